Source: an optimization exercise on an open RTL-to-GDS flow (aim: small area, a short achievable clock period and few clock cycles per item). Production flows keep margins and buffers that such runs may drop. Where RTL was checked, it was by simulation tests only, not by an equivalence proof against the original. Runs are listed by start time; runs that overlapped did not see each other's results, and the first one shown may already differ from the original design. The series may have gaps, and a smaller design here may also do less where the tests do not look. No functional check of the RTL was part of runs 3 to 10, 13 to 15 and 24. Power figures rest on the tool's default switching activity, not on a simulated workload.

==> config.mk <==
export PLATFORM = sky130hd
export DESIGN_NAME = wildcard_string_matcher_core
export DESIGN_NICKNAME = wildcard_string_matcher_core
export VERILOG_FILES = /design/flow/design.v
export SDC_FILE = /design/flow/constraint.sdc
export NUM_CORES = 4
export LEC_CHECK = 0
export CAP_MARGIN = 20
export CORE_MARGIN = 2
export CORE_UTILIZATION = 40
export SLEW_MARGIN = 20
==> constraint.sdc <==
create_clock -name core_clock -period 5.0 [get_ports {clock}]
set_input_delay 1.0000 -clock core_clock [delete_from_list [all_inputs] [get_ports {clock}]]
set_output_delay 1.0000 -clock core_clock [all_outputs]
set_load 0.01 [all_outputs]
==> design.v <==
package wsm_pkg;
   localparam int CHAR_W = 8;
   localparam int CMD_W  = 2;
   localparam logic [CMD_W-1:0] CMD_CLEAR  = 2'd0;
   localparam logic [CMD_W-1:0] CMD_APPEND = 2'd1;
   localparam logic [CMD_W-1:0] CMD_TEXT   = 2'd2;
   localparam logic [CMD_W-1:0] CMD_FINISH = 2'd3;
   localparam logic [CHAR_W-1:0] WILD_ONE = 8'h3F;
   localparam logic [CHAR_W-1:0] WILD_RUN = 8'h2A;
   typedef struct packed {
      logic              valid;
      logic [CHAR_W-1:0] text;
      logic              left_new;
      logic              left_old;
   } wave_type;
endpackage
module wsm_cell (
   input  logic                       clock,
   input  logic                       reset,
   input  logic                       kill,
   input  logic                       wr_en,
   input  logic [wsm_pkg::CHAR_W-1:0] wr_char,
   input  logic                       wr_bit,
   input  wsm_pkg::wave_type          wave_in,
   output wsm_pkg::wave_type          wave_out,
   output logic                       match_bit
);
   logic [wsm_pkg::CHAR_W-1:0] pat_ff;
   logic                       bit_ff;
   logic                       bit_in;
   wsm_pkg::wave_type          wave_ff;
   wsm_pkg::wave_type          wave_in_next;
   logic                       new_bit;
   always_comb begin
      if (pat_ff == wsm_pkg::WILD_ONE || pat_ff == wave_in.text) begin
         new_bit = wave_in.left_old;
      end else if (pat_ff == wsm_pkg::WILD_RUN) begin
         new_bit = wave_in.left_new | bit_ff;
      end else begin
         new_bit = 1'b0;
      end
   end
   always_comb begin
      bit_in                = bit_ff;
      wave_in_next.valid    = wave_in.valid;
      wave_in_next.text     = wave_in.text;
      wave_in_next.left_new = new_bit;
      wave_in_next.left_old = bit_ff;
      if (wr_en) begin
         bit_in = wr_bit;
      end else if (wave_in.valid) begin
         bit_in = new_bit;
      end
   end
   always_ff @(posedge clock) begin
      if (wr_en) begin
         pat_ff <= wr_char;
      end
      bit_ff <= bit_in;
      if (reset || kill) begin
         wave_ff.valid <= 1'b0;
      end else begin
         wave_ff <= wave_in_next;
      end
   end
   assign wave_out  = wave_ff;
   assign match_bit = bit_ff;
endmodule
module wildcard_string_matcher_core #(
   parameter int MAX_PATTERN = 64
) (
   input  logic        clock,
   input  logic        reset,
   input  logic        req_tvalid,
   output logic        req_tready,
   input  logic [7:0]  req_tdata,    
   input  logic [1:0]  req_tuser,    
   output logic        rsp_tvalid,
   input  logic        rsp_tready,
   output logic [7:0]  rsp_tdata     
);
   localparam int LEN_W = $clog2(MAX_PATTERN + 1);
   localparam logic ST_IDLE = 1'b0;
   localparam logic ST_WAVE = 1'b1;
   logic                 state_ff, state_in;
   logic [LEN_W-1:0]     len_ff, len_in;
   logic [LEN_W-1:0]     cnt_ff, cnt_in;
   logic                 ovf_ff, ovf_in;
   logic                 seen_ff, seen_in;
   logic                 bit0_ff, bit0_in;
   wsm_pkg::wave_type    launch_ff, launch_in;
   logic                 rsp_valid_ff, rsp_valid_in;
   logic                 rsp_match_ff, rsp_match_in;
   logic                 rsp_ovf_ff, rsp_ovf_in;
   logic                 slot_free;
   logic                 accept;
   logic                 kill;
   logic                 wr_go;
   logic                 wr_bit;
   logic                 full;
   logic [MAX_PATTERN:0] row;
   localparam int WAVE_W = wsm_pkg::CHAR_W + 3;
   logic [(MAX_PATTERN+1)*WAVE_W-1:0] wave_chain;
   assign slot_free  = !rsp_valid_ff || rsp_tready;
   assign req_tready = (state_ff == ST_IDLE) && slot_free;
   assign accept     = req_tvalid && req_tready;
   assign full       = (len_ff == LEN_W'(MAX_PATTERN));
   assign wr_go  = accept && (req_tuser == wsm_pkg::CMD_APPEND) && !seen_ff && !full;
   assign wr_bit = (req_tdata == wsm_pkg::WILD_RUN) && row[len_ff];
   assign row[0]        = bit0_ff;
   assign wave_chain[0 +: WAVE_W] = launch_ff;
   genvar j;
   generate
      for (j = 1; j <= MAX_PATTERN; j++) begin : g_cell
         wsm_cell u_cell (
            .clock     (clock),
            .reset     (reset),
            .kill      (kill),
            .wr_en     (wr_go && (len_ff == LEN_W'(j - 1))),
            .wr_char   (req_tdata),
            .wr_bit    (wr_bit),
            .wave_in   (wave_chain[(j-1)*WAVE_W +: WAVE_W]),
            .wave_out  (wave_chain[j*WAVE_W +: WAVE_W]),
            .match_bit (row[j])
         );
      end
   endgenerate
   always_comb begin
      state_in          = state_ff;
      len_in            = len_ff;
      cnt_in            = cnt_ff;
      ovf_in            = ovf_ff;
      seen_in           = seen_ff;
      bit0_in           = bit0_ff;
      kill              = 1'b0;
      launch_in.valid    = 1'b0;
      launch_in.text     = req_tdata;
      launch_in.left_new = 1'b0;
      launch_in.left_old = bit0_ff;
      rsp_valid_in      = rsp_valid_ff && !rsp_tready;
      rsp_match_in      = rsp_match_ff;
      rsp_ovf_in        = rsp_ovf_ff;
      case (state_ff)
         ST_IDLE: begin
            if (accept) begin
               case (req_tuser)
                  wsm_pkg::CMD_CLEAR: begin
                     len_in  = '0;
                     ovf_in  = 1'b0;
                     seen_in = 1'b0;
                     bit0_in = 1'b1;
                     kill    = 1'b1;
                  end
                  wsm_pkg::CMD_APPEND: begin
                     if (!seen_ff) begin
                        if (full) begin
                           ovf_in = 1'b1;
                        end else begin
                           len_in = len_ff + LEN_W'(1);
                        end
                     end
                  end
                  wsm_pkg::CMD_TEXT: begin
                     seen_in = 1'b1;
                     bit0_in = 1'b0;
                     if (len_ff == '0) begin
                        rsp_valid_in = 1'b1;
                        rsp_match_in = 1'b0;
                        rsp_ovf_in   = ovf_ff;
                     end else begin
                        launch_in.valid = 1'b1;
                        cnt_in          = len_ff;
                        state_in        = ST_WAVE;
                     end
                  end
                  wsm_pkg::CMD_FINISH: begin
                     rsp_valid_in = 1'b1;
                     rsp_match_in = row[len_ff];
                     rsp_ovf_in   = ovf_ff;
                  end
                  default: begin
                  end
               endcase
            end
         end
         ST_WAVE: begin
            if (cnt_ff != '0) begin
               cnt_in = cnt_ff - LEN_W'(1);
            end else if (slot_free) begin
               rsp_valid_in = 1'b1;
               rsp_match_in = row[len_ff];
               rsp_ovf_in   = ovf_ff;
               state_in     = ST_IDLE;
            end
         end
         default: begin
            state_in = ST_IDLE;
         end
      endcase
   end
   always_ff @(posedge clock) begin
      if (reset) begin
         state_ff        <= ST_IDLE;
         len_ff          <= '0;
         cnt_ff          <= '0;
         ovf_ff          <= 1'b0;
         seen_ff         <= 1'b0;
         bit0_ff         <= 1'b1;
         launch_ff.valid <= 1'b0;
         rsp_valid_ff    <= 1'b0;
      end else begin
         state_ff     <= state_in;
         len_ff       <= len_in;
         cnt_ff       <= cnt_in;
         ovf_ff       <= ovf_in;
         seen_ff      <= seen_in;
         bit0_ff      <= bit0_in;
         launch_ff    <= launch_in;
         rsp_valid_ff <= rsp_valid_in;
      end
      rsp_match_ff <= rsp_match_in;
      rsp_ovf_ff   <= rsp_ovf_in;
   end
   assign rsp_tvalid = rsp_valid_ff;
   assign rsp_tdata  = {6'b0, rsp_ovf_ff, rsp_match_ff};
endmodule
==> run.sh <==
#!/bin/bash
# synth_recipe.tcl (not shown) runs the flow's synth.tcl, then flattens the netlist and writes it again
# the make line also repeats each setting of config.mk as NAME=value (left out here)
make -C /OpenROAD-flow-scripts/flow DESIGN_CONFIG=/design/flow/config.mk WORK_HOME=/design/flow/orfs CLKGATE_MAP_FILE= SYNTH_SCRIPT=/design/flow/synth_recipe.tcl finish
==> results of run 1 <==
[critical path: stages, from the launching register on]
cell and delay (ns):
dfxtp_2 0.95, buf_12 0.26, mux2i_1 0.44, a22oi_1 0.16, nand3_1 0.12, nand4_1 0.18, o311ai_4 0.35, buf_4 0.66
mux2i_1 0.23
[state kept, by name, indices dropped and copies added, names as in the netlist]
| register | flops |
|---|---|
| ovf_ff | 1 |
| g_cell.u_cell.bit_ff | 64 |
| launch_ff | 10 |
| g_cell.u_cell.wave_ff | 693 |
| rsp_valid_ff | 1 |
| bit0_ff | 1 |
| state_ff | 1 |
| g_cell.u_cell.pat_ff | 512 |
| rsp_ovf_ff | 1 |
| rsp_match_ff | 1 |
| cnt_ff | 7 |
| len_ff | 7 |
| seen_ff | 1 |
[metal layers]
metal	routed length [um]	up-vias	GRT usage, %
met3	6180	147	3.16
met5	0	-	0
li1	-	11970	-
met2	50200	730	27.0
met4	2210	0	4.83
met1	47700	12889	23.1
[cells in the final DEF (no fill, tap or decap), types with 7 or more instances in the layout]
cell type        Yosys  final
a211oi_1             7      7
a21oi_1             62     62
a22oi_1             23     23
and2_1              66     66
buf_12               0      9
buf_4               10     84
bufinv_16            0     12
clkbuf_1            22     24
clkbuf_16            0    133
clkdlybuf4s50_1      0      9
clkinv_1             0     18
clkinv_2             0     23
clkinvlp_4           0      9
dfxtp_1             83     82
edfxtp_1          1217   1217
inv_1               76     75
mux2i_1             92     92
nand2_1             52     52
nand3_1             78     77
nand4_1            165    165
nor2_1             216    216
nor2b_1             10     10
nor3_1             115    115
nor4_1              34     34
o21ai_0             83     83
o21bai_1            48     48
or2_2               64     64
xnor2_1            386    386
xor2_1             132    132
[synthesized netlist by cell type, types with 9 or more instances]
| cell | n |
|---|---|
| and2_1 | 66 |
| inv_1 | 76 |
| a22oi_1 | 23 |
| dfxtp_1 | 83 |
| nand4_1 | 165 |
| nor3_1 | 115 |
| nand3_1 | 78 |
| clkbuf_1 | 22 |
| xnor2_1 | 386 |
| nor4_1 | 34 |
| o21ai_0 | 83 |
| xor2_1 | 132 |
| buf_6 | 9 |
| nor2_1 | 216 |
| nor2b_1 | 10 |
| o21bai_1 | 48 |
| or2_2 | 64 |
| a21oi_1 | 62 |
| nand2_1 | 52 |
| edfxtp_1 | 1217 |
| mux2i_1 | 92 |
| buf_4 | 10 |
[path summary, 6_finish.rpt]
check	cells past startpoint	slack, ns	to	start
max	8	1.30	g_cell[29].u_cell.bit_ff	len_ff[1]
min	1	0.44	g_cell[17].u_cell.wave_ff[10]	g_cell[16].u_cell.wave_ff[10]
max reg2reg	8	1.30	g_cell[29].u_cell.bit_ff	len_ff[1]
min reg2reg	1	0.44	g_cell[17].u_cell.wave_ff[10]	g_cell[16].u_cell.wave_ff[10]
[area by class of cell]
type	instances	area share, %
multi-input cells	1680	19.8
repair buffers	102	1.58
clock buffers	163	6.14
well taps	1637	3.59
inverters	76	0.513
flip-flops and latches	1300	67.0
clock inverters	77	1.37
[metrics by stage]
| step | setup WS [ns] | cell area (um2) | power, mW |
|---|---|---|---|
| after CTS | 1.33 | 57000 | 23.0 |
| final | 1.30 | 57000 | 22.8 |
| after floorplan | 0.186 | 50100 | 13.0 |
| after global routing | 1.22 | 57000 | 23.5 |
| after global placement | 0.514 | 52700 | 13.3 |
| after detailed placement | 0.907 | 52800 | 13.3 |
[where the power goes]
| part | switching [mW] | internal, mW | leakage, nW |
|---|---|---|---|
| clock network | 4.07 | 5.63 | 2.08 |
| logic | 0.397 | 0.202 | 4.36 |
| registers | 0.244 | 12.3 | 12.1 |
[cell families after synthesis]
kind of cell / Yosys count / share of synthesized area [%]
other cells: 1 / 0.00749
simple gates: 818 / 8.47
fa+ha+maj: 6 / 0.150
xor+xnor: 518 / 9.07
compound gates: 237 / 2.89
flops: 1300 / 76.3
mux: 95 / 1.95
buf+inv: 120 / 1.12
==> results.txt, run 1 <==
status=finished clean; dominant synthesized flop cell=edfxtp_1; cells after synthesis=3095; Seq/Total Area, Yosys=76.3%; Crit. End Element=flop; TNS Setup=0 ns; # fillers=10.7k; Mapped Avg Cell Area=16.2 um2; H-tree Lvls=4; Final Non-Filler Cells=5035; post_cts resized=0; leading area contributor after synthesis=edfxtp_1; Post-synth EDFFs=1217; Worst EP arrival=4.14 ns; core area=124000 um2; PortBufs=17; asr flop ratio synth=0%; count of state elements after synthesis=1300; post-DP HPWL=67500 um; total leakage power=18.5 nW; YS warnings=2; fin nets=3312; Cell Area, Synth=50000 um2; die area=128000 um2; CTS sink cnt=1300; RSZ-0062 raised after global routing=false; Synth top area share=73.0%; Worst Path Required=5.44 ns; root buffer cell=clkbuf_16; Max FO, Critical Path=46; Fmax=270 MHz; DR WL/cell=21.1 um; HP Class=reg -> reg; area growth from synthesis to layout=14.0%; drt pass-1 iters=7; total CTS buffers=132; final setup fails=0; GRT Residual Overflow=0; vias in the first global route=25.8k; first-pass GRT wire length=159000 um; Site Rows=129; Least-Margin Pin Slew=1.10 ns; Critical Path Start Type=flop; Slew Viols, Final=0; initial antenna violation count=2; DIE HEIGHT=358 um; Power Density=400 nW/um2; final hold slack=0.444 ns; Post-CTS Hold Buffers=0; Max Cap Viol=0; n_diodes=0; Final Hold Vio Count=0; Skew-Pair Late Insertion Delay=0.75 ns; gr usage total=16.7%; Post-DRT Antenna Nets=0; Clk pin slew, worst setup/hold paths=0.06 ns; Final Core Density=46.0%; largest net degree at the start of global routing=113; clock period minus worst slack=3.70 ns; post-detailed-routing wire length=106000 um; Via Count=25.7k; gpl congestion=0.829; Area contributors post-synth=edfxtp_1 (73%), xnor2_1 (6.8%), dfxtp_1 (3.3%); Worst slew margin=25.9%; worst-case clock buffer depth=3; multi-input gate area in the final layout=11300 um2; Cells after DPL=4795; Setup Buffers After CTS=0; die extent in x=358 um; DRC=0; Reg area=38200 um2; CTS tree=built; share of cells above drive strength 1=10.7%; I/O pin total=24; Final Skew=0.0337 ns; initial core utilization=40.4%; initial DRC count=2111; DR vias/cell=5.11; Max IR drop VDD=0.276 mV; final critical-path share of the clock period=74.1%; crit path kind=reg -> reg; Synth cell types=50
Testbench counts, summed over its fixed seeds: cycles 205,058, items 5,396.
==> run 2, diff against run 1 <==
==> design.v (replaced) <==
package wsm_pkg;
   localparam int CHAR_W = 8;
   localparam int CMD_W  = 2;
   localparam logic [CMD_W-1:0] CMD_CLEAR  = 2'd0;
   localparam logic [CMD_W-1:0] CMD_APPEND = 2'd1;
   localparam logic [CMD_W-1:0] CMD_TEXT   = 2'd2;
   localparam logic [CMD_W-1:0] CMD_FINISH = 2'd3;
   localparam logic [CHAR_W-1:0] WILD_ONE = 8'h3F;
   localparam logic [CHAR_W-1:0] WILD_RUN = 8'h2A;
   typedef struct packed {
      logic              valid;
      logic [CHAR_W-1:0] text;
      logic              left_new;
      logic              left_old;
   } wave_type;
endpackage
module wsm_cell (
   input  logic                       clock,
   input  logic                       wr_en,
   input  logic [wsm_pkg::CHAR_W-1:0] wr_char,
   input  logic [wsm_pkg::CHAR_W-1:0] text,
   input  logic                       text_star,
   output logic                       diag,
   output logic                       run
);
   logic [wsm_pkg::CHAR_W-1:0] pat_ff;
   always_ff @(posedge clock) begin
      if (wr_en) begin
         pat_ff <= wr_char;
      end
   end
   assign diag = (pat_ff == text) || (pat_ff == wsm_pkg::WILD_ONE);
   assign run  = (pat_ff == wsm_pkg::WILD_RUN) && !text_star;
endmodule
module wildcard_string_matcher_core #(
   parameter int MAX_PATTERN = 64
) (
   input  logic        clock,
   input  logic        reset,
   input  logic        req_tvalid,
   output logic        req_tready,
   input  logic [7:0]  req_tdata,    
   input  logic [1:0]  req_tuser,    
   output logic        rsp_tvalid,
   input  logic        rsp_tready,
   output logic [7:0]  rsp_tdata     
);
   localparam int N     = MAX_PATTERN;
   localparam int LEN_W = $clog2(N + 1);
   localparam int LVL   = $clog2(N);
   localparam int QD    = 4;              
   localparam int CNT_W = $clog2(QD + 1);
   logic             rdy_ff;
   logic             accept;
   logic             acc_clr, acc_app, acc_txt, acc_fin;
   logic [LEN_W-1:0] len_ff;
   logic             seen_ff;       
   logic             ovf_ff;
   logic             run0_ff;       
   logic             full;
   logic             do_app;
   logic             text_star;
   logic [N:1]       wsel;
   assign req_tready = rdy_ff;
   assign accept     = req_tvalid && rdy_ff;
   assign acc_clr    = accept && (req_tuser == wsm_pkg::CMD_CLEAR);
   assign acc_app    = accept && (req_tuser == wsm_pkg::CMD_APPEND);
   assign acc_txt    = accept && (req_tuser == wsm_pkg::CMD_TEXT);
   assign acc_fin    = accept && (req_tuser == wsm_pkg::CMD_FINISH);
   assign full       = (len_ff == LEN_W'(N));
   assign do_app     = acc_app && !seen_ff && !full;
   assign text_star  = (req_tdata == wsm_pkg::WILD_RUN);
   logic [N:1] diag_in, run_in;
   logic [N:1] diag_ff, run_ff;
   logic       txt_ff, fin_ff, first_ff;
   logic [N:1] m_ff;
   genvar j;
   generate
      for (j = 1; j <= N; j++) begin : g_cell
         assign wsel[j] = (len_ff == LEN_W'(j - 1));
         wsm_cell u_cell (
            .clock     (clock),
            .wr_en     (do_app && wsel[j]),
            .wr_char   (req_tdata),
            .text      (req_tdata),
            .text_star (text_star),
            .diag      (diag_in[j]),
            .run       (run_in[j])
         );
      end
   endgenerate
   always_ff @(posedge clock) begin
      diag_ff  <= diag_in;
      run_ff   <= run_in;
      first_ff <= !seen_ff;
      if (reset) begin
         txt_ff <= 1'b0;
         fin_ff <= 1'b0;
      end else begin
         txt_ff <= acc_txt;
         fin_ff <= acc_fin;
      end
   end
   always_ff @(posedge clock) begin
      if (reset) begin
         len_ff  <= '0;
         seen_ff <= 1'b0;
         ovf_ff  <= 1'b0;
         run0_ff <= 1'b1;
      end else if (acc_clr) begin
         len_ff  <= '0;
         seen_ff <= 1'b0;
         ovf_ff  <= 1'b0;
         run0_ff <= 1'b1;
      end else if (acc_app) begin
         if (!seen_ff) begin
            if (full) begin
               ovf_ff <= 1'b1;
            end else begin
               len_ff  <= len_ff + LEN_W'(1);
               run0_ff <= run0_ff && text_star;
            end
         end
      end else if (acc_txt) begin
         seen_ff <= 1'b1;
      end
   end
   logic [N:0] old_row;
   logic [N:1] new_row;
   assign old_row = {m_ff, first_ff};
   always_comb begin
      logic [N-1:0] gg, pp;
      for (int k = 0; k < N; k++) begin
         gg[k] = (diag_ff[k+1] && old_row[k]) || (run_ff[k+1] && old_row[k+1]);
         pp[k] = run_ff[k+1];
      end
      for (int l = 0; l < LVL; l++) begin
         for (int k = 0; k < N; k++) begin
            if (k & (1 << l)) begin
               gg[k] = gg[k] || (pp[k] && gg[((k >> l) << l) - 1]);
               pp[k] = pp[k] && pp[((k >> l) << l) - 1];
            end
         end
      end
      new_row = gg;
   end
   always_ff @(posedge clock) begin
      for (int k = 1; k <= N; k++) begin
         if (txt_ff) begin
            m_ff[k] <= new_row[k];
         end else if (do_app && wsel[k]) begin
            m_ff[k] <= run0_ff && text_star;
         end
      end
   end
   logic             rv_ff;
   logic [LEN_W-1:0] rlen_ff;
   logic             rm0_ff;
   logic             rovf_ff;
   logic [127:0]     sel_row;
   logic             r_match;
   always_ff @(posedge clock) begin
      rlen_ff <= len_ff;
      rm0_ff  <= fin_ff && !seen_ff;
      rovf_ff <= ovf_ff;
      if (reset) begin
         rv_ff <= 1'b0;
      end else begin
         rv_ff <= txt_ff || fin_ff;
      end
   end
   assign sel_row = {{(127 - N){1'b0}}, m_ff, rm0_ff};
   assign r_match = sel_row[rlen_ff];
   logic [QD-1:0] qv_ff;
   logic [1:0]    qd_ff [QD];
   logic [CNT_W-1:0] cnt_ff;
   logic          pop;
   assign pop = qv_ff[0] && rsp_tready;
   always_ff @(posedge clock) begin
      logic [QD:0] nv;
      logic [1:0]  nd [QD+1];
      for (int k = 0; k < QD; k++) begin
         nv[k] = qv_ff[k];
         nd[k] = qd_ff[k];
      end
      nv[QD] = 1'b0;
      nd[QD] = 2'b00;
      if (pop) begin
         for (int k = 0; k < QD; k++) begin
            nv[k] = nv[k+1];
            nd[k] = nd[k+1];
         end
      end
      for (int k = QD - 1; k >= 0; k--) begin
         if (rv_ff && !nv[k] && (k == 0 || nv[k-1])) begin
            nv[k] = 1'b1;
            nd[k] = {rovf_ff, r_match};
         end
      end
      for (int k = 0; k < QD; k++) begin
         qd_ff[k] <= nd[k];
      end
      if (reset) begin
         qv_ff <= '0;
      end else begin
         qv_ff <= nv[QD-1:0];
      end
   end
   always_ff @(posedge clock) begin
      logic [CNT_W-1:0] c;
      c = cnt_ff + CNT_W'(acc_txt || acc_fin) - CNT_W'(pop);
      if (reset) begin
         cnt_ff <= '0;
         rdy_ff <= 1'b1;
      end else begin
         cnt_ff <= c;
         rdy_ff <= (c < CNT_W'(QD));
      end
   end
   assign rsp_tvalid = qv_ff[0];
   assign rsp_tdata  = {6'b0, qd_ff[0]};
endmodule
==> run 2 against run 1 <==
- still clean
- die area fell by 34%
- sequential power fell by 46%
- final cell count fell by 26%
- non-clock buffer count fell by 54
- wire length fell by 26%
- clock skew fell by 0.010 ns
- count of clock-buffer cells in the layout fell by 55
- register-to-register slack improved by 0.35 ns
- critical path type unchanged
==> results.txt, run 2 <==
status=finished clean (unchanged); RSZ-0062 raised after global routing=false (unchanged); Mapped Avg Cell Area=12.9 um2 (was 16.2 um2); core area=81700 um2 (was 124000 um2); YS warnings=5 (was 2); final setup fails=0 (unchanged); CTS tree=built (unchanged); dpl ws=1.56 ns (was 0.907 ns); n_diodes=0 (unchanged); die extent in x=290 um (was 358 um); Setup Buffers After CTS=0 (unchanged); HP Class=reg -> reg (unchanged); clock network fraction of total power=45.0% (was 42.5%); DRC=0 (unchanged); # fillers=7216 (was 10.7k); max reg flops=512 (was 693); Final Hold Vio Count=0 (unchanged); post_cts resized=0 (unchanged); Top delay family on crit path=multiplexers (was flip-flops); asr flop ratio synth=0% (unchanged); Post-synth EDFFs=584 (was 1217); Cell Area, Synth=32800 um2 (was 50000 um2); initial antenna violation count=3 (was 2); final critical-path share of the clock period=67.1% (was 74.1%); fin nets=2595 (was 3312); Largest Register=g_cell.u_cell.pat_ff (was g_cell.u_cell.wave_ff); die area=84400 um2 (was 128000 um2); Worst EP arrival=3.72 ns (was 4.14 ns); Skew-Pair Late Insertion Delay=0.63 ns (was 0.75 ns); DR WL/cell=21.2 um (was 21.1 um); CTS sink cnt=743 (was 1300); Site Rows=105 (was 129); gpl congestion=0.817 (was 0.829); Fmax=298 MHz (was 270 MHz); Synth cell types=75 (was 50); Seq/Total Area, Yosys=63.1% (was 76.3%); Int Pwr=10.5 mW (was 18.1 mW); commonest non-fill, non-tap cell in the layout=edfxtp_1 (unchanged); multi-input gate area in the final layout=11500 um2 (was 11300 um2); Buf+Inv Stages, Crit Path=1 (was 2); initial DRC count=1725 (was 2111); Worst slew margin=31.0% (was 25.9%); share of cells above drive strength 1=7.35% (was 10.7%); I/O pin total=24 (unchanged); Crit-path slowest cell=dfxtp_1 (was dfxtp_2); largest net degree at the start of global routing=129 (was 113); drt pass-1 iters=6 (was 7); Crit. End Element=flop (unchanged); post-DP HPWL=47400 um (was 67500 um); Max FO, Critical Path=9 (was 46); Via Count=20.7k (was 25.7k); Reg area=20700 um2 (was 38200 um2); setup ws final=1.65 ns (was 1.30 ns); most frequent cells in the layout=edfxtp_1 (584), xnor2_1 (516), nand4_1 (203) (was edfxtp_1 (1217), xnor2_1 (386), nor2_1 (216)); total CTS buffers=78 (was 132); list of most frequent post-synthesis cells=edfxtp_1 (584), xnor2_1 (516), nand4_1 (203), nor2_1 (160), dfxtp_1 (159) (was edfxtp_1 (1217), xnor2_1 (386), nor2_1 (216), nand4_1 (165), xor2_1 (132)); Max Cap Viol=0 (unchanged); cells along the critical path=buf_4 > mux4_1 > mux4_2 > mux2_4 > a21oi_2 > o21ai_2 > mux2_2 (was buf_12 > mux2i_1 > a22oi_1 > nand3_1 > nand4_1 > o311ai_4 > buf_4 > mux2i_1); DIE HEIGHT=290 um (was 358 um); Max IR drop VDD=0.206 mV (was 0.276 mV); crit-path max cell delay=0.78 ns (was 0.95 ns); TNS Setup=0 ns (unchanged); dominant synthesized flop cell=edfxtp_1 (unchanged); Post-CTS Hold Buffers=0 (unchanged); switching power=2.71 mW (was 4.71 mW); cells after synthesis=2553 (was 3095); PortBufs=17 (unchanged); Worst Path Required=5.36 ns (was 5.44 ns); sequential power share=50.8% (was 54.9%); Least-Margin Pin Slew=1.03 ns (was 1.10 ns); worst-case clock buffer depth=3 (unchanged); area growth from synthesis to layout=12.2% (was 14.0%); crit path kind=reg -> reg (unchanged); vias in the first global route=21.3k (was 25.8k); H-tree Lvls=3 (was 4); Final Skew=0.0236 ns (was 0.0337 ns); leading area contributor after synthesis=edfxtp_1 (unchanged); post-detailed-routing wire length=78500 um (was 106000 um); Critical Path Start Type=flop (unchanged); count of state elements after synthesis=743 (was 1300); DR vias/cell=5.58 (was 5.11); GRT Residual Overflow=0 (unchanged); total leakage power=11.2 nW (was 18.5 nW); top-count cell post-synth=edfxtp_1 (unchanged); Clk pin slew, worst setup/hold paths=0.06 ns (about the same); root buffer cell=clkbuf_16 (unchanged); clock period minus worst slack=3.35 ns (was 3.70 ns); first-pass GRT wire length=122000 um (was 159000 um); Comb power frac=4.3% (was 2.6%); Area contributors post-synth=edfxtp_1 (53%), xnor2_1 (14%), dfxtp_1 (9.7%) (was edfxtp_1 (73%), xnor2_1 (6.8%), dfxtp_1 (3.3%)); Post-DRT Antenna Nets=0 (unchanged); Slew Viols, Final=0 (unchanged); initial core utilization=40.2% (was 40.4%); Sw Ratio=20.5% (was 20.6%); gr usage total=18.4% (was 16.7%); Power Density=359 nW/um2 (was 400 nW/um2); Synth top area share=53.4% (was 73.0%)
## run 2: cell families (layout without fill, tap and decap cells)
kind of cell	after synthesis	after routing	synth area share [%]
DFF	743	743	63.1
and+or+nand+nor	735	735	11.6
xor gates and xnor gates	519	519	13.8
AOI/OAI and AO/OA	369	369	7.39
buffers and inverters	150	231	1.89
muxes	29	29	1.86
adders and majority gates	7	7	0.290
other	1	6	0.0114
## run 2: path summary, 6_finish.rpt
check        startpoint     endpoint  slack [ns]  cells past startpoint
max          rlen_ff[0]  qd_ff[0][0]        1.65                      7
min              ovf_ff      rovf_ff        0.38                      0
max reg2reg  rlen_ff[0]  qd_ff[0][0]        1.65                      7
min reg2reg      ovf_ff      rovf_ff        0.38                      0
## run 2: metal layers
metal	GRT usage (%)	up-vias	routed length [um]
met5	0	-	0
met4	6.71	0	1920
met3	2.68	116	4540
met2	30.4	613	37100
met1	24.7	10357	34900
li1	-	9611	-
## run 2: power groups by stage
stage,Clock [mW],Sequential [mW],Combinational (mW)
6_report,5.94,6.70,0.563
5_1_grt,6.32,6.70,0.614
4_1_cts,6.07,6.70,0.571
3_5_place_dp,0,6.83,0.569
3_3_place_gp,0,6.83,0.556
2_1_floorplan,0,6.82,0.365
## run 2: stage by stage
stage / instances / area (um2) / hold slack [ns] / power (mW) / util, %
after floorplan: 2558 / 32800 / 0.329 / 7.19 / -
after global placement: 3564 / 34200 / 0.364 / 7.39 / 41.8
after detailed placement: 3564 / 34200 / 0.362 / 7.40 / 41.8
after CTS: 3709 / 36800 / 0.371 / 13.3 / 45.1
after global routing: 3709 / 36800 / 0.372 / 13.6 / 45.1
final: 3709 / 36800 / 0.376 / 13.2 / 45.1
## run 2: cell type report
type                       instances  share of cell area (%)
multi-input combinational       1665                    31.3
inverter                          38                   0.387
timing repair buffer              48                    1.22
clock buffer                     108                    5.99
sequential                       743                    56.3
clock inverter                    37                    1.24
tap                             1070                    3.64
Testbench counts for the RTL of run 2, summed over its fixed seeds: cycles 9,983, items 5,396.
==> run 3, diff against run 2 <==
--- a/design.v
+++ b/design.v
@@ -19,9 +19,8 @@
    input  logic                       wr_en,
    input  logic [wsm_pkg::CHAR_W-1:0] wr_char,
    input  logic [wsm_pkg::CHAR_W-1:0] text,
-   input  logic                       text_star,
    output logic                       diag,
-   output logic                       run
+   output logic                       star
 );
    logic [wsm_pkg::CHAR_W-1:0] pat_ff;
    always_ff @(posedge clock) begin
@@ -30,7 +29,7 @@
       end
    end
    assign diag = (pat_ff == text) || (pat_ff == wsm_pkg::WILD_ONE);
-   assign run  = (pat_ff == wsm_pkg::WILD_RUN) && !text_star;
+   assign star = (pat_ff == wsm_pkg::WILD_RUN);
 endmodule
 module wildcard_string_matcher_core #(
    parameter int MAX_PATTERN = 64
@@ -70,8 +69,9 @@
    assign full       = (len_ff == LEN_W'(N));
    assign do_app     = acc_app && !seen_ff && !full;
    assign text_star  = (req_tdata == wsm_pkg::WILD_RUN);
-   logic [N:1] diag_in, run_in;
-   logic [N:1] diag_ff, run_ff;
+   logic [N:1] diag_in, star;
+   logic [N:1] diag_ff, run;
+   logic       tstar_ff;
    logic       txt_ff, fin_ff, first_ff;
    logic [N:1] m_ff;
    genvar j;
@@ -83,15 +83,14 @@
             .wr_en     (do_app && wsel[j]),
             .wr_char   (req_tdata),
             .text      (req_tdata),
-            .text_star (text_star),
             .diag      (diag_in[j]),
-            .run       (run_in[j])
+            .star      (star[j])
          );
       end
    endgenerate
    always_ff @(posedge clock) begin
       diag_ff  <= diag_in;
-      run_ff   <= run_in;
+      tstar_ff <= text_star;
       first_ff <= !seen_ff;
       if (reset) begin
          txt_ff <= 1'b0;
@@ -128,11 +127,12 @@
    logic [N:0] old_row;
    logic [N:1] new_row;
    assign old_row = {m_ff, first_ff};
+   assign run     = star & {N{!tstar_ff}};
    always_comb begin
       logic [N-1:0] gg, pp;
       for (int k = 0; k < N; k++) begin
-         gg[k] = (diag_ff[k+1] && old_row[k]) || (run_ff[k+1] && old_row[k+1]);
-         pp[k] = run_ff[k+1];
+         gg[k] = (diag_ff[k+1] && old_row[k]) || (run[k+1] && old_row[k+1]);
+         pp[k] = run[k+1];
       end
       for (int l = 0; l < LVL; l++) begin
          for (int k = 0; k < N; k++) begin
@@ -157,7 +157,7 @@
    logic [LEN_W-1:0] rlen_ff;
    logic             rm0_ff;
    logic             rovf_ff;
-   logic [127:0]     sel_row;
+   logic [N:0]       row_sel;
    logic             r_match;
    always_ff @(posedge clock) begin
       rlen_ff <= len_ff;
@@ -169,8 +169,12 @@
          rv_ff <= txt_ff || fin_ff;
       end
    end
-   assign sel_row = {{(127 - N){1'b0}}, m_ff, rm0_ff};
-   assign r_match = sel_row[rlen_ff];
+   always_comb begin
+      for (int k = 0; k <= N; k++) begin
+         row_sel[k] = (rlen_ff == LEN_W'(k));
+      end
+   end
+   assign r_match = |(row_sel & {m_ff, rm0_ff});
    logic [QD-1:0] qv_ff;
    logic [1:0]    qd_ff [QD];
    logic [CNT_W-1:0] cnt_ff;
--- a/config.mk
+++ b/config.mk
@@ -8,4 +8,5 @@
 export CAP_MARGIN = 20
 export CORE_MARGIN = 2
 export CORE_UTILIZATION = 40
+export SETUP_SLACK_MARGIN = 2.2
 export SLEW_MARGIN = 20
==> run 3 against run 2 <==
- first-iteration DRC count grew 10%
- utilization grew 2.4 points
- still clean
- clock skew grew 0.010 ns
- sequential share of layout area shrank 5.1 points
- largest power group unchanged
- power shrank 7.4%
- sequential power shrank 7.3%
- die area shrank 1.8%
- critical path type unchanged
- largest cell class unchanged
- critical path depth grew 6
- fmax grew 8.7%
- non-clock buffer count grew 87
- setup slack gained 0.27 ns
==> results.txt, run 3 <==
status=finished clean (unchanged); commonest non-fill, non-tap cell in the layout=edfxtp_1 (unchanged); most frequent cells in the layout=edfxtp_1 (584), xnor2_1 (515), nand2_1 (178) (was edfxtp_1 (584), xnor2_1 (516), nand4_1 (203)); top-count cell post-synth=edfxtp_1 (unchanged); Synth top area share=54.4% (was 53.4%); first-pass GRT wire length=131000 um (was 122000 um); YS warnings=5 (unchanged); I/O pin total=24 (unchanged); worst-case clock buffer depth=3 (unchanged); Synth cell types=91 (was 75); die extent in x=288 um (was 290 um); Max Cap Viol=0 (unchanged); Mapped Avg Cell Area=12.0 um2 (was 12.9 um2); DR WL/cell=21.9 um (was 21.2 um); leading area contributor after synthesis=edfxtp_1 (unchanged); Final Skew=0.0340 ns (was 0.0236 ns); Power Density=321 nW/um2 (was 359 nW/um2); final setup fails=0 (unchanged); HP Class=reg -> reg (unchanged); H-tree Lvls=3 (unchanged); Site Rows=104 (was 105); list of most frequent post-synthesis cells=edfxtp_1 (584), xnor2_1 (515), nor2_1 (187), nand2_1 (183), nand4_1 (151) (was edfxtp_1 (584), xnor2_1 (516), nand4_1 (203), nor2_1 (160), dfxtp_1 (159)); root buffer cell=clkbuf_16 (unchanged); Final Core Density=47.5% (was 45.1%); reg-to-reg startpoint=tstar_ff (was rlen_ff[0]); terminus of the critical flop-to-flop path=m_ff[61] (was qd_ff[0][0]); HP Start=ovf_ff (unchanged); Max FO, Critical Path=12 (was 9); final hold slack=0.402 ns (was 0.376 ns); n_diodes=0 (unchanged); DIE HEIGHT=288 um (was 290 um); die area=82900 um2 (was 84400 um2); Post-synth EDFFs=584 (unchanged); register-to-register setup slack=1.91 ns (was 1.65 ns); Slew Viols, Final=0 (unchanged); CTS sink cnt=680 (was 743); # fillers=7002 (was 7216); drt pass-1 iters=7 (was 6); count of state elements after synthesis=680 (was 743); worst hold path cell count=0 (unchanged); dominant synthesized flop cell=edfxtp_1 (unchanged); Area contributors post-synth=edfxtp_1 (54%), xnor2_1 (14%), dfxtp_1 (6.0%) (was edfxtp_1 (53%), xnor2_1 (14%), dfxtp_1 (9.7%)); total leakage power=11.6 nW (was 11.2 nW); RSZ-0062 raised after global routing=true (was false); core area=80200 um2 (was 81700 um2); Via Count=22.2k (was 20.7k); Post-CTS Hold Buffers=0 (unchanged); crit path kind=reg -> reg (unchanged); GRT Residual Overflow=0 (unchanged); post-detailed-routing wire length=85400 um (was 78500 um); Worst slew margin=21.1% (was 31.0%); Worst Path Required=5.46 ns (was 5.36 ns); gpl congestion=0.827 (was 0.817); final critical-path share of the clock period=61.7% (was 67.1%); Crit. End Element=flop (unchanged); PortBufs=17 (unchanged); largest net degree at the start of global routing=97 (was 129); Crit-path slowest cell=dfxtp_4 (was dfxtp_1); TNS Setup=0 ns (unchanged); DR vias/cell=5.69 (was 5.58); Skew-Pair Late Insertion Delay=0.63 ns (about the same); asr flop ratio synth=0% (unchanged); Critical Path Start Type=flop (unchanged); clock period minus worst slack=3.09 ns (was 3.35 ns); cells after synthesis=2682 (was 2553); Reg area=19500 um2 (was 20700 um2); biggest regs=g_cell.u_cell.pat_ff (512), diag_ff (64), m_ff (64); Final Hold Vio Count=0 (unchanged); Fmax=324 MHz (was 298 MHz); initial core utilization=40.2% (about the same); cells along the critical path=buf_12 > buf_16 > nor4_2 > nand3_1 > nor4_4 > nand3_2 > nor3_4 > inv_1 > o21ai_4 > a21oi_4 > buf_4 > o21a_1 > o21ai_2 (was buf_4 > mux4_1 > mux4_2 > mux2_4 > a21oi_2 > o21ai_2 > mux2_2); share of cells above drive strength 1=16.1% (was 7.35%); total CTS buffers=73 (was 78); Worst EP arrival=3.55 ns (was 3.72 ns); initial antenna violation count=1 (was 3); max reg flops=512 (unchanged); fin nets=2799 (was 2595); Least-Margin Pin Slew=1.18 ns (was 1.03 ns); Post-DRT Antenna Nets=0 (unchanged); vias in the first global route=22.4k (was 21.3k); Seq/Total Area, Yosys=60.4% (was 63.1%); post-DP HPWL=50100 um (was 47400 um); Largest Register=g_cell.u_cell.pat_ff (unchanged); area growth from synthesis to layout=18.0% (was 12.2%); multi-input gate area in the final layout=13300 um2 (was 11500 um2); DRC=0 (unchanged); gr usage total=20.5% (was 18.4%); initial DRC count=1899 (was 1725); crit-path max cell delay=0.42 ns (was 0.78 ns); Max IR drop VDD=0.190 mV (was 0.206 mV); FF-to-FF path depth=13 (was 7); CTS tree=built (unchanged); worst hold endpoint=rovf_ff (unchanged); Clk pin slew, worst setup/hold paths=0.06 ns (about the same); Cell Area, Synth=32200 um2 (was 32800 um2)
-- run 3: cell count changes after synthesis, moves of 32 or more --
cell	change
a21oi_1	+32
and3_1	+47
dfxtp_1	-63
nand2_1	+93
nand3_1	+47
nand4_1	-52
nor3_1	-57
nor4_1	+57
or3_1	-63
-- run 3: worst max path at each step --
stage	end	cells after the start	from	slack [ns]
2_1_floorplan	g_cell[64].u_cell.pat_ff[0]	5	req_tvalid	2.20
3_3_place_gp	g_cell[1].u_cell.pat_ff[6]	5	req_tvalid	0.93
3_5_place_dp	m_ff[45]	10	tstar_ff	1.17
4_1_cts	m_ff[63]	13	tstar_ff	1.95
5_1_grt	m_ff[61]	13	tstar_ff	1.82
6_report	m_ff[61]	13	tstar_ff	1.91
-- run 3: layer usage --
layer,up-vias,track usage (%),wire (um)
met5,-,0,0
met4,0,8.91,3440
met3,182,3.15,5210
met2,749,33.8,40400
met1,11078,26.9,36300
li1,10164,-,-
-- run 3: cell type report --
cell class,count,share of cell area [%]
tap,1060,3.49
clock inverter,34,1.01
clock buffer,97,5.37
sequential,680,51.2
multi-input combinational,1850,34.9
inverter,38,0.375
timing repair buffer,135,3.61
-- run 3: what timing repair did --
action,in CTS,in global routing
setup endpoints to repair,565,409
gates resized for setup,191,104
cloned,2,1
setup buffers,71,16
hold endpoints to repair,0,0
pin swaps,51,28
-- run 3: cells by family after synthesis --
group | count (synthesis) | synth area share, %
other | 1 | 0.0116
multiplexers | 19 | 0.625
adder cells (fa/ha/maj) | 7 | 0.295
AND/OR/NAND/NOR | 880 | 14.3
flip-flops | 680 | 60.4
XOR/XNOR | 519 | 14.1
buffers and inverters | 157 | 2.02
AO/OA/AOI/OAI | 419 | 8.24
-- run 3: critical path, delay by kind of cell (launching register included) --
family	cells	cell delay [ns]
flip-flops	1	0.42
AND/OR/NAND/NOR	5	1.15
buffers and inverters	4	0.61
AO/OA/AOI/OAI	4	0.72
-- run 3: through the flow --
step	worst slack (ns)	instance area (um2)	power, mW	instances
global route	1.82	38000	12.6	3894
global placement	0.930	33500	6.88	3673
floorplan	2.20	32300	6.67	2687
detailed placement	1.17	33500	6.89	3673
CTS	1.95	37400	12.3	3877
finish	1.91	38000	12.2	3894
-- run 3: power by group --
group / internal (mW) / leakage [nW] / total, mW / switching [mW]
sequential: 6.17 / 6.05 / 6.21 / 0.0333
combinational: 0.207 / 4.39 / 0.580 / 0.373
clock: 3.28 / 1.17 / 5.44 / 2.16
==> run 4, diff against run 3 <==
--- a/config.mk
+++ b/config.mk
@@ -8,5 +8,5 @@
 export CAP_MARGIN = 20
 export CORE_MARGIN = 2
 export CORE_UTILIZATION = 40
-export SETUP_SLACK_MARGIN = 2.2
+export SETUP_SLACK_MARGIN = 2.7
 export SLEW_MARGIN = 20
==> run 4 against run 3 <==
- final area grew 0.47%
- utilization grew 0.22 points
- wire length grew 2.2%
- final cell count shrank 0.26%
- count of clock-buffer cells in the layout grew 4
- flip-flop and latch count is the same
- critical path type unchanged
- critical endpoint is now m_ff[62]
==> results.txt, run 4 <==
RSZ-0062 raised after global routing=true (unchanged); GRT Residual Overflow=0 (unchanged); initial core utilization=40.2% (unchanged); share of cells above drive strength 1=17.0% (was 16.1%); cells after synthesis=2682 (unchanged); Sw Ratio=21.5% (was 21.0%); register-to-register setup slack=1.91 ns (about the same); leading area contributor after synthesis=edfxtp_1 (unchanged); Critical path origin=tstar_ff (unchanged); initial DRC count=1903 (was 1899); area growth from synthesis to layout=18.6% (was 18.0%); clock period minus worst slack=3.09 ns (about the same); Crit-path slowest cell=dfxtp_4 (unchanged); final critical-path share of the clock period=61.8% (was 61.7%); total CTS buffers=75 (was 73); Site Rows=104 (unchanged); worst-case clock buffer depth=3 (unchanged); status=finished clean (unchanged); Least-Margin Pin Slew=0.927 ns (was 1.18 ns); CP most frequent cell=buf_4; DIE HEIGHT=288 um (unchanged); biggest regs=g_cell.u_cell.pat_ff (512), diag_ff (64), m_ff (64) (unchanged); most frequent cells in the layout=edfxtp_1 (584), xnor2_1 (515), nand2_1 (168) (was edfxtp_1 (584), xnor2_1 (515), nand2_1 (178)); Critical Path Start Type=flop (unchanged); Synth cell types=91 (unchanged); fin nets=2783 (was 2799); top-count cell post-synth=edfxtp_1 (unchanged); sequential power share=49.9% (was 50.8%); Fmax=324 MHz (about the same); Comb power frac=4.9% (was 4.7%); Largest Register=g_cell.u_cell.pat_ff (unchanged); vias in the first global route=22.1k (was 22.4k); gr usage total=20.6% (was 20.5%); Crit. End Element=flop (unchanged); Worst EP arrival=3.44 ns (was 3.55 ns); Max IR drop VDD=0.199 mV (was 0.190 mV); crit path kind=reg -> reg (unchanged); Via Count=22.2k (about the same); post-DP HPWL=51600 um (was 50100 um); max reg flops=512 (unchanged); first-pass GRT wire length=131000 um (about the same); Worst slew margin=38.0% (was 21.1%); Worst Path Required=5.35 ns (was 5.46 ns); Max FO, Critical Path=6 (was 12); drt pass-1 iters=5 (was 7); initial antenna violation count=1 (unchanged); Mapped Avg Cell Area=12.0 um2 (unchanged); # fillers=7001 (was 7002); Clk pin slew, worst setup/hold paths=0.06 ns (about the same); Post-synth EDFFs=584 (unchanged); die area=82900 um2 (unchanged); Seq/Total Area, Yosys=60.4% (unchanged); Slew Viols, Final=0 (unchanged); HP Start=ovf_ff (unchanged); Cell Area, Synth=32200 um2 (unchanged); Area contributors post-synth=edfxtp_1 (54%), xnor2_1 (14%), dfxtp_1 (6.0%) (unchanged); Final Skew=0.0330 ns (was 0.0340 ns); clock network fraction of total power=45.2% (was 44.5%); root buffer cell=clkbuf_16 (unchanged); DR WL/cell=22.5 um (was 21.9 um); cells along the critical path=buf_12 > buf_4 > nor4_1 > nand3_1 > buf_4 > o311ai_0 > o22ai_2 > o2111ai_1 > and3_4 > a21o_2 > a21oi_4 > nor2_2 > a221o_1 (was buf_12 > buf_16 > nor4_2 > nand3_1 > nor4_4 > nand3_2 > nor3_4 > inv_1 > o21ai_4 > a21oi_4 > buf_4 > o21a_1 > o21ai_2); CTS tree=built (unchanged); asr flop ratio synth=0% (unchanged); Skew-Pair Late Insertion Delay=0.63 ns (about the same); PortBufs=17 (unchanged); H-tree Lvls=3 (unchanged); CTS sink cnt=680 (unchanged); dominant synthesized flop cell=edfxtp_1 (unchanged); gpl congestion=0.852 (was 0.827); Final Core Density=47.7% (was 47.5%); Int Pwr=9.76 mW (was 9.66 mW); count of state elements after synthesis=680 (unchanged); DRC=0 (unchanged); post-detailed-routing wire length=87200 um (was 85400 um); I/O pin total=24 (unchanged); TNS Setup=0 ns (unchanged); YS warnings=5 (unchanged); die extent in x=288 um (unchanged); HP Class=reg -> reg (unchanged); reg-to-reg startpoint=tstar_ff (unchanged); total leakage power=11.6 nW (about the same); Max Cap Viol=0 (unchanged); largest net degree at the start of global routing=106 (was 97); final setup fails=0 (unchanged); Power Density=325 nW/um2 (was 321 nW/um2); Synth top area share=54.4% (unchanged); Final Hold Vio Count=0 (unchanged); switching power=2.67 mW (was 2.57 mW); DR vias/cell=5.72 (was 5.69); commonest non-fill, non-tap cell in the layout=edfxtp_1 (unchanged); crit-path max cell delay=0.42 ns (about the same); Post-DRT Antenna Nets=0 (unchanged); Top delay family on crit path=compound AO/OA/AOI/OAI gates (was simple AND/OR/NAND/NOR gates); core area=80200 um2 (unchanged); n_diodes=0 (unchanged); Post-CTS Hold Buffers=0 (unchanged); Buf+Inv Stages, Crit Path=3 (was 4); list of most frequent post-synthesis cells=edfxtp_1 (584), xnor2_1 (515), nor2_1 (187), nand2_1 (183), nand4_1 (151) (unchanged)
[run 4: cell counts after synthesis]
No cell type changed its count.
[run 4: layout make-up]
class | count | area [um2] | area share, %
flip-flops and latches | 680 | 19500 | 51.0
inverters | 38 | 148 | 0.386
clock inverters | 38 | 425 | 1.11
multi-input cells | 1850 | 13500 | 35.3
repair buffers | 117 | 1250 | 3.26
well taps | 1060 | 1330 | 3.47
clock buffers | 101 | 2100 | 5.49
[run 4: path summary, 6_finish.rpt]
kind / endpoint / cells past startpoint
setup / recovery: m_ff[62] / 13
hold / removal: rovf_ff / 0
setup reg to reg: m_ff[62] / 13
hold reg to reg: rovf_ff / 0
[run 4: metal layers]
metal / global-route usage (%) / wire (um)
met1: 27.6 / 38100
met2: 33.7 / 40900
met3: 3.44 / 5460
met4: 7.24 / 2820
met5: 0 / 0
[run 4: cells by family (layout without fill, tap and decap cells)]
| group | count (synthesis) | in the layout | synth area share (%) |
|---|---|---|---|
| buffers and inverters | 157 | 294 | 2.02 |
| xor gates and xnor gates | 519 | 519 | 14.1 |
| DFF | 680 | 680 | 60.4 |
| adders and majority gates | 7 | 7 | 0.295 |
| muxes | 19 | 19 | 0.625 |
| AOI/OAI and AO/OA | 419 | 419 | 8.24 |
| other | 1 | 6 | 0.0116 |
| and+or+nand+nor | 880 | 880 | 14.3 |
[run 4: stage by stage]
stage	area, um2	instances	setup slack (ns)	hold slack, ns	power (mW)
2_1_floorplan	33200	2687	2.37	0.329	6.69
3_3_place_gp	34300	3676	1.40	0.341	6.90
3_5_place_dp	34300	3676	1.34	0.357	6.92
4_1_cts	37700	3862	1.97	0.363	12.6
5_1_grt	38200	3884	1.83	0.370	12.8
6_report	38200	3884	1.91	0.365	12.4
[run 4: power by group through the flow]
stage	Combinational [mW]	Sequential [mW]	Clock, mW
after CTS	0.604	6.21	5.74
after global routing	0.651	6.21	5.96
after global placement	0.575	6.33	0
final	0.604	6.21	5.62
after floorplan	0.382	6.31	0
after detailed placement	0.589	6.33	0
[run 4: what timing repair did]
action	in CTS	in global routing
hold endpoints to repair	0	0
resized for setup	103	87
setup endpoints to repair	628	294
pin swaps	46	51
setup buffers	44	22
gates cloned	3	0
==> run 5, diff against run 4 <==
--- a/config.mk
+++ b/config.mk
@@ -7,6 +7,6 @@
 export LEC_CHECK = 0
 export CAP_MARGIN = 20
 export CORE_MARGIN = 2
-export CORE_UTILIZATION = 40
-export SETUP_SLACK_MARGIN = 2.7
+export CORE_UTILIZATION = 65
+export SETUP_SLACK_MARGIN = 2.5
 export SLEW_MARGIN = 20
==> run 5 against run 4 <==
- register-to-register slack worse by 0.03 ns
- synthesized cell count unchanged
- via count is 1.3% higher
- worst hold slack better by 0.026 ns
- die area down 38%
- clock power decreased by 6.8%
- largest power group unchanged
- final area fell by 0.31%
- utilization rose by 30 points
- global-route usage up 12 points
- first-iteration DRC count rose by 3.7%
- non-clock buffer count up 36
==> results.txt, run 5 <==
# fillers=2982 (was 7001); DR vias/cell=6.39 (was 5.72); Crit. End Element=flop (unchanged); Max FO, Critical Path=6 (unchanged); clock network fraction of total power=43.5% (was 45.2%); dpl ws=1.16 ns (was 1.34 ns); area growth from synthesis to layout=18.2% (was 18.6%); Buf+Inv Stages, Crit Path=2 (was 3); biggest regs=g_cell.u_cell.pat_ff (512), diag_ff (64), m_ff (64) (unchanged); clock period minus worst slack=3.12 ns (was 3.09 ns); FF-to-FF path depth=12 (was 13); total leakage power=11.8 nW (was 11.6 nW); worst-case clock buffer depth=3 (unchanged); Comb power frac=4.9% (about the same); post-DP HPWL=48600 um (was 51600 um); PortBufs=17 (unchanged); Sw Ratio=21.0% (was 21.5%); initial antenna violation count=2 (was 1); status=finished clean (unchanged); terminus of the critical flop-to-flop path=m_ff[45] (was m_ff[62]); Clk pin slew, worst setup/hold paths=0.06 ns (about the same); Tot Pwr=12.0 mW (was 12.4 mW); final setup fails=0 (unchanged); Largest Register=g_cell.u_cell.pat_ff (unchanged); cells after synthesis=2682 (unchanged); Cell Area, Synth=32200 um2 (unchanged); Critical path origin=tstar_ff (unchanged); count of state elements after synthesis=680 (unchanged); DRC=0 (unchanged); Synth cell types=91 (unchanged); worst hold endpoint=rovf_ff (unchanged); HP Start=ovf_ff (unchanged); Least-Margin Pin Slew=1.11 ns (was 0.927 ns); most frequent cells in the layout=edfxtp_1 (584), xnor2_1 (515), nand2_1 (175) (was edfxtp_1 (584), xnor2_1 (515), nand2_1 (168)); gpl congestion=0.890 (was 0.852); Via Count=22.5k (was 22.2k); Site Rows=81 (was 104); Crit-path slowest cell=dfxtp_4 (unchanged); fin nets=2815 (was 2783); die area=51400 um2 (was 82900 um2); Worst EP arrival=3.48 ns (was 3.44 ns); register-to-register setup slack=1.88 ns (was 1.91 ns); largest net degree at the start of global routing=129 (was 106); root buffer cell=clkbuf_16 (unchanged); Top delay family on crit path=compound AO/OA/AOI/OAI gates (unchanged); crit-path max cell delay=0.45 ns (was 0.42 ns); gr usage total=32.8% (was 20.6%); final critical-path share of the clock period=62.3% (was 61.8%); Worst slew margin=26.0% (was 38.0%); switching power=2.53 mW (was 2.67 mW); leading area contributor after synthesis=edfxtp_1 (unchanged); YS warnings=5 (unchanged); drt pass-1 iters=5 (unchanged); H-tree Lvls=3 (unchanged); Area contributors post-synth=edfxtp_1 (54%), xnor2_1 (14%), dfxtp_1 (6.0%) (unchanged); CTS sink cnt=680 (unchanged); Max IR drop VDD=0.527 mV (was 0.199 mV); Final Non-Filler Cells=3520 (was 3884); Fmax=321 MHz (was 324 MHz); top-count cell post-synth=edfxtp_1 (unchanged); crit path kind=reg -> reg (unchanged); Cells after DPL=3283 (was 3676); first-pass GRT wire length=127000 um (was 131000 um); die extent in x=227 um (was 288 um); asr flop ratio synth=0% (unchanged); initial core utilization=65.8% (was 40.2%); Reg area=19500 um2 (about the same); worst hold path cell count=0 (unchanged); Post-DRT Antenna Nets=0 (unchanged); initial DRC count=1973 (was 1903); Int Pwr=9.51 mW (was 9.76 mW); multi-input gate area in the final layout=13700 um2 (was 13500 um2); Worst Path Required=5.36 ns (was 5.35 ns); Post-synth EDFFs=584 (unchanged); total CTS buffers=71 (was 75); final std cell area, no fill=38100 um2 (was 38200 um2); DIE HEIGHT=227 um (was 288 um); Synth top area share=54.4% (unchanged); max reg flops=512 (unchanged); cells along the critical path=buf_12 > buf_16 > nor4_1 > nand3_1 > nor2_2 > nor3_1 > o21ai_2 > a211oi_2 > a21boi_4 > o21ai_4 > a32o_2 > a221o_1 (was buf_12 > buf_4 > nor4_1 > nand3_1 > buf_4 > o311ai_0 > o22ai_2 > o2111ai_1 > and3_4 > a21o_2 > a21oi_4 > nor2_2 > a221o_1); HP Class=reg -> reg (unchanged); Skew-Pair Late Insertion Delay=0.61 ns (was 0.63 ns); CTS tree=built (unchanged); reg-to-reg startpoint=tstar_ff (unchanged); dominant synthesized flop cell=edfxtp_1 (unchanged); Mapped Avg Cell Area=12.0 um2 (unchanged); list of most frequent post-synthesis cells=edfxtp_1 (584), xnor2_1 (515), nor2_1 (187), nand2_1 (183), nand4_1 (151) (unchanged); Slew Viols, Final=0 (unchanged); vias in the first global route=22.5k (was 22.1k); Final Hold Vio Count=0 (unchanged); setup ws final=1.88 ns (was 1.91 ns); I/O pin total=24 (unchanged); final hold slack=0.392 ns (was 0.365 ns); Final Core Density=77.8% (was 47.7%); placed inst area=33300 um2 (was 34300 um2); RSZ-0062 raised after global routing=true (unchanged); commonest non-fill, non-tap cell in the layout=edfxtp_1 (unchanged); share of cells above drive strength 1=18.2% (was 17.0%); DR WL/cell=23.7 um (was 22.5 um); Seq/Total Area, Yosys=60.4% (unchanged); Power Density=316 nW/um2 (was 325 nW/um2); Max Cap Viol=0 (unchanged); GRT Residual Overflow=0 (unchanged); Critical Path Start Type=flop (unchanged); post-detailed-routing wire length=83400 um (was 87200 um); TNS Setup=0 ns (unchanged); core area=49000 um2 (was 80200 um2); Final Skew=0.0131 ns (was 0.0330 ns); sequential power share=51.6% (was 49.9%)
[run 5: changes by cell type in the layout (fill, tap and decap cells not counted), sizes merged, moves of 2 or more]
cell           change
clkinv             +3
diode              +4
buf               +33
clkbuf            -10
inv                -2
clkdlybuf4s15      -3
clkdlybuf4s50      +4
[run 5: timing repair]
item	in CTS	in global routing
cloned	3	1
setup endpoints to repair	692	596
hold buffers	0	0
pin swaps	64	47
setup buffers	62	36
resized for setup	198	156
[run 5: how the worst max path moves through the flow]
stage,endpoint,cells after the start
2_1_floorplan,m_ff[62],13
3_3_place_gp,m_ff[48],6
3_5_place_dp,m_ff[48],6
4_1_cts,m_ff[45],12
5_1_grt,m_ff[31],13
6_report,m_ff[45],12
[run 5: cell type report]
type,instances,area share [%]
sequential,680,51.1
clock inverter,39,0.989
inverter,38,0.381
antenna,4,0.0263
timing repair buffer,153,4.14
tap,664,2.18
multi-input combinational,1850,36.0
clock buffer,92,5.12
[run 5: kinds of logic after synthesis]
group                      Yosys count  synth area share (%)
AOI/OAI and AO/OA                  419                  8.24
adders and majority gates            7                 0.295
DFF                                680                  60.4
buffers and inverters              157                  2.02
xor gates and xnor gates           519                  14.1
muxes                               19                 0.625
and+or+nand+nor                    880                  14.3
other                                1                0.0116
[run 5: per-layer routing]
| metal | routed length, um | GRT usage [%] | up-vias |
|---|---|---|---|
| met5 | 0 | 0 | - |
| met4 | 3770 | 15.0 | 0 |
| met3 | 6540 | 6.58 | 258 |
| met2 | 39200 | 53.2 | 974 |
| met1 | 34000 | 42.9 | 11055 |
| li1 | - | - | 10214 |
[run 5: power groups by stage]
stage | combinational (mW) | sequential (mW) | clock [mW]
2_1_floorplan | 0.368 | 6.31 | 0
3_3_place_gp | 0.545 | 6.33 | 0
3_5_place_dp | 0.560 | 6.33 | 0
4_1_cts | 0.579 | 6.21 | 5.30
5_1_grt | 0.635 | 6.21 | 5.51
6_report | 0.589 | 6.21 | 5.24
==> run 6, diff against run 5 <==
--- a/design.v
+++ b/design.v
@@ -71,7 +71,6 @@
    assign text_star  = (req_tdata == wsm_pkg::WILD_RUN);
    logic [N:1] diag_in, star;
    logic [N:1] diag_ff, run;
-   logic       tstar_ff;
    logic       txt_ff, fin_ff, first_ff;
    logic [N:1] m_ff;
    genvar j;
@@ -90,7 +89,7 @@
    endgenerate
    always_ff @(posedge clock) begin
       diag_ff  <= diag_in;
-      tstar_ff <= text_star;
+      run      <= star & {N{!text_star}};
       first_ff <= !seen_ff;
       if (reset) begin
          txt_ff <= 1'b0;
@@ -127,7 +126,6 @@
    logic [N:0] old_row;
    logic [N:1] new_row;
    assign old_row = {m_ff, first_ff};
-   assign run     = star & {N{!tstar_ff}};
    always_comb begin
       logic [N-1:0] gg, pp;
       for (int k = 0; k < N; k++) begin
==> run 6 against run 5 <==
- critical path type unchanged
- still clean on timing, DRC and antenna
- utilization shrank 1.9 points
- register-to-register slack better by 0.39 ns
- critical endpoint is now m_ff[33]
- clock power up 4.0%
- via count fell by 0.13%
- largest cell class unchanged
- highest routed layer unchanged
- wire length is 0.56% lower
- setup slack better by 0.39 ns
==> results.txt, run 6 <==
I/O pin total=24 (unchanged); DRC=0 (unchanged); worst hold endpoint=rovf_ff (unchanged); post-DP HPWL=49900 um (was 48600 um); max reg flops=512 (unchanged); CTS tree=built (unchanged); multi-input gate area in the final layout=12600 um2 (was 13700 um2); YS warnings=5 (unchanged); Max IR drop VDD=0.331 mV (was 0.527 mV); Int Pwr=10.0 mW (was 9.51 mW); clock period minus worst slack=2.73 ns (was 3.12 ns); vias in the first global route=22.1k (was 22.5k); total leakage power=11.7 nW (was 11.8 nW); register-to-register setup slack=2.27 ns (was 1.88 ns); PortBufs=17 (unchanged); first-pass GRT wire length=126000 um (was 127000 um); GRT Residual Overflow=0 (unchanged); final hold slack=0.365 ns (was 0.392 ns); Skew-Pair Late Insertion Delay=0.64 ns (was 0.61 ns); global routing met1 resource utilization=42.6% (was 42.9%); Seq/Total Area, Yosys=62.7% (was 60.4%); cells after synthesis=2653 (was 2682); clock network fraction of total power=42.8% (was 43.5%); Power Density=335 nW/um2 (was 316 nW/um2); Via Count=22.5k (about the same); drt pass-1 iters=7 (was 5); crit-path max cell delay=0.45 ns (about the same); Critical Path Start Type=flop (unchanged); reg-to-reg startpoint=m_ff[12] (was tstar_ff); Sw Ratio=21.3% (was 21.0%); gr usage total=31.2% (was 32.8%); Buf+Inv Stages, Crit Path=0 (was 2); HP Class=reg -> reg (unchanged); total CTS buffers=76 (was 71); die extent in x=230 um (was 227 um); worst-case clock buffer depth=3 (unchanged); core area=50200 um2 (was 49000 um2); worst hold path cell count=0 (unchanged); dominant synthesized flop cell=edfxtp_1 (unchanged); most used routing layer=met2 (unchanged); Worst Path Required=5.37 ns (was 5.36 ns); Worst slew margin=27.3% (was 26.0%); Max Cap Viol=0 (unchanged); Mapped Avg Cell Area=12.5 um2 (was 12.0 um2); gpl congestion=0.918 (was 0.890); Site Rows=82 (was 81); Comb power frac=4.7% (was 4.9%); # fillers=3070 (was 2982); final setup fails=0 (unchanged); Fmax=367 MHz (was 321 MHz); Clk pin slew, worst setup/hold paths=0.06 ns (about the same); post-detailed-routing wire length=83000 um (was 83400 um); commonest non-fill, non-tap cell in the layout=edfxtp_1 (unchanged); status=finished clean (unchanged); FF-to-FF path depth=8 (was 12); Max FO, Critical Path=4 (was 6); largest net degree at the start of global routing=97 (was 129); Final Skew=0.0320 ns (was 0.0131 ns); Slew Viols, Final=0 (unchanged); crit path kind=reg -> reg (unchanged); Post-synth EDFFs=584 (unchanged); Largest Register=g_cell.u_cell.pat_ff (unchanged); fin nets=2765 (was 2815); Crit. End Element=flop (unchanged); H-tree Lvls=3 (unchanged); initial core utilization=65.9% (was 65.8%); Area contributors post-synth=edfxtp_1 (53%), xnor2_1 (14%), dfxtp_1 (9.6%) (was edfxtp_1 (54%), xnor2_1 (14%), dfxtp_1 (6.0%)); Critical path origin=m_ff[12] (was tstar_ff); final critical-path share of the clock period=54.5% (was 62.3%); switching power=2.72 mW (was 2.53 mW); Post-DRT Antenna Nets=0 (unchanged); Synth cell types=85 (was 91); area growth from synthesis to layout=15.2% (was 18.2%); Reg area=20700 um2 (was 19500 um2); top-count cell post-synth=edfxtp_1 (unchanged); list of most frequent post-synthesis cells=edfxtp_1 (584), xnor2_1 (515), nand4_1 (199), nor2_1 (174), dfxtp_1 (159) (was edfxtp_1 (584), xnor2_1 (515), nor2_1 (187), nand2_1 (183), nand4_1 (151)); asr flop ratio synth=0% (unchanged); cells along the critical path=a21o_1 > a2bb2oi_2 > o221ai_1 > o311a_4 > or2_4 > a31oi_4 > o21ai_2 > a221o_1 (was buf_12 > buf_16 > nor4_1 > nand3_1 > nor2_2 > nor3_1 > o21ai_2 > a211oi_2 > a21boi_4 > o21ai_4 > a32o_2 > a221o_1); TNS Setup=0 ns (unchanged); CTS sink cnt=743 (was 680); RSZ-0062 raised after global routing=true (unchanged); terminus of the critical flop-to-flop path=m_ff[33] (was m_ff[45]); met2 Use GR=49.6% (was 53.2%); Synth top area share=53.0% (was 54.4%); initial DRC count=2142 (was 1973); Cell Area, Synth=33100 um2 (was 32200 um2); count of state elements after synthesis=743 (was 680); Final Non-Filler Cells=3480 (was 3520); Crit-path slowest cell=edfxtp_1 (was dfxtp_4); DR WL/cell=23.8 um (was 23.7 um); leading area contributor after synthesis=edfxtp_1 (unchanged); most frequent cells in the layout=edfxtp_1 (584), xnor2_1 (515), nand4_1 (199) (was edfxtp_1 (584), xnor2_1 (515), nand2_1 (175)); root buffer cell=clkbuf_16 (unchanged); met3 Use GR=5.83% (was 6.58%); die area=52700 um2 (was 51400 um2); Worst EP arrival=3.10 ns (was 3.48 ns); initial antenna violation count=2 (unchanged); Final Hold Vio Count=0 (unchanged); HP Start=ovf_ff (unchanged); Top delay family on crit path=compound AO/OA/AOI/OAI gates (unchanged); DIE HEIGHT=230 um (was 227 um); Least-Margin Pin Slew=1.09 ns (was 1.11 ns); share of cells above drive strength 1=14.2% (was 18.2%); sequential power share=52.6% (was 51.6%); DR vias/cell=6.46 (was 6.39); Cells after DPL=3261 (was 3283)
-- run 6: changes by cell type in the layout (fill, tap and decap cells not counted), sizes merged, moves of 44 or more --
| cell | change |
|---|---|
| nand2 | -75 |
| nor4 | -70 |
| dfxtp | +63 |
| or3 | +63 |
| nor3 | +60 |
| nand4 | +47 |
| nand3 | -45 |
| and3 | -44 |
-- run 6: cell families (layout without fill, tap and decap cells) --
kind of cell               after synthesis  after routing  share of synthesized area [%]
other                                    1              7                         0.0113
and+or+nand+nor                        769            769                           11.9
AOI/OAI and AO/OA                      423            423                           8.69
DFF                                    743            743                           62.7
xor gates and xnor gates               520            520                           13.8
muxes                                   19             19                          0.632
adders and majority gates                7              7                          0.288
buffers and inverters                  171            320                           2.04
-- run 6: worst register-to-register path: stages (launching register included) --
cell and delay, ns:
edfxtp_1 0.45, a21o_1 0.20, a2bb2oi_2 0.17, o221ai_1 0.17
o311a_4 0.43, or2_4 0.29, a31oi_4 0.24, o21ai_2 0.14
a221o_1 0.37
-- run 6: area by class of cell --
cell class,count,share of cell area [%]
tap,672,2.21
clock buffer,111,5.71
multi-input combinational,1744,33.0
timing repair inverter,1,0.0296
inverter,52,0.581
sequential,743,54.4
timing repair buffer,126,3.48
clock inverter,30,0.581
antenna,1,0.00657
-- run 6: stage by stage --
step	worst slack (ns)	total power, mW	utilization, %	area, um2
2_1_floorplan	2.35	7.19	-	33200
3_3_place_gp	0.987	7.38	67.8	34000
3_5_place_dp	0.849	7.39	67.8	34000
4_1_cts	2.30	12.8	74.6	37400
5_1_grt	2.20	13.1	75.9	38100
6_report	2.27	12.7	75.9	38100
-- run 6: how the worst max path moves through the flow --
stage / end / slack (ns) / cells after the start
floorplan: g_cell[33].u_cell.pat_ff[0] / 2.35 / 5
global placement: g_cell[37].u_cell.pat_ff[6] / 0.99 / 7
global route: m_ff[62] / 2.20 / 8
detailed placement: g_cell[38].u_cell.pat_ff[6] / 0.85 / 7
CTS: m_ff[33] / 2.30 / 9
finish: m_ff[33] / 2.27 / 8
-- run 6: power by group through the flow --
stage          logic (mW)  clock network (mW)  registers (mW)
2_1_floorplan       0.363                   0            6.82
3_3_place_gp        0.542                   0            6.83
3_5_place_dp        0.559                   0            6.84
4_1_cts             0.578                5.50            6.70
5_1_grt             0.642                5.75            6.70
6_report            0.595                5.45            6.70
-- run 6: routing by layer --
layer	share of wire, %	wire length, um
met2	47	38600
met4	3.8	3140
met1	41	33900
met5	0	0
met3	8.8	7340
-- run 6: what timing repair did --
item                                    CTS  global route
endpoints found under the hold margin     0             0
pin swaps                                32            32
resized for setup                       167            70
hold buffers                              0             0
setup buffers                            30            42
gates cloned                              3             2
endpoints found under the setup margin  556           525
==> run 7, diff against run 6 <==
--- a/design.v
+++ b/design.v
@@ -55,7 +55,6 @@
    logic [LEN_W-1:0] len_ff;
    logic             seen_ff;       
    logic             ovf_ff;
-   logic             run0_ff;       
    logic             full;
    logic             do_app;
    logic             text_star;
@@ -70,7 +69,8 @@
    assign do_app     = acc_app && !seen_ff && !full;
    assign text_star  = (req_tdata == wsm_pkg::WILD_RUN);
    logic [N:1] diag_in, star;
-   logic [N:1] diag_ff, run;
+   logic [N:1] diag_nx, hold_nx;
+   logic [N:1] diag_ff, hold_ff;
    logic       txt_ff, fin_ff, first_ff;
    logic [N:1] m_ff;
    genvar j;
@@ -85,11 +85,13 @@
             .diag      (diag_in[j]),
             .star      (star[j])
          );
+         assign diag_nx[j] = acc_txt ? diag_in[j] : (do_app && wsel[j] && text_star);
+         assign hold_nx[j] = acc_txt ? (star[j] && !text_star) : !(do_app && wsel[j]);
       end
    endgenerate
    always_ff @(posedge clock) begin
-      diag_ff  <= diag_in;
-      run      <= star & {N{!text_star}};
+      diag_ff  <= diag_nx;
+      hold_ff  <= hold_nx;
       first_ff <= !seen_ff;
       if (reset) begin
          txt_ff <= 1'b0;
@@ -104,19 +106,16 @@
          len_ff  <= '0;
          seen_ff <= 1'b0;
          ovf_ff  <= 1'b0;
-         run0_ff <= 1'b1;
       end else if (acc_clr) begin
          len_ff  <= '0;
          seen_ff <= 1'b0;
          ovf_ff  <= 1'b0;
-         run0_ff <= 1'b1;
       end else if (acc_app) begin
          if (!seen_ff) begin
             if (full) begin
                ovf_ff <= 1'b1;
             end else begin
-               len_ff  <= len_ff + LEN_W'(1);
-               run0_ff <= run0_ff && text_star;
+               len_ff <= len_ff + LEN_W'(1);
             end
          end
       end else if (acc_txt) begin
@@ -129,8 +128,8 @@
    always_comb begin
       logic [N-1:0] gg, pp;
       for (int k = 0; k < N; k++) begin
-         gg[k] = (diag_ff[k+1] && old_row[k]) || (run[k+1] && old_row[k+1]);
-         pp[k] = run[k+1];
+         gg[k] = (diag_ff[k+1] && old_row[k]) || (hold_ff[k+1] && old_row[k+1]);
+         pp[k] = hold_ff[k+1] && txt_ff;
       end
       for (int l = 0; l < LVL; l++) begin
          for (int k = 0; k < N; k++) begin
@@ -143,13 +142,7 @@
       new_row = gg;
    end
    always_ff @(posedge clock) begin
-      for (int k = 1; k <= N; k++) begin
-         if (txt_ff) begin
-            m_ff[k] <= new_row[k];
-         end else if (do_app && wsel[k]) begin
-            m_ff[k] <= run0_ff && text_star;
-         end
-      end
+      m_ff <= new_row;
    end
    logic             rv_ff;
    logic [LEN_W-1:0] rlen_ff;
==> run 7 against run 6 <==
- setup slack better by 0.078 ns
- count of clock-buffer cells in the layout down 4
- synthesized area down 0.60%
- critical path depth up 3
- largest power group unchanged
- highest routed layer unchanged
==> results.txt, run 7 <==
Final Skew=0.0214 ns (was 0.0320 ns); Fmax=378 MHz (was 367 MHz); Least-Margin Pin Slew=0.999 ns (was 1.09 ns); most frequent cells in the layout=edfxtp_1 (520), xnor2_1 (514), dfxtp_1 (212) (was edfxtp_1 (584), xnor2_1 (515), nand4_1 (199)); Max FO, Critical Path=6 (was 4); Seq/Total Area, Yosys=61.0% (was 62.7%); initial core utilization=65.6% (was 65.9%); vias in the first global route=23.2k (was 22.1k); cells along the critical path=a221o_1 > a221o_1 > a31oi_2 > o21ai_2 > and3_4 > nor3_4 > buf_12 > inv_2 > a21o_2 > a21o_2 > a211o_1 (was a21o_1 > a2bb2oi_2 > o221ai_1 > o311a_4 > or2_4 > a31oi_4 > o21ai_2 > a221o_1); PortBufs=17 (unchanged); DIE HEIGHT=229 um (was 230 um); die area=52400 um2 (was 52700 um2); core area=50100 um2 (was 50200 um2); gpl congestion=0.956 (was 0.918); Post-synth EDFFs=520 (was 584); count of state elements after synthesis=742 (was 743); Worst Path Required=5.50 ns (was 5.37 ns); final critical-path share of the clock period=52.9% (was 54.5%); RSZ-0062 raised after global routing=true (unchanged); initial antenna violation count=0 (was 2); leading area contributor after synthesis=edfxtp_1 (unchanged); post-DP HPWL=50400 um (was 49900 um); fin nets=2826 (was 2765); n_diodes=0 (was 1); asr flop ratio synth=0% (unchanged); post-detailed-routing wire length=87100 um (was 83000 um); H-tree Lvls=3 (unchanged); total leakage power=11.8 nW (was 11.7 nW); cells after synthesis=2712 (was 2653); Final Core Density=76.4% (was 75.9%); Max Cap Viol=0 (unchanged); Largest Register=g_cell.u_cell.pat_ff (unchanged); Worst slew margin=33.4% (was 27.3%); initial DRC count=2648 (was 2142); DR WL/cell=24.6 um (was 23.8 um); Synth top area share=47.5% (was 53.0%); TNS Setup=0 ns (unchanged); GRT Residual Overflow=0 (unchanged); CTS sink cnt=742 (was 743); largest net degree at the start of global routing=106 (was 97); Site Rows=82 (unchanged); final setup fails=0 (unchanged); Skew-Pair Late Insertion Delay=0.62 ns (was 0.64 ns); first-pass GRT wire length=133000 um (was 126000 um); Mapped Avg Cell Area=12.1 um2 (was 12.5 um2); # fillers=3165 (was 3070); I/O pin total=24 (unchanged); total CTS buffers=74 (was 76); Post-DRT Antenna Nets=0 (unchanged); die extent in x=229 um (was 230 um); top-count cell post-synth=edfxtp_1 (unchanged); multi-input gate area in the final layout=13300 um2 (was 12600 um2); crit-path max cell delay=0.34 ns (was 0.45 ns); Cell Area, Synth=32900 um2 (was 33100 um2); Area contributors post-synth=edfxtp_1 (48%), xnor2_1 (14%), dfxtp_1 (14%) (was edfxtp_1 (53%), xnor2_1 (14%), dfxtp_1 (9.6%)); Worst EP arrival=3.14 ns (was 3.10 ns); drt pass-1 iters=6 (was 7); YS warnings=5 (unchanged); Crit-path slowest cell=dfxtp_2 (was edfxtp_1); share of cells above drive strength 1=15.6% (was 14.2%); Max IR drop VDD=0.388 mV (was 0.331 mV); CTS tree=built (unchanged); Reg area=20100 um2 (was 20700 um2); Synth cell types=76 (was 85); area growth from synthesis to layout=16.3% (was 15.2%); root buffer cell=clkbuf_16 (unchanged); Final Hold Vio Count=0 (unchanged); Buf+Inv Stages, Crit Path=2 (was 0); Critical Path Start Type=flop (unchanged); crit path kind=reg -> reg (unchanged); dominant synthesized flop cell=edfxtp_1 (unchanged); Crit. End Element=flop (unchanged); Top delay family on crit path=compound AO/OA/AOI/OAI gates (unchanged); list of most frequent post-synthesis cells=edfxtp_1 (520), xnor2_1 (514), dfxtp_1 (222), nor2_1 (178), nand4_1 (139) (was edfxtp_1 (584), xnor2_1 (515), nand4_1 (199), nor2_1 (174), dfxtp_1 (159)); max reg flops=512 (unchanged); Clk pin slew, worst setup/hold paths=0.06 ns (about the same); Slew Viols, Final=0 (unchanged); DR vias/cell=6.59 (was 6.46); commonest non-fill, non-tap cell in the layout=edfxtp_1 (unchanged); Power Density=344 nW/um2 (was 335 nW/um2); gr usage total=33.1% (was 31.2%); status=finished clean (unchanged); worst-case clock buffer depth=3 (unchanged); clock period minus worst slack=2.65 ns (was 2.73 ns); DRC=0 (unchanged); HP Class=reg -> reg (unchanged); Via Count=23.3k (was 22.5k)
==> run 7: path summary, 6_finish.rpt <==
check | startpoint | end | slack [ns] | cells past startpoint
max | m_ff[13] | m_ff[47] | 2.35 | 11
min | ovf_ff | rovf_ff | 0.41 | 0
max reg2reg | m_ff[13] | m_ff[47] | 2.35 | 11
min reg2reg | ovf_ff | rovf_ff | 0.41 | 0
==> run 7: worst register-to-register path, delay by kind of cell, from the launching register on <==
family          cells  cell delay (ns)
buf+inv             2             0.22
simple gates        2             0.39
compound gates      7             1.58
flops               1             0.34
==> run 7: where the power goes <==
part | switching, mW | leakage [nW] | internal [mW]
clock network | 2.29 | 1.23 | 3.33
registers | 0.100 | 6.48 | 6.63
logic | 0.507 | 4.06 | 0.313
==> run 7: cell type report <==
type,count,share of cell area (%)
clock inverter,30,0.753
timing repair buffer,126,3.64
inverter,32,0.324
multi-input combinational,1829,34.8
clock buffer,107,5.76
tap,672,2.20
sequential,742,52.5
==> run 7: metal layers <==
layer	routed length (um)	global-route usage, %
met5	0	0
met4	3710	14.9
met2	39200	51.5
met1	35700	45.1
met3	8470	7.21
==> run 7: through the flow <==
stage               hold WS (ns)  instance area [um2]  total power, mW  instances  worst slack (ns)
finish                     0.408                38200             13.2       3538              2.35
CTS                        0.396                37800             13.2       3523              2.39
floorplan                  0.329                33300             7.29       2717              2.42
global route               0.399                38200             13.5       3538              2.25
detailed placement         0.390                34100             7.57       3315             0.988
global placement           0.390                34100             7.55       3315              1.02
==> run 7: kinds of logic (layout without fill, tap and decap cells) <==
kind of cell,Yosys count,after routing,share of synthesized area [%]
AO/OA/AOI/OAI,484,484,10.4
XOR/XNOR,519,519,13.8
adder cells (fa/ha/maj),7,7,0.289
buffers and inverters,166,295,1.99
flip-flops,742,742,61.0
multiplexers,24,24,0.861
other,1,6,0.0114
AND/OR/NAND/NOR,769,789,11.5
==> run 7: repair_timing <==
action | in CTS | in global routing
setup endpoints to repair | 695 | 205
resized for setup | 141 | 78
setup buffers | 46 | 15
hold buffers | 0 | 0
gates cloned | 25 | 0
pin swaps | 38 | 27
==> run 8, diff against run 7 <==
--- a/config.mk
+++ b/config.mk
@@ -8,5 +8,4 @@
 export CAP_MARGIN = 20
 export CORE_MARGIN = 2
 export CORE_UTILIZATION = 65
-export SETUP_SLACK_MARGIN = 2.5
 export SLEW_MARGIN = 20
==> run 8 against run 7 <==
- synthesized cell count unchanged
- sequential share of layout area grew 3.0 points
- count of clock-buffer cells in the layout down 5
- wire length shrank 7.6%
- critical endpoint is now g_cell[59].u_cell.pat_ff[3]
- largest power group unchanged
- highest routed layer unchanged
==> results.txt, run 8 <==
post_cts resized=0 (was 141); clock period minus worst slack=3.65 ns (was 2.65 ns); Post-synth EDFFs=520 (unchanged); Worst Path Required=5.24 ns (was 5.50 ns); status=finished clean (unchanged); crit path kind=in -> reg (was reg -> reg); gpl congestion=0.914 (was 0.956); first-pass GRT wire length=125000 um (was 133000 um); DIE HEIGHT=229 um (unchanged); Max IR drop VDD=0.350 mV (was 0.388 mV); count of state elements after synthesis=742 (unchanged); final std cell area, no fill=36100 um2 (was 38200 um2); initial DRC count=2213 (was 2648); worst-case clock buffer depth=3 (unchanged); Cell Area, Synth=32900 um2 (unchanged); Via Count=22.3k (was 23.3k); Post-CTS Hold Buffers=0 (unchanged); Power Density=357 nW/um2 (was 344 nW/um2); Clk pin slew, worst setup/hold paths=0.06 ns (about the same); core area=50100 um2 (unchanged); cells after synthesis=2712 (unchanged); Synth top area share=47.5% (unchanged); list of most frequent post-synthesis cells=edfxtp_1 (520), xnor2_1 (514), dfxtp_1 (222), nor2_1 (178), nand4_1 (139) (unchanged); total CTS buffers=72 (was 74); CTS sink cnt=742 (unchanged); leading area contributor after synthesis=edfxtp_1 (unchanged); Seq/Total Area, Yosys=61.0% (unchanged); DR vias/cell=6.48 (was 6.59); Skew-Pair Late Insertion Delay=0.61 ns (was 0.62 ns); Mapped Avg Cell Area=12.1 um2 (unchanged); TNS Setup=0 ns (unchanged); Crit. End Element=flop (unchanged); setup ws final=1.35 ns (was 2.35 ns); Worst EP arrival=3.89 ns (was 3.14 ns); Slew Viols, Final=0 (unchanged); HP Class=reg -> reg (unchanged); GRT Residual Overflow=0 (unchanged); I/O pin total=24 (unchanged); Max FO, Critical Path=29 (was 6); top-count cell post-synth=edfxtp_1 (unchanged); Reg area=20100 um2 (about the same); Worst slew margin=29.6% (was 33.4%); Max Cap Viol=0 (unchanged); Synth cell types=76 (unchanged); Tot Pwr=12.9 mW (was 13.2 mW); H-tree Lvls=3 (unchanged); Least-Margin Pin Slew=1.06 ns (was 0.999 ns); Fmax=274 MHz (was 378 MHz); post-DP HPWL=50400 um (about the same); dpl ws=0.809 ns (was 0.988 ns); Largest Register=g_cell.u_cell.pat_ff (unchanged); Final Skew=0.0308 ns (was 0.0214 ns); final critical-path share of the clock period=73.0% (was 52.9%); post-detailed-routing wire length=80500 um (was 87100 um); initial antenna violation count=1 (was 0); CTS tree=built (unchanged); area growth from synthesis to layout=9.99% (was 16.3%); largest net degree at the start of global routing=129 (was 106); total leakage power=11.0 nW (was 11.8 nW); asr flop ratio synth=0% (unchanged); dominant synthesized flop cell=edfxtp_1 (unchanged); fin nets=2734 (was 2826); final setup fails=0 (unchanged); vias in the first global route=21.8k (was 23.2k); Critical Path Start Type=input pin (was flop); gr usage total=30.8% (was 33.1%); die area=52400 um2 (unchanged); PortBufs=17 (unchanged); max reg flops=512 (unchanged); root buffer cell=clkbuf_16 (unchanged); YS warnings=5 (unchanged); Post-DRT Antenna Nets=0 (unchanged); commonest non-fill, non-tap cell in the layout=edfxtp_1 (unchanged); DR WL/cell=23.4 um (was 24.6 um); Area contributors post-synth=edfxtp_1 (48%), xnor2_1 (14%), dfxtp_1 (14%) (unchanged); Site Rows=82 (unchanged); initial core utilization=65.6% (unchanged); drt pass-1 iters=6 (unchanged); # fillers=3436 (was 3165); Final Core Density=72.2% (was 76.4%); die extent in x=229 um (unchanged); Final Hold Vio Count=0 (unchanged); RSZ-0062 raised after global routing=false (was true); most frequent cells in the layout=edfxtp_1 (520), xnor2_1 (514), dfxtp_1 (221) (was edfxtp_1 (520), xnor2_1 (514), dfxtp_1 (212)); share of cells above drive strength 1=7.14% (was 15.6%); placed inst area=33700 um2 (was 34100 um2); DRC=0 (unchanged); Setup Buffers After CTS=0 (was 46); multi-input gate area in the final layout=12200 um2 (was 13300 um2)
## run 8: cell count changes in the layout (fill, tap and decap cells not counted), moves of 7 or more
cell	change
o21ai_0	+10
buf_4	-33
buf_12	-10
nand2_1	+13
nand2_2	-8
dfxtp_1	+9
nor2_2	-33
clkdlybuf4s50_1	+7
nor2_4	-50
buf_6	-12
nor2_1	+65
## run 8: final timing paths
| path | end | slack [ns] | cells past startpoint | from |
|---|---|---|---|---|
| worst max-delay path | g_cell[59].u_cell.pat_ff[3] | 1.35 | 7 | req_tuser[0] |
| worst min-delay path | rovf_ff | 0.37 | 0 | ovf_ff |
| worst max register to register | g_cell[61].u_cell.pat_ff[3] | 1.50 | 7 | len_ff[2] |
| worst min register to register | rovf_ff | 0.37 | 0 | ovf_ff |
## run 8: critical path, cell delays in order
cell and delay, ns:
clkdlybuf4s50_1 0.58, nor4b_1 0.42, buf_4 0.22, nor2b_1 0.52
nand2_1 0.16, buf_4 0.34, nor2_1 0.62
## run 8: report_power, final
| part | switching [mW] | internal, mW |
|---|---|---|
| clock | 2.23 | 3.24 |
| combinational | 0.446 | 0.266 |
| sequential | 0.0961 | 6.64 |
| total | 2.78 | 10.1 |
## run 8: layout make-up
cell class                      instances  share of cell area (%)
Clock buffer                          102                    5.78
Inverter                               32                   0.332
Timing Repair Buffer                   56                    1.45
Multi-Input combinational cell       1809                    33.7
Sequential cell                       742                    55.5
Clock inverter                         31                   0.893
Tap cell                              672                    2.33
Antenna cell                            1                 0.00692
## run 8: logic make-up (layout without fill, tap and decap cells)
logic type	after synthesis	after routing	share of synthesized area [%]
AO/OA/AOI/OAI	484	484	10.4
XOR/XNOR	519	519	13.8
adder cells (fa/ha/maj)	7	7	0.289
buffers and inverters	166	221	1.99
flip-flops	742	742	61.0
multiplexers	24	24	0.861
other	1	7	0.0114
AND/OR/NAND/NOR	769	769	11.5
## run 8: per-layer routing
metal | global-route usage, % | wire length, um | up-vias
met3 | 3.93 | 6400 | 166
met2 | 48.1 | 36300 | 960
li1 | - | - | 10190
met5 | 0 | 0 | -
met4 | 11.6 | 2490 | 0
met1 | 44.7 | 35200 | 11013
## run 8: per-stage QoR
stage	std cells	hold slack, ns
finish	3445	0.373
detailed placement	3311	0.365
global placement	3311	0.378
CTS	3444	0.379
global route	3444	0.384
floorplan	2717	0.329
==> run 9, diff against run 8 <==
--- a/design.v
+++ b/design.v
@@ -49,6 +49,11 @@
    localparam int LVL   = $clog2(N);
    localparam int QD    = 4;              
    localparam int CNT_W = $clog2(QD + 1);
+   localparam int KLVL  = 3;                           
+   localparam int RUN_K = 1 << KLVL;                   
+   localparam int SLOW_PASSES = (N + RUN_K - 3) / (RUN_K - 1);   
+   localparam int SC_W  = $clog2(SLOW_PASSES + 1);
+   localparam int RK_W  = $clog2(RUN_K + 1);
    logic             rdy_ff;
    logic             accept;
    logic             acc_clr, acc_app, acc_txt, acc_fin;
@@ -59,6 +64,12 @@
    logic             do_app;
    logic             text_star;
    logic [N:1]       wsel;
+   logic [RK_W-1:0]  srun_ff;       
+   logic             long_ff;       
+   logic [SC_W-1:0]  slow_ff;       
+   logic             slow;
+   logic             tstar_ff;      
+   logic             go_slow;
    assign req_tready = rdy_ff;
    assign accept     = req_tvalid && rdy_ff;
    assign acc_clr    = accept && (req_tuser == wsm_pkg::CMD_CLEAR);
@@ -68,10 +79,12 @@
    assign full       = (len_ff == LEN_W'(N));
    assign do_app     = acc_app && !seen_ff && !full;
    assign text_star  = (req_tdata == wsm_pkg::WILD_RUN);
+   assign slow       = (slow_ff != '0);
+   assign go_slow    = acc_txt && long_ff;
    logic [N:1] diag_in, star;
    logic [N:1] diag_nx, hold_nx;
    logic [N:1] diag_ff, hold_ff;
-   logic       txt_ff, fin_ff, first_ff;
+   logic       txt_ff, fin_ff, first_ff, pass_ff, rtxt_ff;
    logic [N:1] m_ff;
    genvar j;
    generate
@@ -86,19 +99,33 @@
             .star      (star[j])
          );
          assign diag_nx[j] = acc_txt ? diag_in[j] : (do_app && wsel[j] && text_star);
-         assign hold_nx[j] = acc_txt ? (star[j] && !text_star) : !(do_app && wsel[j]);
+         assign hold_nx[j] = acc_txt ? (star[j] && !text_star) :
+                             slow    ? (star[j] && !tstar_ff) : !(do_app && wsel[j]);
       end
    endgenerate
    always_ff @(posedge clock) begin
       diag_ff  <= diag_nx;
       hold_ff  <= hold_nx;
       first_ff <= !seen_ff;
-      if (reset) begin
-         txt_ff <= 1'b0;
-         fin_ff <= 1'b0;
-      end else begin
-         txt_ff <= acc_txt;
-         fin_ff <= acc_fin;
+      if (acc_txt) begin
+         tstar_ff <= text_star;
+      end
+      if (reset) begin
+         txt_ff  <= 1'b0;
+         rtxt_ff <= 1'b0;
+         pass_ff <= 1'b0;
+         fin_ff  <= 1'b0;
+         slow_ff <= '0;
+      end else begin
+         txt_ff  <= acc_txt || slow;
+         rtxt_ff <= (acc_txt && !long_ff) || (slow_ff == SC_W'(1));
+         pass_ff <= slow;
+         fin_ff  <= acc_fin;
+         if (go_slow) begin
+            slow_ff <= SC_W'(SLOW_PASSES);
+         end else if (slow) begin
+            slow_ff <= slow_ff - SC_W'(1);
+         end
       end
    end
    always_ff @(posedge clock) begin
@@ -106,16 +133,27 @@
          len_ff  <= '0;
          seen_ff <= 1'b0;
          ovf_ff  <= 1'b0;
+         srun_ff <= '0;
+         long_ff <= 1'b0;
       end else if (acc_clr) begin
          len_ff  <= '0;
          seen_ff <= 1'b0;
          ovf_ff  <= 1'b0;
+         srun_ff <= '0;
+         long_ff <= 1'b0;
       end else if (acc_app) begin
          if (!seen_ff) begin
             if (full) begin
                ovf_ff <= 1'b1;
             end else begin
                len_ff <= len_ff + LEN_W'(1);
+               if (!text_star) begin
+                  srun_ff <= '0;
+               end else if (srun_ff == RK_W'(RUN_K - 1)) begin
+                  long_ff <= 1'b1;
+               end else begin
+                  srun_ff <= srun_ff + RK_W'(1);
+               end
             end
          end
       end else if (acc_txt) begin
@@ -127,17 +165,23 @@
    assign old_row = {m_ff, first_ff};
    always_comb begin
       logic [N-1:0] gg, pp;
+      logic [N-1:0] g2, p2;
       for (int k = 0; k < N; k++) begin
-         gg[k] = (diag_ff[k+1] && old_row[k]) || (hold_ff[k+1] && old_row[k+1]);
+         gg[k] = (diag_ff[k+1] && old_row[k]) || ((hold_ff[k+1] || pass_ff) && old_row[k+1]);
          pp[k] = hold_ff[k+1] && txt_ff;
       end
-      for (int l = 0; l < LVL; l++) begin
+      for (int l = 0; l < KLVL; l++) begin
          for (int k = 0; k < N; k++) begin
-            if (k & (1 << l)) begin
-               gg[k] = gg[k] || (pp[k] && gg[((k >> l) << l) - 1]);
-               pp[k] = pp[k] && pp[((k >> l) << l) - 1];
+            if (k >= (1 << l)) begin
+               g2[k] = gg[k] || (pp[k] && gg[k - (1 << l)]);
+               p2[k] = pp[k] && pp[k - (1 << l)];
+            end else begin
+               g2[k] = gg[k];
+               p2[k] = 1'b0;
             end
          end
+         gg = g2;
+         pp = p2;
       end
       new_row = gg;
    end
@@ -157,7 +201,7 @@
       if (reset) begin
          rv_ff <= 1'b0;
       end else begin
-         rv_ff <= txt_ff || fin_ff;
+         rv_ff <= rtxt_ff || fin_ff;
       end
    end
    always_comb begin
@@ -209,7 +253,7 @@
          rdy_ff <= 1'b1;
       end else begin
          cnt_ff <= c;
-         rdy_ff <= (c < CNT_W'(QD));
+         rdy_ff <= (c < CNT_W'(QD)) && !go_slow && !(slow_ff > SC_W'(1));
       end
    end
    assign rsp_tvalid = qv_ff[0];
--- a/config.mk
+++ b/config.mk
@@ -8,4 +8,5 @@
 export CAP_MARGIN = 20
 export CORE_MARGIN = 2
 export CORE_UTILIZATION = 65
+export SETUP_SLACK_MARGIN = 2.5
 export SLEW_MARGIN = 20
==> run 9 against run 8 <==
- clock power grew 6.4%
- final area grew 6.3%
- worst hold slack gained 0.050 ns
- highest routed layer unchanged
- power grew 17%
- setup slack gained 1.1 ns
- via count grew 7.9%
- count of clock-buffer cells in the layout grew 11
- wire length grew 11%
- synthesized cell count grew 9.6%
- flip-flop and latch count grew 12
==> results.txt, run 9 <==
status=finished clean (unchanged); cells along the critical path=clkdlybuf4s50_1 > nand3b_4 > nor3_4 > buf_12 > nand3_1 > buf_8 > nor2_1 > buf_6 (was clkdlybuf4s50_1 > nor4b_1 > buf_4 > nor2b_1 > nand2_1 > buf_4 > nor2_1); first-pass GRT wire length=134000 um (was 125000 um); area growth from synthesis to layout=12.8% (was 9.99%); Tot Pwr=15.1 mW (was 12.9 mW); max reg flops=512 (unchanged); Final Hold Vio Count=0 (unchanged); commonest non-fill, non-tap cell in the layout=edfxtp_1 (unchanged); DRC=0 (unchanged); top-count cell post-synth=edfxtp_1 (unchanged); FF-to-FF path depth=8 (was 7); Crit. End Element=flop (unchanged); DR vias/cell=6.40 (was 6.48); terminus of the critical flop-to-flop path=qd_ff[0][0] (was g_cell[61].u_cell.pat_ff[3]); count of state elements after synthesis=754 (was 742); total leakage power=13.4 nW (was 11.0 nW); Mapped Avg Cell Area=11.5 um2 (was 12.1 um2); RSZ-0062 raised after global routing=true (was false); largest net degree at the start of global routing=105 (was 129); HP Class=reg -> reg (unchanged); Worst Path Required=5.32 ns (was 5.24 ns); Synth top area share=45.9% (was 47.5%); list of most frequent post-synthesis cells=edfxtp_1 (521), xor2_1 (508), nand2_1 (323), dfxtp_1 (233), nor3_1 (132) (was edfxtp_1 (520), xnor2_1 (514), dfxtp_1 (222), nor2_1 (178), nand4_1 (139)); core area=51500 um2 (was 50100 um2); Post-DRT Antenna Nets=0 (unchanged); final setup fails=0 (unchanged); gpl congestion=0.934 (was 0.914); DR WL/cell=23.6 um (was 23.4 um); initial core utilization=66.1% (was 65.6%); Max FO, Critical Path=15 (was 29); Max Cap Viol=0 (unchanged); Crit-path slowest cell=clkdlybuf4s50_1 (was nor2_1); leading area contributor after synthesis=edfxtp_1 (unchanged); I/O pin total=24 (unchanged); worst hold path cell count=0 (unchanged); total CTS buffers=77 (was 72); Slew Viols, Final=0 (unchanged); Final Skew=0.0318 ns (was 0.0308 ns); Post-CTS Hold Buffers=0 (unchanged); Final Core Density=74.6% (was 72.2%); Top delay family on crit path=buffers and inverters (was simple AND/OR/NAND/NOR gates); placed inst area=35100 um2 (was 33700 um2); Cell Area, Synth=34100 um2 (was 32900 um2); asr flop ratio synth=0% (unchanged); die extent in x=233 um (was 229 um); TNS Setup=0 ns (unchanged); Site Rows=83 (was 82); gr usage total=32.4% (was 30.8%); Power Density=394 nW/um2 (was 357 nW/um2); n_diodes=0 (was 1); Skew-Pair Late Insertion Delay=0.63 ns (was 0.61 ns); DIE HEIGHT=233 um (was 229 um); Seq/Total Area, Yosys=59.6% (was 61.0%); Reg area=20300 um2 (was 20100 um2); Area contributors post-synth=edfxtp_1 (46%), dfxtp_1 (14%), xor2_1 (13%) (was edfxtp_1 (48%), xnor2_1 (14%), dfxtp_1 (14%)); vias in the first global route=23.7k (was 21.8k); most frequent cells in the layout=edfxtp_1 (521), xor2_1 (508), nand2_1 (319) (was edfxtp_1 (520), xnor2_1 (514), dfxtp_1 (221)); worst hold endpoint=rlen_ff[1] (was rovf_ff); final std cell area, no fill=38400 um2 (was 36100 um2); root buffer cell=clkbuf_16 (unchanged); drt pass-1 iters=7 (was 6); dominant synthesized flop cell=edfxtp_1 (unchanged); PortBufs=17 (unchanged); H-tree Lvls=3 (unchanged); worst-case clock buffer depth=3 (unchanged); Post-synth EDFFs=521 (was 520); Critical Path Start Type=input pin (unchanged); final hold slack=0.423 ns (was 0.373 ns); register-to-register setup slack=2.53 ns (was 1.50 ns); cells after synthesis=2972 (was 2712); Synth cell types=71 (was 76); Largest Register=g_cell.u_cell.pat_ff (unchanged); CTS sink cnt=754 (was 742); initial DRC count=2467 (was 2213); Max IR drop VDD=0.353 mV (was 0.350 mV); Buf+Inv Stages, Crit Path=4 (was 3); # fillers=3394 (was 3436); Worst EP arrival=2.85 ns (was 3.89 ns); reg-to-reg startpoint=rlen_ff[1] (was len_ff[2]); final critical-path share of the clock period=50.7% (was 73.0%); CTS tree=built (unchanged); Critical path origin=req_tvalid (was req_tuser[0]); Clk pin slew, worst setup/hold paths=0.06 ns (about the same); multi-input gate area in the final layout=13400 um2 (was 12200 um2); Least-Margin Pin Slew=1.17 ns (was 1.06 ns); HP Start=len_ff[1] (was ovf_ff); fin nets=3047 (was 2734); GRT Residual Overflow=0 (unchanged); share of cells above drive strength 1=9.65% (was 7.14%); Via Count=24.1k (was 22.3k); Fmax=395 MHz (was 274 MHz); Worst slew margin=21.7% (was 29.6%); post-detailed-routing wire length=89000 um (was 80500 um); crit-path max cell delay=0.54 ns (was 0.62 ns); YS warnings=5 (unchanged); initial antenna violation count=0 (was 1); post-DP HPWL=53500 um (was 50400 um); die area=54200 um2 (was 52400 um2); crit path kind=in -> reg (unchanged); clock period minus worst slack=2.53 ns (was 3.65 ns)
run 9: final cells by class:
| class | count | share of cell area [%] |
|---|---|---|
| timing repair buffer | 98 | 2.94 |
| inverter | 42 | 0.430 |
| multi-input combinational | 2050 | 34.8 |
| clock buffer | 113 | 5.85 |
| clock inverter | 30 | 0.857 |
| tap | 680 | 2.22 |
| sequential | 754 | 52.9 |
run 9: routing by layer:
| layer | part of all wire, % | GRT usage, % | vias up | wire length, um |
|---|---|---|---|---|
| met3 | 8.1 | 5.07 | 226 | 7190 |
| met4 | 4.5 | 14.5 | 0 | 4000 |
| li1 | - | - | 11016 | - |
| met5 | 0 | 0 | - | 0 |
| met1 | 42 | 44.6 | 11748 | 37200 |
| met2 | 46 | 51.1 | 1109 | 40700 |
run 9: power by group:
| group | internal (mW) | leakage, nW | switching [mW] |
|---|---|---|---|
| Clock | 3.44 | 1.26 | 2.38 |
| Sequential | 7.00 | 6.59 | 0.556 |
| Combinational | 0.582 | 5.60 | 1.18 |
run 9: cells by family after synthesis:
family                   after synthesis  share of synthesized area [%]
adder cells (fa/ha/maj)               10                          0.389
multiplexers                          27                          0.996
AO/OA/AOI/OAI                        530                           9.80
other                                  1                         0.0110
AND/OR/NAND/NOR                      953                           13.5
flip-flops                           754                           59.6
buffers and inverters                175                           2.25
XOR/XNOR                             522                           13.4
run 9: worst max path at each step:
stage | slack [ns] | depth (start not counted) | end
after global placement | 1.11 | 5 | g_cell[8].u_cell.pat_ff[3]
after detailed placement | 1.09 | 5 | g_cell[44].u_cell.pat_ff[0]
after floorplan | 2.30 | 5 | g_cell[2].u_cell.pat_ff[0]
after global routing | 2.44 | 8 | g_cell[21].u_cell.pat_ff[7]
final | 2.47 | 8 | g_cell[30].u_cell.pat_ff[0]
after CTS | 2.50 | 1 | rsp_tdata[0]
run 9: stage by stage:
step           cells  setup WS (ns)
3_3_place_gp    3601           1.11
3_5_place_dp    3601           1.09
2_1_floorplan   2977           2.30
6_report        3767           2.47
5_1_grt         3767           2.44
4_1_cts         3754           2.50
run 9: what timing repair did:
item	in CTS	in global routing
setup buffers	9	9
endpoints found under the hold margin	0	0
pin swaps	5	10
setup endpoints to repair	559	254
gates resized for setup	91	23
cloned	1	4
==> run 10, diff against run 9 <==
--- a/config.mk
+++ b/config.mk
@@ -8,5 +8,5 @@
 export CAP_MARGIN = 20
 export CORE_MARGIN = 2
 export CORE_UTILIZATION = 65
-export SETUP_SLACK_MARGIN = 2.5
+export SETUP_SLACK_MARGIN = 2.8
 export SLEW_MARGIN = 20
==> run 10 against run 9 <==
- still clean on timing, DRC and antenna
- global-route usage increased by 1.0 points
- utilization grew 2.2 points
- clock power is 3.6% lower
- synthesized area stayed put
==> results.txt, run 10 <==
status=finished clean (unchanged); final setup fails=0 (unchanged); Area contributors post-synth=edfxtp_1 (46%), dfxtp_1 (14%), xor2_1 (13%) (unchanged); count of state elements after synthesis=754 (unchanged); GRT Residual Overflow=0 (unchanged); Cell Area, Synth=34100 um2 (unchanged); CTS sink cnt=754 (unchanged); Crit-path slowest cell=mux4_2 (was clkdlybuf4s50_1); Skew-Pair Late Insertion Delay=0.62 ns (was 0.63 ns); Synth top area share=45.9% (unchanged); core area=51500 um2 (unchanged); Post-synth EDFFs=521 (unchanged); Least-Margin Pin Slew=0.669 ns (was 1.17 ns); die area=54200 um2 (unchanged); most frequent cells in the layout=edfxtp_1 (521), xor2_1 (508), nand2_1 (307) (was edfxtp_1 (521), xor2_1 (508), nand2_1 (319)); Adder-Cell Fraction of Synth Area=0.389% (unchanged); commonest non-fill, non-tap cell in the layout=edfxtp_1 (unchanged); clock period minus worst slack=2.38 ns (was 2.53 ns); Slew Viols, Final=0 (unchanged); largest family of logic cells by synthesized area=simple AND/OR/NAND/NOR gates (unchanged); Max IR drop VDD=0.399 mV (was 0.353 mV); complex-gate fraction of the synthesized area=9.80% (unchanged); total CTS buffers=77 (unchanged); YS warnings=5 (unchanged); I/O pin total=24 (unchanged); register-to-register setup slack=2.62 ns (was 2.53 ns); gr usage total=33.4% (was 32.4%); DR WL/cell=24.0 um (was 23.6 um); simple-gate portion of the synthesized area=13.5% (unchanged); Post-DRT Antenna Nets=0 (unchanged); Seq/Total Area, Yosys=59.6% (unchanged); worst-case clock buffer depth=3 (unchanged); list of most frequent post-synthesis cells=edfxtp_1 (521), xor2_1 (508), nand2_1 (323), dfxtp_1 (233), nor3_1 (132) (unchanged); # fillers=3265 (was 3394); area growth from synthesis to layout=16.1% (was 12.8%); multi-input gate area in the final layout=14100 um2 (was 13400 um2); final critical-path share of the clock period=47.6% (was 50.7%); Worst slew margin=55.3% (was 21.7%); Reg area=20300 um2 (about the same); PortBufs=17 (unchanged); drt pass-1 iters=7 (unchanged); share of cells above drive strength 1=12.8% (was 9.65%); crit path kind=reg -> reg (was in -> reg); Post-CTS Hold Buffers=0 (unchanged); Critical Path Start Type=flop (was input pin); CTS tree=built (unchanged); Site Rows=83 (unchanged); max reg flops=512 (unchanged); leading area contributor after synthesis=edfxtp_1 (unchanged); n_diodes=0 (unchanged); largest net degree at the start of global routing=129 (was 105); final hold slack=0.368 ns (was 0.423 ns); Max FO, Critical Path=5 (was 15); Worst Path Required=5.36 ns (was 5.32 ns); initial antenna violation count=0 (unchanged); Buf+Inv Stages, Crit Path=1 (was 4); initial DRC count=2831 (was 2467); initial core utilization=66.1% (unchanged); H-tree Lvls=3 (unchanged); cells along the critical path=mux4_2 > mux2i_2 > nor3_1 > a211oi_2 > nand4_1 > buf_6 > mux2_2 (was clkdlybuf4s50_1 > nand3b_4 > nor3_4 > buf_12 > nand3_1 > buf_8 > nor2_1 > buf_6); Largest Register=g_cell.u_cell.pat_ff (unchanged); HP Class=reg -> reg (unchanged); synthesized-area fraction occupied by xor and xnor cells=13.4% (unchanged); total leakage power=13.8 nW (was 13.4 nW); Via Count=24.5k (was 24.1k); dominant synthesized flop cell=edfxtp_1 (unchanged); Power Density=379 nW/um2 (was 394 nW/um2); die extent in x=233 um (unchanged); Top delay family on crit path=multiplexers (was buffers and inverters); TNS Setup=0 ns (unchanged); cells after synthesis=2972 (unchanged); fin nets=3094 (was 3047); Clk pin slew, worst setup/hold paths=0.06 ns (about the same); DIE HEIGHT=233 um (unchanged); asr flop ratio synth=0% (unchanged); top-count cell post-synth=edfxtp_1 (unchanged); RSZ-0062 raised after global routing=true (unchanged); crit-path max cell delay=0.55 ns (was 0.54 ns); DRC=0 (unchanged); post-detailed-routing wire length=91300 um (was 89000 um); vias in the first global route=24.0k (was 23.7k); root buffer cell=clkbuf_16 (unchanged); Crit. End Element=flop (unchanged); gpl congestion=0.925 (was 0.934); multiplexer share of the synthesized area=0.996% (unchanged); DR vias/cell=6.43 (was 6.40); Final Skew=0.0214 ns (was 0.0318 ns); Final Hold Vio Count=0 (unchanged); Mapped Avg Cell Area=11.5 um2 (unchanged); Synth cell types=71 (unchanged); Max Cap Viol=0 (unchanged); Worst EP arrival=2.74 ns (was 2.85 ns); Fmax=420 MHz (was 395 MHz); first-pass GRT wire length=137000 um (was 134000 um); post-DP HPWL=52000 um (was 53500 um)
-- run 10: cells by family after synthesis --
| group | count (synthesis) |
|---|---|
| mux | 27 |
| compound gates | 530 |
| buf+inv | 175 |
| fa+ha+maj | 10 |
| simple gates | 953 |
| xor+xnor | 522 |
| other cells | 1 |
| flops | 754 |
-- run 10: area by class of cell --
cell class,count,area share (%)
Sequential cell,754,51.4
Clock buffer,113,5.63
Tap cell,680,2.15
Inverter,42,0.418
Multi-Input combinational cell,2074,35.6
Timing Repair Buffer,121,4.24
Clock inverter,26,0.576
-- run 10: worst paths after layout --
kind              start     endpoint  cells after the start
min reg2reg      ovf_ff      rovf_ff                      0
min              ovf_ff      rovf_ff                      0
max reg2reg  rlen_ff[0]  qd_ff[2][0]                      7
max          rlen_ff[0]  qd_ff[2][0]                      7
-- run 10: report_power, final --
part           leakage [nW]  internal (mW)  switching, mW
clock                  1.21           3.29           2.32
combinational          5.95          0.601           1.23
sequential             6.59           7.01          0.534
-- run 10: stage by stage --
stage          total power [mW]  cells  util (%)  worst slack, ns  instance area (um2)
6_report                   15.0   3810      76.8             2.62                39600
5_1_grt                    15.4   3810      76.8             2.53                39600
4_1_cts                    14.9   3801      76.2             2.61                39200
3_5_place_dp               9.23   3573      68.4             1.10                35200
3_3_place_gp               9.18   3573      68.4             1.19                35200
2_1_floorplan              8.53   2977         -             2.56                34600
-- run 10: timing repair --
item                                   in CTS  in global routing
resized for setup                         171                 56
endpoints found under the hold margin       0                  0
setup endpoints to repair                 689                590
pin swaps                                  51                  6
setup buffers                              61                  6
cloned                                     28                  3
-- run 10: metal layers --
metal	vias up	GRT usage [%]	wire [um]	part of all wire (%)
li1	11147	-	-	-
met1	11989	46.3	38200	42
met2	1132	52.3	41800	46
met3	218	6.37	7950	8.7
met4	0	13.4	3440	3.8
met5	-	0	0	0
==> run 11, diff against run 10 <==
==> design.v (replaced) <==
package wsm_pkg;
   localparam int CHAR_W = 8;
   localparam int CMD_W  = 2;
   localparam logic [CMD_W-1:0] CMD_CLEAR  = 2'd0;
   localparam logic [CMD_W-1:0] CMD_APPEND = 2'd1;
   localparam logic [CMD_W-1:0] CMD_TEXT   = 2'd2;
   localparam logic [CMD_W-1:0] CMD_FINISH = 2'd3;
   localparam logic [CHAR_W-1:0] WILD_ONE = 8'h3F;
   localparam logic [CHAR_W-1:0] WILD_RUN = 8'h2A;
   typedef struct packed {
      logic              valid;
      logic [CHAR_W-1:0] text;
      logic              left_new;
      logic              left_old;
   } wave_type;
endpackage
module wsm_cell (
   input  logic [wsm_pkg::CHAR_W-1:0] pat,
   input  logic [wsm_pkg::CHAR_W-1:0] text,
   output logic                       diag,
   output logic                       star
);
   assign diag = (pat == text) || (pat == wsm_pkg::WILD_ONE);
   assign star = (pat == wsm_pkg::WILD_RUN);
endmodule
module wildcard_string_matcher_core #(
   parameter int MAX_PATTERN = 64
) (
   input  logic        clock,
   input  logic        reset,
   input  logic        req_tvalid,
   output logic        req_tready,
   input  logic [7:0]  req_tdata,    
   input  logic [1:0]  req_tuser,    
   output logic        rsp_tvalid,
   input  logic        rsp_tready,
   output logic [7:0]  rsp_tdata     
);
   localparam int N     = MAX_PATTERN;   
   localparam int LEN_W = $clog2(N + 1);
   localparam int POS_W = $clog2(N);
   localparam int QD    = 4;              
   localparam int CNT_W = $clog2(QD + 1);
   localparam int KLVL  = 3;                           
   localparam int RUN_K = 1 << KLVL;                   
   localparam int SLOW_PASSES = (N + RUN_K - 3) / (RUN_K - 1);   
   localparam int SC_W  = $clog2(SLOW_PASSES + 1);
   localparam int RK_W  = $clog2(RUN_K + 1);
   localparam int W_SLOT = N - 1;         
   logic             rdy_ff;
   logic             accept;
   logic             acc_clr, acc_app, acc_txt, acc_fin;
   logic [LEN_W-1:0] len_ff;
   logic [POS_W-1:0] cut_ff;        
   logic             seen_ff;       
   logic             ovf_ff;
   logic             full;
   logic             do_app;
   logic             text_star;
   logic [RK_W-1:0]  srun_ff;       
   logic             long_ff;       
   logic [SC_W-1:0]  slow_ff;       
   logic             slow;
   logic             tstar_ff;      
   logic             go_slow;
   logic             in_step;       
   assign req_tready = rdy_ff;
   assign accept     = req_tvalid && rdy_ff;
   assign acc_clr    = accept && (req_tuser == wsm_pkg::CMD_CLEAR);
   assign acc_app    = accept && (req_tuser == wsm_pkg::CMD_APPEND);
   assign acc_txt    = accept && (req_tuser == wsm_pkg::CMD_TEXT);
   assign acc_fin    = accept && (req_tuser == wsm_pkg::CMD_FINISH);
   assign full       = (len_ff == LEN_W'(N));
   assign do_app     = acc_app && !seen_ff && !full;
   assign text_star  = (req_tdata == wsm_pkg::WILD_RUN);
   assign slow       = (slow_ff != '0);
   assign go_slow    = acc_txt && long_ff;
   assign in_step    = ((cut_ff - len_ff[POS_W-1:0]) == POS_W'(W_SLOT - 1)) ||
                       (len_ff == '0);
   logic [7:0] pat_ff [N];
   logic [N-1:0] diag_in, star;
   logic [N-1:0] diag_nx, hold_nx;
   logic [N-1:0] diag_ff, hold_ff;
   logic       txt_ff, fin_ff, first_ff, pass_ff, rtxt_ff;
   logic [N-1:0] m_ff;
   genvar j;
   generate
      for (j = 0; j < N; j++) begin : g_cell
         wsm_cell u_cell (
            .pat  (pat_ff[j]),
            .text (req_tdata),
            .diag (diag_in[j]),
            .star (star[j])
         );
         if (j == W_SLOT) begin : g_wr
            assign diag_nx[j] = acc_txt ? diag_in[j] : (do_app && text_star);
            assign hold_nx[j] = acc_txt ? (star[j] && !text_star) :
                                slow    ? (star[j] && !tstar_ff) : !do_app;
         end else begin : g_rd
            assign diag_nx[j] = acc_txt && diag_in[j];
            assign hold_nx[j] = acc_txt ? (star[j] && !text_star) :
                                slow    ? (star[j] && !tstar_ff) : 1'b1;
         end
      end
   endgenerate
   always_ff @(posedge clock) begin
      for (int k = 0; k < N; k++) begin
         if (k == W_SLOT) begin
            pat_ff[(k + 1) % N] <= do_app ? req_tdata : pat_ff[k];
         end else begin
            pat_ff[(k + 1) % N] <= pat_ff[k];
         end
         diag_ff[(k + 1) % N] <= diag_nx[k];
         hold_ff[(k + 1) % N] <= hold_nx[k];
      end
   end
   always_ff @(posedge clock) begin
      first_ff <= !seen_ff;
      if (acc_txt) begin
         tstar_ff <= text_star;
      end
      if (reset) begin
         txt_ff  <= 1'b0;
         rtxt_ff <= 1'b0;
         pass_ff <= 1'b0;
         fin_ff  <= 1'b0;
         slow_ff <= '0;
      end else begin
         txt_ff  <= acc_txt || slow;
         rtxt_ff <= (acc_txt && !long_ff) || (slow_ff == SC_W'(1));
         pass_ff <= slow;
         fin_ff  <= acc_fin;
         if (go_slow) begin
            slow_ff <= SC_W'(SLOW_PASSES);
         end else if (slow) begin
            slow_ff <= slow_ff - SC_W'(1);
         end
      end
   end
   always_ff @(posedge clock) begin
      if (reset || acc_clr) begin
         cut_ff  <= POS_W'(W_SLOT);
         len_ff  <= '0;
         seen_ff <= 1'b0;
         ovf_ff  <= 1'b0;
         srun_ff <= '0;
         long_ff <= 1'b0;
      end else begin
         if (len_ff == '0 && !do_app) begin
            cut_ff <= POS_W'(W_SLOT);
         end else begin
            cut_ff <= cut_ff + POS_W'(1);
         end
         if (acc_app) begin
            if (!seen_ff) begin
               if (full) begin
                  ovf_ff <= 1'b1;
               end else begin
                  len_ff <= len_ff + LEN_W'(1);
                  if (!text_star) begin
                     srun_ff <= '0;
                  end else if (srun_ff == RK_W'(RUN_K - 1)) begin
                     long_ff <= 1'b1;
                  end else begin
                     srun_ff <= srun_ff + RK_W'(1);
                  end
               end
            end
         end else if (acc_txt) begin
            seen_ff <= 1'b1;
         end
      end
   end
   logic [N-1:0] cut;
   logic [N-1:0] new_row;
   always_comb begin
      for (int k = 0; k < N; k++) begin
         cut[k] = (cut_ff == POS_W'(k));
      end
   end
   always_comb begin
      logic [N-1:0] gg, pp;
      logic [N-1:0] g2, p2;
      for (int k = 0; k < N; k++) begin
         gg[k] = (diag_ff[k] && (cut[k] ? first_ff : m_ff[(k + 1) % N])) ||
                 ((hold_ff[k] || pass_ff) && m_ff[k]);
         pp[k] = hold_ff[k] && txt_ff && !cut[k];
      end
      for (int l = 0; l < KLVL; l++) begin
         for (int k = 0; k < N; k++) begin
            g2[k] = gg[k] || (pp[k] && gg[(k + (1 << l)) % N]);
            p2[k] = pp[k] && pp[(k + (1 << l)) % N];
         end
         gg = g2;
         pp = p2;
      end
      new_row = gg;
   end
   always_ff @(posedge clock) begin
      for (int k = 0; k < N; k++) begin
         m_ff[(k + 1) % N] <= new_row[k];
      end
   end
   logic             rv_ff;
   logic [POS_W-1:0] rpos_ff;
   logic             rzero_ff;
   logic             rm0_ff;
   logic             rovf_ff;
   logic [N-1:0]     row_sel;
   logic             r_match;
   always_ff @(posedge clock) begin
      rpos_ff  <= cut_ff - len_ff[POS_W-1:0] + POS_W'(2);
      rzero_ff <= (len_ff == '0);
      rm0_ff   <= fin_ff && !seen_ff;
      rovf_ff  <= ovf_ff;
      if (reset) begin
         rv_ff <= 1'b0;
      end else begin
         rv_ff <= rtxt_ff || fin_ff;
      end
   end
   always_comb begin
      for (int k = 0; k < N; k++) begin
         row_sel[k] = (rpos_ff == POS_W'(k));
      end
   end
   assign r_match = rzero_ff ? rm0_ff : |(row_sel & m_ff);
   logic [QD-1:0] qv_ff;
   logic [1:0]    qd_ff [QD];
   logic [CNT_W-1:0] cnt_ff;
   logic          pop;
   assign pop = qv_ff[0] && rsp_tready;
   always_ff @(posedge clock) begin
      logic [QD:0] nv;
      logic [1:0]  nd [QD+1];
      for (int k = 0; k < QD; k++) begin
         nv[k] = qv_ff[k];
         nd[k] = qd_ff[k];
      end
      nv[QD] = 1'b0;
      nd[QD] = 2'b00;
      if (pop) begin
         for (int k = 0; k < QD; k++) begin
            nv[k] = nv[k+1];
            nd[k] = nd[k+1];
         end
      end
      for (int k = QD - 1; k >= 0; k--) begin
         if (rv_ff && !nv[k] && (k == 0 || nv[k-1])) begin
            nv[k] = 1'b1;
            nd[k] = {rovf_ff, r_match};
         end
      end
      for (int k = 0; k < QD; k++) begin
         qd_ff[k] <= nd[k];
      end
      if (reset) begin
         qv_ff <= '0;
      end else begin
         qv_ff <= nv[QD-1:0];
      end
   end
   always_ff @(posedge clock) begin
      logic [CNT_W-1:0] c;
      logic             seen_nx, full_nx, step_nx;
      c       = cnt_ff + CNT_W'(acc_txt || acc_fin) - CNT_W'(pop);
      seen_nx = !acc_clr && (seen_ff || acc_txt);
      full_nx = !acc_clr && (full || (do_app && len_ff == LEN_W'(N - 1)));
      step_nx = acc_clr || do_app || in_step;
      if (reset) begin
         cnt_ff <= '0;
         rdy_ff <= 1'b1;
      end else begin
         cnt_ff <= c;
         rdy_ff <= (c < CNT_W'(QD)) && !go_slow && !(slow_ff > SC_W'(1)) &&
                   (seen_nx || full_nx || step_nx);
      end
   end
   assign rsp_tvalid = qv_ff[0];
   assign rsp_tdata  = {6'b0, qd_ff[0]};
endmodule
--- a/config.mk
+++ b/config.mk
@@ -8,5 +8,5 @@
 export CAP_MARGIN = 20
 export CORE_MARGIN = 2
 export CORE_UTILIZATION = 65
-export SETUP_SLACK_MARGIN = 2.8
+export SETUP_SLACK_MARGIN = 2.9
 export SLEW_MARGIN = 20
==> run 11 against run 10 <==
- synthesized cell count increased by 6.0%
- clock skew increased by 0.0042 ns
- sequential power decreased by 3.4%
- utilization increased by 5.0 points
- power increased by 12%
- worst hold slack got worse by 0.0073 ns
- setup slack got worse by 0.0017 ns
- register-to-register slack about the same
- wire length increased by 13%
- combinational power increased by 85%
- critical endpoint is now qd_ff[0][0]
- largest cell class is now multi-input combinational cells
==> results.txt, run 11 <==
Power Density=442 nW/um2 (was 379 nW/um2); simple-gate portion of the synthesized area=15.8% (was 13.5%); Max Cap Viol=0 (unchanged); HP Class=reg -> reg (unchanged); DIE HEIGHT=221 um (was 233 um); Int Pwr=11.7 mW (was 10.9 mW); final setup fails=0 (unchanged); Worst Path Required=5.36 ns (about the same); CP most frequent cell=buf_12; total CTS buffers=76 (was 77); total leakage power=15.4 nW (was 13.8 nW); clock network fraction of total power=36.5% (was 37.4%); post-DP HPWL=56900 um (was 52000 um); I/O pin total=24 (unchanged); Critical Path Start Type=flop (unchanged); met2 WL=45100 um (was 41800 um); largest family of logic cells by synthesized area=simple AND/OR/NAND/NOR gates (unchanged); Max FO, Critical Path=6 (was 5); Via Count=26.4k (was 24.5k); status=finished clean (unchanged); top-count cell post-synth=dfxtp_1 (was edfxtp_1); Least-Margin Pin Slew=1.12 ns (was 0.669 ns); Max IR drop VDD=0.475 mV (was 0.399 mV); Clk pin slew, worst setup/hold paths=0.06 ns (about the same); synthesized-area fraction occupied by xor and xnor cells=15.2% (was 13.4%); Seq/Total Area, Yosys=50.0% (was 59.6%); Final Skew=0.0256 ns (was 0.0214 ns); fin nets=3311 (was 3094); die extent in x=221 um (was 233 um); Fmax=420 MHz (about the same); drt pass-1 iters=9 (was 7); DR vias/cell=6.70 (was 6.43); final critical-path share of the clock period=47.7% (was 47.6%); dpl ws=1.30 ns (was 1.10 ns); Worst EP arrival=2.75 ns (was 2.74 ns); cells along the critical path=buf_12 > buf_8 > buf_4 > o2bb2ai_1 > a222oi_1 > a41oi_2 > a211oi_4 > buf_12 > o21ai_2 (was mux4_2 > mux2i_2 > nor3_1 > a211oi_2 > nand4_1 > buf_6 > mux2_2); Crit-path slowest cell=dfxtp_4 (was mux4_2); root buffer cell=clkbuf_16 (unchanged); most frequent cells in the layout=dfxtp_1 (734), xor2_1 (520), a21oi_1 (185) (was edfxtp_1 (521), xor2_1 (508), nand2_1 (307)); dominant synthesized flop cell=dfxtp_1 (was edfxtp_1); Crit. End Element=flop (unchanged); wl on met1=39400 um (was 38200 um); Final Core Density=81.8% (was 76.8%); Final Hold Vio Count=0 (unchanged); DRC=0 (unchanged); Tot Pwr=16.8 mW (was 15.0 mW); area growth from synthesis to layout=24.2% (was 16.1%); commonest non-fill, non-tap cell in the layout=dfxtp_1 (was edfxtp_1); clock period minus worst slack=2.38 ns (about the same); Site Rows=79 (was 83); met3 routed WL=11800 um (was 7950 um); largest net degree at the start of global routing=65 (was 129); Post-synth EDFFs=9 (was 521); setup ws final=2.62 ns (about the same); # fillers=2787 (was 3265); Mapped Avg Cell Area=9.71 um2 (was 11.5 um2); GRT Residual Overflow=0 (unchanged); Cell Area, Synth=30600 um2 (was 34100 um2); gpl congestion=0.986 (was 0.925); first-pass GRT wire length=150000 um (was 137000 um); share of cells above drive strength 1=24.2% (was 12.8%); Synth top area share=49.1% (was 45.9%); YS warnings=9 (was 5); core area=46500 um2 (was 51500 um2); Sw Ratio=30.5% (was 27.2%); Worst slew margin=25.3% (was 55.3%); initial antenna violation count=7 (was 0); H-tree Lvls=3 (unchanged); worst-case clock buffer depth=3 (unchanged); Largest Register=pat_ff (was g_cell.u_cell.pat_ff); DR WL/cell=26.2 um (was 24.0 um); RSZ-0062 raised after global routing=true (unchanged); Adder-Cell Fraction of Synth Area=0.826% (was 0.389%); gr usage total=39.2% (was 33.4%); initial core utilization=65.8% (was 66.1%); asr flop ratio synth=0% (unchanged); initial DRC count=2914 (was 2831); Comb power frac=20.2% (was 12.2%); DR top layer=met5 (was met4); crit-path max cell delay=0.37 ns (was 0.55 ns); sequential power share=43.3% (was 50.4%); CTS tree=built (unchanged); post-detailed-routing wire length=103000 um (was 91300 um); list of most frequent post-synthesis cells=dfxtp_1 (751), xor2_1 (521), a21oi_1 (231), o21ai_0 (179), nand3_1 (173) (was edfxtp_1 (521), xor2_1 (508), nand2_1 (323), dfxtp_1 (233), nor3_1 (132)); vias in the first global route=25.6k (was 24.0k); switching power=5.12 mW (was 4.08 mW); CTS sink cnt=760 (was 754); complex-gate fraction of the synthesized area=14.3% (was 9.80%); max reg flops=512 (unchanged); Skew-Pair Late Insertion Delay=0.63 ns (was 0.62 ns); TNS Setup=0 ns (unchanged); cells after synthesis=3150 (was 2972); Slew Viols, Final=0 (unchanged); leading area contributor after synthesis=dfxtp_1 (was edfxtp_1); count of state elements after synthesis=760 (was 754); Area contributors post-synth=dfxtp_1 (49%), xor2_1 (15%), a21oi_1 (3.8%) (was edfxtp_1 (46%), dfxtp_1 (14%), xor2_1 (13%)); crit path kind=reg -> reg (unchanged); Synth cell types=83 (was 71); multiplexer share of the synthesized area=0.945% (was 0.996%); die area=48800 um2 (was 54200 um2); PortBufs=17 (unchanged); Post-DRT Antenna Nets=0 (unchanged)
==> run 11: worst paths after layout <==
check / startpoint / end / slack (ns) / cells after the start
max: rpos_ff[2] / qd_ff[0][0] / 2.62 / 9
min: ovf_ff / rovf_ff / 0.36 / 0
max reg2reg: rpos_ff[2] / qd_ff[0][0] / 2.62 / 9
min reg2reg: ovf_ff / rovf_ff / 0.36 / 0
==> run 11: metal layers <==
layer,vias up,GRT usage (%)
met3,564,9.47
met2,1738,61.5
met1,12594,50.6
met4,6,19.7
met5,-,0
li1,11508,-
==> run 11: timing repair <==
item,4_1_cts,5_1_grt
endpoints found under the setup margin,238,143
endpoints found under the hold margin,0,0
pin swaps,87,121
hold buffers,0,0
gates cloned,17,5
resized for setup,350,267
setup buffers,77,53
==> run 11: final cells by class <==
type                    instances  area (um2)  share of cell area (%)
clock inverters                37         589                    1.55
multi-input cells            2198       16600                    43.7
clock buffers                  97        2100                    5.53
well taps                     607         759                    2.00
flip-flops and latches        760       15400                    40.4
inverters                      49         205                   0.540
repair buffers                193        2370                    6.25
diodes                          1        2.50                 0.00659
==> run 11: power groups by stage <==
stage          Combinational [mW]  Clock (mW)  Sequential (mW)
2_1_floorplan                1.93           0             6.98
3_3_place_gp                 2.27           0             7.36
3_5_place_dp                 2.36           0             7.36
4_1_cts                      2.91        6.14             7.22
5_1_grt                      3.51        6.38             7.30
6_report                     3.39        6.13             7.28
==> run 11: kinds of logic (layout without fill, tap and decap cells) <==
group / after synthesis / in the layout
other: 1 / 7
buffers and inverters: 204 / 376
and+or+nand+nor: 891 / 898
xor gates and xnor gates: 531 / 531
DFF: 760 / 760
muxes: 26 / 26
adders and majority gates: 19 / 19
AOI/OAI and AO/OA: 718 / 718
==> run 11: critical path, delay by kind of cell (launching register included) <==
kind	cells	cell delay, ns
DFF	1	0.37
AOI/OAI and AO/OA	5	1.15
buffers and inverters	4	0.59
==> run 11: stage by stage <==
stage	area (um2)	hold WS, ns	std cells
after CTS	36500	0.354	3883
after global placement	31700	0.342	3655
after global routing	38000	0.363	3941
final	38000	0.360	3942
after detailed placement	31700	0.343	3655
after floorplan	31400	0.332	3155
Testbench counts for the RTL of run 11, summed over its fixed seeds: cycles 9,983, items 5,396.
==> run 12, diff against run 11 <==
--- a/config.mk
+++ b/config.mk
@@ -8,5 +8,5 @@
 export CAP_MARGIN = 20
 export CORE_MARGIN = 2
 export CORE_UTILIZATION = 65
-export SETUP_SLACK_MARGIN = 2.9
+export SETUP_SLACK_MARGIN = 2.5
 export SLEW_MARGIN = 20
==> run 12 against run 11 <==
- synthesized cell count did not move
- first-iteration DRC count down 22%
- largest power group unchanged
- via count fell by 8.7%
- final cell count shrank 3.9%
- clock skew is 0.011 ns lower
- worst hold slack gained 0.0067 ns
- critical path depth shrank 2
- setup slack lost 0.094 ns
- still clean on timing, DRC and antenna
- die area did not move
- fmax down 3.8%
- synthesized area did not move
==> results.txt, run 12 <==
status=finished clean (unchanged); count of state elements after synthesis=760 (unchanged); CTS tree=built (unchanged); RSZ-0062 raised after global routing=true (unchanged); Site Rows=79 (unchanged); PortBufs=17 (unchanged); total leakage power=13.7 nW (was 15.4 nW); max reg flops=512 (unchanged); DR vias/cell=6.37 (was 6.70); final hold slack=0.367 ns (was 0.360 ns); largest net degree at the start of global routing=93 (was 65); initial antenna violation count=0 (was 7); Worst EP arrival=2.98 ns (was 2.75 ns); drt pass-1 iters=8 (was 9); Clk pin slew, worst setup/hold paths=0.06 ns (about the same); Worst Path Required=5.50 ns (was 5.36 ns); list of most frequent post-synthesis cells=dfxtp_1 (751), xor2_1 (521), a21oi_1 (231), o21ai_0 (179), nand3_1 (173) (unchanged); DIE HEIGHT=221 um (unchanged); cells along the critical path=clkdlybuf4s50_1 > nand3_1 > or2_2 > nand2_1 > o21ai_4 > buf_12 > o41ai_1 (was buf_12 > buf_8 > buf_4 > o2bb2ai_1 > a222oi_1 > a41oi_2 > a211oi_4 > buf_12 > o21ai_2); gpl congestion=0.957 (was 0.986); Post-synth EDFFs=9 (unchanged); initial DRC count=2287 (was 2914); DRC=0 (unchanged); Tot Pwr=14.8 mW (was 16.8 mW); Final Skew=0.0145 ns (was 0.0256 ns); Cell Area, Synth=30600 um2 (unchanged); Skew-Pair Late Insertion Delay=0.62 ns (was 0.63 ns); GRT Residual Overflow=0 (unchanged); Slew Viols, Final=0 (unchanged); area growth from synthesis to layout=10.9% (was 24.2%); Largest Register=pat_ff (unchanged); core area=46500 um2 (unchanged); cells after synthesis=3150 (unchanged); TNS Setup=0 ns (unchanged); Mapped Avg Cell Area=9.71 um2 (unchanged); root buffer cell=clkbuf_16 (unchanged); Via Count=24.1k (was 26.4k); Final Non-Filler Cells=3787 (was 3942); Crit. End Element=flop (unchanged); commonest non-fill, non-tap cell in the layout=dfxtp_1 (unchanged); Cells after DPL=3654 (was 3655); clock period minus worst slack=2.48 ns (was 2.38 ns); Crit-path slowest cell=clkdlybuf4s50_1 (was dfxtp_4); Fmax=404 MHz (was 420 MHz); I/O pin total=24 (unchanged); first-pass GRT wire length=132000 um (was 150000 um); # fillers=3369 (was 2787); initial core utilization=65.8% (unchanged); die area=48800 um2 (unchanged); Critical Path Start Type=input pin (was flop); worst-case clock buffer depth=3 (unchanged); Worst slew margin=30.3% (was 25.3%); YS warnings=9 (unchanged); most frequent cells in the layout=dfxtp_1 (738), xor2_1 (521), a21oi_1 (231) (was dfxtp_1 (734), xor2_1 (520), a21oi_1 (185)); Synth top area share=49.1% (unchanged); final critical-path share of the clock period=49.6% (was 47.7%); asr flop ratio synth=0% (unchanged); post-DP HPWL=54100 um (was 56900 um); gr usage total=33.4% (was 39.2%); crit-path max cell delay=0.51 ns (was 0.37 ns); Power Density=437 nW/um2 (was 442 nW/um2); n_diodes=0 (was 1); Least-Margin Pin Slew=1.05 ns (was 1.12 ns); Post-DRT Antenna Nets=0 (unchanged); final setup fails=0 (unchanged); share of cells above drive strength 1=10.4% (was 24.2%); DR WL/cell=22.0 um (was 26.2 um); Buf+Inv Stages, Crit Path=2 (was 4); die extent in x=221 um (unchanged); total CTS buffers=75 (was 76); fin nets=3167 (was 3311); Max IR drop VDD=0.501 mV (was 0.475 mV); Seq/Total Area, Yosys=50.0% (unchanged); Max Cap Viol=0 (unchanged); Synth cell types=83 (unchanged); post-detailed-routing wire length=83500 um (was 103000 um); crit path kind=in -> reg (was reg -> reg); dominant synthesized flop cell=dfxtp_1 (unchanged); CTS sink cnt=760 (unchanged); leading area contributor after synthesis=dfxtp_1 (unchanged); H-tree Lvls=3 (unchanged); Top delay family on crit path=buffers and inverters (was compound AO/OA/AOI/OAI gates); top-count cell post-synth=dfxtp_1 (unchanged); Final Hold Vio Count=0 (unchanged); Area contributors post-synth=dfxtp_1 (49%), xor2_1 (15%), a21oi_1 (3.8%) (unchanged); HP Class=reg -> reg (unchanged); Max FO, Critical Path=63 (was 6); vias in the first global route=23.9k (was 25.6k)
[run 12: cell types whose count changed in the layout (fill, tap and decap cells not counted), moves of 13 or more]
cell,previous run,this run
a21oi_1,185,231
buf_12,39,11
o41ai_2,61,8
o21ai_1,60,91
o21ai_2,111,1
o21ai_0,86,173
buf_4,94,32
a21oi_2,43,0
buf_6,29,4
a41oi_1,1,14
o41ai_1,3,56
a41oi_2,20,7
[run 12: worst reg2reg max path: stages (launching register included)]
cell and delay [ns]:
dfxtp_4 0.42, buf_4 0.23, nor3b_4 0.59, a21boi_0 0.35, a31oi_1 0.32, o21ai_1 0.16, a31o_1 0.24
[run 12: path summary, 6_finish.rpt]
path,startpoint,end,slack (ns),cells past startpoint
max,req_tvalid,hold_ff[24],2.52,7
min,ovf_ff,rovf_ff,0.37,0
max reg2reg,cut_ff[3],m_ff[33],2.58,6
min reg2reg,ovf_ff,rovf_ff,0.37,0
[run 12: cell type report]
type                       instances  area, um2  area share, %
inverter                          49        186          0.550
clock buffer                     107       2130           6.28
tap                              607        759           2.24
sequential                       760      15300           45.2
multi-input combinational       2191      14700           43.4
timing repair buffer              57        591           1.74
clock inverter                    16        186          0.550
[run 12: cell families after synthesis]
group                      count (synthesis)  share of synthesized area [%]
AOI/OAI and AO/OA                        718                           14.3
xor gates and xnor gates                 531                           15.2
adders and majority gates                 19                          0.826
buffers and inverters                    204                           2.83
DFF                                      760                           50.0
muxes                                     26                          0.945
other                                      1                         0.0123
and+or+nand+nor                          891                           15.8
[run 12: repair_timing]
item / in CTS / in global routing
endpoints found under the setup margin: 137 / 87
resized for setup: 46 / 48
gates cloned: 0 / 1
pin swaps: 2 / 3
hold buffers: 0 / 0
setup buffers: 5 / 4
[run 12: metal layers]
metal	track usage, %	vias up	share of wire, %
met1	43.9	11761	42
met3	5.63	201	7.6
met5	0	-	0
met2	54.9	984	47
li1	-	11159	-
met4	13.4	0	3.4
[run 12: stage by stage]
step	area [um2]	utilization, %	setup slack (ns)
2_1_floorplan	30700	-	2.50
3_3_place_gp	31200	67.1	1.63
3_5_place_dp	31200	67.1	1.58
4_1_cts	33700	72.6	2.51
5_1_grt	33900	73.0	2.48
6_report	33900	73.0	2.52
[run 12: report_power, final]
part           switching (mW)  internal (mW)
Combinational            1.46          0.826
Clock                    2.32           3.07
Sequential              0.586           6.57
Total                    4.37           10.5
==> run 13, diff against run 12 <==
--- a/design.v
+++ b/design.v
@@ -39,7 +39,9 @@
    localparam int N     = MAX_PATTERN;   
    localparam int LEN_W = $clog2(N + 1);
    localparam int POS_W = $clog2(N);
-   localparam int QD    = 4;              
+   localparam int QD    = 5;              
+   localparam int GRP   = 8;              
+   localparam int NG    = N / GRP;
    localparam int CNT_W = $clog2(QD + 1);
    localparam int KLVL  = 3;                           
    localparam int RUN_K = 1 << KLVL;                   
@@ -201,30 +203,35 @@
          m_ff[(k + 1) % N] <= new_row[k];
       end
    end
-   logic             rv_ff;
+   logic             rv_ff, sv_ff;
    logic [POS_W-1:0] rpos_ff;
-   logic             rzero_ff;
-   logic             rm0_ff;
-   logic             rovf_ff;
-   logic [N-1:0]     row_sel;
+   logic             rzero_ff, szero_ff;
+   logic             rm0_ff, sm0_ff;
+   logic             rovf_ff, sovf_ff;
+   logic [$clog2(NG)-1:0] shi_ff;
+   logic [NG-1:0]    sgrp_ff;
    logic             r_match;
    always_ff @(posedge clock) begin
       rpos_ff  <= cut_ff - len_ff[POS_W-1:0] + POS_W'(2);
       rzero_ff <= (len_ff == '0);
       rm0_ff   <= fin_ff && !seen_ff;
       rovf_ff  <= ovf_ff;
+      for (int g = 0; g < NG; g++) begin
+         sgrp_ff[g] <= m_ff[g * GRP + int'(rpos_ff[$clog2(GRP)-1:0])];
+      end
+      shi_ff   <= rpos_ff[POS_W-1:$clog2(GRP)];
+      szero_ff <= rzero_ff;
+      sm0_ff   <= rm0_ff;
+      sovf_ff  <= rovf_ff;
       if (reset) begin
          rv_ff <= 1'b0;
+         sv_ff <= 1'b0;
       end else begin
          rv_ff <= rtxt_ff || fin_ff;
-      end
-   end
-   always_comb begin
-      for (int k = 0; k < N; k++) begin
-         row_sel[k] = (rpos_ff == POS_W'(k));
-      end
-   end
-   assign r_match = rzero_ff ? rm0_ff : |(row_sel & m_ff);
+         sv_ff <= rv_ff;
+      end
+   end
+   assign r_match = szero_ff ? sm0_ff : sgrp_ff[shi_ff];
    logic [QD-1:0] qv_ff;
    logic [1:0]    qd_ff [QD];
    logic [CNT_W-1:0] cnt_ff;
@@ -246,9 +253,9 @@
          end
       end
       for (int k = QD - 1; k >= 0; k--) begin
-         if (rv_ff && !nv[k] && (k == 0 || nv[k-1])) begin
+         if (sv_ff && !nv[k] && (k == 0 || nv[k-1])) begin
             nv[k] = 1'b1;
-            nd[k] = {rovf_ff, r_match};
+            nd[k] = {sovf_ff, r_match};
          end
       end
       for (int k = 0; k < QD; k++) begin
--- a/config.mk
+++ b/config.mk
@@ -8,5 +8,8 @@
 export CAP_MARGIN = 20
 export CORE_MARGIN = 2
 export CORE_UTILIZATION = 65
+export CTS_BUF_LIST = sky130_fd_sc_hd__clkbuf_4 sky130_fd_sc_hd__clkbuf_8
+export CTS_CLUSTER_DIAMETER = 60
+export CTS_CLUSTER_SIZE = 20
 export SETUP_SLACK_MARGIN = 2.5
 export SLEW_MARGIN = 20
==> run 13 against run 12 <==
- synthesized cell count is 2.6% lower
- via count shrank 2.6%
- clock skew grew 0.019 ns
- synthesized area grew 0.47%
- sequential share of layout area rose by 2.7 points
- die area increased by 0.46%
- worst hold slack got worse by 0.031 ns
- non-clock buffer count rose by 5
- power shrank 11%
- utilization is 2.8 points lower
- critical path type is now reg -> reg
- highest routed layer unchanged
==> results.txt, run 13 <==
# fillers=3602 (was 3369); share of cells above drive strength 1=10.1% (was 10.4%); YS warnings=9 (unchanged); clock period minus worst slack=2.45 ns (was 2.48 ns); crit path kind=reg -> reg (was in -> reg); CTS tree=built (unchanged); wl on met1=35000 um (was 35400 um); Worst Path Required=5.59 ns (was 5.50 ns); max reg flops=512 (unchanged); final setup fails=0 (unchanged); Post-DRT Antenna Nets=0 (unchanged); commonest non-fill, non-tap cell in the layout=dfxtp_1 (unchanged); DR WL/cell=22.0 um (about the same); first-pass GRT wire length=127000 um (was 132000 um); Final Core Density=70.2% (was 73.0%); cells after synthesis=3067 (was 3150); Top delay family on crit path=compound AO/OA/AOI/OAI gates (was buffers and inverters); Site Rows=79 (unchanged); most frequent cells in the layout=dfxtp_1 (758), xor2_1 (517), o21ai_0 (204) (was dfxtp_1 (738), xor2_1 (521), a21oi_1 (231)); Skew-Pair Late Insertion Delay=0.71 ns (was 0.62 ns); Post-synth EDFFs=11 (was 9); Slew Viols, Final=0 (unchanged); leading area contributor after synthesis=dfxtp_1 (unchanged); area growth from synthesis to layout=6.56% (was 10.9%); count of state elements after synthesis=778 (was 760); PortBufs=17 (unchanged); Seq/Total Area, Yosys=51.0% (was 50.0%); post-detailed-routing wire length=80700 um (was 83500 um); Worst EP arrival=3.03 ns (was 2.98 ns); GRT Residual Overflow=0 (unchanged); Area contributors post-synth=dfxtp_1 (50%), xor2_1 (15%), o21ai_0 (3.4%) (was dfxtp_1 (49%), xor2_1 (15%), a21oi_1 (3.8%)); DRC=0 (unchanged); Buf+Inv Stages, Crit Path=1 (was 2); DR top layer=met4 (unchanged); gr usage total=32.3% (was 33.4%); CTS sink cnt=778 (was 760); core area=46700 um2 (was 46500 um2); asr flop ratio synth=0% (unchanged); initial core utilization=65.9% (was 65.8%); gpl congestion=0.967 (was 0.957); Crit-path slowest cell=or4b_4 (was clkdlybuf4s50_1); Worst slew margin=22.5% (was 30.3%); I/O pin total=24 (unchanged); Max IR drop VDD=0.292 mV (was 0.501 mV); Power Density=403 nW/um2 (was 437 nW/um2); Cell Area, Synth=30700 um2 (was 30600 um2); total leakage power=13.1 nW (was 13.7 nW); H-tree Lvls=2 (was 3); dominant synthesized flop cell=dfxtp_1 (unchanged); final hold slack=0.336 ns (was 0.367 ns); Tot Pwr=13.2 mW (was 14.8 mW); fin nets=3067 (was 3167); initial antenna violation count=2 (was 0); Max FO, Critical Path=12 (was 63); RSZ-0062 raised after global routing=true (unchanged); met2 WL=36300 um (was 39000 um); HP Class=reg -> reg (unchanged); die extent in x=221 um (about the same); Least-Margin Pin Slew=1.16 ns (was 1.05 ns); worst-case clock buffer depth=3 (unchanged); Mapped Avg Cell Area=10.0 um2 (was 9.71 um2); Max Cap Viol=0 (unchanged); DR vias/cell=6.41 (was 6.37); Clk pin slew, worst setup/hold paths=0.11 ns (was 0.06 ns); final critical-path share of the clock period=48.9% (was 49.6%); TNS Setup=0 ns (unchanged); total CTS buffers=50 (was 75); Post-CTS Hold Buffers=0 (unchanged); met3 routed WL=6580 um (was 6310 um); status=finished clean (unchanged); top-count cell post-synth=dfxtp_1 (unchanged); die area=49000 um2 (was 48800 um2); Synth top area share=50.0% (was 49.1%); post-DP HPWL=53500 um (was 54100 um); crit-path max cell delay=0.56 ns (was 0.51 ns); initial DRC count=2451 (was 2287); root buffer cell=clkbuf_8 (was clkbuf_16); Via Count=23.5k (was 24.1k); Synth cell types=71 (was 83); DIE HEIGHT=221 um (about the same); largest net degree at the start of global routing=67 (was 93); Crit. End Element=flop (unchanged); drt pass-1 iters=17 (was 8); multi-input gate area in the final layout=14500 um2 (was 14700 um2); Largest Register=pat_ff (unchanged); cells along the critical path=buf_6 > or4b_4 > o21ai_2 > o21ai_1 > a41o_1 > o21bai_4 > a221o_1 (was clkdlybuf4s50_1 > nand3_1 > or2_2 > nand2_1 > o21ai_4 > buf_12 > o41ai_1); register-to-register setup slack=2.55 ns (was 2.58 ns); Critical Path Start Type=flop (was input pin); Final Hold Vio Count=0 (unchanged); vias in the first global route=23.0k (was 23.9k); Fmax=409 MHz (was 404 MHz); Final Skew=0.0332 ns (was 0.0145 ns); list of most frequent post-synthesis cells=dfxtp_1 (767), xor2_1 (517), o21ai_0 (210), a21oi_1 (201), nand3_1 (161) (was dfxtp_1 (751), xor2_1 (521), a21oi_1 (231), o21ai_0 (179), nand3_1 (173)); Reg area=15700 um2 (was 15300 um2)
## run 13: cell count changes after synthesis, sizes merged, moves of 12 or more
cell,change
o21a,+14
o2111ai,+30
a31o,-42
mux4,+17
o21ai,-40
dfxtp,+16
and2,-13
a31oi,-12
clkbuf,+21
a41o,+23
nand3,-12
a21oi,-30
buf,-24
## run 13: area by class of cell
cell class	instances	area share (%)
diodes	1	0.00764
multi-input cells	2102	44.4
clock buffers	57	2.34
well taps	607	2.32
inverters	41	0.470
flip-flops and latches	778	48.0
repair buffers	62	1.90
clock inverters	18	0.627
## run 13: worst paths after layout
| kind | startpoint | to | cells after the start |
|---|---|---|---|
| worst max-delay path | cut_ff[5] | m_ff[41] | 7 |
| worst min-delay path | rm0_ff | sm0_ff | 0 |
| worst max register to register | cut_ff[5] | m_ff[41] | 7 |
| worst min register to register | rm0_ff | sm0_ff | 0 |
## run 13: kinds of logic (layout without fill, tap and decap cells)
group	after synthesis	in the layout	synth area share (%)
AND/OR/NAND/NOR	836	837	14.5
flip-flops	778	778	51.0
AO/OA/AOI/OAI	676	676	13.9
XOR/XNOR	529	529	15.1
buffers and inverters	193	178	2.66
multiplexers	36	36	1.97
adder cells (fa/ha/maj)	18	18	0.782
other	1	7	0.0122
## run 13: stage by stage
stage / cell area (um2) / std cells / worst slack, ns
2_1_floorplan: 30800 / 3072 / 2.51
3_3_place_gp: 31200 / 3570 / 1.64
3_5_place_dp: 31200 / 3570 / 1.56
4_1_cts: 32400 / 3651 / 2.39
5_1_grt: 32700 / 3665 / 2.44
6_report: 32800 / 3666 / 2.55
## run 13: metal layers
| metal | vias up | GRT usage [%] |
|---|---|---|
| li1 | 10868 | - |
| met1 | 11352 | 43.8 |
| met2 | 1011 | 51.4 |
| met3 | 250 | 6.43 |
| met4 | 0 | 11.7 |
| met5 | - | 0 |
## run 13: what timing repair did
action	in CTS	in global routing
gates resized for setup	53	43
endpoints found under the setup margin	136	135
pin swaps	0	3
hold endpoints to repair	0	0
setup buffers	5	14
gates cloned	1	0
## run 13: worst register-to-register path: stages (launching register included)
cell and delay [ns]:
dfxtp_4 0.48, buf_6 0.22, or4b_4 0.57, o21ai_2 0.15
o21ai_1 0.10, a41o_1 0.29, o21bai_4 0.19, a221o_1 0.35
## run 13: power by group
part	internal (mW)	total, mW	switching [mW]	leakage (nW)
clock network	1.16	3.16	1.99	0.491
logic	0.980	2.57	1.59	6.31
registers	6.79	7.47	0.682	6.33
==> run 14, diff against run 13 <==
--- a/design.v
+++ b/design.v
@@ -36,24 +36,35 @@
    input  logic        rsp_tready,
    output logic [7:0]  rsp_tdata     
 );
-   localparam int N     = MAX_PATTERN;   
+   localparam int N     = MAX_PATTERN;
+   localparam int NS    = N + 1;          
    localparam int LEN_W = $clog2(N + 1);
-   localparam int POS_W = $clog2(N);
+   localparam int POS_W = $clog2(NS);
+   localparam int PW1   = POS_W + 1;
    localparam int QD    = 5;              
    localparam int GRP   = 8;              
-   localparam int NG    = N / GRP;
+   localparam int NG    = (NS + GRP - 1) / GRP;
    localparam int CNT_W = $clog2(QD + 1);
    localparam int KLVL  = 3;                           
    localparam int RUN_K = 1 << KLVL;                   
    localparam int SLOW_PASSES = (N + RUN_K - 3) / (RUN_K - 1);   
    localparam int SC_W  = $clog2(SLOW_PASSES + 1);
    localparam int RK_W  = $clog2(RUN_K + 1);
-   localparam int W_SLOT = N - 1;         
+   localparam int W_SLOT = 0;             
+   function automatic logic [POS_W-1:0] slot_add(input logic [POS_W-1:0] a,
+                                                 input logic [POS_W-1:0] b);
+      logic [POS_W:0] s;
+      s = {1'b0, a} + {1'b0, b};
+      if (s >= PW1'(NS)) begin
+         s = s - PW1'(NS);
+      end
+      slot_add = s[POS_W-1:0];
+   endfunction
    logic             rdy_ff;
    logic             accept;
    logic             acc_clr, acc_app, acc_txt, acc_fin;
    logic [LEN_W-1:0] len_ff;
-   logic [POS_W-1:0] cut_ff;        
+   logic [POS_W-1:0] rnext_ff;      
    logic             seen_ff;       
    logic             ovf_ff;
    logic             full;
@@ -77,47 +88,48 @@
    assign text_star  = (req_tdata == wsm_pkg::WILD_RUN);
    assign slow       = (slow_ff != '0);
    assign go_slow    = acc_txt && long_ff;
-   assign in_step    = ((cut_ff - len_ff[POS_W-1:0]) == POS_W'(W_SLOT - 1)) ||
-                       (len_ff == '0);
-   logic [7:0] pat_ff [N];
-   logic [N-1:0] diag_in, star;
-   logic [N-1:0] diag_nx, hold_nx;
-   logic [N-1:0] diag_ff, hold_ff;
-   logic       txt_ff, fin_ff, first_ff, pass_ff, rtxt_ff;
-   logic [N-1:0] m_ff;
+   assign in_step    = (len_ff == '0) || (rnext_ff == POS_W'((W_SLOT + 1) % NS));
+   logic [7:0]    pat_ff [NS];
+   logic [NS-1:0] diag_in, star, sent;
+   logic [NS-1:0] diag_nx, hold_nx;
+   logic [NS-1:0] diag_ff, hold_ff;
+   logic          txt_ff, fin_ff, pass_ff, rtxt_ff;
+   logic          cmp_on, tsel;
+   logic [NS-1:0] m_ff;
+   logic [POS_W-1:0] sent_ff;       
+   assign cmp_on   = acc_txt || slow;
+   assign tsel     = acc_txt ? text_star : tstar_ff;
    genvar j;
    generate
-      for (j = 0; j < N; j++) begin : g_cell
+      for (j = 0; j < NS; j++) begin : g_cell
          wsm_cell u_cell (
             .pat  (pat_ff[j]),
             .text (req_tdata),
             .diag (diag_in[j]),
             .star (star[j])
          );
+         assign sent[j] = (sent_ff == POS_W'(j));
          if (j == W_SLOT) begin : g_wr
-            assign diag_nx[j] = acc_txt ? diag_in[j] : (do_app && text_star);
-            assign hold_nx[j] = acc_txt ? (star[j] && !text_star) :
-                                slow    ? (star[j] && !tstar_ff) : !do_app;
+            assign diag_nx[j] = acc_txt ? (diag_in[j] && !sent[j]) : (do_app && text_star);
+            assign hold_nx[j] = cmp_on ? (star[j] && !tsel && !sent[j]) : !do_app;
          end else begin : g_rd
-            assign diag_nx[j] = acc_txt && diag_in[j];
-            assign hold_nx[j] = acc_txt ? (star[j] && !text_star) :
-                                slow    ? (star[j] && !tstar_ff) : 1'b1;
+            assign diag_nx[j] = acc_txt && diag_in[j] && !sent[j];
+            assign hold_nx[j] = cmp_on ? (star[j] && !tsel && !sent[j]) : 1'b1;
          end
       end
    endgenerate
    always_ff @(posedge clock) begin
-      for (int k = 0; k < N; k++) begin
+      for (int k = 0; k < NS; k++) begin
          if (k == W_SLOT) begin
-            pat_ff[(k + 1) % N] <= do_app ? req_tdata : pat_ff[k];
+            pat_ff[(k + 1) % NS] <= do_app ? req_tdata : pat_ff[k];
          end else begin
-            pat_ff[(k + 1) % N] <= pat_ff[k];
-         end
-         diag_ff[(k + 1) % N] <= diag_nx[k];
-         hold_ff[(k + 1) % N] <= hold_nx[k];
-      end
-   end
-   always_ff @(posedge clock) begin
-      first_ff <= !seen_ff;
+            pat_ff[(k + 1) % NS] <= pat_ff[k];
+         end
+         diag_ff[(k + 1) % NS] <= diag_nx[k];
+         hold_ff[(k + 1) % NS] <= hold_nx[k];
+      end
+   end
+   always_ff @(posedge clock) begin
       if (acc_txt) begin
          tstar_ff <= text_star;
       end
@@ -128,7 +140,7 @@
          fin_ff  <= 1'b0;
          slow_ff <= '0;
       end else begin
-         txt_ff  <= acc_txt || slow;
+         txt_ff  <= cmp_on;
          rtxt_ff <= (acc_txt && !long_ff) || (slow_ff == SC_W'(1));
          pass_ff <= slow;
          fin_ff  <= acc_fin;
@@ -140,58 +152,52 @@
       end
    end
    always_ff @(posedge clock) begin
+      if (len_ff == '0) begin
+         sent_ff  <= POS_W'((W_SLOT + 2) % NS);
+         rnext_ff <= POS_W'((W_SLOT + 2) % NS);
+      end else begin
+         sent_ff  <= slot_add(sent_ff, POS_W'(1));
+         if (!do_app) begin
+            rnext_ff <= slot_add(rnext_ff, POS_W'(1));
+         end
+      end
       if (reset || acc_clr) begin
-         cut_ff  <= POS_W'(W_SLOT);
          len_ff  <= '0;
          seen_ff <= 1'b0;
          ovf_ff  <= 1'b0;
          srun_ff <= '0;
          long_ff <= 1'b0;
-      end else begin
-         if (len_ff == '0 && !do_app) begin
-            cut_ff <= POS_W'(W_SLOT);
-         end else begin
-            cut_ff <= cut_ff + POS_W'(1);
-         end
-         if (acc_app) begin
-            if (!seen_ff) begin
-               if (full) begin
-                  ovf_ff <= 1'b1;
+      end else if (acc_app) begin
+         if (!seen_ff) begin
+            if (full) begin
+               ovf_ff <= 1'b1;
+            end else begin
+               len_ff <= len_ff + LEN_W'(1);
+               if (!text_star) begin
+                  srun_ff <= '0;
+               end else if (srun_ff == RK_W'(RUN_K - 1)) begin
+                  long_ff <= 1'b1;
                end else begin
-                  len_ff <= len_ff + LEN_W'(1);
-                  if (!text_star) begin
-                     srun_ff <= '0;
-                  end else if (srun_ff == RK_W'(RUN_K - 1)) begin
-                     long_ff <= 1'b1;
-                  end else begin
-                     srun_ff <= srun_ff + RK_W'(1);
-                  end
+                  srun_ff <= srun_ff + RK_W'(1);
                end
             end
-         end else if (acc_txt) begin
-            seen_ff <= 1'b1;
-         end
-      end
-   end
-   logic [N-1:0] cut;
-   logic [N-1:0] new_row;
+         end
+      end else if (acc_txt) begin
+         seen_ff <= 1'b1;
+      end
+   end
+   logic [NS-1:0] new_row;
    always_comb begin
-      for (int k = 0; k < N; k++) begin
-         cut[k] = (cut_ff == POS_W'(k));
-      end
-   end
-   always_comb begin
-      logic [N-1:0] gg, pp;
-      logic [N-1:0] g2, p2;
-      for (int k = 0; k < N; k++) begin
-         gg[k] = (diag_ff[k] && (cut[k] ? first_ff : m_ff[(k + 1) % N])) ||
-                 ((hold_ff[k] || pass_ff) && m_ff[k]);
-         pp[k] = hold_ff[k] && txt_ff && !cut[k];
+      logic [NS-1:0] gg, pp;
+      logic [NS-1:0] g2, p2;
+      for (int k = 0; k < NS; k++) begin
+         gg[k] = (diag_ff[k] && m_ff[(k + 1) % NS]) || ((hold_ff[k] || pass_ff) && m_ff[k]);
+         pp[k] = hold_ff[k] && txt_ff;
       end
       for (int l = 0; l < KLVL; l++) begin
-         for (int k = 0; k < N; k++) begin
-            g2[k] = gg[k] || (pp[k] && gg[(k + (1 << l)) % N]);
-            p2[k] = pp[k] && pp[(k + (1 << l)) % N];
+         for (int k = 0; k < NS; k++) begin
+            g2[k] = gg[k] || (pp[k] && gg[(k + (1 << l)) % NS]);
+            p2[k] = pp[k] && pp[(k + (1 << l)) % NS];
          end
          gg = g2;
          pp = p2;
@@ -199,8 +205,12 @@
       new_row = gg;
    end
    always_ff @(posedge clock) begin
-      for (int k = 0; k < N; k++) begin
-         m_ff[(k + 1) % N] <= new_row[k];
+      for (int k = 0; k < NS; k++) begin
+         if ((k + 1) % NS == (W_SLOT + 2) % NS) begin
+            m_ff[(k + 1) % NS] <= (do_app && len_ff == '0) ? 1'b1 : new_row[k];
+         end else begin
+            m_ff[(k + 1) % NS] <= new_row[k];
+         end
       end
    end
    logic             rv_ff, sv_ff;
@@ -208,16 +218,21 @@
    logic             rzero_ff, szero_ff;
    logic             rm0_ff, sm0_ff;
    logic             rovf_ff, sovf_ff;
-   logic [$clog2(NG)-1:0] shi_ff;
+   logic [POS_W-$clog2(GRP)-1:0] shi_ff;
    logic [NG-1:0]    sgrp_ff;
    logic             r_match;
    always_ff @(posedge clock) begin
-      rpos_ff  <= cut_ff - len_ff[POS_W-1:0] + POS_W'(2);
+      rpos_ff  <= rnext_ff;
       rzero_ff <= (len_ff == '0);
       rm0_ff   <= fin_ff && !seen_ff;
       rovf_ff  <= ovf_ff;
       for (int g = 0; g < NG; g++) begin
-         sgrp_ff[g] <= m_ff[g * GRP + int'(rpos_ff[$clog2(GRP)-1:0])];
+         sgrp_ff[g] <= 1'b0;
+         for (int k = 0; k < GRP; k++) begin
+            if (g * GRP + k < NS && rpos_ff[$clog2(GRP)-1:0] == k) begin
+               sgrp_ff[g] <= m_ff[g * GRP + k];
+            end
+         end
       end
       shi_ff   <= rpos_ff[POS_W-1:$clog2(GRP)];
       szero_ff <= rzero_ff;
==> flow/run.sh (new file) <==
#!/bin/bash
# The standard layout, with the port buffers that buffer_ports inserts made
# ordinary buffers (buf_4) instead of the cell it picks by default.
set -euo pipefail
export BUFFER_PORTS_ARGS="-buffer_cell sky130_fd_sc_hd__buf_4"
bash standard.sh > standard.log 2>&1
==> standard.sh (new file) <==
#!/bin/bash
# synth_recipe.tcl (not shown) runs the flow's synth.tcl, then flattens the netlist and writes it again
# the make line also repeats each setting of config.mk as NAME=value (left out here)
make -C /OpenROAD-flow-scripts/flow DESIGN_CONFIG=/design/flow/config.mk WORK_HOME=/design/flow/orfs CLKGATE_MAP_FILE= SYNTH_SCRIPT=/design/flow/synth_recipe.tcl "${@:-finish}"
--- a/config.mk
+++ b/config.mk
@@ -8,7 +8,7 @@
 export CAP_MARGIN = 20
 export CORE_MARGIN = 2
 export CORE_UTILIZATION = 65
-export CTS_BUF_LIST = sky130_fd_sc_hd__clkbuf_4 sky130_fd_sc_hd__clkbuf_8
+export CTS_BUF_LIST = sky130_fd_sc_hd__clkbuf_8
 export CTS_CLUSTER_DIAMETER = 60
 export CTS_CLUSTER_SIZE = 20
 export SETUP_SLACK_MARGIN = 2.5
removed: run.sh
==> run 14 against run 13 <==
- synthesized area increased by 0.24%
- non-clock buffer count fell by 26
- die area grew 0.24%
- largest power group unchanged
==> results.txt, run 14 <==
die area=49200 um2 (was 49000 um2); Post-DRT Antenna Nets=0 (unchanged); I/O pin total=24 (unchanged); total leakage power=11.3 nW (was 13.1 nW); Max FO, Critical Path=27 (was 12); initial antenna violation count=0 (was 2); most used routing layer=met2 (unchanged); HP Class=reg -> reg (unchanged); CTS tree=built (unchanged); H-tree Lvls=2 (unchanged); clock network fraction of total power=24.6% (was 23.9%); synthesized-area fraction occupied by xor and xnor cells=15.4% (was 15.1%); DR vias/cell=6.22 (was 6.41); root buffer cell=clkbuf_8 (unchanged); final critical-path share of the clock period=48.8% (was 48.9%); Cell Area, Synth=30800 um2 (was 30700 um2); Final Core Density=69.1% (was 70.2%); Worst EP arrival=3.05 ns (was 3.03 ns); RSZ-0062 raised after global routing=false (was true); clock period minus worst slack=2.44 ns (was 2.45 ns); initial core utilization=66.0% (was 65.9%); drt pass-1 iters=6 (was 17); CP most frequent cell=nand2_2; dominant synthesized flop cell=dfxtp_1 (unchanged); Sw Ratio=30.0% (was 32.3%); TNS Setup=0 ns (unchanged); Seq/Total Area, Yosys=52.2% (was 51.0%); Clk pin slew, worst setup/hold paths=0.12 ns (was 0.11 ns); DR WL/cell=21.1 um (was 22.0 um); Final Non-Filler Cells=3686 (was 3666); Post-CTS Hold Buffers=0 (unchanged); count of state elements after synthesis=799 (was 778); Crit. End Element=flop (unchanged); post-DP HPWL=51300 um (was 53500 um); final hold slack=0.318 ns (was 0.336 ns); cells along the critical path=buf_4 > nor4bb_1 > nand2_2 > inv_1 > nand2_2 > or4_1 > a21oi_1 (was buf_6 > or4b_4 > o21ai_2 > o21ai_1 > a41o_1 > o21bai_4 > a221o_1); commonest non-fill, non-tap cell in the layout=dfxtp_1 (unchanged); switching power=3.74 mW (was 4.26 mW); Comb power frac=14.2% (was 19.5%); crit path kind=in -> reg (was reg -> reg); Largest Register=pat_ff (unchanged); core area=46700 um2 (unchanged); status=finished clean (unchanged); met2 Use GR=50.5% (was 51.4%); asr flop ratio synth=0% (unchanged); Final Hold Vio Count=0 (unchanged); Least-Margin Pin Slew=1.18 ns (was 1.16 ns); DIE HEIGHT=222 um (was 221 um); Via Count=22.9k (was 23.5k); Max Cap Viol=0 (unchanged); total CTS buffers=49 (was 50); complex-gate fraction of the synthesized area=11.4% (was 13.9%); Crit-path slowest cell=or4_1 (was or4b_4); sequential power share=61.2% (was 56.6%); max reg flops=520 (was 512); Site Rows=79 (unchanged); YS warnings=23 (was 9); top-count cell post-synth=dfxtp_1 (unchanged); Int Pwr=8.73 mW (was 8.93 mW); PortBufs=17 (unchanged); post-detailed-routing wire length=77600 um (was 80700 um); crit-path max cell delay=0.52 ns (was 0.56 ns); most frequent cells in the layout=dfxtp_1 (785), xnor2_1 (532), nand2_1 (245) (was dfxtp_1 (758), xor2_1 (517), o21ai_0 (204)); Worst slew margin=21.3% (was 22.5%); share of cells above drive strength 1=4.87% (was 10.1%); vias in the first global route=22.4k (was 23.0k); area growth from synthesis to layout=4.68% (was 6.56%); fin nets=3087 (was 3067); Adder-Cell Fraction of Synth Area=0.593% (was 0.782%); worst-case clock buffer depth=3 (unchanged); Critical Path Start Type=input pin (was flop); leading area contributor after synthesis=dfxtp_1 (unchanged); Mapped Avg Cell Area=9.89 um2 (was 10.0 um2); initial DRC count=1926 (was 2451); Post-synth EDFFs=10 (was 11); Synth top area share=51.3% (was 50.0%); die extent in x=222 um (was 221 um); cells after synthesis=3115 (was 3067); Power Density=387 nW/um2 (was 403 nW/um2); n_diodes=0 (was 1); largest net degree at the start of global routing=100 (was 67); Skew-Pair Late Insertion Delay=0.70 ns (was 0.71 ns); Cells after DPL=3612 (was 3570); gr usage total=31.1% (was 32.3%); final setup fails=0 (unchanged); largest family of logic cells by synthesized area=simple AND/OR/NAND/NOR gates (was XOR/XNOR gates); Top delay family on crit path=simple AND/OR/NAND/NOR gates (was compound AO/OA/AOI/OAI gates); Fmax=410 MHz (was 409 MHz); list of most frequent post-synthesis cells=dfxtp_1 (789), xnor2_1 (532), nand2_1 (248), nand4_1 (208), nor2_1 (193) (was dfxtp_1 (767), xor2_1 (517), o21ai_0 (210), a21oi_1 (201), nand3_1 (161)); multiplexer share of the synthesized area=0.845% (was 1.97%); global routing met1 resource utilization=42.5% (was 43.8%); Area contributors post-synth=dfxtp_1 (51%), xnor2_1 (15%), nand4_1 (4.2%) (was dfxtp_1 (50%), xor2_1 (15%), o21ai_0 (3.4%)); gpl congestion=0.974 (was 0.967); met3 Use GR=4.39% (was 6.43%); Slew Viols, Final=0 (unchanged); DRC=0 (unchanged); CTS sink cnt=799 (was 778); Max IR drop VDD=0.345 mV (was 0.292 mV); Buf+Inv Stages, Crit Path=2 (was 1); simple-gate portion of the synthesized area=16.9% (was 14.5%); first-pass GRT wire length=123000 um (was 127000 um); Worst Path Required=5.61 ns (was 5.59 ns); Synth cell types=71 (unchanged); Final Skew=0.0407 ns (was 0.0332 ns); GRT Residual Overflow=0 (unchanged)
run 14: worst paths after layout:
| kind | endpoint | cells past startpoint | slack [ns] | start |
|---|---|---|---|---|
| setup reg to reg | hold_ff[25] | 6 | 2.57 | sent_ff[0] |
| hold reg to reg | sovf_ff | 0 | 0.32 | rovf_ff |
| hold / removal | sovf_ff | 0 | 0.32 | rovf_ff |
| setup / recovery | srun_ff[3] | 7 | 2.56 | req_tdata[5] |
run 14: timing repair:
action,4_1_cts,5_1_grt
setup buffers,1,0
resized for setup,8,10
endpoints found under the setup margin,95,75
pin swaps,1,0
cloned,1,1
run 14: cell families (layout without fill, tap and decap cells):
group           Yosys count  count (layout)
simple gates           1027            1027
xor+xnor                541             541
fa+ha+maj                14              14
flops                   799             799
compound gates          516             518
other cells               1               6
mux                      21              21
buf+inv                 196             153
run 14: power groups by stage:
stage | registers, mW | clock network (mW) | logic [mW]
floorplan | 7.41 | 0 | 1.50
global placement | 7.74 | 0 | 1.67
detailed placement | 7.75 | 0 | 1.72
CTS | 7.61 | 3.13 | 1.74
global route | 7.72 | 3.33 | 1.94
finish | 7.64 | 3.07 | 1.77
run 14: stage by stage:
step	power (mW)	area (um2)	setup slack (ns)
finish	12.5	32300	2.56
global route	13.0	32300	2.50
CTS	12.5	32200	2.52
detailed placement	9.47	31300	1.37
global placement	9.41	31300	1.44
floorplan	8.91	30900	2.45
run 14: final cells by class:
class / count / area (um2)
Sequential cell: 799 / 16100
Inverter: 46 / 173
Clock buffer: 56 / 771
Clock inverter: 15 / 133
Timing Repair Buffer: 36 / 325
Tap cell: 607 / 759
Fill cell: 3611 / 14400
Multi-Input combinational cell: 2127 / 14000
run 14: routing by layer:
metal / share of wire (%) / up-vias
met1: 44 / 11137
li1: - / 10874
met5: 0 / -
met2: 45 / 763
met3: 7.1 / 148
met4: 3.4 / 0
==> run 15, diff against run 14 <==
==> run.sh (new file) <==
#!/bin/bash
# synth_recipe.tcl (not shown) runs the flow's synth.tcl, then flattens the netlist and writes it again
# the make line also repeats each setting of config.mk as NAME=value (left out here)
make -C /OpenROAD-flow-scripts/flow DESIGN_CONFIG=/design/flow/config.mk WORK_HOME=/design/flow/orfs CLKGATE_MAP_FILE= SYNTH_SCRIPT=/design/flow/synth_recipe.tcl finish
removed: flow/run.sh
removed: standard.sh
==> run 15 against run 14 <==
- still clean on timing, DRC and antenna
- global-route usage shrank 0.79 points
- synthesized area unchanged
- setup slack lost 0.038 ns
- critical endpoint is now hold_ff[1]
==> results.txt, run 15 <==
most frequent cells in the layout=dfxtp_1 (783), xnor2_1 (532), nand2_1 (247) (was dfxtp_1 (785), xnor2_1 (532), nand2_1 (245)); Slew Viols, Final=0 (unchanged); vias in the first global route=22.2k (was 22.4k); fin nets=3096 (was 3087); GRT Residual Overflow=0 (unchanged); Fmax=403 MHz (was 410 MHz); Critical Path Start Type=input pin (unchanged); HP Class=reg -> reg (unchanged); status=finished clean (unchanged); final hold slack=0.334 ns (was 0.318 ns); cells after synthesis=3115 (unchanged); Seq/Total Area, Yosys=52.2% (unchanged); Largest Register=pat_ff (unchanged); Clk pin slew, worst setup/hold paths=0.11 ns (was 0.12 ns); post-detailed-routing wire length=77100 um (was 77600 um); Synth cell types=71 (unchanged); cells along the critical path=buf_4 > nor4bb_1 > nand2_1 > o21ai_4 > clkbuf_16 > nand4b_1 > o21ai_0 (was buf_4 > nor4bb_1 > nand2_2 > inv_1 > nand2_2 > or4_1 > a21oi_1); TNS Setup=0 ns (unchanged); final setup fails=0 (unchanged); n_diodes=0 (unchanged); Area contributors post-synth=dfxtp_1 (51%), xnor2_1 (15%), nand4_1 (4.2%) (unchanged); area growth from synthesis to layout=5.62% (was 4.68%); H-tree Lvls=2 (unchanged); Mapped Avg Cell Area=9.89 um2 (unchanged); Worst EP arrival=3.02 ns (was 3.05 ns); gr usage total=30.3% (was 31.1%); CTS sink cnt=799 (unchanged); die area=49200 um2 (unchanged); Worst slew margin=28.0% (was 21.3%); Crit-path slowest cell=o21ai_4 (was or4_1); drt pass-1 iters=6 (unchanged); asr flop ratio synth=0% (unchanged); DRC=0 (unchanged); initial DRC count=1736 (was 1926); largest net degree at the start of global routing=85 (was 100); total leakage power=11.4 nW (was 11.3 nW); DR WL/cell=20.9 um (was 21.1 um); count of state elements after synthesis=799 (unchanged); RSZ-0062 raised after global routing=true (was false); Post-CTS Hold Buffers=0 (unchanged); list of most frequent post-synthesis cells=dfxtp_1 (789), xnor2_1 (532), nand2_1 (248), nand4_1 (208), nor2_1 (193) (unchanged); Cell Area, Synth=30800 um2 (unchanged); Top delay family on crit path=buffers and inverters (was simple AND/OR/NAND/NOR gates); first-pass GRT wire length=121000 um (was 123000 um); root buffer cell=clkbuf_8 (unchanged); total CTS buffers=50 (was 49); Max Cap Viol=0 (unchanged); Synth top area share=51.3% (unchanged); Max FO, Critical Path=27 (unchanged); Buf+Inv Stages, Crit Path=2 (unchanged); gpl congestion=0.934 (was 0.974); DIE HEIGHT=222 um (unchanged); Power Density=395 nW/um2 (was 387 nW/um2); initial antenna violation count=0 (unchanged); leading area contributor after synthesis=dfxtp_1 (unchanged); Final Hold Vio Count=0 (unchanged); CTS tree=built (unchanged); worst-case clock buffer depth=3 (unchanged); Max IR drop VDD=0.356 mV (was 0.345 mV); core area=46700 um2 (unchanged); Tot Pwr=12.8 mW (was 12.5 mW); Skew-Pair Late Insertion Delay=0.69 ns (was 0.70 ns); Worst Path Required=5.54 ns (was 5.61 ns); setup ws final=2.52 ns (was 2.56 ns); final critical-path share of the clock period=49.6% (was 48.8%); Final Skew=0.0360 ns (was 0.0407 ns); Site Rows=79 (unchanged); dominant synthesized flop cell=dfxtp_1 (unchanged); initial core utilization=66.0% (unchanged); Post-synth EDFFs=10 (unchanged); I/O pin total=24 (unchanged); share of cells above drive strength 1=5.31% (was 4.87%); post-DP HPWL=52000 um (was 51300 um); crit-path max cell delay=0.44 ns (was 0.52 ns); YS warnings=23 (unchanged); PortBufs=17 (unchanged); DR vias/cell=6.19 (was 6.22); clock period minus worst slack=2.48 ns (was 2.44 ns); commonest non-fill, non-tap cell in the layout=dfxtp_1 (unchanged); crit path kind=in -> reg (unchanged); Cells after DPL=3616 (was 3612); Post-DRT Antenna Nets=0 (unchanged); Via Count=22.9k (about the same); Final Non-Filler Cells=3696 (was 3686); max reg flops=520 (unchanged); Least-Margin Pin Slew=1.08 ns (was 1.18 ns); dpl ws=1.27 ns (was 1.37 ns); Crit. End Element=flop (unchanged); top-count cell post-synth=dfxtp_1 (unchanged); die extent in x=222 um (unchanged)
## run 15: cell counts after synthesis
No cell type changed its count.
## run 15: cell families (layout without fill, tap and decap cells)
family,Yosys count,in the layout,share of synthesized area (%)
adder cells (fa/ha/maj),14,14,0.593
other,1,6,0.0122
AO/OA/AOI/OAI,516,517,11.4
flip-flops,799,799,52.2
multiplexers,21,21,0.845
buffers and inverters,196,164,2.66
XOR/XNOR,541,541,15.4
AND/OR/NAND/NOR,1027,1027,16.9
## run 15: worst paths after layout
check / cells past startpoint / slack (ns) / endpoint / startpoint
max: 7 / 2.52 / hold_ff[1] / req_tdata[5]
min: 0 / 0.33 / sovf_ff / rovf_ff
max reg2reg: 8 / 2.61 / rnext_ff[3] / rnext_ff[1]
min reg2reg: 0 / 0.33 / sovf_ff / rovf_ff
## run 15: layout make-up
cell class                      count  area [um2]
Clock buffer                       58         798
Clock inverter                     15         226
Fill cell                        3658       14100
Inverter                           46         173
Multi-Input combinational cell   2126       14000
Sequential cell                   799       16100
Tap cell                          607         759
Timing Repair Buffer               45         439
## run 15: power by group
part           switching (mW)  internal [mW]  leakage [nW]
Combinational            1.16          0.815          4.41
Sequential              0.698           6.88          6.50
Clock                    2.00           1.29         0.534
Total                    3.85           8.99          11.4
## run 15: through the flow
step	util [%]	area, um2
detailed placement	67.1	31300
finish	69.7	32500
floorplan	-	30900
CTS	69.4	32400
global placement	67.1	31300
global route	69.7	32500
## run 15: metal layers
metal	GRT usage, %	vias to the layer above	wire length (um)
li1	-	10894	-
met1	41.9	11127	34900
met2	49.2	706	35100
met3	4.48	138	4820
met4	9.87	0	2320
met5	0	-	0
## run 15: repair_timing
action,in CTS,in global routing
pin swaps,0,1
cloned,1,2
endpoints found under the hold margin,0,0
setup buffers,1,3
resized for setup,14,24
setup endpoints to repair,74,84
==> run 16, diff against run 15 <==
--- a/design.v
+++ b/design.v
@@ -283,19 +283,22 @@
       end
    end
    always_ff @(posedge clock) begin
-      logic [CNT_W-1:0] c;
-      logic             seen_nx, full_nx, step_nx;
-      c       = cnt_ff + CNT_W'(acc_txt || acc_fin) - CNT_W'(pop);
-      seen_nx = !acc_clr && (seen_ff || acc_txt);
-      full_nx = !acc_clr && (full || (do_app && len_ff == LEN_W'(N - 1)));
-      step_nx = acc_clr || do_app || in_step;
+      logic             inc, room, no_stall;
+      inc = acc_txt || acc_fin;
+      if (inc && !pop) begin
+         room = (cnt_ff <= CNT_W'(QD - 2));
+      end else if (!inc && pop) begin
+         room = 1'b1;
+      end else begin
+         room = (cnt_ff <= CNT_W'(QD - 1));
+      end
+      no_stall = seen_ff || full || in_step || acc_clr || acc_app || acc_txt;
       if (reset) begin
          cnt_ff <= '0;
          rdy_ff <= 1'b1;
       end else begin
-         cnt_ff <= c;
-         rdy_ff <= (c < CNT_W'(QD)) && !go_slow && !(slow_ff > SC_W'(1)) &&
-                   (seen_nx || full_nx || step_nx);
+         cnt_ff <= cnt_ff + CNT_W'(inc) - CNT_W'(pop);
+         rdy_ff <= room && !go_slow && !(slow_ff > SC_W'(1)) && no_stall;
       end
    end
    assign rsp_tvalid = qv_ff[0];
==> flow/run.sh (new file) <==
#!/bin/bash
# The standard layout, with the port buffers that buffer_ports inserts made
# ordinary buffers (buf_4) instead of the cell it picks by default.
set -euo pipefail
export BUFFER_PORTS_ARGS="-buffer_cell sky130_fd_sc_hd__buf_4"
bash standard.sh > standard.log 2>&1
==> standard.sh (new file) <==
#!/bin/bash
# synth_recipe.tcl (not shown) runs the flow's synth.tcl, then flattens the netlist and writes it again
# the make line also repeats each setting of config.mk as NAME=value (left out here)
make -C /OpenROAD-flow-scripts/flow DESIGN_CONFIG=/design/flow/config.mk WORK_HOME=/design/flow/orfs CLKGATE_MAP_FILE= SYNTH_SCRIPT=/design/flow/synth_recipe.tcl "${@:-finish}"
--- a/config.mk
+++ b/config.mk
@@ -9,7 +9,7 @@
 export CORE_MARGIN = 2
 export CORE_UTILIZATION = 65
 export CTS_BUF_LIST = sky130_fd_sc_hd__clkbuf_8
-export CTS_CLUSTER_DIAMETER = 60
-export CTS_CLUSTER_SIZE = 20
+export CTS_CLUSTER_DIAMETER = 50
+export CTS_CLUSTER_SIZE = 14
 export SETUP_SLACK_MARGIN = 2.5
 export SLEW_MARGIN = 20
removed: run.sh
==> run 16 against run 15 <==
- utilization up 0.24 points
- first-iteration DRC count rose by 2.1%
- worst hold slack got worse by 0.0051 ns
- largest power group unchanged
==> results.txt, run 16 <==
status=finished clean (unchanged); Area contributors post-synth=dfxtp_1 (51%), xnor2_1 (15%), nand4_1 (4.1%) (was dfxtp_1 (51%), xnor2_1 (15%), nand4_1 (4.2%)); Max FO, Critical Path=31 (was 27); GRT Residual Overflow=0 (unchanged); initial core utilization=66.1% (was 66.0%); Post-DRT Antenna Nets=0 (unchanged); leading area contributor after synthesis=dfxtp_1 (unchanged); final critical-path share of the clock period=48.1% (was 49.6%); DRC=0 (unchanged); fin nets=3127 (was 3096); Post-synth EDFFs=10 (unchanged); Worst Path Required=5.56 ns (was 5.54 ns); placed inst area=31400 um2 (was 31300 um2); Synth top area share=51.1% (was 51.3%); gpl congestion=0.917 (was 0.934); PortBufs=17 (unchanged); # fillers=3674 (was 3658); die area=49300 um2 (was 49200 um2); core area=46800 um2 (was 46700 um2); dominant synthesized flop cell=dfxtp_1 (unchanged); cells along the critical path=buf_4 > nor4b_1 > nand2_1 > o21ai_4 > buf_12 > buf_12 > o41ai_1 (was buf_4 > nor4bb_1 > nand2_1 > o21ai_4 > clkbuf_16 > nand4b_1 > o21ai_0); Via Count=23.1k (was 22.9k); area growth from synthesis to layout=5.80% (was 5.62%); Cell Area, Synth=30900 um2 (was 30800 um2); Crit-path slowest cell=buf_4 (was o21ai_4); Worst EP arrival=2.97 ns (was 3.02 ns); DR WL/cell=21.3 um (was 20.9 um); gr usage total=31.7% (was 30.3%); post-detailed-routing wire length=79300 um (was 77100 um); Max Cap Viol=0 (unchanged); vias in the first global route=22.9k (was 22.2k); Power Density=397 nW/um2 (was 395 nW/um2); multi-input gate area in the final layout=14100 um2 (was 14000 um2); Final Hold Vio Count=0 (unchanged); largest net degree at the start of global routing=72 (was 85); DR vias/cell=6.21 (was 6.19); CP most frequent cell=buf_12; commonest non-fill, non-tap cell in the layout=dfxtp_1 (unchanged); worst-case clock buffer depth=3 (unchanged); total leakage power=11.6 nW (was 11.4 nW); post-DP HPWL=52300 um (was 52000 um); final std cell area, no fill=32700 um2 (was 32500 um2); Top delay family on crit path=buffers and inverters (unchanged); RSZ-0062 raised after global routing=true (unchanged); share of cells above drive strength 1=5.78% (was 5.31%); n_diodes=0 (unchanged); initial DRC count=1773 (was 1736); die extent in x=222 um (about the same); I/O pin total=24 (unchanged); first-pass GRT wire length=125000 um (was 121000 um); initial antenna violation count=0 (unchanged); cells after synthesis=3118 (was 3115); count of state elements after synthesis=799 (unchanged); Buf+Inv Stages, Crit Path=3 (was 2); max reg flops=520 (unchanged); crit path kind=in -> reg (unchanged); Mapped Avg Cell Area=9.92 um2 (was 9.89 um2); Critical Path Start Type=input pin (unchanged); Max IR drop VDD=0.271 mV (was 0.356 mV); Slew Viols, Final=0 (unchanged); total CTS buffers=70 (was 50); drt pass-1 iters=5 (was 6); Seq/Total Area, Yosys=52.0% (was 52.2%); Worst slew margin=28.2% (was 28.0%); Site Rows=79 (unchanged); final setup fails=0 (unchanged); clock period minus worst slack=2.41 ns (was 2.48 ns); Least-Margin Pin Slew=1.07 ns (was 1.08 ns); Skew-Pair Late Insertion Delay=0.68 ns (was 0.69 ns); DIE HEIGHT=222 um (about the same); root buffer cell=clkbuf_8 (unchanged); Largest Register=pat_ff (unchanged); CTS sink cnt=799 (unchanged); crit-path max cell delay=0.54 ns (was 0.44 ns); Synth cell types=74 (was 71); Reg area=16100 um2 (about the same); list of most frequent post-synthesis cells=dfxtp_1 (789), xnor2_1 (526), nand2_1 (238), nand4_1 (205), nor2_1 (183) (was dfxtp_1 (789), xnor2_1 (532), nand2_1 (248), nand4_1 (208), nor2_1 (193)); H-tree Lvls=3 (was 2); top-count cell post-synth=dfxtp_1 (unchanged); Clk pin slew, worst setup/hold paths=0.09 ns (was 0.11 ns); most frequent cells in the layout=dfxtp_1 (785), xnor2_1 (526), nand2_1 (233) (was dfxtp_1 (783), xnor2_1 (532), nand2_1 (247)); Fmax=415 MHz (was 403 MHz); YS warnings=23 (unchanged); TNS Setup=0 ns (unchanged); Final Skew=0.0161 ns (was 0.0360 ns); asr flop ratio synth=0% (unchanged); Crit. End Element=flop (unchanged); CTS tree=built (unchanged); HP Class=reg -> reg (unchanged)
==> run 16: cell types whose count changed after synthesis, moves of 8 or more <==
cell	before	now
buf_1	20	29
buf_2	45	29
mux2i_1	8	16
nand2_1	248	238
nor2_1	193	183
o21ai_0	143	152
==> run 16: timing repair <==
item | in CTS | in global routing
pin swaps | 1 | 2
gates resized for setup | 3 | 14
endpoints found under the setup margin | 65 | 71
hold buffers | 0 | 0
cloned | 0 | 1
setup buffers | 2 | 2
==> run 16: kinds of logic (layout without fill, tap and decap cells) <==
| family | after synthesis | count (layout) | share of synthesized area (%) |
|---|---|---|---|
| XOR/XNOR | 536 | 536 | 15.2 |
| AO/OA/AOI/OAI | 530 | 530 | 11.6 |
| buffers and inverters | 196 | 187 | 2.63 |
| flip-flops | 799 | 799 | 52.0 |
| other | 1 | 6 | 0.0121 |
| adder cells (fa/ha/maj) | 20 | 20 | 0.833 |
| AND/OR/NAND/NOR | 1008 | 1009 | 16.7 |
| multiplexers | 28 | 28 | 1.03 |
==> run 16: report_power, final <==
part / internal [mW] / leakage (nW) / switching, mW
registers: 6.88 / 6.50 / 0.691
clock network: 1.47 / 0.627 / 2.08
logic: 0.737 / 4.46 / 1.13
total: 9.08 / 11.6 / 3.90
==> run 16: area by class of cell <==
cell class | instances | share of cell area, %
sequential | 799 | 49.2
multi-input combinational | 2129 | 43.1
clock buffer | 74 | 3.11
tap | 607 | 2.32
timing repair buffer | 44 | 1.17
inverter | 49 | 0.562
clock inverter | 20 | 0.528
==> run 16: through the flow <==
stage                     util, %  setup slack, ns  hold slack [ns]  total power, mW  std cells
final                        70.0             2.59            0.329             13.0       3722
after detailed placement     67.2             1.40            0.313             9.46       3623
after global placement       67.2             1.50            0.315             9.40       3623
after global routing         70.0             2.48            0.339             13.5       3722
after floorplan                 -             2.51            0.310             8.84       3123
after CTS                    69.8             2.52            0.331             12.9       3719
==> run 16: final timing paths <==
kind                       to  slack, ns  cells after the start         start
hold / removal         sm0_ff       0.33                      0        rm0_ff
setup reg to reg  hold_ff[24]       2.59                      5    sent_ff[2]
setup / recovery   hold_ff[3]       2.59                      7  req_tdata[7]
hold reg to reg        sm0_ff       0.33                      0        rm0_ff
==> run 16: metal layers <==
layer / routed length [um] / global-route usage, %
met1: 35000 / 42.3
met2: 35900 / 50.9
met3: 4980 / 5.39
met4: 3360 / 13.9
met5: 0 / 0
Testbench counts for the RTL of run 16, summed over its fixed seeds: cycles 9,989, items 5,396.
==> run 17, diff against run 16 <==
--- a/config.mk
+++ b/config.mk
@@ -11,5 +11,5 @@
 export CTS_BUF_LIST = sky130_fd_sc_hd__clkbuf_8
 export CTS_CLUSTER_DIAMETER = 50
 export CTS_CLUSTER_SIZE = 14
-export SETUP_SLACK_MARGIN = 2.5
+export SETUP_SLACK_MARGIN = 2.8
 export SLEW_MARGIN = 20
==> run 17 against run 16 <==
- clock power up 1%
- setup slack gained 0.22 ns
- synthesized cell count unchanged
- combinational power is 3% higher
- non-clock buffer count grew 37
- global-route usage up 0.22 points
- via count up 0.52%
- critical path depth down 6
- wire length increased by 1.5%
- worst hold slack improved by 0.0036 ns
- count of clock-buffer cells in the layout rose by 3
- fmax up 10%
- critical path type is now reg -> out
- critical endpoint is now rsp_tdata[0]
- largest power group unchanged
==> results.txt, run 17 <==
Worst EP arrival=1.19 ns (was 2.97 ns); Area contributors post-synth=dfxtp_1 (51%), xnor2_1 (15%), nand4_1 (4.1%) (unchanged); total CTS buffers=70 (unchanged); Seq/Total Area, Yosys=52.0% (unchanged); dpl ws=1.13 ns (was 1.40 ns); Final Core Density=71.7% (was 70.0%); vias in the first global route=22.7k (was 22.9k); dominant synthesized flop cell=dfxtp_1 (unchanged); multi-input gate area in the final layout=14400 um2 (was 14100 um2); n_diodes=0 (unchanged); Max Cap Viol=0 (unchanged); Final Non-Filler Cells=3761 (was 3722); Crit. End Element=output pin (was flop); gr usage total=31.9% (was 31.7%); count of state elements after synthesis=799 (unchanged); Skew-Pair Late Insertion Delay=0.69 ns (was 0.68 ns); I/O pin total=24 (unchanged); initial DRC count=1670 (was 1773); asr flop ratio synth=0% (unchanged); DR vias/cell=6.18 (was 6.21); Slew Viols, Final=0 (unchanged); Site Rows=79 (unchanged); first-pass GRT wire length=126000 um (was 125000 um); core area=46800 um2 (unchanged); H-tree Lvls=3 (unchanged); commonest non-fill, non-tap cell in the layout=dfxtp_1 (unchanged); post-detailed-routing wire length=80500 um (was 79300 um); setup ws final=2.81 ns (was 2.59 ns); crit path kind=reg -> out (was in -> reg); # fillers=3525 (was 3674); DIE HEIGHT=222 um (unchanged); CTS tree=built (unchanged); Clk pin slew, worst setup/hold paths=0.09 ns (about the same); Worst slew margin=43.3% (was 28.2%); cells along the critical path=buf_6 (was buf_4 > nor4b_1 > nand2_1 > o21ai_4 > buf_12 > buf_12 > o41ai_1); status=finished clean (unchanged); clock period minus worst slack=2.19 ns (was 2.41 ns); Final Skew=0.0351 ns (was 0.0161 ns); Buf+Inv Stages, Crit Path=1 (was 3); GRT Residual Overflow=0 (unchanged); area growth from synthesis to layout=8.42% (was 5.80%); final std cell area, no fill=33500 um2 (was 32700 um2); worst-case clock buffer depth=3 (unchanged); RSZ-0062 raised after global routing=true (unchanged); Largest Register=pat_ff (unchanged); Power Density=390 nW/um2 (was 397 nW/um2); most frequent cells in the layout=dfxtp_1 (772), xnor2_1 (526), nand2_1 (222) (was dfxtp_1 (785), xnor2_1 (526), nand2_1 (233)); Max FO, Critical Path=1 (was 31); crit-path max cell delay=0.39 ns (was 0.54 ns); die area=49300 um2 (unchanged); Cell Area, Synth=30900 um2 (unchanged); DRC=0 (unchanged); CTS sink cnt=799 (unchanged); HP Class=reg -> reg (unchanged); Post-DRT Antenna Nets=0 (unchanged); share of cells above drive strength 1=8.56% (was 5.78%); Top delay family on crit path=flip-flops (was buffers and inverters); gpl congestion=0.922 (was 0.917); reg-to-reg startpoint=sent_ff[2] (unchanged); Reg area=16100 um2 (about the same); largest net degree at the start of global routing=77 (was 72); YS warnings=23 (unchanged); Critical Path Start Type=flop (was input pin); initial antenna violation count=1 (was 0); final hold slack=0.333 ns (was 0.329 ns); Worst Path Required=4.00 ns (was 5.56 ns); final critical-path share of the clock period=43.8% (was 48.1%); Least-Margin Pin Slew=0.850 ns (was 1.07 ns); total leakage power=11.9 nW (was 11.6 nW); fin nets=3164 (was 3127); initial core utilization=66.1% (unchanged); placed inst area=31500 um2 (was 31400 um2); Crit-path slowest cell=edfxtp_1 (was buf_4); Synth top area share=51.1% (unchanged); Tot Pwr=13.1 mW (was 13.0 mW); Mapped Avg Cell Area=9.92 um2 (unchanged); DR WL/cell=21.4 um (was 21.3 um); cells after synthesis=3118 (unchanged); PortBufs=17 (unchanged); top-count cell post-synth=dfxtp_1 (unchanged); Fmax=457 MHz (was 415 MHz); leading area contributor after synthesis=dfxtp_1 (unchanged); list of most frequent post-synthesis cells=dfxtp_1 (789), xnor2_1 (526), nand2_1 (238), nand4_1 (205), nor2_1 (183) (unchanged); TNS Setup=0 ns (unchanged); HP Start=rovf_ff (was rm0_ff); Synth cell types=74 (unchanged); final setup fails=0 (unchanged); post-DP HPWL=50900 um (was 52300 um); drt pass-1 iters=7 (was 5); Via Count=23.2k (was 23.1k); Cells after DPL=3620 (was 3623); max reg flops=520 (unchanged); Post-synth EDFFs=10 (unchanged); register-to-register setup slack=2.85 ns (was 2.59 ns); root buffer cell=clkbuf_8 (unchanged); die extent in x=222 um (unchanged); Critical path origin=qd_ff[0][0] (was req_tdata[7]); Final Hold Vio Count=0 (unchanged); Max IR drop VDD=0.348 mV (was 0.271 mV)
[run 17: layout make-up]
| type | count | area share [%] |
|---|---|---|
| clock buffer | 77 | 3.16 |
| clock inverter | 19 | 0.481 |
| inverter | 49 | 0.560 |
| multi-input combinational | 2129 | 42.9 |
| sequential | 799 | 48.2 |
| tap | 607 | 2.27 |
| timing repair buffer | 81 | 2.49 |
[run 17: kinds of logic after synthesis]
group / after synthesis / synth area share (%)
simple gates: 1008 / 16.7
mux: 28 / 1.03
xor+xnor: 536 / 15.2
buf+inv: 196 / 2.63
other cells: 1 / 0.0121
flops: 799 / 52.0
compound gates: 530 / 11.6
fa+ha+maj: 20 / 0.833
[run 17: report_power, final]
part / switching, mW / internal, mW
logic: 1.11 / 0.808
registers: 0.694 / 6.88
clock network: 2.08 / 1.51
total: 3.89 / 9.20
[run 17: final timing paths]
check             depth (start not counted)      endpoint
setup / recovery                          1  rsp_tdata[0]
hold / removal                            0       sovf_ff
setup reg to reg                          6   hold_ff[56]
hold reg to reg                           0       sovf_ff
[run 17: timing repair]
action                                  4_1_cts  5_1_grt
pin swaps                                     1       12
gates resized for setup                      66       40
endpoints found under the setup margin      169      115
cloned                                        1        1
setup buffers                                12       31
hold buffers                                  0        0
[run 17: routing by layer]
layer | vias up | global-route usage, % | share of wire (%)
met5 | - | 0 | 0
met4 | 0 | 12.8 | 4.0
met3 | 210 | 6.71 | 7.3
met2 | 803 | 50.9 | 45
met1 | 11175 | 42.5 | 43
li1 | 11060 | - | -
==> run 18, diff against run 17 <==
--- a/config.mk
+++ b/config.mk
@@ -11,5 +11,5 @@
 export CTS_BUF_LIST = sky130_fd_sc_hd__clkbuf_8
 export CTS_CLUSTER_DIAMETER = 50
 export CTS_CLUSTER_SIZE = 14
-export SETUP_SLACK_MARGIN = 2.8
+export SETUP_SLACK_MARGIN = 3.1
 export SLEW_MARGIN = 20
==> run 18 against run 17 <==
- highest routed layer unchanged
- power increased by 7.1%
- final area increased by 9.6%
- register-to-register slack about the same
==> results.txt, run 18 <==
status=finished clean (unchanged); Max Cap Viol=0 (unchanged); Synth cell types=74 (unchanged); final setup fails=0 (unchanged); Buf+Inv Stages, Crit Path=1 (unchanged); largest family of logic cells by synthesized area=simple AND/OR/NAND/NOR gates (unchanged); multiplexer share of the synthesized area=1.03% (unchanged); area growth from synthesis to layout=18.9% (was 8.42%); Seq/Total Area, Yosys=52.0% (unchanged); final critical-path share of the clock period=44.3% (was 43.8%); Skew-Pair Late Insertion Delay=0.68 ns (was 0.69 ns); post-DP HPWL=52700 um (was 50900 um); Area contributors post-synth=dfxtp_1 (51%), xnor2_1 (15%), nand4_1 (4.1%) (unchanged); largest net degree at the start of global routing=54 (was 77); n_diodes=0 (unchanged); PortBufs=17 (unchanged); die extent in x=222 um (unchanged); list of most frequent post-synthesis cells=dfxtp_1 (789), xnor2_1 (526), nand2_1 (238), nand4_1 (205), nor2_1 (183) (unchanged); cells after synthesis=3118 (unchanged); total leakage power=13.6 nW (was 11.9 nW); count of state elements after synthesis=799 (unchanged); GRT Residual Overflow=0 (unchanged); Worst slew margin=54.5% (was 43.3%); Final Skew=0.0258 ns (was 0.0351 ns); RSZ-0062 raised after global routing=true (unchanged); DR vias/cell=6.35 (was 6.18); total CTS buffers=71 (was 70); commonest non-fill, non-tap cell in the layout=dfxtp_1 (unchanged); # fillers=3089 (was 3525); DRC=0 (unchanged); leading area contributor after synthesis=dfxtp_1 (unchanged); Worst Path Required=4.00 ns (about the same); initial core utilization=66.1% (unchanged); core area=46800 um2 (unchanged); asr flop ratio synth=0% (unchanged); Adder-Cell Fraction of Synth Area=0.833% (unchanged); Post-CTS Hold Buffers=0 (unchanged); dominant synthesized flop cell=dfxtp_1 (unchanged); vias in the first global route=23.9k (was 22.7k); Largest Register=pat_ff (unchanged); Max IR drop VDD=0.335 mV (was 0.348 mV); Site Rows=79 (unchanged); TNS Setup=0 ns (unchanged); Via Count=24.4k (was 23.2k); max reg flops=520 (unchanged); Synth top area share=51.1% (unchanged); Mapped Avg Cell Area=9.92 um2 (unchanged); share of cells above drive strength 1=18.9% (was 8.56%); Post-synth EDFFs=10 (unchanged); Least-Margin Pin Slew=0.682 ns (was 0.850 ns); initial DRC count=2273 (was 1670); CTS tree=built (unchanged); drt pass-1 iters=9 (was 7); worst-case clock buffer depth=3 (unchanged); Crit-path slowest cell=edfxtp_1 (unchanged); Cell Area, Synth=30900 um2 (unchanged); Max FO, Critical Path=1 (unchanged); simple-gate portion of the synthesized area=16.7% (unchanged); YS warnings=23 (unchanged); top-count cell post-synth=dfxtp_1 (unchanged); Post-DRT Antenna Nets=0 (unchanged); DR WL/cell=23.3 um (was 21.4 um); Critical Path Start Type=flop (unchanged); multi-input gate area in the final layout=16500 um2 (was 14400 um2); crit path kind=reg -> out (unchanged); Worst EP arrival=1.22 ns (was 1.19 ns); most frequent cells in the layout=dfxtp_1 (772), xnor2_1 (338), nand2_1 (219) (was dfxtp_1 (772), xnor2_1 (526), nand2_1 (222)); Reg area=16100 um2 (unchanged); Fmax=451 MHz (was 457 MHz); gpl congestion=0.912 (was 0.922); Crit. End Element=output pin (unchanged); Slew Viols, Final=0 (unchanged); clock period minus worst slack=2.22 ns (was 2.19 ns); first-pass GRT wire length=134000 um (was 126000 um); die area=49300 um2 (unchanged); gr usage total=34.2% (was 31.9%); HP Class=reg -> reg (unchanged); H-tree Lvls=3 (unchanged); crit-path max cell delay=0.40 ns (was 0.39 ns); I/O pin total=24 (unchanged); CTS sink cnt=799 (unchanged); Power Density=381 nW/um2 (was 390 nW/um2); DIE HEIGHT=222 um (unchanged); Clk pin slew, worst setup/hold paths=0.10 ns (was 0.09 ns); Final Hold Vio Count=0 (unchanged); complex-gate fraction of the synthesized area=11.6% (unchanged); cells along the critical path=buf_6 (unchanged); root buffer cell=clkbuf_8 (unchanged); post-detailed-routing wire length=89600 um (was 80500 um); synthesized-area fraction occupied by xor and xnor cells=15.2% (unchanged); fin nets=3239 (was 3164); Final Core Density=78.6% (was 71.7%); Top delay family on crit path=flip-flops (unchanged); initial antenna violation count=1 (unchanged)
[run 18: cell counts after synthesis]
Identical to the previous run, type by type.
[run 18: worst paths after layout]
path / from / to / slack, ns / depth (start not counted)
worst max-delay path: qd_ff[0][1] / rsp_tdata[1] / 2.78 / 1
worst min-delay path: rpos_ff[6] / shi_ff[3] / 0.31 / 0
worst max register to register: rnext_ff[0] / rnext_ff[2] / 2.85 / 9
worst min register to register: rpos_ff[6] / shi_ff[3] / 0.31 / 0
[run 18: cell type report]
class	count	share of cell area, %
Tap cell	607	2.07
Multi-Input combinational cell	2131	45.0
Inverter	49	0.528
Timing Repair Buffer	153	4.98
Sequential cell	799	43.9
Clock inverter	23	0.653
Clock buffer	76	2.85
[run 18: routing by layer]
layer	vias up	GRT usage [%]	part of all wire (%)
li1	11279	-	-
met1	11742	45.0	41
met4	0	14.0	4.5
met3	273	6.12	8.4
met2	1059	56.0	46
met5	-	0	0
[run 18: per-stage QoR]
stage	instance area (um2)	instances	worst slack [ns]	hold slack [ns]	power (mW)
2_1_floorplan	33400	3123	2.73	0.310	9.11
3_3_place_gp	33000	3622	1.53	0.313	9.54
3_5_place_dp	33000	3622	1.43	0.313	9.61
4_1_cts	35600	3788	2.75	0.318	13.6
5_1_grt	36800	3838	2.72	0.313	14.5
6_report	36800	3838	2.78	0.313	14.0
[run 18: kinds of logic (layout without fill, tap and decap cells)]
| family | after synthesis | in the layout |
|---|---|---|
| simple gates | 1008 | 1010 |
| flops | 799 | 799 |
| xor+xnor | 536 | 536 |
| compound gates | 530 | 531 |
| buf+inv | 196 | 301 |
| mux | 28 | 28 |
| fa+ha+maj | 20 | 20 |
| other cells | 1 | 6 |
[run 18: timing repair]
item                       4_1_cts  5_1_grt
setup endpoints to repair      245      140
pin swaps                       27       42
setup buffers                   60       45
gates resized for setup        132      129
cloned                           7        5
[run 18: where the power goes]
group | internal (mW) | switching, mW
clock network | 1.61 | 2.14
registers | 6.88 | 0.679
logic | 1.19 | 1.52
==> run 19, diff against run 18 <==
--- a/config.mk
+++ b/config.mk
@@ -7,9 +7,9 @@
 export LEC_CHECK = 0
 export CAP_MARGIN = 20
 export CORE_MARGIN = 2
-export CORE_UTILIZATION = 65
+export CORE_UTILIZATION = 75
 export CTS_BUF_LIST = sky130_fd_sc_hd__clkbuf_8
 export CTS_CLUSTER_DIAMETER = 50
 export CTS_CLUSTER_SIZE = 14
-export SETUP_SLACK_MARGIN = 3.1
+export SETUP_SLACK_MARGIN = 2.8
 export SLEW_MARGIN = 20
==> run 19 against run 18 <==
- global-route usage is 2.5 points higher
- power is 7.8% lower
- highest routed layer unchanged
- clock skew decreased by 0.0013 ns
- largest cell class is now flip-flops and latches
- synthesized cell count stayed put
- count of clock-buffer cells in the layout shrank 4
- wire length fell by 8.5%
- critical path depth grew 5
- largest power group unchanged
- sequential share of layout area up 4.9 points
- synthesized area unchanged
- clock power down 9.1%
==> results.txt, run 19 <==
Area contributors post-synth=dfxtp_1 (51%), xnor2_1 (15%), nand4_1 (4.1%) (unchanged); Max FO, Critical Path=7 (was 1); post-detailed-routing wire length=82000 um (was 89600 um); Worst slew margin=41.9% (was 54.5%); Site Rows=74 (was 79); HP Class=reg -> reg (unchanged); CTS sink cnt=799 (unchanged); dominant synthesized flop cell=dfxtp_1 (unchanged); reg-to-reg startpoint=sent_ff[0] (was rnext_ff[0]); placed inst area=31400 um2 (was 33000 um2); DR WL/cell=22.5 um (was 23.3 um); Mapped Avg Cell Area=9.92 um2 (unchanged); initial DRC count=2304 (was 2273); Final Core Density=81.2% (was 78.6%); Crit. End Element=flop (was output pin); final std cell area, no fill=33100 um2 (was 36800 um2); Max Cap Viol=0 (unchanged); Post-synth EDFFs=10 (unchanged); Post-DRT Antenna Nets=0 (unchanged); total leakage power=11.7 nW (was 13.6 nW); Synth cell types=74 (unchanged); die extent in x=207 um (was 222 um); core area=40700 um2 (was 46800 um2); Final Hold Vio Count=0 (unchanged); HP Start=rpos_ff[3] (was rpos_ff[6]); first-pass GRT wire length=127000 um (was 134000 um); Worst EP arrival=2.82 ns (was 1.22 ns); Power Density=391 nW/um2 (was 381 nW/um2); asr flop ratio synth=0% (unchanged); Fmax=445 MHz (was 451 MHz); Worst Path Required=5.57 ns (was 4.00 ns); register-to-register setup slack=2.75 ns (was 2.85 ns); status=finished clean (unchanged); Final Skew=0.0245 ns (was 0.0258 ns); die area=42900 um2 (was 49300 um2); gr usage total=36.7% (was 34.2%); clock period minus worst slack=2.25 ns (was 2.22 ns); most frequent cells in the layout=dfxtp_1 (772), xnor2_1 (525), nand2_1 (222) (was dfxtp_1 (772), xnor2_1 (338), nand2_1 (219)); Least-Margin Pin Slew=0.870 ns (was 0.682 ns); vias in the first global route=23.6k (was 23.9k); Post-CTS Hold Buffers=0 (unchanged); worst-case clock buffer depth=3 (unchanged); Seq/Total Area, Yosys=52.0% (unchanged); Max IR drop VDD=0.308 mV (was 0.335 mV); initial antenna violation count=1 (unchanged); post-DP HPWL=51600 um (was 52700 um); final hold slack=0.331 ns (was 0.313 ns); fin nets=3140 (was 3239); gpl congestion=1.00 (was 0.912); Skew-Pair Late Insertion Delay=0.69 ns (was 0.68 ns); Critical Path Start Type=flop (unchanged); top-count cell post-synth=dfxtp_1 (unchanged); worst hold path cell count=0 (unchanged); FF-to-FF path depth=6 (was 9); worst hold endpoint=shi_ff[0] (was shi_ff[3]); DRC=0 (unchanged); share of cells above drive strength 1=7.63% (was 18.9%); area growth from synthesis to layout=6.97% (was 18.9%); terminus of the critical flop-to-flop path=hold_ff[23] (was rnext_ff[2]); cells after synthesis=3118 (unchanged); Synth top area share=51.1% (unchanged); DIE HEIGHT=207 um (was 222 um); H-tree Lvls=3 (unchanged); n_diodes=0 (unchanged); Via Count=23.8k (was 24.4k); I/O pin total=24 (unchanged); TNS Setup=0 ns (unchanged); Slew Viols, Final=0 (unchanged); commonest non-fill, non-tap cell in the layout=dfxtp_1 (unchanged); total CTS buffers=68 (was 71); drt pass-1 iters=6 (was 9); Largest Register=pat_ff (unchanged); RSZ-0062 raised after global routing=true (unchanged); leading area contributor after synthesis=dfxtp_1 (unchanged); max reg flops=520 (unchanged); list of most frequent post-synthesis cells=dfxtp_1 (789), xnor2_1 (526), nand2_1 (238), nand4_1 (205), nor2_1 (183) (unchanged); crit path kind=reg -> reg (was reg -> out); final critical-path share of the clock period=45.0% (was 44.3%); CTS tree=built (unchanged); largest net degree at the start of global routing=72 (was 54); PortBufs=17 (unchanged); Cell Area, Synth=30900 um2 (unchanged); final setup fails=0 (unchanged); YS warnings=23 (unchanged); Clk pin slew, worst setup/hold paths=0.09 ns (was 0.10 ns); count of state elements after synthesis=799 (unchanged); initial core utilization=75.9% (was 66.1%); root buffer cell=clkbuf_8 (unchanged); GRT Residual Overflow=0 (unchanged); DR vias/cell=6.52 (was 6.35)
==> run 19: cell count changes in the layout (fill, tap and decap cells not counted), moves of 10 or more <==
cell | before | now
xnor2_1 | 338 | 525
xnor2_2 | 187 | 1
buf_4 | 92 | 35
o31ai_1 | 46 | 68
buf_6 | 24 | 10
o31ai_4 | 14 | 1
o21ai_0 | 139 | 151
o21ai_1 | 14 | 3
nor2_1 | 173 | 183
==> run 19: kinds of logic (layout without fill, tap and decap cells) <==
family	Yosys count	in the layout	share of synthesized area [%]
mux	28	28	1.03
simple gates	1008	1009	16.7
flops	799	799	52.0
xor+xnor	536	536	15.2
buf+inv	196	193	2.63
other cells	1	6	0.0121
fa+ha+maj	20	20	0.833
compound gates	530	530	11.6
==> run 19: cell type report <==
cell class	instances	area, um2
Timing Repair Buffer	59	638
Tap cell	532	666
Sequential cell	799	16100
Clock inverter	13	105
Multi-Input combinational cell	2129	14400
Fill cell	2516	7650
Inverter	49	188
Clock buffer	72	991
==> run 19: stage by stage <==
stage          std cells  total power [mW]  worst slack, ns
4_1_cts             3634              12.8             2.78
3_5_place_dp        3543              9.46             1.78
6_report            3653              12.9             2.75
3_3_place_gp        3543              9.37             1.84
5_1_grt             3653              13.4             2.70
2_1_floorplan       3123              8.90             2.73
==> run 19: per-layer routing <==
layer / routed length [um] / up-vias / track usage, % / share of wire, %
met1: 33700 / 11465 / 48.3 / 41
met3: 6950 / 273 / 6.78 / 8.5
met5: 0 / - / 0 / 0
li1: - / 11002 / - / -
met2: 37400 / 1081 / 58.7 / 46
met4: 3980 / 0 / 17.5 / 4.8
==> run 19: worst max-delay path by stage <==
stage,endpoint,slack [ns],start
floorplan,diag_ff[34],2.73,req_tdata[2]
global placement,hold_ff[40],1.84,req_tuser[1]
detailed placement,hold_ff[40],1.78,req_tuser[1]
CTS,rsp_tdata[0],2.78,qd_ff[0][0]
global route,sent_ff[5],2.70,sent_ff[5]
finish,hold_ff[23],2.75,sent_ff[0]
==> run 19: report_power, final <==
group	total (mW)	internal, mW	switching, mW
sequential	7.58	6.88	0.705
clock	3.41	1.36	2.04
combinational	1.93	0.787	1.15
total	12.9	9.03	3.89
==> run 19: worst max-delay path: stages (launching register included) <==
cell     delay (ns)
dfxtp_4        0.41
inv_1          0.16
ha_1           0.34
nand2_2        0.40
nor2_1         0.14
or4_1          0.43
o31ai_1        0.26
==> run 19: what timing repair did <==
action	in CTS	in global routing
setup buffers	5	17
gates resized for setup	56	44
gates cloned	1	2
endpoints found under the hold margin	0	0
pin swaps	2	12
endpoints found under the setup margin	183	111
==> run 20, diff against run 19 <==
--- a/config.mk
+++ b/config.mk
@@ -7,9 +7,9 @@
 export LEC_CHECK = 0
 export CAP_MARGIN = 20
 export CORE_MARGIN = 2
-export CORE_UTILIZATION = 75
-export CTS_BUF_LIST = sky130_fd_sc_hd__clkbuf_8
-export CTS_CLUSTER_DIAMETER = 50
-export CTS_CLUSTER_SIZE = 14
+export CORE_UTILIZATION = 65
+export CTS_BUF_LIST = sky130_fd_sc_hd__clkbuf_16
+export CTS_CLUSTER_DIAMETER = 80
+export CTS_CLUSTER_SIZE = 24
 export SETUP_SLACK_MARGIN = 2.8
 export SLEW_MARGIN = 20
==> run 20 against run 19 <==
- setup slack gained 0.015 ns
- power grew 0.20%
- sequential share of layout area shrank 0.42 points
- first-iteration DRC count shrank 21%
- sequential power is essentially flat
- wire length shrank 3.1%
- still clean
- final cell count grew 1.5%
- count of clock-buffer cells in the layout shrank 31
- critical path depth is the same
==> results.txt, run 20 <==
CTS tree=built (unchanged); reg-to-reg startpoint=sent_ff[2] (was sent_ff[0]); initial core utilization=66.1% (was 75.9%); DIE HEIGHT=222 um (was 207 um); Post-CTS Hold Buffers=0 (unchanged); fin nets=3130 (was 3140); Fmax=448 MHz (was 445 MHz); DRC=0 (unchanged); placed inst area=31500 um2 (was 31400 um2); Mapped Avg Cell Area=9.92 um2 (unchanged); Least-Margin Pin Slew=0.834 ns (was 0.870 ns); Int Pwr=9.16 mW (was 9.03 mW); YS warnings=23 (unchanged); Post-DRT Antenna Nets=0 (unchanged); status=finished clean (unchanged); Max IR drop VDD=0.335 mV (was 0.308 mV); vias in the first global route=22.4k (was 23.6k); Synth cell types=74 (unchanged); Tot Pwr=12.9 mW (about the same); Sw Ratio=29.3% (was 30.1%); worst-case clock buffer depth=3 (unchanged); I/O pin total=24 (unchanged); Slew Viols, Final=0 (unchanged); root buffer cell=clkbuf_16 (was clkbuf_8); HP Class=reg -> reg (unchanged); Cell Area, Synth=30900 um2 (unchanged); most frequent cells in the layout=dfxtp_1 (772), xnor2_1 (526), nand2_1 (222) (was dfxtp_1 (772), xnor2_1 (525), nand2_1 (222)); total leakage power=11.8 nW (was 11.7 nW); DR vias/cell=6.19 (was 6.52); Largest Register=pat_ff (unchanged); initial antenna violation count=1 (unchanged); first-pass GRT wire length=124000 um (was 127000 um); commonest non-fill, non-tap cell in the layout=dfxtp_1 (unchanged); DR WL/cell=21.4 um (was 22.5 um); cells after synthesis=3118 (unchanged); top-count cell post-synth=dfxtp_1 (unchanged); Comb power frac=15.0% (about the same); Via Count=22.9k (was 23.8k); die extent in x=222 um (was 207 um); clock period minus worst slack=2.23 ns (was 2.25 ns); Final Skew=0.0146 ns (was 0.0245 ns); Worst EP arrival=2.70 ns (was 2.82 ns); RSZ-0062 raised after global routing=true (unchanged); gpl congestion=0.922 (was 1.00); Synth top area share=51.1% (unchanged); leading area contributor after synthesis=dfxtp_1 (unchanged); asr flop ratio synth=0% (unchanged); core area=46800 um2 (was 40700 um2); sequential power share=58.5% (was 58.7%); share of cells above drive strength 1=7.20% (was 7.63%); max reg flops=520 (unchanged); TNS Setup=0 ns (unchanged); gr usage total=31.5% (was 36.7%); Critical path origin=sent_ff[2] (was sent_ff[0]); Clk pin slew, worst setup/hold paths=0.09 ns (about the same); Power Density=388 nW/um2 (was 391 nW/um2); final setup fails=0 (unchanged); initial DRC count=1828 (was 2304); total CTS buffers=39 (was 68); final critical-path share of the clock period=44.7% (was 45.0%); Max Cap Viol=0 (unchanged); H-tree Lvls=2 (was 3); area growth from synthesis to layout=7.90% (was 6.97%); CTS sink cnt=799 (unchanged); die area=49300 um2 (was 42900 um2); HP Start=rovf_ff (was rpos_ff[3]); Final Hold Vio Count=0 (unchanged); switching power=3.79 mW (was 3.89 mW); GRT Residual Overflow=0 (unchanged); Seq/Total Area, Yosys=52.0% (unchanged); largest net degree at the start of global routing=77 (was 72); dominant synthesized flop cell=dfxtp_1 (unchanged); list of most frequent post-synthesis cells=dfxtp_1 (789), xnor2_1 (526), nand2_1 (238), nand4_1 (205), nor2_1 (183) (unchanged); post-DP HPWL=50900 um (was 51600 um); drt pass-1 iters=6 (unchanged); Site Rows=79 (was 74); count of state elements after synthesis=799 (unchanged); clock network fraction of total power=26.4% (about the same); Crit. End Element=flop (unchanged); post-detailed-routing wire length=79500 um (was 82000 um); crit path kind=reg -> reg (unchanged); Skew-Pair Late Insertion Delay=0.60 ns (was 0.69 ns); Area contributors post-synth=dfxtp_1 (51%), xnor2_1 (15%), nand4_1 (4.1%) (unchanged); PortBufs=17 (unchanged); final std cell area, no fill=33400 um2 (was 33100 um2); Critical Path Start Type=flop (unchanged); Post-synth EDFFs=10 (unchanged); Worst slew margin=44.4% (was 41.9%); Max FO, Critical Path=6 (was 7); Worst Path Required=5.47 ns (was 5.57 ns)
run 20: power groups by stage:
stage                     combinational [mW]  clock, mW  sequential (mW)
after global routing                    2.13       3.69             7.66
after detailed placement                1.74          0             7.70
after global placement                  1.69          0             7.70
after CTS                               1.78       3.47             7.57
final                                   1.95       3.42             7.58
after floorplan                         1.49          0             7.41
run 20: cell type report:
class / instances / area (um2)
timing repair buffer: 77 / 826
sequential: 799 / 16100
inverter: 49 / 188
clock inverter: 3 / 22.5
fill: 3536 / 13400
tap: 607 / 759
antenna: 1 / 2.50
multi-input combinational: 2130 / 14400
clock buffer: 41 / 1030
run 20: final timing paths:
path,endpoint,slack (ns),cells past startpoint
max,hold_ff[56],2.77,6
min,sovf_ff,0.33,0
max reg2reg,hold_ff[56],2.77,6
min reg2reg,sovf_ff,0.33,0
run 20: worst max-delay path, stage by stage, from the launching register on:
cell     delay [ns]
dfxtp_4        0.40
buf_4          0.17
nor2b_1        0.53
nand2_2        0.46
nor2_1         0.33
or4_1          0.16
o31ai_1        0.06
run 20: repair_timing:
| action | in CTS | in global routing |
|---|---|---|
| resized for setup | 59 | 48 |
| gates cloned | 1 | 2 |
| hold endpoints to repair | 0 | 0 |
| setup endpoints to repair | 170 | 116 |
| setup buffers | 9 | 30 |
| pin swaps | 2 | 12 |
run 20: cells by family (layout without fill, tap and decap cells):
logic type                 Yosys count  after routing  share of synthesized area, %
AOI/OAI and AO/OA                  530            531                          11.6
xor gates and xnor gates           536            536                          15.2
and+or+nand+nor                   1008           1009                          16.7
other                                1              7                        0.0121
adders and majority gates           20             20                         0.833
muxes                               28             28                          1.03
DFF                                799            799                          52.0
buffers and inverters              196            170                          2.63
run 20: per-layer routing:
layer	share of wire (%)	track usage, %	vias to the layer above	wire length (um)
met4	3.4	11.4	0	2700
met2	46	50.9	726	36400
met1	44	42.7	11041	34800
met3	7.0	5.31	166	5530
met5	0	0	-	0
li1	-	-	10998	-
run 20: per-stage QoR:
step / worst slack (ns) / hold WS, ns / cells / utilization, %
after floorplan: 2.73 / 0.310 / 3123 / -
after global placement: 1.21 / 0.311 / 3620 / 67.4
after detailed placement: 1.13 / 0.312 / 3620 / 67.4
after CTS: 2.67 / 0.333 / 3674 / 70.3
final: 2.77 / 0.333 / 3707 / 71.4
after global routing: 2.75 / 0.338 / 3706 / 71.4
==> run 21, diff against run 20 <==
--- a/config.mk
+++ b/config.mk
@@ -8,8 +8,8 @@
 export CAP_MARGIN = 20
 export CORE_MARGIN = 2
 export CORE_UTILIZATION = 65
-export CTS_BUF_LIST = sky130_fd_sc_hd__clkbuf_16
-export CTS_CLUSTER_DIAMETER = 80
-export CTS_CLUSTER_SIZE = 24
-export SETUP_SLACK_MARGIN = 2.8
+export CTS_BUF_LIST = sky130_fd_sc_hd__clkbuf_8
+export CTS_CLUSTER_DIAMETER = 50
+export CTS_CLUSTER_SIZE = 14
+export SETUP_SLACK_MARGIN = 2.7
 export SLEW_MARGIN = 20
==> run 21 against run 20 <==
- still clean on timing, DRC and antenna
- global-route usage shrank 0.30 points
- final area shrank 1.4%
- die area is the same
- synthesized cell count is the same
- synthesized area is the same
- wire length shrank 2.8%
- setup slack lost 0.033 ns
- largest power group unchanged
==> results.txt, run 21 <==
status=finished clean (unchanged); Fmax=441 MHz (was 448 MHz); DRC=0 (unchanged); worst-case clock buffer depth=3 (unchanged); Max IR drop VDD=0.283 mV (was 0.335 mV); FF-to-FF path depth=6 (unchanged); Final Non-Filler Cells=3727 (was 3707); most frequent cells in the layout=dfxtp_1 (778), xnor2_1 (526), nand2_1 (227) (was dfxtp_1 (772), xnor2_1 (526), nand2_1 (222)); count of state elements after synthesis=799 (unchanged); Crit-path slowest cell=nor4bb_4 (was nor2b_1); final setup fails=0 (unchanged); top-count cell post-synth=dfxtp_1 (unchanged); DIE HEIGHT=222 um (unchanged); die extent in x=222 um (unchanged); first-pass GRT wire length=124000 um (about the same); dominant synthesized flop cell=dfxtp_1 (unchanged); Largest Register=pat_ff (unchanged); total CTS buffers=71 (was 39); max reg flops=520 (unchanged); Site Rows=79 (unchanged); fin nets=3132 (was 3130); crit path kind=in -> reg (was reg -> reg); initial antenna violation count=1 (unchanged); DR WL/cell=20.7 um (was 21.4 um); Buf+Inv Stages, Crit Path=2 (was 1); CTS sink cnt=799 (unchanged); PortBufs=17 (unchanged); YS warnings=23 (unchanged); Worst EP arrival=2.79 ns (was 2.70 ns); area growth from synthesis to layout=6.35% (was 7.90%); gr usage total=31.2% (was 31.5%); Synth cell types=74 (unchanged); Critical path origin=req_tdata[0] (was sent_ff[2]); Max FO, Critical Path=39 (was 6); worst hold endpoint=shi_ff[0] (was sovf_ff); H-tree Lvls=3 (was 2); Via Count=23.1k (was 22.9k); Crit. End Element=flop (unchanged); Seq/Total Area, Yosys=52.0% (unchanged); HP Class=reg -> reg (unchanged); RSZ-0062 raised after global routing=true (unchanged); register-to-register setup slack=2.76 ns (was 2.77 ns); leading area contributor after synthesis=dfxtp_1 (unchanged); Least-Margin Pin Slew=0.853 ns (was 0.834 ns); list of most frequent post-synthesis cells=dfxtp_1 (789), xnor2_1 (526), nand2_1 (238), nand4_1 (205), nor2_1 (183) (unchanged); Max Cap Viol=0 (unchanged); Synth top area share=51.1% (unchanged); Post-DRT Antenna Nets=0 (unchanged); Tot Pwr=13.0 mW (was 12.9 mW); root buffer cell=clkbuf_8 (was clkbuf_16); GRT Residual Overflow=0 (unchanged); Worst slew margin=43.0% (was 44.4%); total leakage power=11.6 nW (was 11.8 nW); asr flop ratio synth=0% (unchanged); n_diodes=0 (was 1); die area=49300 um2 (unchanged); dpl ws=1.48 ns (was 1.13 ns); Area contributors post-synth=dfxtp_1 (51%), xnor2_1 (15%), nand4_1 (4.1%) (unchanged); Final Skew=0.0276 ns (was 0.0146 ns); DR vias/cell=6.18 (was 6.19); Final Hold Vio Count=0 (unchanged); initial DRC count=1752 (was 1828); Skew-Pair Late Insertion Delay=0.69 ns (was 0.60 ns); TNS Setup=0 ns (unchanged); crit-path max cell delay=0.45 ns (was 0.53 ns); Mapped Avg Cell Area=9.92 um2 (unchanged); cells along the critical path=buf_4 > nor4bb_4 > nand2_2 > o21ai_4 > buf_6 > o31ai_1 (was buf_4 > nor2b_1 > nand2_2 > nor2_1 > or4_1 > o31ai_1); Clk pin slew, worst setup/hold paths=0.08 ns (was 0.09 ns); gpl congestion=0.923 (was 0.922); Cell Area, Synth=30900 um2 (unchanged); worst hold path cell count=0 (unchanged); commonest non-fill, non-tap cell in the layout=dfxtp_1 (unchanged); I/O pin total=24 (unchanged); post-DP HPWL=51700 um (was 50900 um); largest net degree at the start of global routing=70 (was 77); clock period minus worst slack=2.27 ns (was 2.23 ns); share of cells above drive strength 1=6.76% (was 7.20%); HP Start=rpos_ff[3] (was rovf_ff); initial core utilization=66.1% (unchanged); Cells after DPL=3624 (was 3620); Worst Path Required=5.52 ns (was 5.47 ns); cells after synthesis=3118 (unchanged); final hold slack=0.335 ns (was 0.333 ns); CTS tree=built (unchanged); Top delay family on crit path=simple AND/OR/NAND/NOR gates (unchanged); Power Density=396 nW/um2 (was 388 nW/um2); Critical Path Start Type=input pin (was flop); final critical-path share of the clock period=45.3% (was 44.7%); drt pass-1 iters=6 (unchanged); reg-to-reg startpoint=shi_ff[1] (was sent_ff[2]); core area=46800 um2 (unchanged); Slew Viols, Final=0 (unchanged); post-detailed-routing wire length=77200 um (was 79500 um); terminus of the critical flop-to-flop path=qd_ff[0][0] (was hold_ff[56]); vias in the first global route=22.8k (was 22.4k); setup ws final=2.73 ns (was 2.77 ns); Post-synth EDFFs=10 (unchanged)
-- run 21: cell counts after synthesis --
No cell type changed its count.
-- run 21: worst max path at each step --
stage | depth (start not counted) | slack (ns) | endpoint
6_report | 6 | 2.73 | hold_ff[16]
3_3_place_gp | 6 | 1.50 | hold_ff[21]
3_5_place_dp | 6 | 1.48 | hold_ff[27]
2_1_floorplan | 7 | 2.66 | srun_ff[1]
4_1_cts | 6 | 2.70 | sent_ff[5]
5_1_grt | 7 | 2.62 | sent_ff[5]
-- run 21: routing by layer --
layer,vias up,global-route usage [%],routed length [um]
met2,730,51.1,35400
met1,11123,41.1,34000
met4,2,11.7,2920
met3,196,5.75,4900
li1,10999,-,-
met5,-,0,10
-- run 21: cell type report --
| cell class | instances | area (um2) |
|---|---|---|
| inverter | 49 | 188 |
| clock buffer | 76 | 1050 |
| multi-input combinational | 2128 | 14200 |
| tap | 607 | 759 |
| clock inverter | 19 | 175 |
| sequential | 799 | 16100 |
| fill | 3610 | 13900 |
| timing repair buffer | 49 | 434 |
-- run 21: what timing repair did --
item / CTS / global route
pin swaps: 1 / 0
hold buffers: 0 / 0
resized for setup: 26 / 21
endpoints found under the setup margin: 123 / 108
setup buffers: 4 / 4
-- run 21: where the power goes --
part | switching, mW | internal, mW
clock | 2.11 | 1.50
sequential | 0.722 | 6.88
combinational | 1.05 | 0.771
-- run 21: through the flow --
step | util, % | area [um2]
after CTS | 70.1 | 32800
after floorplan | - | 31000
after global routing | 70.3 | 32900
after global placement | 67.2 | 31400
after detailed placement | 67.3 | 31500
final | 70.3 | 32900
-- run 21: cell families after synthesis --
| family | Yosys count | share of synthesized area (%) |
|---|---|---|
| DFF | 799 | 52.0 |
| xor gates and xnor gates | 536 | 15.2 |
| muxes | 28 | 1.03 |
| other | 1 | 0.0121 |
| and+or+nand+nor | 1008 | 16.7 |
| AOI/OAI and AO/OA | 530 | 11.6 |
| buffers and inverters | 196 | 2.63 |
| adders and majority gates | 20 | 0.833 |
==> run 22, diff against run 21 <==
--- a/config.mk
+++ b/config.mk
@@ -11,5 +11,5 @@
 export CTS_BUF_LIST = sky130_fd_sc_hd__clkbuf_8
 export CTS_CLUSTER_DIAMETER = 50
 export CTS_CLUSTER_SIZE = 14
-export SETUP_SLACK_MARGIN = 2.7
+export SETUP_SLACK_MARGIN = 2.9
 export SLEW_MARGIN = 20
==> run 22 against run 21 <==
- still clean
- sequential power about the same
- clock skew up 0.00058 ns
- register-to-register slack better by 0.09 ns
- first-iteration DRC count up 23%
- critical path type is now reg -> out
==> results.txt, run 22 <==
Largest Register=pat_ff (unchanged); first-pass GRT wire length=128000 um (was 124000 um); core area=46800 um2 (unchanged); fin nets=3173 (was 3132); Clk pin slew, worst setup/hold paths=0.09 ns (was 0.08 ns); list of most frequent post-synthesis cells=dfxtp_1 (789), xnor2_1 (526), nand2_1 (238), nand4_1 (205), nor2_1 (183) (unchanged); asr flop ratio synth=0% (unchanged); leading area contributor after synthesis=dfxtp_1 (unchanged); Critical Path Start Type=flop (was input pin); CP Depth=1 (was 6); YS warnings=23 (unchanged); Final Skew=0.0282 ns (was 0.0276 ns); crit path kind=reg -> out (was in -> reg); Least-Margin Pin Slew=0.876 ns (was 0.853 ns); Max FO, Critical Path=1 (was 39); Power Density=388 nW/um2 (was 396 nW/um2); H-tree Lvls=3 (unchanged); Top delay family on crit path=flip-flops (was simple AND/OR/NAND/NOR gates); area growth from synthesis to layout=9.09% (was 6.35%); CTS sink cnt=799 (unchanged); Post-CTS Hold Buffers=0 (unchanged); crit-path max cell delay=0.38 ns (was 0.45 ns); cells after synthesis=3118 (unchanged); Mapped Avg Cell Area=9.92 um2 (unchanged); initial DRC count=2153 (was 1752); total CTS buffers=71 (unchanged); total leakage power=12.0 nW (was 11.6 nW); max reg flops=520 (unchanged); Max Cap Viol=0 (unchanged); Adder-Cell Fraction of Synth Area=0.833% (unchanged); PortBufs=17 (unchanged); worst-case clock buffer depth=3 (unchanged); Final Core Density=72.2% (was 70.3%); Synth cell types=74 (unchanged); die extent in x=222 um (unchanged); complex-gate fraction of the synthesized area=11.6% (unchanged); Seq/Total Area, Yosys=52.0% (unchanged); Area contributors post-synth=dfxtp_1 (51%), xnor2_1 (15%), nand4_1 (4.1%) (unchanged); DRC=0 (unchanged); DR WL/cell=21.6 um (was 20.7 um); worst hold path cell count=0 (unchanged); final critical-path share of the clock period=44.2% (was 45.3%); commonest non-fill, non-tap cell in the layout=dfxtp_1 (unchanged); dominant synthesized flop cell=dfxtp_1 (unchanged); top-count cell post-synth=dfxtp_1 (unchanged); Via Count=23.5k (was 23.1k); Synth top area share=51.1% (unchanged); Tot Pwr=13.1 mW (was 13.0 mW); largest family of logic cells by synthesized area=simple AND/OR/NAND/NOR gates (unchanged); count of state elements after synthesis=799 (unchanged); final setup fails=0 (unchanged); most frequent cells in the layout=dfxtp_1 (772), xnor2_1 (525), nand2_1 (221) (was dfxtp_1 (778), xnor2_1 (526), nand2_1 (227)); GRT Residual Overflow=0 (unchanged); simple-gate portion of the synthesized area=16.7% (unchanged); final hold slack=0.325 ns (was 0.335 ns); I/O pin total=24 (unchanged); root buffer cell=clkbuf_8 (unchanged); largest net degree at the start of global routing=66 (was 70); Worst slew margin=41.6% (was 43.0%); cells along the critical path=buf_4 (was buf_4 > nor4bb_4 > nand2_2 > o21ai_4 > buf_6 > o31ai_1); DIE HEIGHT=222 um (unchanged); HP Class=reg -> reg (unchanged); Final Non-Filler Cells=3767 (was 3727); FF-to-FF path depth=8 (was 6); RSZ-0062 raised after global routing=true (unchanged); Final Hold Vio Count=0 (unchanged); clock period minus worst slack=2.21 ns (was 2.27 ns); synthesized-area fraction occupied by xor and xnor cells=15.2% (unchanged); DR vias/cell=6.25 (was 6.18); die area=49300 um2 (unchanged); Slew Viols, Final=0 (unchanged); vias in the first global route=23.0k (was 22.8k); drt pass-1 iters=8 (was 6); Skew-Pair Late Insertion Delay=0.70 ns (was 0.69 ns); Post-DRT Antenna Nets=0 (unchanged); Crit. End Element=output pin (was flop); Fmax=453 MHz (was 441 MHz); CTS tree=built (unchanged); gr usage total=32.7% (was 31.2%); initial core utilization=66.1% (unchanged); post-detailed-routing wire length=81500 um (was 77200 um); Crit-path slowest cell=edfxtp_1 (was nor4bb_4); # fillers=3468 (was 3610); status=finished clean (unchanged); Site Rows=79 (unchanged); TNS Setup=0 ns (unchanged); Worst EP arrival=1.21 ns (was 2.79 ns); Post-synth EDFFs=10 (unchanged); gpl congestion=0.926 (was 0.923); Max IR drop VDD=0.283 mV (about the same); Buf+Inv Stages, Crit Path=1 (was 2); Worst Path Required=4.00 ns (was 5.52 ns); share of cells above drive strength 1=9.28% (was 6.76%); Cells after DPL=3621 (was 3624); post-DP HPWL=51700 um (about the same); multiplexer share of the synthesized area=1.03% (unchanged); initial antenna violation count=0 (was 1); Cell Area, Synth=30900 um2 (unchanged)
==> run 22: cell counts after synthesis <==
No cell type changed its count.
==> run 22: path summary, 6_finish.rpt <==
check | startpoint | slack (ns) | to
worst max register to register | rnext_ff[0] | 2.85 | rnext_ff[3]
worst max-delay path | qd_ff[0][1] | 2.79 | rsp_tdata[1]
worst min-delay path | rpos_ff[3] | 0.32 | shi_ff[0]
worst min register to register | rpos_ff[3] | 0.32 | shi_ff[0]
==> run 22: metal layers <==
metal	global-route usage [%]	share of wire [%]
met5	0	0
met4	13.5	4.1
met3	5.12	6.9
met2	50.8	44
met1	45.6	45
==> run 22: metrics by stage <==
step | setup slack (ns) | area [um2]
3_5_place_dp | 1.56 | 31500
4_1_cts | 2.76 | 33400
2_1_floorplan | 2.73 | 31500
3_3_place_gp | 1.64 | 31500
5_1_grt | 2.76 | 33700
6_report | 2.79 | 33700
==> run 22: final cells by class <==
| class | instances | area (um2) | area share (%) |
|---|---|---|---|
| Sequential cell | 799 | 16100 | 47.9 |
| Multi-Input combinational cell | 2129 | 14500 | 42.9 |
| Clock buffer | 77 | 1060 | 3.14 |
| Timing Repair Buffer | 89 | 960 | 2.84 |
| Tap cell | 607 | 759 | 2.25 |
| Inverter | 49 | 191 | 0.567 |
| Clock inverter | 16 | 140 | 0.415 |
| Antenna cell | 1 | 2.50 | 0.00742 |
==> run 22: what timing repair did <==
| item | in CTS | in global routing |
|---|---|---|
| cloned | 3 | 1 |
| setup buffers | 29 | 19 |
| pin swaps | 7 | 16 |
| endpoints found under the setup margin | 227 | 146 |
| resized for setup | 90 | 49 |
==> run 22: worst register-to-register path, stage by stage (launching register included) <==
cell,delay (ns)
dfxtp_4,0.38
ha_4,0.19
xnor2_1,0.14
a22oi_2,0.29
nor4_4,0.09
buf_4,0.14
or4_1,0.46
a31o_1,0.23
mux2i_1,0.12
==> run 22: power by group <==
group | leakage [nW] | internal, mW | switching, mW
clock | 0.619 | 1.47 | 2.11
combinational | 4.89 | 0.822 | 1.12
sequential | 6.50 | 6.88 | 0.700
total | 12.0 | 9.17 | 3.93
==> run 22: cell families after synthesis <==
| family | after synthesis |
|---|---|
| AOI/OAI and AO/OA | 530 |
| xor gates and xnor gates | 536 |
| adders and majority gates | 20 |
| buffers and inverters | 196 |
| DFF | 799 |
| muxes | 28 |
| other | 1 |
| and+or+nand+nor | 1008 |
==> run 23, diff against run 22 <==
--- a/config.mk
+++ b/config.mk
@@ -11,5 +11,5 @@
 export CTS_BUF_LIST = sky130_fd_sc_hd__clkbuf_8
 export CTS_CLUSTER_DIAMETER = 50
 export CTS_CLUSTER_SIZE = 14
-export SETUP_SLACK_MARGIN = 2.9
+export SETUP_SLACK_MARGIN = 3.0
 export SLEW_MARGIN = 20
==> run 23 against run 22 <==
- fmax down 0.53%
- highest routed layer unchanged
- clock power up 3%
- non-clock buffer count up 13
- synthesized area unchanged
- global-route usage up 0.25 points
- synthesized cell count unchanged
- first-iteration DRC count down 12%
- wire length up 1.4%
- die area unchanged
- sequential share of layout area down 2.4 points
==> results.txt, run 23 <==
status=finished clean (unchanged); DR vias/cell=6.28 (was 6.25); CP Depth=1 (unchanged); Worst Path Required=4.00 ns (about the same); final std cell area, no fill=35500 um2 (was 33700 um2); GRT Residual Overflow=0 (unchanged); multi-input gate area in the final layout=16100 um2 (was 14500 um2); clock period minus worst slack=2.22 ns (was 2.21 ns); reg-to-reg startpoint=rnext_ff[1] (was rnext_ff[0]); list of most frequent post-synthesis cells=dfxtp_1 (789), xnor2_1 (526), nand2_1 (238), nand4_1 (205), nor2_1 (183) (unchanged); drt pass-1 iters=7 (was 8); cells after synthesis=3118 (unchanged); DR WL/cell=21.8 um (was 21.6 um); top-count cell post-synth=dfxtp_1 (unchanged); total leakage power=13.0 nW (was 12.0 nW); dpl ws=1.31 ns (was 1.56 ns); DIE HEIGHT=222 um (unchanged); asr flop ratio synth=0% (unchanged); root buffer cell=clkbuf_8 (unchanged); initial antenna violation count=0 (unchanged); Buf+Inv Stages, Crit Path=1 (unchanged); post-detailed-routing wire length=82600 um (was 81500 um); Cell Area, Synth=30900 um2 (unchanged); largest net degree at the start of global routing=72 (was 66); Max IR drop VDD=0.311 mV (was 0.283 mV); Fmax=450 MHz (was 453 MHz); crit-path max cell delay=0.40 ns (was 0.38 ns); Site Rows=79 (unchanged); worst hold path cell count=0 (unchanged); Mapped Avg Cell Area=9.92 um2 (unchanged); gr usage total=32.9% (was 32.7%); YS warnings=23 (unchanged); Slew Viols, Final=0 (unchanged); Max Cap Viol=0 (unchanged); Largest Register=pat_ff (unchanged); # fillers=3207 (was 3468); Synth cell types=74 (unchanged); Crit-path slowest cell=edfxtp_1 (unchanged); Least-Margin Pin Slew=0.759 ns (was 0.876 ns); register-to-register setup slack=2.89 ns (was 2.85 ns); CTS sink cnt=799 (unchanged); setup ws final=2.78 ns (was 2.79 ns); commonest non-fill, non-tap cell in the layout=dfxtp_1 (unchanged); Final Hold Vio Count=0 (unchanged); PortBufs=17 (unchanged); max reg flops=520 (unchanged); Skew-Pair Late Insertion Delay=0.70 ns (about the same); total CTS buffers=73 (was 71); Worst slew margin=49.4% (was 41.6%); leading area contributor after synthesis=dfxtp_1 (unchanged); Max FO, Critical Path=1 (unchanged); Synth top area share=51.1% (unchanged); H-tree Lvls=3 (unchanged); Post-synth EDFFs=10 (unchanged); die area=49300 um2 (unchanged); worst-case clock buffer depth=3 (unchanged); Final Skew=0.0317 ns (was 0.0282 ns); final hold slack=0.321 ns (was 0.325 ns); terminus of the critical flop-to-flop path=rnext_ff[3] (unchanged); dominant synthesized flop cell=dfxtp_1 (unchanged); first-pass GRT wire length=130000 um (was 128000 um); Reg area=16200 um2 (was 16100 um2); CTS tree=built (unchanged); final critical-path share of the clock period=44.4% (was 44.2%); crit path kind=reg -> out (unchanged); Worst EP arrival=1.22 ns (was 1.21 ns); fin nets=3190 (was 3173); worst hold endpoint=shi_ff[3] (was shi_ff[0]); core area=46800 um2 (unchanged); Final Core Density=75.9% (was 72.2%); Post-CTS Hold Buffers=0 (unchanged); HP Class=reg -> reg (unchanged); Seq/Total Area, Yosys=52.0% (unchanged); area growth from synthesis to layout=14.8% (was 9.09%); count of state elements after synthesis=799 (unchanged); most frequent cells in the layout=dfxtp_1 (772), xnor2_1 (339), nand2_1 (221) (was dfxtp_1 (772), xnor2_1 (525), nand2_1 (221)); final setup fails=0 (unchanged); TNS Setup=0 ns (unchanged); RSZ-0062 raised after global routing=true (unchanged); gpl congestion=0.926 (about the same); die extent in x=222 um (unchanged); initial core utilization=66.1% (unchanged); placed inst area=33000 um2 (was 31500 um2); Critical Path Start Type=flop (unchanged); I/O pin total=24 (unchanged); HP Start=rpos_ff[6] (was rpos_ff[3]); Crit. End Element=output pin (unchanged); cells along the critical path=buf_6 (was buf_4); DRC=0 (unchanged); Area contributors post-synth=dfxtp_1 (51%), xnor2_1 (15%), nand4_1 (4.1%) (unchanged); Power Density=382 nW/um2 (was 388 nW/um2); FF-to-FF path depth=7 (was 8); initial DRC count=1905 (was 2153); vias in the first global route=23.8k (was 23.0k); Top delay family on crit path=flip-flops (unchanged); post-DP HPWL=53100 um (was 51700 um); Post-DRT Antenna Nets=0 (unchanged); n_diodes=0 (was 1); Via Count=23.8k (was 23.5k); Clk pin slew, worst setup/hold paths=0.09 ns (about the same); share of cells above drive strength 1=16.5% (was 9.28%)
run 23: cell counts after synthesis:
No cell type changed its count.
run 23: routing by layer:
metal | vias to the layer above | GRT usage, % | wire (um)
met1 | 11524 | 42.9 | 34800
met4 | 0 | 14.1 | 3640
met3 | 247 | 5.65 | 5730
met2 | 846 | 54.3 | 38400
met5 | - | 0 | 0
li1 | 11168 | - | -
run 23: kinds of logic (layout without fill, tap and decap cells):
group | count (synthesis) | after routing | synth area share (%)
AOI/OAI and AO/OA | 530 | 531 | 11.6
and+or+nand+nor | 1008 | 1010 | 16.7
adders and majority gates | 20 | 20 | 0.833
buffers and inverters | 196 | 253 | 2.63
muxes | 28 | 28 | 1.03
xor gates and xnor gates | 536 | 536 | 15.2
DFF | 799 | 799 | 52.0
other | 1 | 6 | 0.0121
run 23: worst max path at each step:
stage	from	to	slack, ns
floorplan	req_tvalid	len_ff[5]	2.73
global placement	req_tdata[0]	hold_ff[0]	1.42
detailed placement	req_tdata[0]	hold_ff[37]	1.31
CTS	qd_ff[0][1]	rsp_tdata[1]	2.74
global route	qd_ff[0][1]	rsp_tdata[1]	2.73
finish	qd_ff[0][1]	rsp_tdata[1]	2.78
run 23: metrics by stage:
stage | power (mW) | cells
final | 13.6 | 3790
after global routing | 14.1 | 3790
after CTS | 13.4 | 3777
after detailed placement | 9.62 | 3625
after global placement | 9.56 | 3625
after floorplan | 9.11 | 3123
run 23: what timing repair did:
item                       CTS  global route
gates resized for setup    105            57
setup buffers               46            13
gates cloned                 4             0
pin swaps                   21            21
setup endpoints to repair  236            88
run 23: cell type report:
type	count	share of cell area, %
flip-flops and latches	799	45.5
multi-input cells	2131	45.3
clock buffers	81	3.14
repair buffers	102	2.91
well taps	607	2.14
inverters	49	0.546
clock inverters	21	0.486
run 23: power breakdown:
group	internal [mW]	total (mW)	switching, mW	leakage [nW]
logic	0.967	2.30	1.33	5.84
registers	6.88	7.56	0.680	6.50
clock network	1.55	3.70	2.15	0.682
total	9.39	13.6	4.16	13.0
==> run 24, diff against run 23 <==
--- a/design.v
+++ b/design.v
@@ -41,9 +41,7 @@
    localparam int LEN_W = $clog2(N + 1);
    localparam int POS_W = $clog2(NS);
    localparam int PW1   = POS_W + 1;
-   localparam int QD    = 5;              
-   localparam int GRP   = 8;              
-   localparam int NG    = (NS + GRP - 1) / GRP;
+   localparam int QD    = 4;              
    localparam int CNT_W = $clog2(QD + 1);
    localparam int KLVL  = 3;                           
    localparam int RUN_K = 1 << KLVL;                   
@@ -213,40 +211,30 @@
          end
       end
    end
-   logic             rv_ff, sv_ff;
+   logic             rv_ff;
    logic [POS_W-1:0] rpos_ff;
-   logic             rzero_ff, szero_ff;
-   logic             rm0_ff, sm0_ff;
-   logic             rovf_ff, sovf_ff;
-   logic [POS_W-$clog2(GRP)-1:0] shi_ff;
-   logic [NG-1:0]    sgrp_ff;
+   logic             rzero_ff;
+   logic             rm0_ff;
+   logic             rovf_ff;
+   logic [NS-1:0]    row_sel;
    logic             r_match;
    always_ff @(posedge clock) begin
       rpos_ff  <= rnext_ff;
       rzero_ff <= (len_ff == '0);
       rm0_ff   <= fin_ff && !seen_ff;
       rovf_ff  <= ovf_ff;
-      for (int g = 0; g < NG; g++) begin
-         sgrp_ff[g] <= 1'b0;
-         for (int k = 0; k < GRP; k++) begin
-            if (g * GRP + k < NS && rpos_ff[$clog2(GRP)-1:0] == k) begin
-               sgrp_ff[g] <= m_ff[g * GRP + k];
-            end
-         end
-      end
-      shi_ff   <= rpos_ff[POS_W-1:$clog2(GRP)];
-      szero_ff <= rzero_ff;
-      sm0_ff   <= rm0_ff;
-      sovf_ff  <= rovf_ff;
       if (reset) begin
          rv_ff <= 1'b0;
-         sv_ff <= 1'b0;
       end else begin
          rv_ff <= rtxt_ff || fin_ff;
-         sv_ff <= rv_ff;
       end
    end
-   assign r_match = szero_ff ? sm0_ff : sgrp_ff[shi_ff];
+   always_comb begin
+      for (int k = 0; k < NS; k++) begin
+         row_sel[k] = (rpos_ff == POS_W'(k));
+      end
+   end
+   assign r_match = rzero_ff ? rm0_ff : |(row_sel & m_ff);
    logic [QD-1:0] qv_ff;
    logic [1:0]    qd_ff [QD];
    logic [CNT_W-1:0] cnt_ff;
@@ -268,9 +256,9 @@
          end
       end
       for (int k = QD - 1; k >= 0; k--) begin
-         if (sv_ff && !nv[k] && (k == 0 || nv[k-1])) begin
+         if (rv_ff && !nv[k] && (k == 0 || nv[k-1])) begin
             nv[k] = 1'b1;
-            nd[k] = {sovf_ff, r_match};
+            nd[k] = {rovf_ff, r_match};
          end
       end
       for (int k = 0; k < QD; k++) begin
--- a/config.mk
+++ b/config.mk
@@ -11,5 +11,5 @@
 export CTS_BUF_LIST = sky130_fd_sc_hd__clkbuf_8
 export CTS_CLUSTER_DIAMETER = 50
 export CTS_CLUSTER_SIZE = 14
-export SETUP_SLACK_MARGIN = 3.0
+export SETUP_SLACK_MARGIN = 2.9
 export SLEW_MARGIN = 20
==> run 24 against run 23 <==
- still clean on timing, DRC and antenna
- clock power is 2% lower
- worst hold slack better by 0.048 ns
- flip-flop and latch count is 20 lower
- clock skew is 0.0060 ns lower
==> results.txt, run 24 <==
status=finished clean (unchanged); Final Non-Filler Cells=3720 (was 3790); Site Rows=79 (unchanged); CTS sink cnt=779 (was 799); top-count cell post-synth=dfxtp_1 (unchanged); FF-to-FF path depth=8 (was 7); Post-DRT Antenna Nets=0 (unchanged); area growth from synthesis to layout=9.15% (was 14.8%); final hold slack=0.369 ns (was 0.321 ns); Post-synth EDFFs=8 (was 10); switching power=3.83 mW (was 4.16 mW); Seq/Total Area, Yosys=51.4% (was 52.0%); final critical-path share of the clock period=47.5% (was 44.4%); drt pass-1 iters=5 (was 7); fin nets=3123 (was 3190); TNS Setup=0 ns (unchanged); gr usage total=31.1% (was 32.9%); Least-Margin Pin Slew=0.710 ns (was 0.759 ns); Worst EP arrival=2.81 ns (was 1.22 ns); max reg flops=520 (unchanged); worst-case clock buffer depth=3 (unchanged); Worst slew margin=52.6% (was 49.4%); Skew-Pair Late Insertion Delay=0.70 ns (about the same); initial DRC count=1886 (was 1905); I/O pin total=24 (unchanged); GRT Residual Overflow=0 (unchanged); DR vias/cell=6.12 (was 6.28); DR WL/cell=20.5 um (was 21.8 um); dpl ws=1.28 ns (was 1.31 ns); vias in the first global route=22.2k (was 23.8k); Final Core Density=71.6% (was 75.9%); Critical Path Start Type=flop (unchanged); Max Cap Viol=0 (unchanged); worst hold path cell count=0 (unchanged); count of state elements after synthesis=779 (was 799); share of cells above drive strength 1=9.32% (was 16.5%); core area=46500 um2 (was 46800 um2); Slew Viols, Final=0 (unchanged); final setup fails=0 (unchanged); HP Class=reg -> reg (unchanged); crit path kind=reg -> reg (was reg -> out); post-DP HPWL=50900 um (was 53100 um); Tot Pwr=12.9 mW (was 13.6 mW); Max FO, Critical Path=8 (was 1); Reg area=15700 um2 (was 16200 um2); Crit. End Element=flop (was output pin); n_diodes=0 (unchanged); Comb power frac=14.9% (was 17.0%); Int Pwr=9.09 mW (was 9.39 mW); largest net degree at the start of global routing=74 (was 72); commonest non-fill, non-tap cell in the layout=dfxtp_1 (unchanged); placed inst area=31100 um2 (was 33000 um2); clock period minus worst slack=2.38 ns (was 2.22 ns); # fillers=3489 (was 3207); YS warnings=9 (was 23); total CTS buffers=69 (was 73); Area contributors post-synth=dfxtp_1 (51%), xnor2_1 (15%), nand4_1 (4.2%) (was dfxtp_1 (51%), xnor2_1 (15%), nand4_1 (4.1%)); Fmax=421 MHz (was 450 MHz); asr flop ratio synth=0% (unchanged); total leakage power=11.8 nW (was 13.0 nW); Largest Register=pat_ff (unchanged); Clk pin slew, worst setup/hold paths=0.09 ns (about the same); Synth top area share=50.7% (was 51.1%); Sw Ratio=29.6% (was 30.7%); die area=48600 um2 (was 49300 um2); setup ws final=2.62 ns (was 2.78 ns); root buffer cell=clkbuf_8 (unchanged); final std cell area, no fill=33300 um2 (was 35500 um2); RSZ-0062 raised after global routing=true (unchanged); Max IR drop VDD=0.423 mV (was 0.311 mV); multi-input gate area in the final layout=14500 um2 (was 16100 um2); leading area contributor after synthesis=dfxtp_1 (unchanged); Synth cell types=84 (was 74); most frequent cells in the layout=dfxtp_1 (753), xnor2_1 (527), nand2_1 (218) (was dfxtp_1 (772), xnor2_1 (339), nand2_1 (221)); initial core utilization=65.6% (was 66.1%); list of most frequent post-synthesis cells=dfxtp_1 (771), xnor2_1 (527), nand2_1 (232), nand4_1 (205), nor2_1 (170) (was dfxtp_1 (789), xnor2_1 (526), nand2_1 (238), nand4_1 (205), nor2_1 (183)); gpl congestion=0.944 (was 0.926); Via Count=22.8k (was 23.8k); Cells after DPL=3585 (was 3625); die extent in x=221 um (was 222 um); sequential power share=57.1% (was 55.7%); first-pass GRT wire length=120000 um (was 130000 um); initial antenna violation count=1 (was 0); DIE HEIGHT=221 um (was 222 um); post-detailed-routing wire length=76400 um (was 82600 um); Mapped Avg Cell Area=9.88 um2 (was 9.92 um2); cells after synthesis=3083 (was 3118); clock network fraction of total power=27.9% (was 27.3%); dominant synthesized flop cell=dfxtp_1 (unchanged); PortBufs=17 (unchanged); H-tree Lvls=3 (unchanged); Worst Path Required=5.43 ns (was 4.00 ns); DRC=0 (unchanged); Cell Area, Synth=30500 um2 (was 30900 um2); Power Density=388 nW/um2 (was 382 nW/um2); Final Skew=0.0257 ns (was 0.0317 ns); Final Hold Vio Count=0 (unchanged); CTS tree=built (unchanged)
==> run 24: area by class of cell <==
type / instances / area share (%)
flip-flops and latches: 779 / 47.3
inverters: 51 / 0.594
well taps: 607 / 2.28
clock inverters: 18 / 0.572
clock buffers: 76 / 3.14
repair buffers: 80 / 2.63
multi-input cells: 2109 / 43.5
==> run 24: timing repair <==
item	4_1_cts	5_1_grt
resized for setup	78	63
hold buffers	0	0
pin swaps	12	9
setup endpoints to repair	172	127
setup buffers	26	13
gates cloned	2	0
==> run 24: critical path, cell delays in order (launching register included) <==
cell,delay [ns]
dfxtp_4,0.48
buf_12,0.15
mux4_2,0.48
and2_1,0.18
o32ai_2,0.17
a2111oi_2,0.14
a311oi_2,0.22
buf_4,0.22
a31oi_2,0.09
==> run 24: logic make-up (layout without fill, tap and decap cells) <==
logic type | count (synthesis) | count (layout) | synth area share [%]
compound gates | 519 | 520 | 11.7
xor+xnor | 536 | 536 | 15.4
fa+ha+maj | 19 | 19 | 0.805
buf+inv | 201 | 225 | 2.82
flops | 779 | 779 | 51.4
mux | 27 | 27 | 1.01
other cells | 1 | 6 | 0.0123
simple gates | 1001 | 1001 | 16.8
==> run 24: worst paths after layout <==
check | to | start | slack (ns)
worst max-delay path | qd_ff[0][0] | rpos_ff[2] | 2.62
worst min-delay path | pat_ff[63][7] | pat_ff[62][7] | 0.37
worst max register to register | qd_ff[0][0] | rpos_ff[2] | 2.62
worst min register to register | pat_ff[63][7] | pat_ff[62][7] | 0.37
==> run 24: layer usage <==
layer  global-route usage [%]  part of all wire [%]
met5                        0                     0
met2                     50.9                    46
met1                     41.8                    45
met4                     11.1                   3.3
met3                     5.28                   5.6
==> run 24: power by group through the flow <==
stage          Combinational, mW  Sequential (mW)  Clock [mW]
2_1_floorplan               1.56             7.22           0
3_3_place_gp                1.68             7.51           0
3_5_place_dp                1.73             7.51           0
4_1_cts                     1.83             7.37        3.66
5_1_grt                     2.12             7.46        3.90
6_report                    1.93             7.38        3.61
==> run 25, diff against run 24 <==
--- a/design.v
+++ b/design.v
@@ -41,7 +41,9 @@
    localparam int LEN_W = $clog2(N + 1);
    localparam int POS_W = $clog2(NS);
    localparam int PW1   = POS_W + 1;
-   localparam int QD    = 4;              
+   localparam int QD    = 5;              
+   localparam int GRP   = 8;              
+   localparam int NG    = (NS + GRP - 1) / GRP;
    localparam int CNT_W = $clog2(QD + 1);
    localparam int KLVL  = 3;                           
    localparam int RUN_K = 1 << KLVL;                   
@@ -211,30 +213,40 @@
          end
       end
    end
-   logic             rv_ff;
+   logic             rv_ff, sv_ff;
    logic [POS_W-1:0] rpos_ff;
-   logic             rzero_ff;
-   logic             rm0_ff;
-   logic             rovf_ff;
-   logic [NS-1:0]    row_sel;
+   logic             rzero_ff, szero_ff;
+   logic             rm0_ff, sm0_ff;
+   logic             rovf_ff, sovf_ff;
+   logic [POS_W-$clog2(GRP)-1:0] shi_ff;
+   logic [NG-1:0]    sgrp_ff;
    logic             r_match;
    always_ff @(posedge clock) begin
       rpos_ff  <= rnext_ff;
       rzero_ff <= (len_ff == '0);
       rm0_ff   <= fin_ff && !seen_ff;
       rovf_ff  <= ovf_ff;
+      for (int g = 0; g < NG; g++) begin
+         sgrp_ff[g] <= 1'b0;
+         for (int k = 0; k < GRP; k++) begin
+            if (g * GRP + k < NS && rpos_ff[$clog2(GRP)-1:0] == k) begin
+               sgrp_ff[g] <= m_ff[g * GRP + k];
+            end
+         end
+      end
+      shi_ff   <= rpos_ff[POS_W-1:$clog2(GRP)];
+      szero_ff <= rzero_ff;
+      sm0_ff   <= rm0_ff;
+      sovf_ff  <= rovf_ff;
       if (reset) begin
          rv_ff <= 1'b0;
+         sv_ff <= 1'b0;
       end else begin
          rv_ff <= rtxt_ff || fin_ff;
+         sv_ff <= rv_ff;
       end
    end
-   always_comb begin
-      for (int k = 0; k < NS; k++) begin
-         row_sel[k] = (rpos_ff == POS_W'(k));
-      end
-   end
-   assign r_match = rzero_ff ? rm0_ff : |(row_sel & m_ff);
+   assign r_match = szero_ff ? sm0_ff : sgrp_ff[shi_ff];
    logic [QD-1:0] qv_ff;
    logic [1:0]    qd_ff [QD];
    logic [CNT_W-1:0] cnt_ff;
@@ -256,9 +268,9 @@
          end
       end
       for (int k = QD - 1; k >= 0; k--) begin
-         if (rv_ff && !nv[k] && (k == 0 || nv[k-1])) begin
+         if (sv_ff && !nv[k] && (k == 0 || nv[k-1])) begin
             nv[k] = 1'b1;
-            nd[k] = {rovf_ff, r_match};
+            nd[k] = {sovf_ff, r_match};
          end
       end
       for (int k = 0; k < QD; k++) begin
--- a/config.mk
+++ b/config.mk
@@ -8,8 +8,8 @@
 export CAP_MARGIN = 20
 export CORE_MARGIN = 2
 export CORE_UTILIZATION = 65
-export CTS_BUF_LIST = sky130_fd_sc_hd__clkbuf_8
-export CTS_CLUSTER_DIAMETER = 50
-export CTS_CLUSTER_SIZE = 14
+export CTS_BUF_LIST = sky130_fd_sc_hd__clkbuf_4 sky130_fd_sc_hd__clkbuf_8
+export CTS_CLUSTER_DIAMETER = 40
+export CTS_CLUSTER_SIZE = 10
 export SETUP_SLACK_MARGIN = 2.9
 export SLEW_MARGIN = 20
==> run 25 against run 24 <==
- worst hold slack worse by 0.040 ns
- die area is 1.5% higher
- count of clock-buffer cells in the layout rose by 49
- setup slack better by 0.13 ns
- critical endpoint is now rsp_tdata[1]
==> results.txt, run 25 <==
Crit-path slowest cell=edfxtp_1 (was dfxtp_4); count of state elements after synthesis=799 (was 779); worst-case clock buffer depth=3 (unchanged); switching power=4.28 mW (was 3.83 mW); CTS tree=built (unchanged); share of cells above drive strength 1=11.4% (was 9.32%); fin nets=3209 (was 3123); total leakage power=12.4 nW (was 11.8 nW); Skew-Pair Late Insertion Delay=0.73 ns (was 0.70 ns); gr usage total=32.8% (was 31.1%); initial core utilization=66.1% (was 65.6%); Synth cell types=74 (was 84); drt pass-1 iters=6 (was 5); Buf+Inv Stages, Crit Path=1 (was 2); commonest non-fill, non-tap cell in the layout=dfxtp_1 (unchanged); gpl congestion=0.926 (was 0.944); PortBufs=17 (unchanged); final critical-path share of the clock period=45.0% (was 47.5%); Post-CTS Hold Buffers=0 (unchanged); DR WL/cell=21.8 um (was 20.5 um); Site Rows=79 (unchanged); Clk pin slew, worst setup/hold paths=0.07 ns (was 0.09 ns); die extent in x=222 um (was 221 um); core area=46800 um2 (was 46500 um2); Cell Area, Synth=30900 um2 (was 30500 um2); Top delay family on crit path=flip-flops (was compound AO/OA/AOI/OAI gates); Worst EP arrival=1.25 ns (was 2.81 ns); Worst Path Required=4.00 ns (was 5.43 ns); initial DRC count=2198 (was 1886); Least-Margin Pin Slew=0.887 ns (was 0.710 ns); max reg flops=520 (unchanged); YS warnings=23 (was 9); post-DP HPWL=51700 um (was 50900 um); total CTS buffers=105 (was 69); sequential power share=52.5% (was 57.1%); clock period minus worst slack=2.25 ns (was 2.38 ns); Sw Ratio=29.7% (was 29.6%); H-tree Lvls=3 (unchanged); crit-path max cell delay=0.38 ns (was 0.48 ns); Fmax=444 MHz (was 421 MHz); DRC=0 (unchanged); cells after synthesis=3118 (was 3083); top-count cell post-synth=dfxtp_1 (unchanged); I/O pin total=24 (unchanged); Synth top area share=51.1% (was 50.7%); Slew Viols, Final=0 (unchanged); Int Pwr=10.1 mW (was 9.09 mW); Final Hold Vio Count=0 (unchanged); Worst slew margin=40.9% (was 52.6%); Max FO, Critical Path=1 (was 8); Power Density=417 nW/um2 (was 388 nW/um2); TNS Setup=0 ns (unchanged); leading area contributor after synthesis=dfxtp_1 (unchanged); post-detailed-routing wire length=83800 um (was 76400 um); final setup fails=0 (unchanged); Post-DRT Antenna Nets=0 (unchanged); area growth from synthesis to layout=11.8% (was 9.15%); root buffer cell=clkbuf_8 (unchanged); asr flop ratio synth=0% (unchanged); Mapped Avg Cell Area=9.92 um2 (was 9.88 um2); GRT Residual Overflow=0 (unchanged); DR vias/cell=6.25 (was 6.12); Largest Register=pat_ff (unchanged); Via Count=24.0k (was 22.8k); Seq/Total Area, Yosys=52.0% (was 51.4%); crit path kind=reg -> out (was reg -> reg); Area contributors post-synth=dfxtp_1 (51%), xnor2_1 (15%), nand4_1 (4.1%) (was dfxtp_1 (51%), xnor2_1 (15%), nand4_1 (4.2%)); HP Class=reg -> reg (unchanged); vias in the first global route=23.4k (was 22.2k); status=finished clean (unchanged); DIE HEIGHT=222 um (was 221 um); largest net degree at the start of global routing=67 (was 74); cells along the critical path=buf_4 (was buf_12 > mux4_2 > and2_1 > o32ai_2 > a2111oi_2 > a311oi_2 > buf_4 > a31oi_2); list of most frequent post-synthesis cells=dfxtp_1 (789), xnor2_1 (526), nand2_1 (238), nand4_1 (205), nor2_1 (183) (was dfxtp_1 (771), xnor2_1 (527), nand2_1 (232), nand4_1 (205), nor2_1 (170)); most frequent cells in the layout=dfxtp_1 (772), xnor2_1 (525), nand2_1 (221) (was dfxtp_1 (753), xnor2_1 (527), nand2_1 (218)); die area=49300 um2 (was 48600 um2); Critical Path Start Type=flop (unchanged); Final Skew=0.0192 ns (was 0.0257 ns); clock network fraction of total power=33.5% (was 27.9%); Final Core Density=73.9% (was 71.6%); first-pass GRT wire length=129000 um (was 120000 um); Max Cap Viol=0 (unchanged); Crit. End Element=output pin (was flop); initial antenna violation count=1 (unchanged); Post-synth EDFFs=10 (was 8); dominant synthesized flop cell=dfxtp_1 (unchanged); CTS sink cnt=799 (was 779); Comb power frac=14.0% (was 14.9%); RSZ-0062 raised after global routing=true (unchanged); Max IR drop VDD=0.390 mV (was 0.423 mV)
## run 25: through the flow
step	std cells	worst slack (ns)	hold slack [ns]	power (mW)	cell area [um2]
after floorplan	3123	2.73	0.310	8.92	31500
after global placement	3621	1.64	0.312	9.39	31500
after detailed placement	3621	1.56	0.315	9.45	31500
after CTS	3809	2.72	0.329	14.3	34100
after global routing	3837	2.72	0.338	15.0	34600
final	3838	2.75	0.329	14.4	34600
## run 25: path summary, 6_finish.rpt
path                from            to  slack [ns]  cells after the start
max          qd_ff[0][1]  rsp_tdata[1]        2.75                      1
min              rovf_ff       sovf_ff        0.33                      0
max reg2reg  rnext_ff[1]   rnext_ff[3]        2.85                      7
min reg2reg      rovf_ff       sovf_ff        0.33                      0
## run 25: power by group through the flow
stage / combinational, mW / sequential (mW) / clock, mW
6_report: 2.02 / 7.57 / 4.84
5_1_grt: 2.19 / 7.63 / 5.14
4_1_cts: 1.86 / 7.55 / 4.87
3_5_place_dp: 1.74 / 7.72 / 0
3_3_place_gp: 1.68 / 7.71 / 0
2_1_floorplan: 1.51 / 7.41 / 0
## run 25: per-layer routing
layer | part of all wire, % | track usage, % | up-vias
li1 | - | - | 11188
met1 | 44 | 44.6 | 11572
met2 | 44 | 51.1 | 994
met3 | 7.9 | 6.04 | 234
met4 | 4.3 | 14.3 | 0
met5 | 0 | 0 | -
## run 25: cells by family (layout without fill, tap and decap cells)
group           Yosys count  count (layout)  synth area share, %
fa+ha+maj                20              20                0.833
simple gates           1008            1008                 16.7
mux                      28              28                 1.03
compound gates          530             531                 11.6
buf+inv                 196             302                 2.63
xor+xnor                536             536                 15.2
other cells               1               7               0.0121
flops                   799             799                 52.0
## run 25: cell type report
type / count / area [um2]
Sequential cell: 799 / 16200
Multi-Input combinational cell: 2129 / 14500
Fill cell: 3398 / 12200
Clock buffer: 125 / 1640
Timing Repair Buffer: 91 / 967
Tap cell: 607 / 759
Clock inverter: 37 / 373
Inverter: 49 / 191
Antenna cell: 1 / 2.50
## run 25: repair_timing
item / CTS / global route
pin swaps: 5 / 20
setup endpoints to repair: 230 / 137
gates cloned: 1 / 4
resized for setup: 89 / 53
setup buffers: 25 / 24
## run 25: worst reg2reg max path, stage by stage, from the launching register on
cell and delay [ns]:
dfxtp_4 0.38, ha_4 0.20, nand3_4 0.10, or3_4 0.41, and2_4 0.20, or4_1 0.41, a31o_1 0.23, mux2i_1 0.12
Testbench counts for the RTL of run 25, summed over its fixed seeds: cycles 9,989, items 5,396.

==> afterwards: timing with drivers on the ports <==
No port has a modelled driver above. Below, the same layouts with a new extraction and two added sets of constraints.
Step 1, drivers: a clkbuf_16 drives clock and a buf_2 each remaining input, both assumed.
Step 2 adds t to the input delays and takes it off the output delays; t is the mean of the earliest and latest rising clock arrival at the registers after step 1. Input paths then give back, and output paths get back, about the clock's delay inside the block.
Three values: ideal ports, drivers, drivers and shift; two values: the first two.
| run | t (ns) | slack for setup (ns) | hold WS [ns] |
|---|---|---|---|
| run 1 | 0.800 | 1.297 / 1.297 / 0.842 | 0.444 / 0.444 / 0.444 |
| run 2 | 0.685 | 1.646 / 1.646 / 1.531 | 0.376 / 0.376 / 0.376 |
| run 3 | 0.683 | 1.915 / 1.915 / 1.568 | 0.402 / 0.402 / 0.402 |
| run 4 | 0.686 | 1.911 / 1.911 / 1.873 | 0.365 / 0.365 / 0.365 |
| run 5 | 0.669 | 1.884 / 1.884 / 1.882 | 0.392 / 0.392 / 0.392 |
| run 6 | 0.684 | 2.274 / 2.274 / 1.896 | 0.365 / 0.365 / 0.365 |
| run 7 | 0.671 | 2.353 / 2.353 / 1.866 | 0.408 / 0.408 / 0.408 |
| run 8 | 0.657 | 1.349 / 1.373 / 0.716 | 0.373 / 0.373 / 0.373 |
| run 9 | 0.676 | 2.467 / 2.499 / 1.823 | 0.423 / 0.423 / 0.423 |
| run 10 | 0.675 | 2.618 / 2.618 / 2.207 | 0.368 / 0.368 / 0.368 |
| run 11 | 0.673 | 2.616 / 2.616 / 2.233 | 0.360 / 0.360 / 0.360 |
| run 12 | 0.681 | 2.522 / 2.564 / 1.883 | 0.367 / 0.367 / 0.367 |
| run 13 | 0.750 | 2.554 / 2.554 / 1.838 | 0.336 / 0.336 / 0.336 |
| run 14 | 0.740 | 2.559 / 2.571 / 1.852 | 0.318 / 0.318 / 0.318 |
| run 15 | 0.726 | 2.521 / 2.553 / 1.827 | 0.334 / 0.334 / 0.334 |
| run 16 | 0.738 | 2.593 / 2.595 / 1.888 | 0.329 / 0.329 / 0.329 |
| run 17 | 0.730 | 2.812 / 2.757 / 2.131 | 0.333 / 0.333 / 0.333 |
| run 18 | 0.730 | 2.783 / 2.726 / 2.165 | 0.313 / 0.313 / 0.313 |
| run 19 | 0.730 | 2.752 / 2.752 / 2.091 | 0.331 / 0.331 / 0.331 |
| run 20 | 0.651 | 2.767 / 2.767 / 2.219 | 0.333 / 0.333 / 0.333 |
| run 21 | 0.732 | 2.734 / 2.728 / 2.040 | 0.335 / 0.335 / 0.335 |
| run 22 | 0.742 | 2.791 / 2.735 / 2.229 | 0.325 / 0.325 / 0.325 |
| run 23 | 0.742 | 2.780 / 2.724 / 2.287 | 0.321 / 0.321 / 0.321 |
| run 24 | 0.736 | 2.624 / 2.624 / 2.273 | 0.369 / 0.369 / 0.369 |
| run 25 | 0.779 | 2.749 / 2.692 / 2.126 | 0.329 / 0.329 / 0.329 |
After both steps setup and hold are still met in every run listed. The setup slack of run 13, which loses most, moves by 0.000 ns with the drivers and by -0.716 ns with both steps.
